From an optimization exercise on the open Yosys and OpenROAD flow, aimed at small area, a short achievable clock period and few clock cycles per item; shortcuts taken in it are not production practice.
RTL that was checked went through simulation tests only; none was proved equivalent to the original.
The runs stand in the order in which they began. Some may have run side by side, so a run need not build on the results above it, and the first need not be the original design.
Not every run is shown, and edits may drop behaviour that the tests do not exercise.
The RTL of runs 2 to 5, 15, 17 to 19, 22 and 23 was laid out without a check of its function.
Power is estimated from default activity; no workload was simulated.

==> design.v <==
`default_nettype none
`default_nettype wire
`default_nettype none
package cpu_pkg;
    typedef logic [16-1:0]  word_t;
    typedef logic [16-1:0]  addr_t;
    typedef logic [25-1:0] dram_addr_t;
    typedef logic [3:0]                  reg_idx_t;
    typedef enum logic [3:0] {
        OP_ADD  = 4'd0,
        OP_SUB  = 4'd1,
        OP_AND  = 4'd2,
        OP_OR   = 4'd3,
        OP_XOR  = 4'd4,
        OP_SHL  = 4'd5,
        OP_SHR  = 4'd6,
        OP_ADDI = 4'd7,
        OP_LDI  = 4'd8,
        OP_LD   = 4'd9,
        OP_ST   = 4'd10,
        OP_BRZ  = 4'd11
    } opcode_e;
    typedef enum logic [2:0] {
        IDLE,
        FETCH_INSTR,
        WAIT_INSTR,
        INSTR_OUT,
        FETCH_DATA,
        WAIT_DATA,
        DATA_OUT
    } seq_state_e;
endpackage
`default_nettype wire
`timescale 1ns/1ps
`default_nettype none
module cpu_top (
    input  wire         clk,
    input  wire         rst,
    output logic [24:0] dram_addr,
    output logic        dram_write_en,
    output logic [15:0] dram_write_data,
    input  wire  [15:0] dram_read_data,
    output logic [15:0] pc,
    output logic        retire
);
    logic [15:0] regs [16];
    logic [15:0] rv;                  
    logic [15:0] zf;                  
    logic [15:0] fa;                  
    logic        f0, f1, f2;          
    logic        lq0, lq1, lq2;       
    logic [3:0]  lq0_rd, lq1_rd, lq2_rd;
    logic        ev;                  
    logic        ei;                  
    logic        e_add, e_sub, e_and, e_or, e_xor, e_shl, e_shr, e_passb;
    logic        e_ld, e_st, e_br, e_wr;
    logic [3:0]  e_rd;
    logic [15:0] e_a, e_b, e_tgt;
    logic        e_z;
    logic [15:0] e_res;
    logic        e_wen;
    logic        e_mem;
    logic        e_taken;
    logic        a_inmap;
    logic        st_wen;
    logic [15:0] st_diff;
    logic        smc_hit;
    logic        flush;
    logic [15:0] pc1;
    logic [15:0] e_sum;
    logic [15:0] e_shl_r, e_shr_r;
    assign e_sum   = e_a + (e_sub ? ~e_b : e_b) + {15'd0, e_sub};
    assign e_shl_r = e_a << e_b[3:0];
    assign e_shr_r = e_a >> e_b[3:0];
    assign e_res = ({16{e_add | e_sub}} & e_sum)          |
                   ({16{e_and}}         & (e_a & e_b))    |
                   ({16{e_or}}          & (e_a | e_b))    |
                   ({16{e_xor}}         & (e_a ^ e_b))    |
                   ({16{e_shl}}         & e_shl_r)        |
                   ({16{e_shr}}         & e_shr_r)        |
                   ({16{e_passb}}       & e_b);
    assign e_wen   = (ev && e_wr) || ei;
    assign e_mem   = ev && (e_ld || e_st);
    assign e_taken = ev && e_br && e_z;
    assign a_inmap = (e_a[15:11] != 5'b11111);
    assign st_wen  = ev && e_st && a_inmap;
    assign pc1     = pc + 16'd1;
    assign st_diff = e_a - pc;
    assign smc_hit = ((st_diff[15:2] == 14'd0) && (st_diff[1:0] != 2'd0)) ||
                     ((e_a == 16'h0000) && (pc >= 16'hF7FC));
    assign flush   = st_wen && smc_hit;
    logic [15:0] faddr;
    logic [15:0] paddr;
    logic        issue;
    assign faddr = e_taken ? e_tgt : fa;
    assign paddr = e_mem ? e_a : faddr;
    assign issue = !e_mem;
    assign dram_addr       = {9'd0, (paddr[15:11] == 5'b11111) ? 16'h0000 : paddr};
    assign dram_write_en   = st_wen;
    assign dram_write_data = e_b;
    assign retire          = ev;
    logic [15:0] ins;
    logic [3:0]  d_op, d_rd, d_rs, d_rt;
    logic        d_uses_rs, d_uses_rt, d_br, d_wr;
    logic        haz;
    logic        kill_d;
    logic        go;
    logic        replay;
    logic [15:0] d_addr;
    logic [15:0] ra, rb;
    logic        rz;
    logic        res_zero;
    assign ins  = dram_read_data;
    assign d_op = ins[15:12];
    assign d_rd = ins[11:8];
    assign d_rs = ins[7:4];
    assign d_rt = ins[3:0];
    assign d_uses_rs = (d_op <= 4'd7) || (d_op == 4'd9) || (d_op == 4'd10);
    assign d_uses_rt = (d_op <= 4'd6) || (d_op == 4'd10);
    assign d_br      = (d_op == 4'd11);
    assign d_wr      = (d_op <= 4'd9);
    function automatic logic clash(input logic v, input logic [3:0] r,
                                   input logic urs, input logic urt, input logic ubr,
                                   input logic uwr, input logic [3:0] s, input logic [3:0] t,
                                   input logic [3:0] d);
        clash = v && ((urs && s == r) || (urt && t == r) || ((ubr || uwr) && d == r));
    endfunction
    assign haz = clash(ev && e_ld, e_rd, d_uses_rs, d_uses_rt, d_br, d_wr, d_rs, d_rt, d_rd) ||
                 clash(lq0,        lq0_rd, d_uses_rs, d_uses_rt, d_br, d_wr, d_rs, d_rt, d_rd) ||
                 clash(lq1,        lq1_rd, d_uses_rs, d_uses_rt, d_br, d_wr, d_rs, d_rt, d_rd);
    assign kill_d = e_taken || flush;
    assign go     = f2 && !kill_d && !haz;
    assign replay = f2 && !kill_d && haz;
    assign d_addr = ev ? pc1 : pc;
    assign res_zero = (e_res == 16'h0000);
    always_comb begin
        if (e_wen && e_rd == d_rs) ra = e_res;
        else                       ra = rv[d_rs] ? regs[d_rs] : 16'h0000;
        if (e_wen && e_rd == d_rt) rb = e_res;
        else                       rb = rv[d_rt] ? regs[d_rt] : 16'h0000;
        if (e_wen && e_rd == d_rd) rz = res_zero;
        else                       rz = !rv[d_rd] || zf[d_rd];
    end
    always_ff @(posedge clk) begin
        if (!rst) begin
            pc  <= 16'h0000;
            fa  <= 16'h0000;
            f0  <= 1'b0;
            f1  <= 1'b0;
            f2  <= 1'b0;
            lq0 <= 1'b0;
            lq1 <= 1'b0;
            lq2 <= 1'b0;
            ev  <= 1'b0;
            ei  <= 1'b0;
            rv  <= 16'h0000;
        end else begin
            if (ev) pc <= e_taken ? e_tgt : pc1;
            if (e_taken) begin
                f0 <= 1'b1;
                f1 <= 1'b0;
                f2 <= 1'b0;
                fa <= e_tgt + 16'd1;
            end else if (flush || replay) begin
                f0 <= 1'b0;
                f1 <= 1'b0;
                f2 <= 1'b0;
                fa <= d_addr;
            end else begin
                f0 <= issue;
                f1 <= f0;
                f2 <= f1;
                if (issue) fa <= fa + 16'd1;
            end
            lq0 <= ev && e_ld;
            lq1 <= lq0;
            lq2 <= lq1;
            ev <= go;
            ei <= lq2;
            if (e_wen) rv[e_rd] <= 1'b1;
        end
    end
    always_ff @(posedge clk) begin
        lq0_rd <= e_rd;
        lq1_rd <= lq0_rd;
        lq2_rd <= lq1_rd;
        if (e_wen) begin
            regs[e_rd] <= e_res;
            zf[e_rd]   <= res_zero;
        end
        e_add   <= !lq2 && ((d_op == 4'd0) || (d_op == 4'd7));
        e_sub   <= !lq2 && (d_op == 4'd1);
        e_and   <= !lq2 && (d_op == 4'd2);
        e_or    <= !lq2 && (d_op == 4'd3);
        e_xor   <= !lq2 && (d_op == 4'd4);
        e_shl   <= !lq2 && (d_op == 4'd5);
        e_shr   <= !lq2 && (d_op == 4'd6);
        e_passb <= lq2 || (d_op == 4'd8);
        e_ld    <= (d_op == 4'd9);
        e_st    <= (d_op == 4'd10);
        e_br    <= d_br;
        e_wr    <= (d_op <= 4'd8);
        e_rd    <= lq2 ? lq2_rd : d_rd;
        e_a     <= ra;
        if (lq2)                 e_b <= dram_read_data;
        else if (d_op == 4'd7)   e_b <= {{12{ins[3]}}, ins[3:0]};
        else if (d_op == 4'd8)   e_b <= {8'h00, ins[7:0]};
        else                     e_b <= rb;
        e_z     <= rz;
        e_tgt   <= d_addr + 16'd1 + {{8{ins[7]}}, ins[7:0]};
    end
endmodule
`default_nettype wire
==> run.sh <==
#!/bin/bash
# synth_recipe.tcl (not shown) runs the flow's synth.tcl, then flattens the netlist and writes it again
# the make line also repeats each setting of config.mk as NAME=value (left out here)
make -C /OpenROAD-flow-scripts/flow DESIGN_CONFIG=/design/flow/config.mk WORK_HOME=/design/flow/orfs CLKGATE_MAP_FILE= SYNTH_SCRIPT=/design/flow/synth_recipe.tcl finish
==> config.mk <==
export PLATFORM = sky130hd
export DESIGN_NAME = cpu_top
export DESIGN_NICKNAME = cpu_top
export VERILOG_FILES = /design/flow/design.v
export SDC_FILE = /design/flow/constraint.sdc
export NUM_CORES = 4
export LEC_CHECK = 0
export CAP_MARGIN = 20
export CORE_MARGIN = 2
export CORE_UTILIZATION = 40
export PLACE_DENSITY = 0.6
export SLEW_MARGIN = 20
==> constraint.sdc <==
create_clock -name core_clock -period 7.5 [get_ports {clk}]
set_input_delay 1.5000 -clock core_clock [delete_from_list [all_inputs] [get_ports {clk}]]
set_output_delay 1.5000 -clock core_clock [all_outputs]
set_load 0.01 [all_outputs]
==> results of run 1 <==
cell type report:
| type | count | share of cell area [%] |
|---|---|---|
| clock buffers | 54 | 4.44 |
| clock inverters | 30 | 1.22 |
| repair buffers | 119 | 3.73 |
| multi-input cells | 1529 | 46.8 |
| inverters | 96 | 1.30 |
| diodes | 1 | 0.00900 |
| flip-flops and latches | 405 | 39.0 |
| well taps | 790 | 3.56 |
worst min-delay path by stage:
stage | slack (ns) | to | start | cells after the start
4_1_cts | 0.43 | lq1_rd[3] | lq0_rd[3] | 0
5_1_grt | 0.44 | lq1_rd[3] | lq0_rd[3] | 0
3_3_place_gp | 0.41 | lq1_rd[1] | lq0_rd[1] | 0
3_5_place_dp | 0.42 | e_rd[1] | lq2_rd[1] | 2
6_report | 0.43 | lq1_rd[3] | lq0_rd[3] | 0
2_1_floorplan | 0.38 | lq0_rd[1] | e_rd[1] | 0
flip-flops by register name, indices dropped and copies added, names as in the netlist, 16 cells and up:
register  flops
e_a          16
zf           16
regs        256
fa           16
e_b          16
pc           16
rv           16
e_tgt        16
layout by cell type (no fill, tap or decap), types with 56 or more instances in the layout:
master / netlist / final
xnor2_1: 56 / 56
o21ai_0: 77 / 76
mux2i_1: 58 / 58
edfxtp_1: 272 / 272
nand3_1: 61 / 60
a21oi_1: 80 / 79
nand2_1: 204 / 204
xor2_1: 63 / 63
dfxtp_1: 133 / 132
mux4_2: 181 / 181
nor2_1: 186 / 173
inv_1: 92 / 92
clkdlybuf4s50_1: 0 / 60
ha_1: 88 / 88
routing by layer:
layer | part of all wire, % | vias to the layer above
met5 | 0 | -
met4 | 4.3 | 0
met3 | 7.5 | 183
met2 | 47 | 953
met1 | 41 | 9501
li1 | - | 8351
cell families after synthesis:
group           Yosys count  share of synthesized area (%)
fa+ha+maj                91                           4.69
other cells               1                         0.0151
xor+xnor                119                           4.21
buf+inv                 258                           4.20
compound gates          412                           11.6
flops                   405                           43.7
mux                     252                           19.4
simple gates            646                           12.2
cells in the mapped netlist, drive strengths merged, types with 6 or more instances:
cell / number / share of area (%)
o311ai: 6 / 0.21
a221oi: 7 / 0.27
o21a: 9 / 0.27
a311oi: 16 / 0.57
ha: 88 / 4.4
nand2b: 20 / 0.51
a22oi: 20 / 0.61
inv: 93 / 1.4
and3: 12 / 0.30
nor4: 26 / 0.74
xnor2: 56 / 2.0
clkbuf: 112 / 1.7
o211ai: 22 / 0.67
dfxtp: 133 / 11
edfxtp: 272 / 33
a211o: 7 / 0.25
o31ai: 20 / 0.63
nand3: 61 / 1.2
o221ai: 11 / 0.39
a211oi: 15 / 0.45
or3: 15 / 0.38
nand2: 204 / 3.1
nor2b: 19 / 0.48
mux2: 13 / 0.61
o21ai: 77 / 1.6
o2111ai: 9 / 0.34
nand4: 24 / 0.66
nor3: 44 / 0.89
o32ai: 8 / 0.28
mux4: 181 / 16
and2: 11 / 0.28
buf: 50 / 1.1
xor2: 63 / 2.2
mux2i: 58 / 2.3
o22ai: 10 / 0.25
a21o: 14 / 0.42
a31oi: 22 / 0.58
a2111oi: 6 / 0.21
nor2: 186 / 2.8
a21oi: 80 / 1.6
power groups by stage:
stage,Sequential [mW],Clock [mW],Combinational [mW]
finish,2.44,2.36,0.472
global route,2.44,2.47,0.508
CTS,2.44,2.39,0.470
detailed placement,2.49,0,0.468
global placement,2.49,0,0.463
floorplan,2.47,0,0.345
through the flow:
step / util, % / hold WS [ns]
after floorplan: - / 0.384
after global placement: 42.6 / 0.414
after detailed placement: 42.6 / 0.422
after CTS: 45.2 / 0.429
after global routing: 45.2 / 0.439
final: 45.2 / 0.427
==> summary.txt, run 1 <==
per-cell routed wire length = 26.6 um
Seq/Total Area, Yosys = 43.7%
fin area = 0.0278 mm^2
CTS Hold Bufs = 0
Finished Layout Cells = 3024
Clock Tree Buf Depth = 3
die area = 0.0639 mm^2
CP Max Fanout = 48
setup TNS = 0 ns
via count = 19000
chip width = 253 um
sw power = 1.28 mW
critical path depth = 9
Final Max Tran Viols = 0
maximum vdd drop = 157 uV
startpoint types = flip-flop
critical path arrival = 3.95 ns
R2R Setup Slk = 2.14 ns
HP Class = flip-flop to flip-flop
first-pass GRT wire length = 120000 um
fillcell total = 5608
# resized after CTS = 0
row cnt = 91
measured slew at the worst slew-check pin = 1.14 ns
crit end category = output pin
DP Cell Count = 2938
Post-Syn Area per Cell = 11.3 um^2
post-DP HPWL = 53900 um
area of the multi-input gates = 0.0130 mm^2
PortBufs = 67
TritonCTS Sinks = 405
Setup Crit Path Kind = flip-flop to output pin
layout cell share with drive strength beyond 1 = 16.4%
count of different cell masters after synthesis = 85
Area growth syn-to-layout = 12.3%
slew margin rel. = 24.2%
Most Crowded Layer GR = met2
TritonRoute pass-1 iters = 5
vias per cell = 6.28
Final #Nets = 2306
Skew-Pair Late Insertion Delay = 0.60 ns
drt drc = 0
number of global-route vias before repair = 18600
WP data required = 6.00 ns
Buf/Inv on CP = 3
RR Startpoint = e_b[0]
# setup viols final = 0
CP Cell Sequence = buf_4 > and3_1 > buf_4 > nand3_1 > o21ai_0 > mux2i_1 > nor2_1 > a311oi_1 > clkdlybuf4s50_1
CTS tree = built
clk_skew = 0.0306 ns
Int Power = 3.99 mW
grt ovf = 0
combinational share of power = 9.0%
worst r2r dst = zf[12]
post-synth design cell area = 0.0248 mm^2
status = timing/DRC/antenna clean
met3 usage = 3.44%
Register Area = 0.0108 mm^2
Clock Power Share = 44.7%
FMAX = 184 MHz
Root Buffer = clkbuf_16
R2R cell count = 12
max_cap viols = 0
DRT antenna net count = 0
CTS H-Tree Depth = 2
delay-heaviest family, CP = buffers and inverters
Syn. warnings = 1
period utilization = 72.7%
Initial Util = 40.3%
met1 track demand over resource = 33.5%
Post-synth ARST share = 0%
total CTS buffers = 46
Worst setup endpoint = dram_addr[0]
Critical path origin = ev
Placed Area = 0.0262 mm^2
power consumption = 5.27 mW
cell mode on critical path = buf_4
initial antenna violation count = 0
register bit total from synthesis = 405
final WL = 80300 um
die height = 253 um
GR Util All Layers = 25.0%
Post CTS Setup Buffer Count = 0
sw frac = 24.3%
Final Hold Fails = 0
largest net degree at the start of global routing = 66
met2 GRT Util = 40.9%
initial drt markers = 2163
fin worst setup slack = 2.05 ns
Post-synth top flop = edfxtp_1
core area = 0.0615 mm^2
pre-CTS WS = 2.21 ns
Power Dens Cells = 190 mW/mm^2
Placer Congestion = 0.959
IO Pins = 77
max incr delay on CP = 0.75 ns
minimum clock period = 5.45 ns
unrepaired setup endpoints after global routing = false
synthesized instance count = 2184
leakage = 9.69 nW
CP max-delay cell = nor2_1
clock-pin transition on the worst setup and hold timing paths = 0.06 ns
register share of total power = 46.3%
Post-synth EDFFs = 272
Testbench counts, summed over its fixed seeds: cycles 54,051, instructions 38,400.
==> run 2, diff against run 1 <==
--- a/design.v
+++ b/design.v
@@ -133,13 +133,27 @@
     assign replay = f2 && !kill_d && haz;
     assign d_addr = ev ? pc1 : pc;
     assign res_zero = (e_res == 16'h0000);
+    logic [15:0] sel_s, sel_t, sel_d;
+    logic [15:0] rf_s, rf_t;
+    logic        rf_z;
     always_comb begin
+        rf_s = 16'h0000;
+        rf_t = 16'h0000;
+        rf_z = 1'b0;
+        for (int i = 0; i < 16; i++) begin
+            sel_s[i] = rv[i] && (d_rs == 4'(i));
+            sel_t[i] = rv[i] && (d_rt == 4'(i));
+            sel_d[i] = (d_rd == 4'(i));
+            rf_s = rf_s | ({16{sel_s[i]}} & regs[i]);
+            rf_t = rf_t | ({16{sel_t[i]}} & regs[i]);
+            rf_z = rf_z | (sel_d[i] && (!rv[i] || zf[i]));
+        end
         if (e_wen && e_rd == d_rs) ra = e_res;
-        else                       ra = rv[d_rs] ? regs[d_rs] : 16'h0000;
+        else                       ra = rf_s;
         if (e_wen && e_rd == d_rt) rb = e_res;
-        else                       rb = rv[d_rt] ? regs[d_rt] : 16'h0000;
+        else                       rb = rf_t;
         if (e_wen && e_rd == d_rd) rz = res_zero;
-        else                       rz = !rv[d_rd] || zf[d_rd];
+        else                       rz = rf_z;
     end
     always_ff @(posedge clk) begin
         if (!rst) begin
--- a/config.mk
+++ b/config.mk
@@ -9,4 +9,5 @@
 export CORE_MARGIN = 2
 export CORE_UTILIZATION = 40
 export PLACE_DENSITY = 0.6
+export SETUP_SLACK_MARGIN = 3.0
 export SLEW_MARGIN = 20
==> run 2 against run 1 <==
Net effect: still clean on timing, DRC and antenna; fmax increased by 23%; synthesized cell count up 7.0%; clock power shrank 6%; critical path depth grew 3; final area fell by 3.1%; combinational power shrank 31%; worst setup slack better by 1.0 ns; via count rose by 11%; critical endpoint is now zf[2].
==> summary.txt, run 2 <==
post-DP HPWL = 56900 um (+5.7%)
CTS H-Tree Depth = 2 (unchanged)
core area = 0.0587 mm^2 (-4.6%)
Int Power = 3.78 mW (-5.2%)
leading cell type in the layout, fill and taps excluded = edfxtp_1
minimum clock period = 4.44 ns (-1.01 ns)
max_cap viols = 0 (unchanged)
cell mode on critical path = buf_4
TritonRoute pass-1 iters = 6 (+1)
maximum vdd drop = 132 uV (-16%)
Largest register FFs = 256 (unchanged)
Power Dens Cells = 184 mW/mm^2 (-2.7%)
Placer Congestion = 0.954 (-0.51%)
post-synth design cell area = 0.0236 mm^2 (-4.6%)
Setup Crit Path Kind = flip-flop to flip-flop
initial drt markers = 2940 (+36%)
measured slew at the worst slew-check pin = 1.31 ns (+0.175 ns)
CTS Hold Bufs = 0 (unchanged)
post-synth top area cell = edfxtp_1
clk_skew = 0.0354 ns (+0.00483 ns)
commonest non-fill, non-tap cells in the layout = edfxtp_1 (272), nand2_1 (172), nor2_1 (170)
per-cell routed wire length = 28.1 um (+5.8%)
share of the synthesized area in the top cell type = 34.6% (+1.6 points)
critical path arrival = 4.85 ns (+0.90 ns)
Initial Util = 40.3% (about the same)
WP data required = 7.91 ns (+1.91 ns)
register with the most flip-flops = regs
max incr delay on CP = 0.62 ns (-0.13 ns)
Skew-Pair Late Insertion Delay = 0.61 ns (about the same)
synthesized instance count = 2336 (+7.0%)
slew margin rel. = 12.6% (-12 points)
first-pass GRT wire length = 128000 um (+7.0%)
Area growth syn-to-layout = 14.0%
drt drc = 0 (unchanged)
TritonCTS Sinks = 405 (unchanged)
chip width = 247 um (-2.3%)
Seq/Total Area, Yosys = 45.8% (+2.1 points)
via count = 21000 (+11%)
Clock Power Share = 44.4% (-0.3 points)
initial antenna violation count = 5 (+5)
Post-synth top flop = edfxtp_1
die area = 0.0610 mm^2 (-4.6%)
GR Util All Layers = 28.3% (+3.2 points)
most common library cells after synthesis = edfxtp_1 (272), nor2_1 (185), nand2_1 (172)
DRT antenna net count = 0 (unchanged)
Finished Core Util = 45.9% (+0.67 points)
CP Cell Sequence = buf_4 > mux2_2 > mux4_2 > nor2_1 > a21oi_1 > a221oi_1 > o31ai_2 > buf_4 > or3_4 > or4_4 > buf_4 > o41ai_2
crit end category = flip-flop
sw frac = 23.9% (-0.44 points)
layout cell share with drive strength beyond 1 = 11.5% (-4.9 points)
startpoint types = flip-flop
CP Max Fanout = 22 (-54%)
Post-synth EDFFs = 272 (unchanged)
final WL = 89000 um (+11%)
PortBufs = 67 (unchanged)
Final Hold Fails = 0 (unchanged)
total CTS buffers = 44 (-4.3%)
CTS tree = built
die height = 247 um (-2.3%)
largest net degree at the start of global routing = 54 (-18%)
Final #Nets = 2466 (+6.9%)
Final Max Tran Viols = 0 (unchanged)
row cnt = 89 (-2.2%)
status = timing/DRC/antenna clean
leakage = 9.83 nW (+1.4%)
HP Class = flip-flop to flip-flop
clock-pin transition on the worst setup and hold timing paths = 0.06 ns (about the same)
CP max-delay cell = or4_4
Post-Syn Area per Cell = 10.1 um^2 (-11%)
FMAX = 225 MHz (+23%)
number of global-route vias before repair = 20000 (+7.5%)
Root Buffer = clkbuf_16
sw power = 1.19 mW (-7.4%)
register share of total power = 49.0% (+2.7 points)
Post-synth ARST share = 0% (unchanged)
register bit total from synthesis = 405 (unchanged)
Clock Tree Buf Depth = 3 (unchanged)
IO Pins = 77 (unchanged)
vias per cell = 6.63 (+5.6%)
period utilization = 59.1% (-14 points)
count leader, synth = edfxtp_1
unrepaired setup endpoints after global routing = true
combinational share of power = 6.6% (-2.4 points)
Syn. warnings = 1 (unchanged)
# setup viols final = 0 (unchanged)
grt ovf = 0 (unchanged)
biggest area contributors in the synthesized netlist = edfxtp_1 (35%), dfxtp_1 (11%), ha_1 (4.7%), a221oi_1 (3.6%), a22o_1 (3.4%)
count of different cell masters after synthesis = 85 (unchanged)
setup TNS = 0 ns (unchanged)
## run 2: cell count changes after synthesis, moves of 12 or more
cell	delta
and3_1	+64
buf_1	-18
mux2_2	+13
a22oi_1	+77
nand4_1	+24
nand2_1	-32
clkbuf_1	+47
a22o_1	+90
o21ai_0	+14
xor2_1	+12
nand3_1	+25
mux2i_1	-22
a221oi_1	+92
mux4_2	-166
## run 2: worst paths after layout
| path | startpoint | to | slack [ns] | cells past startpoint |
|---|---|---|---|---|
| min | lq0_rd[2] | lq1_rd[2] | 0.42 | 0 |
| max | e_b[0] | zf[2] | 3.06 | 12 |
| min reg2reg | lq0_rd[2] | lq1_rd[2] | 0.42 | 0 |
| max reg2reg | e_b[0] | zf[2] | 3.06 | 12 |
## run 2: cells by family after synthesis
logic type	Yosys count	synth area share, %
AND/OR/NAND/NOR	708	14.5
buffers and inverters	274	4.77
adder cells (fa/ha/maj)	91	4.92
other	1	0.0159
XOR/XNOR	123	4.56
flip-flops	405	45.8
AO/OA/AOI/OAI	654	21.0
multiplexers	80	4.45
## run 2: per-layer routing
metal	part of all wire [%]	GRT usage (%)	wire length, um
met4	5.7	13.8	5110
met5	0.071	0	63
met3	11	8.04	9790
met2	46	45.8	40600
met1	38	34.4	33400
## run 2: repair_timing
action                                 4_1_cts  5_1_grt
setup buffers                                3       21
pin swaps                                    1        7
setup endpoints to repair                   33       31
gates cloned                                 0        2
endpoints found under the hold margin        0        0
gates resized for setup                     45       25
## run 2: worst max-delay path: cells and delay by family (launching register included)
kind	cells	cell delay, ns
and+or+nand+nor	3	1.19
DFF	1	0.42
muxes	2	0.89
AOI/OAI and AO/OA	4	0.96
buffers and inverters	3	0.76
## run 2: power groups by stage
stage	logic (mW)	registers [mW]	clock network (mW)
after floorplan	0.206	2.46	0
after global placement	0.273	2.48	0
after detailed placement	0.278	2.48	0
after CTS	0.284	2.43	2.23
after global routing	0.351	2.44	2.32
final	0.327	2.43	2.21
## run 2: stage by stage
step                      total power, mW  cell area (um^2)  setup slack [ns]  hold WS, ns  std cells
after detailed placement             2.76             25000              2.14        0.416       3057
after CTS                            4.95             26600              3.00        0.408       3141
after global routing                 5.11             26900              2.90        0.424       3165
after floorplan                      2.67             23700              3.01        0.384       2344
after global placement               2.76             25000              2.34        0.405       3057
final                                4.97             26900              3.06        0.417       3166
## run 2: final cells by class
class / instances / area, um^2
well taps: 773 / 967
multi-input cells: 1667 / 12000
inverters: 88 / 335
clock inverters: 26 / 265
flip-flops and latches: 405 / 10800
repair buffers: 151 / 1380
diodes: 1 / 2.50
fillers: 5408 / 31800
clock buffers: 55 / 1180
==> run 3, diff against run 2 <==
--- a/config.mk
+++ b/config.mk
@@ -9,5 +9,4 @@
 export CORE_MARGIN = 2
 export CORE_UTILIZATION = 40
 export PLACE_DENSITY = 0.6
-export SETUP_SLACK_MARGIN = 3.0
 export SLEW_MARGIN = 20
==> run 3 against run 2 <==
Net effect: final area decreased by 1.3%; largest power group unchanged; cell count is 0.69% lower; register-to-register slack got worse by 0.69 ns; clock power is essentially flat; worst setup slack got worse by 1.0 ns; count of clock-buffer cells in the layout fell by 2; non-clock buffer count is 16 lower; via count down 0.87%; sequential power about the same; first-iteration DRC count fell by 2.3%.
==> summary.txt, run 3 <==
Skew-Pair Late Insertion Delay = 0.61 ns (about the same)
largest net degree at the start of global routing = 54 (unchanged)
drt drc = 0 (unchanged)
delay-heaviest family, CP = buffers and inverters
vias per cell = 6.62 (-0.17%)
chip width = 247 um (unchanged)
Setup Crit Path Kind = flip-flop to output pin
measured slew at the worst slew-check pin = 1.21 ns (-0.100 ns)
Placer Congestion = 0.936 (-1.9%)
xor and xnor fraction of the mapped netlist area = 4.56% (unchanged)
die height = 247 um (unchanged)
Largest register FFs = 256 (unchanged)
post-synthesis mux area share = 4.45% (unchanged)
CTS H-Tree Depth = 2 (unchanged)
Post-synth ARST share = 0% (unchanged)
Post-synth EDFFs = 272 (unchanged)
Antenna Cells = 0 (-1)
status = timing/DRC/antenna clean
CP max-delay cell = nor2_1
post-DP HPWL = 58500 um (+2.7%)
Final Max Tran Viols = 0 (unchanged)
WP data required = 6.00 ns (-1.91 ns)
Finished Layout Cells = 3144 (-0.69%)
largest family of logic cells by synthesized area = compound AO/OA/AOI/OAI gates
via count = 20800 (-0.87%)
post-synthesis compound-gate area fraction = 21.0% (unchanged)
leakage = 9.60 nW (-2.3%)
period utilization = 72.9% (+14 points)
post-synth top area cell = edfxtp_1
max incr delay on CP = 0.78 ns (+0.16 ns)
combinational share of power = 5.9% (-0.7 points)
die area = 0.0610 mm^2 (unchanged)
PortBufs = 67 (unchanged)
GR Util All Layers = 28.8% (+0.51 points)
count leader, synth = edfxtp_1
register with the most flip-flops = regs
Initial Util = 40.3% (unchanged)
total CTS buffers = 43 (-2.3%)
Post-synth top flop = edfxtp_1
Final Hold Fails = 0 (unchanged)
slew margin rel. = 19.3% (+6.7 points)
adder-cell share of the synthesized area = 4.92% (unchanged)
TritonRoute pass-1 iters = 8 (+2)
Post-Syn Area per Cell = 10.1 um^2 (unchanged)
clk_skew = 0.0248 ns (-0.0107 ns)
initial drt markers = 2871 (-2.3%)
HP Class = flip-flop to flip-flop
fillcell total = 5359 (-0.91%)
TritonCTS Sinks = 405 (unchanged)
Buf/Inv on CP = 3 (unchanged)
max_cap viols = 0 (unchanged)
clock-pin transition on the worst setup and hold timing paths = 0.06 ns (about the same)
leading cell type in the layout, fill and taps excluded = edfxtp_1
initial antenna violation count = 1 (-4)
biggest area contributors in the synthesized netlist = edfxtp_1 (35%), dfxtp_1 (11%), ha_1 (4.7%), a221oi_1 (3.6%), a22o_1 (3.4%)
FMAX = 183 MHz (-19%)
unrepaired setup endpoints after global routing = false
share of the synthesized area in the top cell type = 34.6% (unchanged)
register bit total from synthesis = 405 (unchanged)
DRT antenna net count = 0 (unchanged)
count of different cell masters after synthesis = 85 (unchanged)
CP Max Fanout = 53 (+140%)
Clock Tree Buf Depth = 3 (unchanged)
IO Pins = 77 (unchanged)
row cnt = 89 (unchanged)
per-cell routed wire length = 28.3 um (+0.77%)
CTS Hold Bufs = 0 (unchanged)
final WL = 89100 um (about the same)
CTS tree = built
Final #Nets = 2447 (-0.77%)
setup TNS = 0 ns (unchanged)
# resized after CTS = 0 (-100%)
core area = 0.0587 mm^2 (unchanged)
synthesized-area fraction occupied by and/or/nand/nor cells = 14.5% (unchanged)
maximum vdd drop = 149 uV (+12%)
minimum clock period = 5.47 ns (+1.03 ns)
synthesized instance count = 2336 (unchanged)
Clock Power Share = 45.0% (+0.6 points)
register share of total power = 49.1% (about the same)
CP Cell Sequence = buf_4 > and3_1 > buf_4 > nand2_1 > a21oi_1 > a21oi_1 > nor2_1 > a311oi_1 > clkdlybuf4s50_1
startpoint types = flip-flop
Post CTS Setup Buffer Count = 0 (-3)
Root Buffer = clkbuf_16
Syn. warnings = 1 (unchanged)
most common library cells after synthesis = edfxtp_1 (272), nor2_1 (185), nand2_1 (172)
number of global-route vias before repair = 20000 (+0.28%)
layout cell share with drive strength beyond 1 = 9.66% (-1.8 points)
DP Cell Count = 3065 (+0.26%)
commonest non-fill, non-tap cells in the layout = edfxtp_1 (272), nand2_1 (172), nor2_1 (172)
first-pass GRT wire length = 130000 um (+1.5%)
sw power = 1.18 mW (-0.24%)
# setup viols final = 0 (unchanged)
crit end category = output pin
Power Dens Cells = 186 mW/mm^2 (+0.99%)
critical path arrival = 3.97 ns (-0.88 ns)
Int Power = 3.77 mW (-0.33%)
post-synth design cell area = 0.0236 mm^2 (unchanged)
grt ovf = 0 (unchanged)
Area growth syn-to-layout = 12.5%
Seq/Total Area, Yosys = 45.8% (unchanged)
sw frac = 23.9% (about the same)
## run 3: cell count changes in the layout (fill, tap and decap cells not counted), sizes merged, moves of 3 or more
| cell | previous run | this run |
|---|---|---|
| clkdlybuf4s50 | 51 | 67 |
| clkinvlp | 7 | 3 |
| dlymetal6s2s | 3 | 0 |
| dlygate4sd2 | 13 | 0 |
| buf | 84 | 68 |
| clkinv | 16 | 19 |
## run 3: power by group through the flow
stage / Sequential (mW) / Combinational [mW] / Clock, mW
6_report: 2.43 / 0.294 / 2.23
5_1_grt: 2.43 / 0.318 / 2.35
4_1_cts: 2.43 / 0.289 / 2.25
3_5_place_dp: 2.48 / 0.287 / 0
3_3_place_gp: 2.48 / 0.282 / 0
2_1_floorplan: 2.46 / 0.206 / 0
## run 3: worst paths after layout
| check | to | startpoint | slack, ns | depth (start not counted) |
|---|---|---|---|---|
| hold reg to reg | lq1_rd[1] | lq0_rd[1] | 0.42 | 0 |
| setup reg to reg | zf[15] | e_b[2] | 2.37 | 12 |
| hold / removal | lq1_rd[1] | lq0_rd[1] | 0.42 | 0 |
| setup / recovery | dram_addr[0] | ev | 2.03 | 9 |
## run 3: through the flow
stage          util [%]  setup WS [ns]  total power [mW]  cell area (um^2)  hold slack [ns]
2_1_floorplan         -           2.82              2.67             23700            0.384
3_3_place_gp       42.8           2.40              2.76             25100            0.410
3_5_place_dp       42.8           2.27              2.77             25100            0.410
4_1_cts            45.3           2.12              4.97             26600            0.420
5_1_grt            45.3           1.75              5.10             26600            0.434
6_report           45.3           2.03              4.95             26600            0.424
## run 3: cell type report
type	instances	area, um^2	share of cell area (%)
flip-flops and latches	405	10800	40.7
well taps	773	967	3.64
clock inverters	25	322	1.21
clock buffers	53	1140	4.30
inverters	88	330	1.24
multi-input cells	1665	11800	44.4
repair buffers	135	1180	4.44
## run 3: logic make-up (layout without fill, tap and decap cells)
logic type | after synthesis | in the layout
xor+xnor | 123 | 123
fa+ha+maj | 91 | 91
buf+inv | 274 | 301
compound gates | 654 | 654
flops | 405 | 405
other cells | 1 | 9
simple gates | 708 | 708
mux | 80 | 80
## run 3: metal layers
layer	vias to the layer above	global-route usage (%)	part of all wire, %
met5	-	0	0
met4	0	14.7	5.7
met3	348	7.18	11
met2	1424	46.8	46
met1	10100	35.3	38
li1	8925	-	-
==> run 4, diff against run 3 <==
--- a/config.mk
+++ b/config.mk
@@ -5,8 +5,10 @@
 export SDC_FILE = /design/flow/constraint.sdc
 export NUM_CORES = 4
 export LEC_CHECK = 0
+export ABC_CLOCK_PERIOD_IN_PS = 3000
 export CAP_MARGIN = 20
 export CORE_MARGIN = 2
 export CORE_UTILIZATION = 40
 export PLACE_DENSITY = 0.6
+export SETUP_SLACK_MARGIN = 4.5
 export SLEW_MARGIN = 20
==> run 4 against run 3 <==
Net effect: non-clock buffer count is 170 higher; wire length is 8.0% higher; fmax is 39% higher; synthesized area stayed put; largest power group unchanged.
==> summary.txt, run 4 <==
clock-pin transition on the worst setup and hold timing paths = 0.06 ns (about the same)
grt ovf = 0 (unchanged)
worst hold margin = 0.417 ns (-0.00734 ns)
Largest register FFs = 256 (unchanged)
fin worst setup slack = 3.58 ns (+1.55 ns)
post-synth top area cell = edfxtp_1
Register Area = 0.0110 mm^2 (+1.3%)
Post-synth top flop = edfxtp_1
die area = 0.0610 mm^2 (unchanged)
first-pass GRT wire length = 137000 um (+5.5%)
post-synth design cell area = 0.0236 mm^2 (unchanged)
CTS tree = built
clk_skew = 0.0486 ns (+0.0238 ns)
fillcell total = 5041 (-5.9%)
share of the synthesized area in the top cell type = 34.6% (unchanged)
Root Buffer = clkbuf_16
leakage = 11.3 nW (+18%)
CTS H-Tree Depth = 2 (unchanged)
post-DP HPWL = 57500 um (-1.7%)
RR Startpoint = e_sub
measured slew at the worst slew-check pin = 1.15 ns (-0.0643 ns)
WP data required = 7.90 ns (+1.90 ns)
largest net degree at the start of global routing = 38 (-30%)
Skew-Pair Late Insertion Delay = 0.61 ns (about the same)
most common library cells after synthesis = edfxtp_1 (272), nor2_1 (185), nand2_1 (172)
CTS Hold Bufs = 0 (unchanged)
DRT antenna net count = 0 (unchanged)
Post-Syn Area per Cell = 10.1 um^2 (unchanged)
register bit total from synthesis = 405 (unchanged)
maximum vdd drop = 159 uV (+6.7%)
vias per cell = 6.64 (+0.31%)
initial antenna violation count = 4 (+3)
layout cell share with drive strength beyond 1 = 29.0% (+19 points)
TritonRoute pass-1 iters = 9 (+1)
Final #Nets = 2625 (+7.3%)
Setup Crit Path Kind = flip-flop to flip-flop
PortBufs = 67 (unchanged)
biggest area contributors in the synthesized netlist = edfxtp_1 (35%), dfxtp_1 (11%), ha_1 (4.7%), a221oi_1 (3.6%), a22o_1 (3.4%)
Final Hold Fails = 0 (unchanged)
period utilization = 52.3% (-21 points)
Post-synth EDFFs = 272 (unchanged)
slew margin rel. = 23.2% (+3.9 points)
pre-CTS WS = 2.49 ns (+0.218 ns)
GR Util All Layers = 30.4% (+1.6 points)
HP Class = flip-flop to flip-flop
synthesized instance count = 2336 (unchanged)
TritonCTS Sinks = 405 (unchanged)
Post-synth ARST share = 0% (unchanged)
final WL = 96200 um (+8.0%)
Critical path origin = e_sub
Placer Congestion = 0.941 (+0.59%)
leading cell type in the layout, fill and taps excluded = edfxtp_1
Clock Tree Buf Depth = 3 (unchanged)
IO Pins = 77 (unchanged)
power consumption = 5.13 mW (+3.6%)
total CTS buffers = 45 (+4.7%)
Finished Core Util = 51.8% (+6.5 points)
critical path arrival = 4.33 ns (+0.36 ns)
count leader, synth = edfxtp_1
unrepaired setup endpoints after global routing = true
Seq/Total Area, Yosys = 45.8% (unchanged)
row cnt = 89 (unchanged)
Hold Startpoint = lq0_rd[2]
Final Max Tran Viols = 0 (unchanged)
via count = 22100 (+6.1%)
register with the most flip-flops = regs
initial drt markers = 3215 (+12%)
area of the multi-input gates = 0.0136 mm^2 (+15%)
commonest non-fill, non-tap cells in the layout = edfxtp_1 (272), buf_4 (179), nand2_1 (167)
number of global-route vias before repair = 21200 (+5.6%)
per-cell routed wire length = 28.9 um (+2.1%)
Initial Util = 40.3% (unchanged)
status = timing/DRC/antenna clean
minimum clock period = 3.92 ns (-1.55 ns)
Syn. warnings = 1 (unchanged)
chip width = 247 um (unchanged)
R2R Setup Slk = 3.58 ns (+1.21 ns)
setup TNS = 0 ns (unchanged)
crit end category = flip-flop
Area growth syn-to-layout = 28.6%
startpoint types = flip-flop
core area = 0.0587 mm^2 (unchanged)
max_cap viols = 0 (unchanged)
CP Max Fanout = 19 (-64%)
FMAX = 255 MHz (+39%)
count of different cell masters after synthesis = 85 (unchanged)
die height = 247 um (unchanged)
drt drc = 0 (unchanged)
Power Dens Cells = 169 mW/mm^2 (-9.3%)
# setup viols final = 0 (unchanged)
run 4: cell counts after synthesis:
No cell type changed its count.
run 4: path summary, 6_finish.rpt:
kind	endpoint	cells after the start
hold / removal	lq1_rd[2]	0
setup reg to reg	zf[14]	14
hold reg to reg	lq1_rd[2]	0
setup / recovery	zf[14]	14
run 4: final cells by class:
class	count	share of cell area, %
Timing Repair Buffer	305	9.47
Sequential cell	405	36.1
Antenna cell	1	0.00824
Multi-Input combinational cell	1671	44.9
Inverter	88	1.24
Clock inverter	24	1.01
Clock buffer	59	4.05
Tap cell	773	3.18
run 4: worst max-delay path, cell delays in order, from the launching register on:
cell     delay, ns
dfxtp_4       0.40
buf_6         0.18
xor2_1        0.18
ha_1          0.30
a21oi_2       0.24
buf_4         0.14
nor2_1        0.03
o21ai_0       0.21
nand4_1       0.16
nor3_2        0.23
o21ai_1       0.15
buf_4         0.23
or3_4         0.42
or4_4         0.61
o41ai_2       0.26
run 4: cells by family after synthesis:
family | after synthesis | synth area share (%)
adders and majority gates | 91 | 4.92
and+or+nand+nor | 708 | 14.5
muxes | 80 | 4.45
other | 1 | 0.0159
xor gates and xnor gates | 123 | 4.56
AOI/OAI and AO/OA | 654 | 21.0
DFF | 405 | 45.8
buffers and inverters | 274 | 4.77
run 4: repair_timing:
item	CTS	global route
pin swaps	82	63
setup buffers	114	56
gates cloned	12	4
gates resized for setup	463	129
setup endpoints to repair	500	152
run 4: stage by stage:
stage,cells,instance area [um^2]
after floorplan,2344,25100
after global placement,3056,25600
after detailed placement,3056,25600
after global routing,3326,30400
final,3326,30400
after CTS,3265,29300
run 4: where the power goes:
group / internal [mW] / total, mW / switching [mW] / leakage [nW]
Clock: 1.34 / 2.30 / 0.957 / 0.748
Combinational: 0.162 / 0.407 / 0.245 / 6.99
Sequential: 2.39 / 2.43 / 0.0390 / 3.58
run 4: layer usage:
metal / GRT usage [%] / part of all wire, % / wire length [um] / up-vias
met1: 35.9 / 36 / 34400 / 10700
met4: 18.5 / 7.2 / 6890 / 4
met3: 7.39 / 11 / 10700 / 460
met5: 0 / 0.017 / 16 / -
met2: 49.8 / 46 / 44300 / 1621
li1: - / - / - / 9343
==> run 5, diff against run 4 <==
--- a/config.mk
+++ b/config.mk
@@ -5,7 +5,6 @@
 export SDC_FILE = /design/flow/constraint.sdc
 export NUM_CORES = 4
 export LEC_CHECK = 0
-export ABC_CLOCK_PERIOD_IN_PS = 3000
 export CAP_MARGIN = 20
 export CORE_MARGIN = 2
 export CORE_UTILIZATION = 40
==> run 5 against run 4 <==
Net effect: utilization unchanged; via count unchanged; critical path depth unchanged; power unchanged; sequential power about the same; sequential share of layout area unchanged; critical path type unchanged; largest power group unchanged.
==> summary.txt, run 5 <==
WP data required = 7.90 ns (about the same)
Post-synth top flop = edfxtp_1
Finished Core Util = 51.8% (unchanged)
slew margin rel. = 23.2% (unchanged)
share of the synthesized area in the top cell type = 34.6% (unchanged)
Register Area = 0.0110 mm^2 (unchanged)
hold endpoint = lq1_rd[2]
commonest non-fill, non-tap cells in the layout = edfxtp_1 (272), buf_4 (179), nand2_1 (167)
unrepaired setup endpoints after global routing = true
Hold Startpoint = lq0_rd[2]
register bit total from synthesis = 405 (unchanged)
initial drt markers = 3215 (unchanged)
GR Util All Layers = 30.4% (unchanged)
PortBufs = 67 (unchanged)
via count = 22100 (unchanged)
Skew-Pair Late Insertion Delay = 0.61 ns (about the same)
Final Max Tran Viols = 0 (unchanged)
startpoint types = flip-flop
final WL = 96200 um (unchanged)
clk_skew = 0.0486 ns (unchanged)
R2R Setup Slk = 3.58 ns (about the same)
Final Hold Fails = 0 (unchanged)
Final #Nets = 2625 (unchanged)
Root Buffer = clkbuf_16
setup TNS = 0 ns (unchanged)
TritonCTS Sinks = 405 (unchanged)
per-cell routed wire length = 28.9 um (unchanged)
drt drc = 0 (unchanged)
Area growth syn-to-layout = 28.6% (unchanged)
Post-Syn Area per Cell = 10.1 um^2 (unchanged)
sw power = 1.24 mW (unchanged)
register with the most flip-flops = regs
FMAX = 255 MHz (unchanged)
Syn. warnings = 1 (unchanged)
TritonRoute pass-1 iters = 9 (unchanged)
combinational share of power = 7.9% (about the same)
layout cell share with drive strength beyond 1 = 29.0% (unchanged)
Clock Power Share = 44.8% (about the same)
CP Max Fanout = 19 (unchanged)
core area = 0.0587 mm^2 (unchanged)
fin worst setup slack = 3.58 ns (unchanged)
first-pass GRT wire length = 137000 um (unchanged)
row cnt = 89 (unchanged)
post-synth top area cell = edfxtp_1
maximum vdd drop = 159 uV (unchanged)
number of global-route vias before repair = 21200 (unchanged)
grt ovf = 0 (unchanged)
synthesized instance count = 2336 (unchanged)
critical path arrival = 4.33 ns (about the same)
Initial Util = 40.3% (unchanged)
RR Startpoint = e_sub
Buf/Inv on CP = 3 (unchanged)
fillcell total = 5041 (unchanged)
post-DP HPWL = 57500 um (unchanged)
Post-synth EDFFs = 272 (unchanged)
Power Dens Cells = 169 mW/mm^2 (unchanged)
cell mode on critical path = buf_4
initial antenna violation count = 4 (unchanged)
CP Cell Sequence = buf_6 > xor2_1 > ha_1 > a21oi_2 > buf_4 > nor2_1 > o21ai_0 > nand4_1 > nor3_2 > o21ai_1 > buf_4 > or3_4 > or4_4 > o41ai_2
sw frac = 24.2% (unchanged)
worst r2r dst = zf[14]
total CTS buffers = 45 (unchanged)
CTS tree = built
Int Power = 3.89 mW (unchanged)
HP Class = flip-flop to flip-flop
clock-pin transition on the worst setup and hold timing paths = 0.06 ns (about the same)
CTS H-Tree Depth = 2 (unchanged)
DRT antenna net count = 0 (unchanged)
biggest area contributors in the synthesized netlist = edfxtp_1 (35%), dfxtp_1 (11%), ha_1 (4.7%), a221oi_1 (3.6%), a22o_1 (3.4%)
CP max-delay cell = or4_4
status = timing/DRC/antenna clean
vias per cell = 6.64 (unchanged)
max_cap viols = 0 (unchanged)
minimum clock period = 3.92 ns (unchanged)
period utilization = 52.3% (unchanged)
largest net degree at the start of global routing = 38 (unchanged)
delay-heaviest family, CP = simple AND/OR/NAND/NOR gates
IO Pins = 77 (unchanged)
R2R cell count = 14 (unchanged)
Placed Area = 0.0256 mm^2 (unchanged)
leakage = 11.3 nW (unchanged)
worst hold stages = 0 (unchanged)
die area = 0.0610 mm^2 (unchanged)
Post-synth ARST share = 0% (unchanged)
crit end category = flip-flop
Clock Tree Buf Depth = 3 (unchanged)
Largest register FFs = 256 (unchanged)
area of the multi-input gates = 0.0136 mm^2 (unchanged)
Seq/Total Area, Yosys = 45.8% (unchanged)
die height = 247 um (unchanged)
worst hold margin = 0.417 ns (unchanged)
register share of total power = 47.3% (about the same)
Placer Congestion = 0.941 (unchanged)
post-synth design cell area = 0.0236 mm^2 (unchanged)
most common library cells after synthesis = edfxtp_1 (272), nor2_1 (185), nand2_1 (172)
count leader, synth = edfxtp_1
fin area = 0.0304 mm^2 (unchanged)
Setup Crit Path Kind = flip-flop to flip-flop
# setup viols final = 0 (unchanged)
pre-CTS WS = 2.49 ns (unchanged)
chip width = 247 um (unchanged)
leading cell type in the layout, fill and taps excluded = edfxtp_1
max incr delay on CP = 0.61 ns (about the same)
count of different cell masters after synthesis = 85 (unchanged)
measured slew at the worst slew-check pin = 1.15 ns (unchanged)
==> run 5: per-layer routing <==
layer	track usage [%]	part of all wire [%]	vias to the layer above
met4	18.5	7.2	4
li1	-	-	9343
met1	35.9	36	10700
met2	49.8	46	1621
met5	0	0.017	-
met3	7.39	11	460
==> run 5: worst max-delay path by stage <==
| stage | from | endpoint | cells after the start | slack, ns |
|---|---|---|---|---|
| floorplan | e_b[2] | zf[13] | 15 | 3.46 |
| global placement | dram_read_data[7] | fa[15] | 10 | 2.51 |
| detailed placement | dram_read_data[7] | fa[15] | 10 | 2.49 |
| CTS | e_sub | zf[1] | 12 | 3.51 |
| global route | e_sub | zf[5] | 14 | 3.50 |
| finish | e_sub | zf[14] | 14 | 3.58 |
==> run 5: cell type report <==
type | instances | area share, %
Antenna cell | 1 | 0.00824
Clock buffer | 59 | 4.05
Tap cell | 773 | 3.18
Timing Repair Buffer | 305 | 9.47
Multi-Input combinational cell | 1671 | 44.9
Clock inverter | 24 | 1.01
Inverter | 88 | 1.24
Sequential cell | 405 | 36.1
==> run 5: cells by family (layout without fill, tap and decap cells) <==
logic type               after synthesis  in the layout  share of synthesized area [%]
other                                  1             10                         0.0159
flip-flops                           405            405                           45.8
AND/OR/NAND/NOR                      708            712                           14.5
AO/OA/AOI/OAI                        654            656                           21.0
multiplexers                          80             80                           4.45
buffers and inverters                274            476                           4.77
XOR/XNOR                             123            123                           4.56
adder cells (fa/ha/maj)               91             91                           4.92
==> run 5: power groups by stage <==
stage / clock (mW) / combinational (mW) / sequential [mW]
after floorplan: 0 / 0.233 / 2.46
after global placement: 0 / 0.286 / 2.49
after detailed placement: 0 / 0.292 / 2.49
after CTS: 2.32 / 0.365 / 2.42
after global routing: 2.40 / 0.428 / 2.43
final: 2.30 / 0.407 / 2.43
==> run 5: stage by stage <==
stage	total power [mW]	std cells
2_1_floorplan	2.70	2344
3_3_place_gp	2.77	3056
3_5_place_dp	2.78	3056
4_1_cts	5.11	3265
5_1_grt	5.25	3326
6_report	5.13	3326
==> run 5: repair_timing <==
action,4_1_cts,5_1_grt
endpoints found under the setup margin,500,152
hold buffers,0,0
pin swaps,82,63
setup buffers,114,56
gates resized for setup,463,129
cloned,12,4
==> run 6, diff against run 5 <==
==> design.v (replaced) <==
`default_nettype none
`default_nettype wire
`default_nettype none
package cpu_pkg;
    typedef logic [16-1:0]  word_t;
    typedef logic [16-1:0]  addr_t;
    typedef logic [25-1:0] dram_addr_t;
    typedef logic [3:0]                  reg_idx_t;
    typedef enum logic [3:0] {
        OP_ADD  = 4'd0,
        OP_SUB  = 4'd1,
        OP_AND  = 4'd2,
        OP_OR   = 4'd3,
        OP_XOR  = 4'd4,
        OP_SHL  = 4'd5,
        OP_SHR  = 4'd6,
        OP_ADDI = 4'd7,
        OP_LDI  = 4'd8,
        OP_LD   = 4'd9,
        OP_ST   = 4'd10,
        OP_BRZ  = 4'd11
    } opcode_e;
    typedef enum logic [2:0] {
        IDLE,
        FETCH_INSTR,
        WAIT_INSTR,
        INSTR_OUT,
        FETCH_DATA,
        WAIT_DATA,
        DATA_OUT
    } seq_state_e;
endpackage
`default_nettype wire
`timescale 1ns/1ps
`default_nettype none
module cpu_top (
    input  wire         clk,
    input  wire         rst,
    output logic [24:0] dram_addr,
    output logic        dram_write_en,
    output logic [15:0] dram_write_data,
    input  wire  [15:0] dram_read_data,
    output logic [15:0] pc,
    output logic        retire
);
    logic [15:0] regs [16];
    logic [15:0] rv;                  
    logic [15:0] zf;                  
    logic [15:0] fa;                  
    logic        f0, f1, f2;          
    logic        lq0, lq1, lq2;       
    logic [3:0]  lq0_rd, lq1_rd, lq2_rd;
    logic        ev;                  
    logic        ei;                  
    logic        e_addsub, e_sub, e_and, e_or, e_xor, e_shl, e_shr, e_passb;
    logic        e_ld, e_st, e_wr;    
    logic        e_mem;               
    logic        e_taken;             
    logic [3:0]  e_rd;
    logic [15:0] e_a, e_b, e_tgt;
    logic        s_mem;               
    logic        s_tgt;               
    logic        s_fa;                
    logic [15:0] e_res;
    logic [15:0] e_sum;
    logic [15:0] e_bx;
    logic [15:0] e_shl_r, e_shr_r;
    logic [15:0] e_other;
    logic        res_zero;
    logic        e_wen;
    logic        a_ok;
    logic        st_wen;
    logic        smc_hit;
    logic        flush;
    logic [15:0] pc1;
    logic [13:0] pcb1;
    assign e_bx    = e_b ^ {16{e_sub}};
    assign e_sum   = e_a + e_bx + {15'd0, e_sub};
    assign e_shl_r = e_a << e_b[3:0];
    assign e_shr_r = e_a >> e_b[3:0];
    assign e_other = ({16{e_and}}   & (e_a & e_b)) |
                     ({16{e_or}}    & (e_a | e_b)) |
                     ({16{e_xor}}   & (e_a ^ e_b)) |
                     ({16{e_shl}}   & e_shl_r)     |
                     ({16{e_shr}}   & e_shr_r)     |
                     ({16{e_passb}} & e_b);
    assign e_res   = e_addsub ? e_sum : e_other;
    logic [15:0] zk;
    logic [15:0] m_l, m_r;
    logic        z_as, z_and, z_or, z_xor, z_shl, z_shr, z_pb;
    assign zk    = {e_a[14:0] | e_bx[14:0], e_sub};
    assign z_as  = ((e_a ^ e_bx) == zk);
    assign z_and = ((e_a & e_b) == 16'h0000);
    assign z_or  = ((e_a | e_b) == 16'h0000);
    assign z_xor = (e_a == e_b);
    always_comb begin
        for (int i = 0; i < 16; i++) begin
            m_l[i] = (5'(i) + {1'b0, e_b[3:0]}) <= 5'd15;    
            m_r[i] = 4'(i) >= e_b[3:0];                      
        end
    end
    assign z_shl = ((e_a & m_l) == 16'h0000);
    assign z_shr = ((e_a & m_r) == 16'h0000);
    assign z_pb  = (e_b == 16'h0000);
    assign res_zero = (e_addsub & z_as) | (e_and & z_and) | (e_or & z_or) | (e_xor & z_xor) |
                      (e_shl & z_shl) | (e_shr & z_shr) | (e_passb & z_pb);
    assign e_wen   = (ev && e_wr) || ei;
    assign a_ok    = (e_a[15:11] != 5'b11111);
    assign st_wen  = e_st && a_ok;
    assign pc1     = pc + 16'd1;
    assign pcb1    = pc[15:2] + 14'd1;
    assign smc_hit = (e_a[15:2] == pc[15:2]) || (e_a[15:2] == pcb1) ||
                     ((e_a == 16'h0000) && (pc >= 16'hF7FC));
    assign flush   = st_wen && smc_hit;
    assign dram_addr       = {9'd0, ({16{s_mem && a_ok}} & e_a) |
                                    ({16{s_tgt}}         & e_tgt) |
                                    ({16{s_fa}}          & fa)};
    assign dram_write_en   = st_wen;
    assign dram_write_data = e_b;
    assign retire          = ev;
    logic [15:0] ins;
    logic [3:0]  d_op, d_rd, d_rs, d_rt;
    logic        d_uses_rs, d_uses_rt, d_br, d_wr, d_mem;
    logic        haz;
    logic        kill_d;
    logic        go;
    logic        replay;
    logic [15:0] d_addr;
    logic [15:0] d_tgt;
    logic [15:0] ra, rb;
    logic        rz;
    assign ins  = dram_read_data;
    assign d_op = ins[15:12];
    assign d_rd = ins[11:8];
    assign d_rs = ins[7:4];
    assign d_rt = ins[3:0];
    assign d_uses_rs = (d_op <= 4'd7) || (d_op == 4'd9) || (d_op == 4'd10);
    assign d_uses_rt = (d_op <= 4'd6) || (d_op == 4'd10);
    assign d_br      = (d_op == 4'd11);
    assign d_wr      = (d_op <= 4'd9);
    assign d_mem     = (d_op == 4'd9) || (d_op == 4'd10);
    function automatic logic clash(input logic v, input logic [3:0] r,
                                   input logic urs, input logic urt, input logic ubr,
                                   input logic uwr, input logic [3:0] s, input logic [3:0] t,
                                   input logic [3:0] d);
        clash = v && ((urs && s == r) || (urt && t == r) || ((ubr || uwr) && d == r));
    endfunction
    assign haz = clash(e_ld, e_rd,   d_uses_rs, d_uses_rt, d_br, d_wr, d_rs, d_rt, d_rd) ||
                 clash(lq0,  lq0_rd, d_uses_rs, d_uses_rt, d_br, d_wr, d_rs, d_rt, d_rd) ||
                 clash(lq1,  lq1_rd, d_uses_rs, d_uses_rt, d_br, d_wr, d_rs, d_rt, d_rd);
    assign kill_d = e_taken || flush;
    assign go     = f2 && !kill_d && !haz;
    assign replay = f2 && !kill_d && haz;
    assign d_addr = ev ? pc1 : pc;
    assign d_tgt  = d_addr + 16'd1 + {{8{ins[7]}}, ins[7:0]};
    logic [15:0] sel_s, sel_t, sel_d;
    logic [15:0] rf_s, rf_t;
    logic        rf_z;
    always_comb begin
        rf_s = 16'h0000;
        rf_t = 16'h0000;
        rf_z = 1'b0;
        for (int i = 0; i < 16; i++) begin
            sel_s[i] = rv[i] && (d_rs == 4'(i));
            sel_t[i] = rv[i] && (d_rt == 4'(i));
            sel_d[i] = (d_rd == 4'(i));
            rf_s = rf_s | ({16{sel_s[i]}} & regs[i]);
            rf_t = rf_t | ({16{sel_t[i]}} & regs[i]);
            rf_z = rf_z | (sel_d[i] && (!rv[i] || zf[i]));
        end
        if (e_wen && e_rd == d_rs) ra = e_res;
        else                       ra = rf_s;
        if (e_wen && e_rd == d_rt) rb = e_res;
        else                       rb = rf_t;
        if (e_wen && e_rd == d_rd) rz = res_zero;
        else                       rz = rf_z;
    end
    logic [15:0] fa_next;
    logic [15:0] tgt1, fa1;
    logic        d_taken;
    logic        d_tgt_ok;
    assign tgt1 = e_tgt + 16'd1;
    assign fa1  = fa + 16'd1;
    always_comb begin
        if (e_taken)               fa_next = tgt1;
        else if (flush || replay)  fa_next = d_addr;
        else if (!e_mem)           fa_next = fa1;
        else                       fa_next = fa;
    end
    assign d_taken  = go && d_br && rz;
    assign d_tgt_ok = (d_tgt[15:11] != 5'b11111);
    always_ff @(posedge clk) begin
        if (!rst) begin
            pc      <= 16'h0000;
            fa      <= 16'h0000;
            f0      <= 1'b0;
            f1      <= 1'b0;
            f2      <= 1'b0;
            lq0     <= 1'b0;
            lq1     <= 1'b0;
            lq2     <= 1'b0;
            ev      <= 1'b0;
            ei      <= 1'b0;
            e_ld    <= 1'b0;
            e_st    <= 1'b0;
            e_mem   <= 1'b0;
            e_taken <= 1'b0;
            s_mem   <= 1'b0;
            s_tgt   <= 1'b0;
            s_fa    <= 1'b1;
            rv      <= 16'h0000;
        end else begin
            if (ev) pc <= e_taken ? e_tgt : pc1;
            fa <= fa_next;
            if (e_taken) begin
                f0 <= 1'b1;
                f1 <= 1'b0;
                f2 <= 1'b0;
            end else if (flush || replay) begin
                f0 <= 1'b0;
                f1 <= 1'b0;
                f2 <= 1'b0;
            end else begin
                f0 <= !e_mem;
                f1 <= f0;
                f2 <= f1;
            end
            lq0 <= e_ld;
            lq1 <= lq0;
            lq2 <= lq1;
            ev      <= go;
            ei      <= lq2;
            e_ld    <= go && (d_op == 4'd9);
            e_st    <= go && (d_op == 4'd10);
            e_mem   <= go && d_mem;
            e_taken <= d_taken;
            s_mem   <= go && d_mem;
            s_tgt   <= d_taken && d_tgt_ok;
            s_fa    <= !(go && d_mem) && !d_taken && (fa_next[15:11] != 5'b11111);
            if (e_wen) rv[e_rd] <= 1'b1;
        end
    end
    always_ff @(posedge clk) begin
        lq0_rd <= e_rd;
        lq1_rd <= lq0_rd;
        lq2_rd <= lq1_rd;
        if (e_wen) begin
            regs[e_rd] <= e_res;
            zf[e_rd]   <= res_zero;
        end
        e_addsub <= !lq2 && ((d_op == 4'd0) || (d_op == 4'd1) || (d_op == 4'd7));
        e_sub    <= !lq2 && (d_op == 4'd1);
        e_and    <= !lq2 && (d_op == 4'd2);
        e_or     <= !lq2 && (d_op == 4'd3);
        e_xor    <= !lq2 && (d_op == 4'd4);
        e_shl    <= !lq2 && (d_op == 4'd5);
        e_shr    <= !lq2 && (d_op == 4'd6);
        e_passb  <= lq2 || (d_op == 4'd8);
        e_wr     <= (d_op <= 4'd8);
        e_rd     <= lq2 ? lq2_rd : d_rd;
        e_a      <= ra;
        if (lq2)                 e_b <= dram_read_data;
        else if (d_op == 4'd7)   e_b <= {{12{ins[3]}}, ins[3:0]};
        else if (d_op == 4'd8)   e_b <= {8'h00, ins[7:0]};
        else                     e_b <= rb;
        e_tgt    <= d_tgt;
    end
endmodule
`default_nettype wire
--- a/config.mk
+++ b/config.mk
@@ -9,5 +9,5 @@
 export CORE_MARGIN = 2
 export CORE_UTILIZATION = 40
 export PLACE_DENSITY = 0.6
-export SETUP_SLACK_MARGIN = 4.5
+export SETUP_SLACK_MARGIN = 3
 export SLEW_MARGIN = 20
==> run 6 against run 5 <==
Net effect: global-route usage fell by 1.7 points; utilization is 6.1 points lower; worst hold slack improved by 0.0085 ns; clock skew fell by 0.012 ns; via count is 4.4% lower; sequential share of layout area rose by 4.1 points; register-to-register slack lost 0.45 ns; synthesized area increased by 1.6%; final area fell by 11%; critical path depth shrank 1; still clean.
==> summary.txt, run 6 <==
crit end category = flip-flop
clk_skew = 0.0368 ns (-0.0118 ns)
sw power = 1.22 mW (-1.6%)
DP Cell Count = 3116 (+2.0%)
Final Max Tran Viols = 0 (unchanged)
Syn. warnings = 1 (unchanged)
GR Util All Layers = 28.6% (-1.7 points)
CTS tree = built
chip width = 249 um (+0.80%)
vias per cell = 6.61 (-0.50%)
Post CTS Setup Buffer Count = 0 (-100%)
leading cell type in the layout, fill and taps excluded = edfxtp_1
count of different cell masters after synthesis = 87 (+2.4%)
initial antenna violation count = 3 (-1)
CTS H-Tree Depth = 2 (unchanged)
pre-CTS WS = 2.58 ns (+0.0879 ns)
first-pass GRT wire length = 134000 um (-2.7%)
Finished Core Util = 45.7% (-6.1 points)
slew margin rel. = 19.1% (-4.1 points)
FMAX = 229 MHz (-10%)
fillcell total = 5418 (+7.5%)
worst hold margin = 0.425 ns (+0.00845 ns)
PortBufs = 67 (unchanged)
Finished Layout Cells = 3197 (-3.9%)
Root Buffer = clkbuf_16
commonest non-fill, non-tap cells in the layout = edfxtp_1 (272), nand2_1 (152), dfxtp_1 (130)
Clock Tree Buf Depth = 3 (unchanged)
Post-synth EDFFs = 272 (unchanged)
max_cap viols = 0 (unchanged)
die height = 249 um (+0.80%)
layout cell share with drive strength beyond 1 = 8.63% (-20 points)
register with the most flip-flops = regs
CTS Hold Bufs = 0 (unchanged)
sw frac = 24.2% (about the same)
synthesized instance count = 2389 (+2.3%)
largest net degree at the start of global routing = 57 (+50%)
period utilization = 58.3% (+6.0 points)
delay-heaviest family, CP = simple AND/OR/NAND/NOR gates
count leader, synth = edfxtp_1
total CTS buffers = 43 (-4.4%)
unrepaired setup endpoints after global routing = false
share of the synthesized area in the top cell type = 34.0% (-0.56 points)
CP Max Fanout = 47 (+28)
IO Pins = 77 (unchanged)
Post-synth ARST share = 0% (unchanged)
DRT antenna net count = 0 (unchanged)
fin worst setup slack = 3.13 ns (-0.449 ns)
via count = 21100 (-4.4%)
Setup Crit Path Kind = flip-flop to flip-flop
TritonCTS Sinks = 407 (+0.49%)
power consumption = 5.05 mW (-1.6%)
Largest register FFs = 256 (unchanged)
status = timing/DRC/antenna clean
leakage = 9.77 nW (-14%)
Placer Congestion = 0.960 (+2.0%)
per-cell routed wire length = 28.8 um (-0.33%)
minimum clock period = 4.37 ns (+0.449 ns)
post-synth top area cell = edfxtp_1
HP Class = flip-flop to flip-flop
xor and xnor fraction of the mapped netlist area = 6.09% (+1.5 points)
drt drc = 0 (unchanged)
Area growth syn-to-layout = 12.5%
Seq/Total Area, Yosys = 45.3% (-0.57 points)
Power Dens Cells = 187 mW/mm^2 (+11%)
post-synthesis compound-gate area fraction = 21.6% (+0.67 points)
maximum vdd drop = 158 uV (-0.74%)
Buf/Inv on CP = 3 (unchanged)
startpoint types = flip-flop
post-synth design cell area = 0.0240 mm^2 (+1.6%)
CP Cell Sequence = buf_4 > inv_1 > ha_1 > nand2_1 > nor3b_1 > a211oi_1 > nor4b_1 > nand4_1 > a21oi_1 > a21oi_1 > buf_4 > nor3_1 > a22o_1
most common library cells after synthesis = edfxtp_1 (272), clkbuf_1 (155), nand2_1 (152)
critical path arrival = 4.83 ns (+0.50 ns)
initial drt markers = 3027 (-5.8%)
grt ovf = 0 (unchanged)
final WL = 92200 um (-4.2%)
Skew-Pair Late Insertion Delay = 0.60 ns (about the same)
Int Power = 3.83 mW (-1.5%)
Placed Area = 0.0255 mm^2 (-0.44%)
combinational share of power = 7.1% (-0.8 points)
biggest area contributors in the synthesized netlist = edfxtp_1 (34%), dfxtp_1 (11%), ha_1 (5.4%), a22o_1 (3.8%), xnor2_1 (3.6%)
WP data required = 7.96 ns (+0.06 ns)
synthesized-area fraction occupied by and/or/nand/nor cells = 13.6% (-0.91 points)
post-synthesis mux area share = 2.69% (-1.8 points)
clock-pin transition on the worst setup and hold timing paths = 0.06 ns (about the same)
register share of total power = 48.9% (+1.6 points)
die area = 0.0620 mm^2 (+1.6%)
Final Hold Fails = 0 (unchanged)
Post-synth top flop = edfxtp_1
measured slew at the worst slew-check pin = 1.21 ns (+0.0666 ns)
Post-Syn Area per Cell = 10.0 um^2 (-0.62%)
Initial Util = 40.6% (+0.35 points)
setup TNS = 0 ns (unchanged)
register bit total from synthesis = 407 (+0.49%)
adder-cell share of the synthesized area = 5.59% (+0.67 points)
post-DP HPWL = 59500 um (+3.5%)
fin area = 0.0270 mm^2 (-11%)
max incr delay on CP = 0.61 ns (about the same)
Final #Nets = 2512 (-4.3%)
Clock Power Share = 44.0% (-0.8 points)
CP max-delay cell = dfxtp_2
row cnt = 89 (unchanged)
core area = 0.0591 mm^2 (+0.76%)
number of global-route vias before repair = 20200 (-4.6%)
largest family of logic cells by synthesized area = compound AO/OA/AOI/OAI gates
TritonRoute pass-1 iters = 10 (+1)
# setup viols final = 0 (unchanged)
[run 6: layout make-up]
| type | instances | area [um^2] | area share [%] |
|---|---|---|---|
| diodes | 1 | 2.50 | 0.00926 |
| well taps | 773 | 967 | 3.58 |
| inverters | 109 | 409 | 1.51 |
| multi-input cells | 1682 | 12000 | 44.6 |
| clock buffers | 54 | 1160 | 4.28 |
| repair buffers | 145 | 1260 | 4.65 |
| flip-flops and latches | 407 | 10900 | 40.3 |
| clock inverters | 26 | 304 | 1.13 |
[run 6: per-layer routing]
metal | vias up | GRT usage, % | part of all wire [%]
met5 | - | 0 | 0.012
met4 | 2 | 15.4 | 6.0
met3 | 398 | 6.38 | 11
met2 | 1503 | 46.2 | 45
met1 | 10200 | 35.8 | 38
li1 | 9065 | - | -
[run 6: what timing repair did]
action,4_1_cts,5_1_grt
resized for setup,1,7
setup endpoints to repair,1,14
pin swaps,0,1
hold endpoints to repair,0,0
[run 6: worst paths after layout]
check                                  to  slack, ns  depth (start not counted)      start
worst max-delay path               zf[10]       3.13                         13     e_b[1]
worst min-delay path            lq1_rd[0]       0.43                          0  lq0_rd[0]
worst max register to register     zf[10]       3.13                         13     e_b[1]
worst min register to register  lq1_rd[0]       0.43                          0  lq0_rd[0]
[run 6: logic make-up after synthesis]
logic type      Yosys count
buf+inv                 308
xor+xnor                167
other cells               1
mux                      53
flops                   407
simple gates            644
fa+ha+maj               106
compound gates          703
[run 6: power by group through the flow]
stage               clock network (mW)  logic, mW  registers (mW)
global route                      2.33      0.389            2.47
floorplan                            0      0.241            2.49
CTS                               2.25      0.351            2.47
finish                            2.22      0.359            2.47
detailed placement                   0      0.350            2.52
global placement                     0      0.343            2.51
Testbench counts for the RTL of run 6, summed over its fixed seeds: cycles 54,051, instructions 38,400.
==> run 7, diff against run 6 <==
--- a/config.mk
+++ b/config.mk
@@ -9,5 +9,5 @@
 export CORE_MARGIN = 2
 export CORE_UTILIZATION = 40
 export PLACE_DENSITY = 0.6
-export SETUP_SLACK_MARGIN = 3
+export SETUP_SLACK_MARGIN = 4
 export SLEW_MARGIN = 20
==> run 7 against run 6 <==
Net effect: still clean on timing, DRC and antenna; synthesized cell count is the same; utilization up 1.3 points; combinational power rose by 6.7%; worst hold slack improved by 0.0015 ns; critical path depth is 8 lower; die area is the same; cell count increased by 1.2%; critical path type is now flip-flop to output pin; largest power group unchanged; highest routed layer unchanged.
==> summary.txt, run 7 <==
status = timing/DRC/antenna clean
pre-CTS WS = 2.70 ns (+0.117 ns)
count leader, synth = edfxtp_1
max_cap viols = 0 (unchanged)
CTS Hold Bufs = 0 (unchanged)
Post-synth ARST share = 0% (unchanged)
grt ovf = 0 (unchanged)
Skew-Pair Late Insertion Delay = 0.59 ns (about the same)
CP Max Fanout = 3 (-94%)
minimum clock period = 3.82 ns (-0.550 ns)
leading cell type in the layout, fill and taps excluded = edfxtp_1
chip width = 249 um (unchanged)
xor and xnor fraction of the mapped netlist area = 6.09% (unchanged)
drt drc = 0 (unchanged)
largest net degree at the start of global routing = 64 (+12%)
slew margin rel. = 38.8% (+20 points)
PortBufs = 67 (unchanged)
Final Hold Fails = 0 (unchanged)
R2R Setup Slk = 4.03 ns (+0.90 ns)
largest family of logic cells by synthesized area = compound AO/OA/AOI/OAI gates
commonest non-fill, non-tap cells in the layout = edfxtp_1 (272), nand2_1 (152), nor2_1 (111)
vias per cell = 6.65 (+0.67%)
Largest register FFs = 256 (unchanged)
Post-synth EDFFs = 272 (unchanged)
hold endpoint = lq1_rd[2]
Hold Startpoint = lq0_rd[2]
post-synthesis mux area share = 2.69% (unchanged)
clock-pin transition on the worst setup and hold timing paths = 0.06 ns (about the same)
clk_skew = 0.0569 ns (+0.0202 ns)
TritonRoute pass-1 iters = 9 (-1)
share of the synthesized area in the top cell type = 34.0% (unchanged)
first-pass GRT wire length = 134000 um (+0.44%)
layout cell share with drive strength beyond 1 = 15.0% (+6.3 points)
FMAX = 262 MHz (+14%)
most common library cells after synthesis = edfxtp_1 (272), clkbuf_1 (155), nand2_1 (152)
core area = 0.0591 mm^2 (unchanged)
HP Class = flip-flop to flip-flop
row cnt = 89 (unchanged)
Final Max Tran Viols = 0 (unchanged)
period utilization = 50.9% (-7.3 points)
die area = 0.0620 mm^2 (unchanged)
Final #Nets = 2550 (+1.5%)
number of global-route vias before repair = 20500 (+1.5%)
register with the most flip-flops = regs
crit end category = output pin
R2R cell count = 14 (+1)
fin worst setup slack = 3.68 ns (+0.550 ns)
TritonCTS Sinks = 407 (unchanged)
Syn. warnings = 1 (unchanged)
Power Dens Cells = 180 mW/mm^2 (-3.7%)
CTS H-Tree Depth = 2 (unchanged)
synthesized-area fraction occupied by and/or/nand/nor cells = 13.6% (unchanged)
worst hold stages = 0 (unchanged)
post-synthesis compound-gate area fraction = 21.6% (unchanged)
Area growth syn-to-layout = 15.8%
biggest area contributors in the synthesized netlist = edfxtp_1 (34%), dfxtp_1 (11%), ha_1 (5.4%), a22o_1 (3.8%), xnor2_1 (3.6%)
setup TNS = 0 ns (unchanged)
WP data required = 6.00 ns (-1.96 ns)
post-synth top area cell = edfxtp_1
Setup Crit Path Kind = flip-flop to output pin
adder-cell share of the synthesized area = 5.59% (unchanged)
register bit total from synthesis = 407 (unchanged)
worst r2r dst = s_tgt
IO Pins = 77 (unchanged)
Seq/Total Area, Yosys = 45.3% (unchanged)
RR Startpoint = e_a[12]
maximum vdd drop = 154 uV (-2.4%)
via count = 21500 (+1.9%)
# setup viols final = 0 (unchanged)
Placer Congestion = 1.00 (+4.5%)
final WL = 92500 um (+0.35%)
initial drt markers = 3271 (+8.1%)
leakage = 10.1 nW (+3.2%)
Post-Syn Area per Cell = 10.0 um^2 (unchanged)
power consumption = 5.01 mW (-0.88%)
GR Util All Layers = 28.7% (+0.034 points)
post-DP HPWL = 59600 um (+0.20%)
die height = 249 um (unchanged)
measured slew at the worst slew-check pin = 0.919 ns (-0.294 ns)
critical path arrival = 2.32 ns (-2.51 ns)
Root Buffer = clkbuf_16
DRT antenna net count = 0 (unchanged)
synthesized instance count = 2389 (unchanged)
initial antenna violation count = 4 (+1)
Initial Util = 40.6% (unchanged)
count of different cell masters after synthesis = 87 (unchanged)
Post-synth top flop = edfxtp_1
per-cell routed wire length = 28.6 um (-0.83%)
fillcell total = 5366 (-0.96%)
unrepaired setup endpoints after global routing = true
startpoint types = flip-flop
post-synth design cell area = 0.0240 mm^2 (unchanged)
total CTS buffers = 44 (+2.3%)
CTS tree = built
Clock Tree Buf Depth = 3 (unchanged)
-- run 7: cell count changes in the layout (fill, tap and decap cells not counted), sizes merged, moves of 3 or more --
cell,delta
clkdlybuf4s15,+3
inv,-5
buf,+55
clkinvlp,+13
clkbuf,+5
clkdlybuf4s50,-30
-- run 7: timing repair --
action,4_1_cts,5_1_grt
gates resized for setup,193,68
setup buffers,26,20
pin swaps,24,20
gates cloned,3,2
setup endpoints to repair,234,132
-- run 7: power by group --
group	switching [mW]	total [mW]	internal [mW]
Combinational	0.242	0.383	0.141
Clock	0.930	2.16	1.23
Sequential	0.0458	2.47	2.42
-- run 7: worst max-delay path by stage --
| stage | from | to | slack, ns | depth (start not counted) |
|---|---|---|---|---|
| final | e_a[13] | dram_write_en | 3.68 | 5 |
| after global routing | e_a[11] | dram_addr[0] | 3.61 | 8 |
| after CTS | e_a[13] | dram_addr[0] | 3.64 | 8 |
| after detailed placement | dram_read_data[7] | fa[6] | 2.70 | 9 |
| after global placement | dram_read_data[12] | fa[6] | 2.74 | 9 |
| after floorplan | dram_read_data[0] | s_tgt | 3.80 | 14 |
-- run 7: cells by family after synthesis --
family                   after synthesis
AO/OA/AOI/OAI                        703
AND/OR/NAND/NOR                      644
flip-flops                           407
buffers and inverters                308
XOR/XNOR                             167
adder cells (fa/ha/maj)              106
multiplexers                          53
other                                  1
-- run 7: per-layer routing --
layer  global-route usage, %  vias up  share of wire (%)
li1                        -     9163                  -
met1                    35.9    10400                 38
met2                    45.8     1561                 45
met3                    6.33      421                 11
met4                    16.3        6                6.3
met5                       0        -              0.049
-- run 7: worst max-delay path, cell delays in order (launching register included) --
cell	delay, ns
dfxtp_2	0.35
buf_12	0.12
nand4_1	0.12
o21ai_0	0.48
inv_1	0.14
clkdlybuf4s50_1	0.52
-- run 7: final cells by class --
| class | instances | area [um^2] | area share, % |
|---|---|---|---|
| Sequential cell | 407 | 10900 | 39.3 |
| Clock inverter | 29 | 269 | 0.968 |
| Timing Repair Buffer | 180 | 1610 | 5.80 |
| Clock buffer | 52 | 1170 | 4.21 |
| Timing Repair inverter | 1 | 7.51 | 0.0270 |
| Tap cell | 773 | 967 | 3.48 |
| Multi-Input combinational cell | 1683 | 12400 | 44.6 |
| Antenna cell | 1 | 2.50 | 0.00900 |
| Inverter | 109 | 438 | 1.58 |
-- run 7: through the flow --
stage / util (%) / instance area [um^2] / std cells / hold WS [ns]
2_1_floorplan: - / 24200 / 2397 / 0.329
3_3_place_gp: 43.2 / 25500 / 3102 / 0.413
3_5_place_dp: 43.2 / 25500 / 3102 / 0.418
4_1_cts: 46.6 / 27500 / 3212 / 0.426
5_1_grt: 47.0 / 27800 / 3235 / 0.435
6_report: 47.0 / 27800 / 3235 / 0.427
==> run 8, diff against run 7 <==
--- a/config.mk
+++ b/config.mk
@@ -9,5 +9,5 @@
 export CORE_MARGIN = 2
 export CORE_UTILIZATION = 40
 export PLACE_DENSITY = 0.6
-export SETUP_SLACK_MARGIN = 4
+export SETUP_SLACK_MARGIN = 4.5
 export SLEW_MARGIN = 20
==> run 8 against run 7 <==
Net effect: combinational power increased by 38%; synthesized cell count stayed put; flip-flop and latch count unchanged; via count is 5.1% higher; clock skew is 0.0073 ns higher; utilization is 5.2 points higher; cell count rose by 4.0%; first-iteration DRC count rose by 8.3%; final area up 11%; global-route usage grew 2.4 points; power is 3.6% higher; worst setup slack improved by 0.028 ns; critical path type unchanged; largest power group unchanged.
==> summary.txt, run 8 <==
status = timing/DRC/antenna clean
maximum vdd drop = 153 uV (-0.97%)
max_cap viols = 0 (unchanged)
HP Class = flip-flop to flip-flop
max incr delay on CP = 0.37 ns (-0.15 ns)
vias per cell = 6.72 (+1.0%)
slew margin rel. = 34.8% (-4.0 points)
initial drt markers = 3541 (+8.3%)
Root Buffer = clkbuf_16
Skew-Pair Late Insertion Delay = 0.61 ns (+0.02 ns)
most common library cells after synthesis = edfxtp_1 (272), clkbuf_1 (155), nand2_1 (152)
CP Max Fanout = 6 (+3)
# setup viols final = 0 (unchanged)
TritonCTS Sinks = 407 (unchanged)
commonest non-fill, non-tap cells in the layout = edfxtp_1 (272), nand2_1 (148), buf_4 (131)
Largest register FFs = 256 (unchanged)
crit end category = output pin
post-synth top area cell = edfxtp_1
Initial Util = 40.6% (unchanged)
chip width = 249 um (unchanged)
met2 GRT Util = 50.5% (+4.6 points)
largest net degree at the start of global routing = 65 (+1.6%)
grt ovf = 0 (unchanged)
Post-synth top flop = edfxtp_1
Area growth syn-to-layout = 28.6%
CTS Hold Bufs = 0 (unchanged)
Seq/Total Area, Yosys = 45.3% (unchanged)
clk_skew = 0.0642 ns (+0.00729 ns)
core area = 0.0591 mm^2 (unchanged)
CP Cell Sequence = buf_8 > nand4_1 > o21a_4 > buf_6 > buf_4 > a222oi_1 > inv_1 > buf_2
count leader, synth = edfxtp_1
startpoint types = flip-flop
unrepaired setup endpoints after global routing = true
power consumption = 5.19 mW (+3.6%)
Most Crowded Layer GR = met2
register bit total from synthesis = 407 (unchanged)
die height = 249 um (unchanged)
post-DP HPWL = 61000 um (+2.3%)
share of the synthesized area in the top cell type = 34.0% (unchanged)
FMAX = 264 MHz (+0.74%)
minimum clock period = 3.79 ns (-0.0279 ns)
via count = 22600 (+5.1%)
period utilization = 50.6% (-0.37 points)
DRT antenna net count = 0 (unchanged)
number of global-route vias before repair = 21500 (+4.9%)
IO Pins = 77 (unchanged)
measured slew at the worst slew-check pin = 0.977 ns (+0.0584 ns)
synthesized instance count = 2389 (unchanged)
Clock Tree Buf Depth = 3 (unchanged)
Post-synth EDFFs = 272 (unchanged)
count of different cell masters after synthesis = 87 (unchanged)
TritonRoute pass-1 iters = 7 (-2)
Syn. warnings = 1 (unchanged)
Final Max Tran Viols = 0 (unchanged)
GR Util All Layers = 31.1% (+2.4 points)
drt drc = 0 (unchanged)
clock-pin transition on the worst setup and hold timing paths = 0.06 ns (about the same)
setup TNS = 0 ns (unchanged)
post-synth design cell area = 0.0240 mm^2 (unchanged)
row cnt = 89 (unchanged)
Final #Nets = 2676 (+4.9%)
WP data required = 6.00 ns (about the same)
per-cell routed wire length = 29.9 um (+4.7%)
biggest area contributors in the synthesized netlist = edfxtp_1 (34%), dfxtp_1 (11%), ha_1 (5.4%), a22o_1 (3.8%), xnor2_1 (3.6%)
Post-Syn Area per Cell = 10.0 um^2 (unchanged)
first-pass GRT wire length = 144000 um (+7.2%)
met1 track demand over resource = 38.2% (+2.2 points)
total CTS buffers = 44 (unchanged)
met3 usage = 7.12% (+0.78 points)
Placer Congestion = 0.954 (-4.9%)
final WL = 101000 um (+8.9%)
PortBufs = 67 (unchanged)
register with the most flip-flops = regs
Setup Crit Path Kind = flip-flop to output pin
CP max-delay cell = dfxtp_4
Power Dens Cells = 168 mW/mm^2 (-6.7%)
leakage = 11.4 nW (+13%)
critical path arrival = 2.29 ns (-0.03 ns)
CTS H-Tree Depth = 2 (unchanged)
die area = 0.0620 mm^2 (unchanged)
Post-synth ARST share = 0% (unchanged)
Final Hold Fails = 0 (unchanged)
layout cell share with drive strength beyond 1 = 26.5% (+12 points)
initial antenna violation count = 3 (-1)
CTS tree = built
leading cell type in the layout, fill and taps excluded = edfxtp_1
[run 8: cell counts after synthesis]
Identical to the previous run, type by type.
[run 8: worst paths after layout]
path                                 from  slack (ns)             to  cells past startpoint
worst max-delay path              e_a[13]        3.71  dram_addr[11]                      8
worst min register to register  lq0_rd[0]        0.42      lq1_rd[0]                      0
worst max register to register    e_a[13]        3.76          s_tgt                     22
worst min-delay path            lq0_rd[0]        0.42      lq1_rd[0]                      0
[run 8: what timing repair did]
item	in CTS	in global routing
pin swaps	100	86
gates resized for setup	502	139
endpoints found under the setup margin	408	299
gates cloned	14	4
hold endpoints to repair	0	0
setup buffers	119	48
[run 8: metal layers]
metal  vias up  share of wire [%]
met5         -              0.089
met3       467                 11
met4         4                6.4
met2      1783                 46
met1     10900                 36
li1       9440                  -
[run 8: metrics by stage]
stage          cell area, um^2  worst slack [ns]  hold WS, ns  utilization [%]  cells
2_1_floorplan            25100              3.80        0.329                -   2397
3_3_place_gp             25900              2.71        0.407             43.7   3094
3_5_place_dp             25900              2.66        0.414             43.7   3094
4_1_cts                  29700              3.71        0.424             50.2   3309
5_1_grt                  30900              3.65        0.439             52.2   3361
6_report                 30900              3.71        0.418             52.2   3365
[run 8: layout make-up]
| type | count | area (um^2) |
|---|---|---|
| multi-input cells | 1684 | 13800 |
| clock buffers | 61 | 1190 |
| clock inverters | 21 | 259 |
| repair inverters | 5 | 35.0 |
| fillers | 5067 | 28300 |
| flip-flops and latches | 407 | 11000 |
| inverters | 109 | 478 |
| diodes | 4 | 10.0 |
| repair buffers | 301 | 3150 |
| well taps | 773 | 967 |
[run 8: kinds of logic after synthesis]
logic type,after synthesis,share of synthesized area [%]
compound gates,703,21.6
simple gates,644,13.6
flops,407,45.3
buf+inv,308,5.13
xor+xnor,167,6.09
fa+ha+maj,106,5.59
mux,53,2.69
other cells,1,0.0156
[run 8: where the power goes]
group	internal (mW)	total (mW)	switching (mW)
sequential	2.41	2.46	0.0470
clock	1.26	2.20	0.937
combinational	0.228	0.528	0.300
[run 8: critical path, delay by kind of cell (launching register included)]
kind                   cells  cell delay (ns)
AOI/OAI and AO/OA          2             0.58
buffers and inverters      5             0.60
and+or+nand+nor            1             0.13
DFF                        1             0.37
==> run 9, diff against run 8 <==
--- a/config.mk
+++ b/config.mk
@@ -9,5 +9,5 @@
 export CORE_MARGIN = 2
 export CORE_UTILIZATION = 40
 export PLACE_DENSITY = 0.6
-export SETUP_SLACK_MARGIN = 4.5
+export SETUP_SLACK_MARGIN = 5
 export SLEW_MARGIN = 20
==> run 9 against run 8 <==
Net effect: synthesized area unchanged; first-iteration DRC count down 3.2%; worst hold slack better by 0.0084 ns; power shrank 1.1%; sequential share of layout area down 3.1 points; combinational power is 11% higher; sequential power is essentially flat; via count rose by 3.9%; critical path type unchanged; clock skew fell by 0.034 ns; critical path depth did not move; global-route usage grew 1.3 points.
==> summary.txt, run 9 <==
status = timing/DRC/antenna clean
share of the synthesized area in the top cell type = 34.0% (unchanged)
worst hold margin = 0.427 ns (+0.00843 ns)
fin area = 0.0339 mm^2 (+9.8%)
minimum clock period = 3.87 ns (+0.0806 ns)
Final #Nets = 2863 (+7.0%)
Setup Crit Path Kind = flip-flop to output pin
DRT antenna net count = 0 (unchanged)
drt drc = 0 (unchanged)
WP data required = 6.00 ns (about the same)
register bit total from synthesis = 407 (unchanged)
post-synthesis mux area share = 2.69% (unchanged)
largest family of logic cells by synthesized area = compound AO/OA/AOI/OAI gates
cell mode on critical path = buf_6
TritonRoute pass-1 iters = 6 (-1)
Largest register FFs = 256 (unchanged)
count of different cell masters after synthesis = 87 (unchanged)
Final Max Tran Viols = 0 (unchanged)
Power Dens Cells = 151 mW/mm^2 (-9.9%)
measured slew at the worst slew-check pin = 0.965 ns (-0.0119 ns)
Finished Core Util = 57.3% (+5.1 points)
final WL = 107000 um (+6.4%)
TritonCTS Sinks = 407 (unchanged)
crit end category = output pin
hold endpoint = lq2_rd[3]
layout cell share with drive strength beyond 1 = 36.2% (+9.7 points)
worst hold stages = 0 (unchanged)
Buf/Inv on CP = 5 (unchanged)
leading cell type in the layout, fill and taps excluded = edfxtp_1
delay-heaviest family, CP = compound AO/OA/AOI/OAI gates
critical path depth = 8 (unchanged)
Clock Tree Buf Depth = 3 (unchanged)
largest net degree at the start of global routing = 65 (unchanged)
fillcell total = 4723 (-6.8%)
R2R Setup Slk = 4.05 ns (+0.29 ns)
post-synth design cell area = 0.0240 mm^2 (unchanged)
synthesized instance count = 2389 (unchanged)
HP Class = flip-flop to flip-flop
clock-pin transition on the worst setup and hold timing paths = 0.06 ns (about the same)
period utilization = 51.6% (+1.1 points)
post-synthesis compound-gate area fraction = 21.6% (unchanged)
critical path arrival = 2.37 ns (+0.08 ns)
adder-cell share of the synthesized area = 5.59% (unchanged)
Hold Startpoint = lq1_rd[3]
maximum vdd drop = 151 uV (-1.3%)
count leader, synth = edfxtp_1
Syn. warnings = 1 (unchanged)
post-synth top area cell = edfxtp_1
CP Cell Sequence = buf_12 > nand4_1 > buf_6 > o21a_4 > buf_6 > a222oi_1 > inv_1 > buf_2
max incr delay on CP = 0.48 ns (+0.11 ns)
startpoint types = flip-flop
R2R cell count = 14 (-36%)
CP max-delay cell = a222oi_1
worst r2r dst = s_tgt
first-pass GRT wire length = 150000 um (+4.2%)
grt ovf = 0 (unchanged)
CP Max Fanout = 6 (unchanged)
Post-synth ARST share = 0% (unchanged)
CTS tree = built
post-DP HPWL = 60700 um (-0.50%)
CTS Hold Bufs = 0 (unchanged)
row cnt = 89 (unchanged)
Placer Congestion = 0.957 (+0.31%)
setup TNS = 0 ns (unchanged)
xor and xnor fraction of the mapped netlist area = 6.09% (unchanged)
per-cell routed wire length = 30.2 um (+0.90%)
max_cap viols = 0 (unchanged)
commonest non-fill, non-tap cells in the layout = edfxtp_1 (272), buf_4 (242), nand2_1 (145)
initial antenna violation count = 1 (-2)
IO Pins = 77 (unchanged)
Seq/Total Area, Yosys = 45.3% (unchanged)
slew margin rel. = 35.2% (+0.38 points)
core area = 0.0591 mm^2 (unchanged)
leakage = 12.8 nW (+13%)
die area = 0.0620 mm^2 (unchanged)
Post-synth EDFFs = 272 (unchanged)
Skew-Pair Late Insertion Delay = 0.59 ns (-0.02 ns)
chip width = 249 um (unchanged)
clk_skew = 0.0300 ns (-0.0342 ns)
Post-Syn Area per Cell = 10.0 um^2 (unchanged)
most common library cells after synthesis = edfxtp_1 (272), clkbuf_1 (155), nand2_1 (152)
initial drt markers = 3428 (-3.2%)
Final Hold Fails = 0 (unchanged)
RR Startpoint = e_a[12]
Placed Area = 0.0262 mm^2 (+1.2%)
number of global-route vias before repair = 22600 (+5.3%)
total CTS buffers = 43 (-2.3%)
Area growth syn-to-layout = 41.2%
# setup viols final = 0 (unchanged)
Initial Util = 40.6% (unchanged)
Post-synth top flop = edfxtp_1
via count = 23500 (+3.9%)
CTS H-Tree Depth = 2 (unchanged)
unrepaired setup endpoints after global routing = true
PortBufs = 67 (unchanged)
register with the most flip-flops = regs
GR Util All Layers = 32.4% (+1.3 points)
synthesized-area fraction occupied by and/or/nand/nor cells = 13.6% (unchanged)
FMAX = 258 MHz (-2.1%)
die height = 249 um (unchanged)
Root Buffer = clkbuf_16
vias per cell = 6.62 (-1.4%)
biggest area contributors in the synthesized netlist = edfxtp_1 (34%), dfxtp_1 (11%), ha_1 (5.4%), a22o_1 (3.8%), xnor2_1 (3.6%)
run 9: worst max path at each step:
stage | start | endpoint | slack, ns
6_report | e_a[12] | dram_addr[5] | 3.63
5_1_grt | e_a[12] | dram_addr[5] | 3.56
4_1_cts | e_a[12] | dram_addr[5] | 3.61
3_5_place_dp | dram_read_data[7] | s_fa | 2.73
3_3_place_gp | dram_read_data[1] | s_tgt | 2.79
2_1_floorplan | dram_read_data[0] | s_tgt | 3.80
run 9: stage by stage:
stage	setup slack [ns]	cells	power (mW)
finish	3.63	3547	5.13
global route	3.56	3544	5.26
CTS	3.61	3445	5.07
detailed placement	2.73	3091	2.89
global placement	2.79	3091	2.88
floorplan	3.80	2397	2.77
run 9: routing by layer:
metal,part of all wire (%),wire length [um],GRT usage [%]
met4,8.4,9040,22.8
met3,12,12600,8.36
met1,35,37600,37.9
met2,45,48000,51.9
met5,0,0,0
run 9: final cells by class:
| cell class | instances | area [um^2] | share of cell area [%] |
|---|---|---|---|
| clock buffer | 56 | 1170 | 3.44 |
| timing repair buffer | 493 | 5590 | 16.5 |
| clock inverter | 21 | 171 | 0.506 |
| inverter | 109 | 490 | 1.45 |
| multi-input combinational | 1685 | 14500 | 42.7 |
| tap | 773 | 967 | 2.85 |
| sequential | 407 | 11000 | 32.6 |
| antenna | 3 | 7.51 | 0.0222 |
run 9: kinds of logic (layout without fill, tap and decap cells):
group | after synthesis | after routing
compound gates | 703 | 704
simple gates | 644 | 646
flops | 407 | 407
buf+inv | 308 | 679
xor+xnor | 167 | 167
fa+ha+maj | 106 | 106
mux | 53 | 53
other cells | 1 | 12
run 9: where the power goes:
| part | internal [mW] | leakage, nW | total, mW | switching (mW) |
|---|---|---|---|---|
| clock network | 1.17 | 0.656 | 2.09 | 0.922 |
| registers | 2.41 | 3.64 | 2.45 | 0.0426 |
| logic | 0.268 | 8.51 | 0.587 | 0.319 |
run 9: what timing repair did:
item / in CTS / in global routing
endpoints found under the setup margin: 650 / 426
gates resized for setup: 795 / 162
pin swaps: 153 / 95
gates cloned: 21 / 7
setup buffers: 256 / 92
==> run 10, diff against run 9 <==
--- a/config.mk
+++ b/config.mk
@@ -9,5 +9,5 @@
 export CORE_MARGIN = 2
 export CORE_UTILIZATION = 40
 export PLACE_DENSITY = 0.6
-export SETUP_SLACK_MARGIN = 5
+export SETUP_SLACK_MARGIN = 3.5
 export SLEW_MARGIN = 20
==> run 10 against run 9 <==
Net effect: largest power group unchanged; register-to-register slack got worse by 0.51 ns; largest cell class unchanged; synthesized area unchanged; final area down 19%; first-iteration DRC count fell by 22%; power is 3.2% higher; sequential share of layout area is 7.1 points higher; sequential power hardly changed.
==> summary.txt, run 10 <==
Post-synth ARST share = 0% (unchanged)
worst hold margin = 0.428 ns (+0.00123 ns)
DP Cell Count = 3111 (+0.65%)
GR Util All Layers = 29.0% (-3.4 points)
Register Area = 0.0109 mm^2 (-1.3%)
HP Class = flip-flop to flip-flop
most common library cells after synthesis = edfxtp_1 (272), clkbuf_1 (155), nand2_1 (152)
leakage = 10.1 nW (-21%)
Skew-Pair Late Insertion Delay = 0.59 ns (about the same)
DRT antenna net count = 0 (unchanged)
clock-pin transition on the worst setup and hold timing paths = 0.06 ns (about the same)
R2R cell count = 12 (-2)
Placed Area = 0.0255 mm^2 (-2.6%)
count of different cell masters after synthesis = 87 (unchanged)
CTS Hold Bufs = 0 (unchanged)
worst hold stages = 0 (unchanged)
vias per cell = 6.59 (-0.57%)
pre-CTS WS = 2.50 ns (-0.236 ns)
fin area = 0.0275 mm^2 (-19%)
post-synth design cell area = 0.0240 mm^2 (unchanged)
Power Dens Cells = 193 mW/mm^2 (+27%)
Final #Nets = 2531 (-12%)
CTS H-Tree Depth = 2 (unchanged)
row cnt = 89 (unchanged)
Placer Congestion = 0.994 (+3.8%)
unrepaired setup endpoints after global routing = true
register bit total from synthesis = 407 (unchanged)
fin worst setup slack = 3.52 ns (-0.103 ns)
# setup viols final = 0 (unchanged)
Seq/Total Area, Yosys = 45.3% (unchanged)
Area growth syn-to-layout = 14.5%
layout cell share with drive strength beyond 1 = 11.1% (-25 points)
crit end category = output pin
final WL = 92800 um (-13%)
count leader, synth = edfxtp_1
CTS tree = built
Post-synth top flop = edfxtp_1
drt drc = 0 (unchanged)
register with the most flip-flops = regs
core area = 0.0591 mm^2 (unchanged)
leading cell type in the layout, fill and taps excluded = edfxtp_1
slew margin rel. = 18.0% (-17 points)
Final Hold Fails = 0 (unchanged)
number of global-route vias before repair = 20400 (-10%)
maximum vdd drop = 141 uV (-6.5%)
area of the multi-input gates = 0.0121 mm^2 (-16%)
clk_skew = 0.0165 ns (-0.0135 ns)
biggest area contributors in the synthesized netlist = edfxtp_1 (34%), dfxtp_1 (11%), ha_1 (5.4%), a22o_1 (3.8%), xnor2_1 (3.6%)
die height = 249 um (unchanged)
initial antenna violation count = 4 (+3)
fillcell total = 5420 (+15%)
share of the synthesized area in the top cell type = 34.0% (unchanged)
Initial Util = 40.6% (unchanged)
commonest non-fill, non-tap cells in the layout = edfxtp_1 (272), nand2_1 (152), dfxtp_1 (119)
post-DP HPWL = 59500 um (-1.9%)
CP Max Fanout = 4 (-2)
TritonCTS Sinks = 407 (unchanged)
startpoint types = flip-flop
grt ovf = 0 (unchanged)
setup TNS = 0 ns (unchanged)
Root Buffer = clkbuf_16
total CTS buffers = 45 (+4.7%)
Largest register FFs = 256 (unchanged)
Clock Tree Buf Depth = 3 (unchanged)
minimum clock period = 3.98 ns (+0.103 ns)
initial drt markers = 2673 (-22%)
period utilization = 53.0% (+1.4 points)
Setup Crit Path Kind = flip-flop to output pin
Post-synth EDFFs = 272 (unchanged)
PortBufs = 67 (unchanged)
max_cap viols = 0 (unchanged)
status = timing/DRC/antenna clean
WP data required = 6.00 ns (about the same)
Syn. warnings = 1 (unchanged)
via count = 21200 (-9.8%)
largest net degree at the start of global routing = 63 (-3.1%)
die area = 0.0620 mm^2 (unchanged)
FMAX = 252 MHz (-2.6%)
synthesized instance count = 2389 (unchanged)
IO Pins = 77 (unchanged)
TritonRoute pass-1 iters = 7 (+1)
critical path arrival = 2.48 ns (+0.11 ns)
Post-Syn Area per Cell = 10.0 um^2 (unchanged)
chip width = 249 um (unchanged)
post-synth top area cell = edfxtp_1
Finished Layout Cells = 3219 (-9.2%)
first-pass GRT wire length = 135000 um (-10%)
Final Max Tran Viols = 0 (unchanged)
per-cell routed wire length = 28.8 um (-4.6%)
measured slew at the worst slew-check pin = 1.23 ns (+0.265 ns)
==> run 10: final timing paths <==
path	startpoint	to	slack (ns)
max reg2reg	e_a[9]	e_a[13]	3.54
min reg2reg	lq0_rd[0]	lq1_rd[0]	0.43
min	lq0_rd[0]	lq1_rd[0]	0.43
max	e_a[12]	dram_addr[5]	3.52
==> run 10: logic make-up (layout without fill, tap and decap cells) <==
family / count (synthesis) / after routing / share of synthesized area [%]
other: 1 / 12 / 0.0156
xor gates and xnor gates: 167 / 167 / 6.09
and+or+nand+nor: 644 / 644 / 13.6
AOI/OAI and AO/OA: 703 / 704 / 21.6
adders and majority gates: 106 / 106 / 5.59
DFF: 407 / 407 / 45.3
buffers and inverters: 308 / 353 / 5.13
muxes: 53 / 53 / 2.69
==> run 10: area by class of cell <==
class	instances	area share, %
antenna	3	0.0273
clock buffer	52	4.42
multi-input combinational	1683	44.1
timing repair buffer	161	5.16
inverter	109	1.52
tap	773	3.52
sequential	407	39.6
clock inverter	31	1.56
==> run 10: layer usage <==
metal | part of all wire, % | up-vias | wire [um] | global-route usage (%)
li1 | - | 9122 | - | -
met1 | 38 | 10200 | 35200 | 35.7
met2 | 45 | 1482 | 42200 | 46.9
met3 | 11 | 381 | 10000 | 7.61
met4 | 5.7 | 2 | 5280 | 14.6
met5 | 0.012 | - | 11 | 0
==> run 10: repair_timing <==
item | in CTS | in global routing
setup buffers | 11 | 10
setup endpoints to repair | 113 | 78
gates resized for setup | 48 | 56
pin swaps | 16 | 15
gates cloned | 1 | 0
==> run 10: critical path: stages (launching register included) <==
cell and delay, ns:
dfxtp_2 0.34, buf_12 0.11, nand4_1 0.23, o21a_2 0.32, buf_4 0.14, a222oi_1 0.39, inv_1 0.07, dlygate4sd2_1 0.29
==> run 10: through the flow <==
stage	util, %	power, mW
global placement	43.1	2.86
detailed placement	43.1	2.86
global route	46.5	5.44
finish	46.5	5.29
CTS	46.2	5.30
floorplan	-	2.73
==> run 10: where the power goes <==
part | internal, mW | switching, mW
combinational | 0.129 | 0.235
sequential | 2.42 | 0.0436
clock | 1.51 | 0.954
==> run 11, diff against run 10 <==
--- a/config.mk
+++ b/config.mk
@@ -9,5 +9,5 @@
 export CORE_MARGIN = 2
 export CORE_UTILIZATION = 40
 export PLACE_DENSITY = 0.6
-export SETUP_SLACK_MARGIN = 3.5
+export SETUP_SLACK_MARGIN = 3.8
 export SLEW_MARGIN = 20
==> run 11 against run 10 <==
Net effect: critical path depth stayed put; utilization hardly changed; worst setup slack better by 0.14 ns; synthesized area stayed put; cell count is 0.28% higher; non-clock buffer count is 13 higher; power is 6.8% lower; flip-flop and latch count stayed put; largest power group unchanged; highest routed layer unchanged.
==> summary.txt, run 11 <==
status = timing/DRC/antenna clean
Root Buffer = clkbuf_16
startpoint types = flip-flop
leakage = 9.99 nW (-1.3%)
R2R Setup Slk = 3.87 ns (+0.33 ns)
met1 track demand over resource = 35.1% (-0.55 points)
Placer Congestion = 0.993 (about the same)
GR Util All Layers = 29.2% (+0.28 points)
Skew-Pair Late Insertion Delay = 0.60 ns (about the same)
die area = 0.0620 mm^2 (unchanged)
core area = 0.0591 mm^2 (unchanged)
setup TNS = 0 ns (unchanged)
Post-synth top flop = edfxtp_1
Final #Nets = 2543 (+0.47%)
Power Dens Cells = 180 mW/mm^2 (-6.7%)
layout cell share with drive strength beyond 1 = 12.8% (+1.7 points)
largest family of logic cells by synthesized area = compound AO/OA/AOI/OAI gates
Post-Syn Area per Cell = 10.0 um^2 (unchanged)
register with the most flip-flops = regs
Clock Tree Buf Depth = 3 (unchanged)
drt drc = 0 (unchanged)
final WL = 93800 um (+1.0%)
unrepaired setup endpoints after global routing = true
register bit total from synthesis = 407 (unchanged)
post-synthesis mux area share = 2.69% (unchanged)
initial drt markers = 2889 (+8.1%)
Syn. warnings = 1 (unchanged)
DP Cell Count = 3113 (+0.064%)
Final Max Tran Viols = 0 (unchanged)
count of different cell masters after synthesis = 87 (unchanged)
biggest area contributors in the synthesized netlist = edfxtp_1 (34%), dfxtp_1 (11%), ha_1 (5.4%), a22o_1 (3.8%), xnor2_1 (3.6%)
Initial Util = 40.6% (unchanged)
DRT antenna net count = 0 (unchanged)
max_cap viols = 0 (unchanged)
met3 usage = 7.48% (-0.13 points)
PortBufs = 67 (unchanged)
commonest non-fill, non-tap cells in the layout = edfxtp_1 (272), nand2_1 (152), dfxtp_1 (116)
xor and xnor fraction of the mapped netlist area = 6.09% (unchanged)
period utilization = 51.1% (-1.9 points)
IO Pins = 77 (unchanged)
post-synthesis compound-gate area fraction = 21.6% (unchanged)
Largest register FFs = 256 (unchanged)
most common library cells after synthesis = edfxtp_1 (272), clkbuf_1 (155), nand2_1 (152)
crit end category = output pin
TritonCTS Sinks = 407 (unchanged)
number of global-route vias before repair = 20600 (+1.0%)
HP Class = flip-flop to flip-flop
total CTS buffers = 44 (-2.2%)
FMAX = 261 MHz (+3.7%)
clk_skew = 0.0624 ns (+0.0458 ns)
power consumption = 4.93 mW (-6.8%)
met2 GRT Util = 48.3% (+1.4 points)
# setup viols final = 0 (unchanged)
worst hold margin = 0.438 ns (+0.00976 ns)
first-pass GRT wire length = 136000 um (+1.0%)
leading cell type in the layout, fill and taps excluded = edfxtp_1
adder-cell share of the synthesized area = 5.59% (unchanged)
grt ovf = 0 (unchanged)
Most Crowded Layer GR = met2
WP data required = 6.00 ns (about the same)
Finished Layout Cells = 3228 (+0.28%)
synthesized instance count = 2389 (unchanged)
share of the synthesized area in the top cell type = 34.0% (unchanged)
via count = 21200 (+0.033%)
Seq/Total Area, Yosys = 45.3% (unchanged)
Post-synth ARST share = 0% (unchanged)
CP Max Fanout = 6 (+2)
maximum vdd drop = 212 uV (+51%)
largest net degree at the start of global routing = 65 (+3.2%)
CTS H-Tree Depth = 2 (unchanged)
initial antenna violation count = 2 (-2)
measured slew at the worst slew-check pin = 0.973 ns (-0.257 ns)
clock-pin transition on the worst setup and hold timing paths = 0.06 ns (about the same)
TritonRoute pass-1 iters = 9 (+2)
post-synth design cell area = 0.0240 mm^2 (unchanged)
die height = 249 um (unchanged)
synthesized-area fraction occupied by and/or/nand/nor cells = 13.6% (unchanged)
slew margin rel. = 35.0% (+17 points)
minimum clock period = 3.84 ns (-0.140 ns)
row cnt = 89 (unchanged)
post-synth top area cell = edfxtp_1
Final Hold Fails = 0 (unchanged)
per-cell routed wire length = 29.0 um (+0.76%)
count leader, synth = edfxtp_1
Setup Crit Path Kind = flip-flop to output pin
Post-synth EDFFs = 272 (unchanged)
post-DP HPWL = 59900 um (+0.55%)
CTS tree = built
critical path arrival = 2.34 ns (-0.14 ns)
vias per cell = 6.57 (-0.25%)
chip width = 249 um (unchanged)
Area growth syn-to-layout = 14.4% (about the same)
[run 11: cell counts after synthesis]
Identical to the previous run, type by type.
[run 11: metrics by stage]
| step | utilization, % | worst slack [ns] | instance area, um^2 |
|---|---|---|---|
| after floorplan | - | 3.80 | 24100 |
| after detailed placement | 43.2 | 2.65 | 25600 |
| after global routing | 46.4 | 3.59 | 27500 |
| after CTS | 46.0 | 3.56 | 27200 |
| after global placement | 43.2 | 2.72 | 25600 |
| final | 46.4 | 3.66 | 27500 |
[run 11: worst paths after layout]
| check | startpoint | to | cells after the start |
|---|---|---|---|
| worst max-delay path | e_a[15] | dram_addr[3] | 7 |
| worst max register to register | e_a[2] | e_b[11] | 11 |
| worst min-delay path | lq1_rd[2] | lq2_rd[2] | 0 |
| worst min register to register | lq1_rd[2] | lq2_rd[2] | 0 |
[run 11: per-layer routing]
layer  up-vias  part of all wire (%)
met1     10200                    37
met5         -                 0.014
met2      1453                    46
met3       393                    11
li1       9140                     -
met4         2                   6.4
[run 11: critical path, stage by stage, from the launching register on]
cell and delay [ns]:
dfxtp_1 0.36, buf_8 0.13, nand4_1 0.11, buf_6 0.15, o21a_4 0.23, a222oi_1 0.52, inv_1 0.07, buf_2 0.16
[run 11: area by class of cell]
cell class	count	area (um^2)
diodes	1	2.50
clock buffers	61	1170
clock inverters	20	189
fillers	5457	31700
inverters	109	428
multi-input cells	1683	12300
flip-flops and latches	407	10900
well taps	773	967
repair buffers	174	1480
[run 11: repair_timing]
item,CTS,global route
pin swaps,21,17
setup endpoints to repair,222,80
hold buffers,0,0
resized for setup,142,56
gates cloned,1,0
setup buffers,17,15
[run 11: cell families (layout without fill, tap and decap cells)]
group | Yosys count | after routing
mux | 53 | 53
other cells | 1 | 10
xor+xnor | 167 | 167
simple gates | 644 | 644
compound gates | 703 | 704
buf+inv | 308 | 364
fa+ha+maj | 106 | 106
flops | 407 | 407
[run 11: power by group]
part	internal [mW]	switching, mW	leakage (nW)
registers	2.42	0.0466	3.62
clock network	1.17	0.921	0.659
logic	0.133	0.239	5.71
==> run 12, diff against run 11 <==
--- a/design.v
+++ b/design.v
@@ -56,6 +56,8 @@
     logic        e_ld, e_st, e_wr;    
     logic        e_mem;               
     logic        e_taken;             
+    logic        e_skip1, e_skip2;    
+    logic        e_redir;             
     logic [3:0]  e_rd;
     logic [15:0] e_a, e_b, e_tgt;
     logic        s_mem;               
@@ -73,7 +75,6 @@
     logic        smc_hit;
     logic        flush;
     logic [15:0] pc1;
-    logic [13:0] pcb1;
     assign e_bx    = e_b ^ {16{e_sub}};
     assign e_sum   = e_a + e_bx + {15'd0, e_sub};
     assign e_shl_r = e_a << e_b[3:0];
@@ -108,8 +109,7 @@
     assign a_ok    = (e_a[15:11] != 5'b11111);
     assign st_wen  = e_st && a_ok;
     assign pc1     = pc + 16'd1;
-    assign pcb1    = pc[15:2] + 14'd1;
-    assign smc_hit = (e_a[15:2] == pc[15:2]) || (e_a[15:2] == pcb1) ||
+    assign smc_hit = (e_a[15:2] == pc[15:2]) || (e_a[15:2] == fa[15:2]) ||
                      ((e_a == 16'h0000) && (pc >= 16'hF7FC));
     assign flush   = st_wen && smc_hit;
     assign dram_addr       = {9'd0, ({16{s_mem && a_ok}} & e_a) |
@@ -148,7 +148,8 @@
     assign haz = clash(e_ld, e_rd,   d_uses_rs, d_uses_rt, d_br, d_wr, d_rs, d_rt, d_rd) ||
                  clash(lq0,  lq0_rd, d_uses_rs, d_uses_rt, d_br, d_wr, d_rs, d_rt, d_rd) ||
                  clash(lq1,  lq1_rd, d_uses_rs, d_uses_rt, d_br, d_wr, d_rs, d_rt, d_rd);
-    assign kill_d = e_taken || flush;
+    assign e_redir = e_taken && !e_skip1 && !e_skip2;
+    assign kill_d  = e_taken || flush;
     assign go     = f2 && !kill_d && !haz;
     assign replay = f2 && !kill_d && haz;
     assign d_addr = ev ? pc1 : pc;
@@ -178,16 +179,19 @@
     logic [15:0] fa_next;
     logic [15:0] tgt1, fa1;
     logic        d_taken;
+    logic        d_skip1, d_skip2;
     logic        d_tgt_ok;
     assign tgt1 = e_tgt + 16'd1;
     assign fa1  = fa + 16'd1;
     always_comb begin
-        if (e_taken)               fa_next = tgt1;
+        if (e_redir)               fa_next = tgt1;
         else if (flush || replay)  fa_next = d_addr;
         else if (!e_mem)           fa_next = fa1;
         else                       fa_next = fa;
     end
     assign d_taken  = go && d_br && rz;
+    assign d_skip1  = (ins[7:0] == 8'd1) && f1;
+    assign d_skip2  = (ins[7:0] == 8'd2) && f1 && f0;
     assign d_tgt_ok = (d_tgt[15:11] != 5'b11111);
     always_ff @(posedge clk) begin
         if (!rst) begin
@@ -205,6 +209,8 @@
             e_st    <= 1'b0;
             e_mem   <= 1'b0;
             e_taken <= 1'b0;
+            e_skip1 <= 1'b0;
+            e_skip2 <= 1'b0;
             s_mem   <= 1'b0;
             s_tgt   <= 1'b0;
             s_fa    <= 1'b1;
@@ -212,7 +218,7 @@
         end else begin
             if (ev) pc <= e_taken ? e_tgt : pc1;
             fa <= fa_next;
-            if (e_taken) begin
+            if (e_redir) begin
                 f0 <= 1'b1;
                 f1 <= 1'b0;
                 f2 <= 1'b0;
@@ -223,7 +229,7 @@
             end else begin
                 f0 <= !e_mem;
                 f1 <= f0;
-                f2 <= f1;
+                f2 <= f1 && !e_skip2;
             end
             lq0 <= e_ld;
             lq1 <= lq0;
@@ -234,9 +240,12 @@
             e_st    <= go && (d_op == 4'd10);
             e_mem   <= go && d_mem;
             e_taken <= d_taken;
+            e_skip1 <= d_taken && d_skip1;
+            e_skip2 <= d_taken && d_skip2;
             s_mem   <= go && d_mem;
-            s_tgt   <= d_taken && d_tgt_ok;
-            s_fa    <= !(go && d_mem) && !d_taken && (fa_next[15:11] != 5'b11111);
+            s_tgt   <= d_taken && !d_skip1 && !d_skip2 && d_tgt_ok;
+            s_fa    <= !(go && d_mem) && !(d_taken && !d_skip1 && !d_skip2) &&
+                       (fa_next[15:11] != 5'b11111);
             if (e_wen) rv[e_rd] <= 1'b1;
         end
     end
--- a/config.mk
+++ b/config.mk
@@ -7,7 +7,7 @@
 export LEC_CHECK = 0
 export CAP_MARGIN = 20
 export CORE_MARGIN = 2
-export CORE_UTILIZATION = 40
-export PLACE_DENSITY = 0.6
+export CORE_UTILIZATION = 55
+export PLACE_DENSITY = 0.75
 export SETUP_SLACK_MARGIN = 3.8
 export SLEW_MARGIN = 20
==> run 12 against run 11 <==
Net effect: still clean on timing, DRC and antenna; flip-flop and latch count grew 2; worst setup slack gained 0.079 ns; cell count shrank 7.4%; critical path depth grew 1; critical path type unchanged; largest power group unchanged.
==> summary.txt, run 12 <==
status = timing/DRC/antenna clean
Final Max Tran Viols = 0 (unchanged)
drt drc = 0 (unchanged)
Root Buffer = clkbuf_16
per-cell routed wire length = 29.4 um (+1.3%)
TritonRoute pass-1 iters = 10 (+1)
DRT antenna net count = 0 (unchanged)
R2R Setup Slk = 3.88 ns (about the same)
Int Power = 3.84 mW (+2.9%)
maximum vdd drop = 226 uV (+6.8%)
clk_skew = 0.0396 ns (-0.0227 ns)
setup TNS = 0 ns (unchanged)
Buf/Inv on CP = 5 (+1)
R2R cell count = 10 (-1)
row cnt = 76 (-15%)
critical path depth = 8 (+1)
Largest register FFs = 256 (unchanged)
number of global-route vias before repair = 20600 (+0.16%)
HP Class = flip-flop to flip-flop
via count = 21600 (+1.8%)
register share of total power = 49.0% (-1.0 points)
count of different cell masters after synthesis = 81 (-6.9%)
TritonCTS Sinks = 409 (+0.49%)
Worst setup endpoint = dram_addr[0]
Initial Util = 55.7% (+15 points)
initial antenna violation count = 4 (+2)
IO Pins = 77 (unchanged)
delay-heaviest family, CP = buffers and inverters
CTS H-Tree Depth = 2 (unchanged)
PortBufs = 67 (unchanged)
FMAX = 266 MHz (+2.1%)
worst r2r dst = e_b[7]
chip width = 213 um (-15%)
biggest area contributors in the synthesized netlist = edfxtp_1 (34%), dfxtp_1 (11%), ha_1 (5.3%), a221oi_1 (3.7%), a22o_1 (3.6%)
measured slew at the worst slew-check pin = 1.31 ns (+0.336 ns)
max incr delay on CP = 0.38 ns (-0.14 ns)
# setup viols final = 0 (unchanged)
post-synth top area cell = edfxtp_1
register with the most flip-flops = regs
RR Startpoint = e_a[7]
Syn. warnings = 1 (unchanged)
Clock Tree Buf Depth = 3 (unchanged)
post-DP HPWL = 55100 um (-8.0%)
Skew-Pair Late Insertion Delay = 0.62 ns (+0.02 ns)
Seq/Total Area, Yosys = 45.5% (+0.22 points)
count leader, synth = edfxtp_1
period utilization = 50.1% (-1.0 points)
total CTS buffers = 43 (-2.3%)
core area = 0.0431 mm^2 (-27%)
slew margin rel. = 12.7% (-22 points)
sw power = 1.22 mW (+1.5%)
leading cell type in the layout, fill and taps excluded = edfxtp_1
die height = 213 um (-15%)
CTS tree = built
unrepaired setup endpoints after global routing = true
post-synth design cell area = 0.0240 mm^2 (-0.11%)
final WL = 88000 um (-6.1%)
die area = 0.0453 mm^2 (-27%)
sw frac = 24.2% (-0.26 points)
commonest non-fill, non-tap cells in the layout = edfxtp_1 (272), nor2_1 (149), dfxtp_1 (118)
initial drt markers = 3680 (+27%)
combinational share of power = 6.9% (-0.6 points)
leakage = 10.1 nW (+1.4%)
register bit total from synthesis = 409 (+0.49%)
Final Hold Fails = 0 (unchanged)
first-pass GRT wire length = 128000 um (-5.8%)
critical path arrival = 2.26 ns (-0.08 ns)
synthesized instance count = 2360 (-1.2%)
Finished Core Util = 62.8% (+16 points)
crit end category = output pin
CP Cell Sequence = buf_8 > and3_4 > a31oi_4 > buf_6 > buf_4 > a222oi_1 > inv_1 > clkbuf_2
Setup Crit Path Kind = flip-flop to output pin
GR Util All Layers = 38.2% (+8.9 points)
share of the synthesized area in the top cell type = 34.1% (+0.039 points)
Power Dens Cells = 187 mW/mm^2 (+4.1%)
Post-synth EDFFs = 272 (unchanged)
Critical path origin = e_a[14]
Area growth syn-to-layout = 12.8%
minimum clock period = 3.76 ns (-0.0786 ns)
Post-synth top flop = edfxtp_1
Post-Syn Area per Cell = 10.2 um^2 (+1.1%)
most common library cells after synthesis = edfxtp_1 (272), nor2_1 (164), clkbuf_1 (140)
area of the multi-input gates = 0.0121 mm^2 (-1.5%)
Final #Nets = 2492 (-2.0%)
WP data required = 6.00 ns (about the same)
grt ovf = 0 (unchanged)
layout cell share with drive strength beyond 1 = 13.5% (+0.72 points)
clock-pin transition on the worst setup and hold timing paths = 0.07 ns (about the same)
Clock Power Share = 44.2% (+1.8 points)
Post-synth ARST share = 0% (unchanged)
Placer Congestion = 1.01 (+2.1%)
max_cap viols = 0 (unchanged)
startpoint types = flip-flop
CP max-delay cell = a222oi_1
vias per cell = 7.22 (+9.9%)
CP Max Fanout = 6 (unchanged)
fillcell total = 3498 (-36%)
Register Area = 0.0110 mm^2 (+0.46%)
largest net degree at the start of global routing = 53 (-18%)
[run 12: changes by cell type in the layout (fill, tap and decap cells not counted), moves of 15 or more]
cell / delta
o21ai_0: +23
mux2i_1: -17
buf_4: -19
xor2_1: +25
nor2_1: +36
mux2_2: +18
nor2b_1: -22
nand2_1: -36
buf_2: -15
xnor2_1: -25
[run 12: per-stage QoR]
step                power [mW]  setup slack (ns)  cells  hold WS, ns  area [um^2]
floorplan                 2.73              3.80   2368        0.326        24100
global placement          2.85              2.44   2885        0.425        25200
detailed placement        2.85              2.33   2885        0.418        25200
CTS                       5.05              3.63   2973        0.429        26800
global route              5.18              3.71   2990        0.443        27100
finish                    5.06              3.74   2990        0.433        27100
[run 12: worst register-to-register path: stages (launching register included)]
cell and delay (ns):
dfxtp_4 0.50, inv_1 0.22, ha_1 0.34, a221oi_1 0.61
nand2_1 0.10, a2111oi_0 0.75, buf_4 0.27, a21oi_2 0.14
mux2_2 0.35, a21oi_1 0.14, o21ai_0 0.09
[run 12: layout make-up]
type                    instances  area share, %
diodes                          1        0.00925
clock buffers                  55           4.44
clock inverters                24          0.962
inverters                     113           1.62
multi-input cells            1651           44.8
flip-flops and latches        409           40.5
well taps                     585           2.70
repair buffers                152           4.95
[run 12: logic make-up (layout without fill, tap and decap cells)]
logic type | count (synthesis) | count (layout) | share of synthesized area [%]
AO/OA/AOI/OAI | 675 | 675 | 20.7
AND/OR/NAND/NOR | 631 | 632 | 13.1
flip-flops | 409 | 409 | 45.5
buffers and inverters | 309 | 344 | 5.26
XOR/XNOR | 167 | 167 | 6.10
adder cells (fa/ha/maj) | 104 | 104 | 5.49
multiplexers | 64 | 64 | 3.81
other | 1 | 10 | 0.0156
[run 12: worst min-delay path by stage]
stage / start / slack, ns / endpoint / cells after the start
2_1_floorplan: e_rd[2] / 0.33 / lq0_rd[2] / 0
3_3_place_gp: lq0_rd[2] / 0.43 / lq1_rd[2] / 0
3_5_place_dp: lq1_rd[1] / 0.42 / lq2_rd[1] / 0
4_1_cts: lq1_rd[1] / 0.43 / lq2_rd[1] / 0
5_1_grt: lq0_rd[0] / 0.44 / lq1_rd[0] / 0
6_report: lq1_rd[1] / 0.43 / lq2_rd[1] / 0
[run 12: power groups by stage]
stage                     Clock, mW  Sequential (mW)  Combinational [mW]
final                          2.24             2.48               0.348
after global placement            0             2.53               0.320
after CTS                      2.25             2.48               0.330
after floorplan                   0             2.50               0.234
after detailed placement          0             2.53               0.328
after global routing           2.33             2.48               0.375
[run 12: what timing repair did]
action,in CTS,in global routing
hold buffers,0,0
pin swaps,15,20
resized for setup,81,112
endpoints found under the hold margin,0,0
setup buffers,8,12
cloned,1,4
setup endpoints to repair,186,156
[run 12: layer usage]
layer / vias up / routed length (um) / global-route usage (%)
li1: 9022 / - / -
met4: 6 / 6010 / 21.6
met1: 10300 / 31400 / 47.9
met3: 479 / 12400 / 12.6
met5: - / 38 / 0
met2: 1827 / 38200 / 58.1
Testbench counts for the RTL of run 12, summed over its fixed seeds: cycles 53,226, instructions 38,400.
==> run 13, diff against run 12 <==
--- a/config.mk
+++ b/config.mk
@@ -7,7 +7,7 @@
 export LEC_CHECK = 0
 export CAP_MARGIN = 20
 export CORE_MARGIN = 2
-export CORE_UTILIZATION = 55
-export PLACE_DENSITY = 0.75
+export CORE_UTILIZATION = 40
+export PLACE_DENSITY = 0.6
 export SETUP_SLACK_MARGIN = 3.8
 export SLEW_MARGIN = 20
==> run 13 against run 12 <==
Net effect: still clean on timing, DRC and antenna; die area increased by 37%; flip-flop and latch count unchanged; worst setup slack improved by 0.047 ns; register-to-register slack about the same; final area increased by 1.3%; combinational power increased by 3%; sequential share of layout area decreased by 0.54 points; fmax increased by 1.3%; first-iteration DRC count decreased by 7.4%; largest cell class unchanged; largest power group unchanged.
==> summary.txt, run 13 <==
Initial Util = 40.6% (-15 points)
crit end category = output pin
post-synth design cell area = 0.0240 mm^2 (unchanged)
initial antenna violation count = 4 (unchanged)
Register Area = 0.0110 mm^2 (about the same)
most common library cells after synthesis = edfxtp_1 (272), nor2_1 (164), clkbuf_1 (140)
largest net degree at the start of global routing = 51 (-3.8%)
final WL = 93700 um (+6.4%)
Int Power = 3.88 mW (+1.1%)
leading cell type in the layout, fill and taps excluded = edfxtp_1
CTS Hold Bufs = 0 (unchanged)
post-synth top area cell = edfxtp_1
Antenna Cells = 0 (-1)
die area = 0.0619 mm^2 (+37%)
total CTS buffers = 43 (unchanged)
post-DP HPWL = 58700 um (+6.6%)
PortBufs = 67 (unchanged)
combinational share of power = 7.0% (about the same)
CTS H-Tree Depth = 2 (unchanged)
Clock Power Share = 44.4% (+0.2 points)
row cnt = 89 (+17%)
number of global-route vias before repair = 20300 (-1.7%)
clock-pin transition on the worst setup and hold timing paths = 0.06 ns (about the same)
sw frac = 24.0% (-0.22 points)
setup TNS = 0 ns (unchanged)
clk_skew = 0.0345 ns (-0.00510 ns)
vias per cell = 6.64 (-8.0%)
Syn. warnings = 1 (unchanged)
area of the multi-input gates = 0.0122 mm^2 (+0.42%)
per-cell routed wire length = 29.4 um (about the same)
worst hold margin = 0.422 ns (-0.0111 ns)
chip width = 249 um (+17%)
layout cell share with drive strength beyond 1 = 14.1% (+0.67 points)
GR Util All Layers = 29.0% (-9.1 points)
power consumption = 5.10 mW (+0.77%)
CTS tree = built
DRT antenna net count = 0 (unchanged)
core area = 0.0591 mm^2 (+37%)
Final Max Tran Viols = 0 (unchanged)
period utilization = 49.5% (-0.62 points)
Root Buffer = clkbuf_16
drt drc = 0 (unchanged)
DP Cell Count = 3086 (+7.0%)
count leader, synth = edfxtp_1
Largest register FFs = 256 (unchanged)
IO Pins = 77 (unchanged)
TritonRoute pass-1 iters = 9 (-1)
Post-synth top flop = edfxtp_1
commonest non-fill, non-tap cells in the layout = edfxtp_1 (272), nor2_1 (149), dfxtp_1 (121)
register share of total power = 48.6% (-0.4 points)
Clock Tree Buf Depth = 3 (unchanged)
first-pass GRT wire length = 136000 um (+5.7%)
biggest area contributors in the synthesized netlist = edfxtp_1 (34%), dfxtp_1 (11%), ha_1 (5.3%), a221oi_1 (3.7%), a22o_1 (3.6%)
Final Hold Fails = 0 (unchanged)
TritonCTS Sinks = 409 (unchanged)
measured slew at the worst slew-check pin = 1.31 ns (-0.00381 ns)
Final #Nets = 2500 (+0.32%)
max_cap viols = 0 (unchanged)
leakage = 10.2 nW (+0.40%)
Power Dens Cells = 186 mW/mm^2 (-0.48%)
die height = 249 um (+17%)
critical path arrival = 2.21 ns (-0.05 ns)
HP Class = flip-flop to flip-flop
Area growth syn-to-layout = 14.3%
FMAX = 270 MHz (+1.3%)
Setup Crit Path Kind = flip-flop to output pin
sw power = 1.22 mW (-0.14%)
# setup viols final = 0 (unchanged)
Post-Syn Area per Cell = 10.2 um^2 (unchanged)
status = timing/DRC/antenna clean
R2R Setup Slk = 3.88 ns (about the same)
minimum clock period = 3.71 ns (-0.0467 ns)
share of the synthesized area in the top cell type = 34.1% (unchanged)
initial drt markers = 3407 (-7.4%)
Seq/Total Area, Yosys = 45.5% (unchanged)
count of different cell masters after synthesis = 81 (unchanged)
Placer Congestion = 1.04 (+2.3%)
WP data required = 6.00 ns (about the same)
via count = 21200 (-2.0%)
maximum vdd drop = 174 uV (-23%)
Finished Layout Cells = 3184 (+6.5%)
grt ovf = 0 (unchanged)
register bit total from synthesis = 409 (unchanged)
slew margin rel. = 13.0% (+0.25 points)
Post-synth ARST share = 0% (unchanged)
CP Max Fanout = 6 (unchanged)
Skew-Pair Late Insertion Delay = 0.60 ns (-0.02 ns)
synthesized instance count = 2360 (unchanged)
Post-synth EDFFs = 272 (unchanged)
startpoint types = flip-flop
register with the most flip-flops = regs
unrepaired setup endpoints after global routing = true
fillcell total = 5448 (+56%)
-- run 13: cell counts after synthesis --
Identical to the previous run, type by type.
-- run 13: per-stage QoR --
stage	utilization, %	worst slack (ns)	cell area (um^2)
2_1_floorplan	-	3.80	24100
3_3_place_gp	43.1	2.45	25500
3_5_place_dp	43.1	2.27	25500
4_1_cts	46.0	3.69	27200
5_1_grt	46.3	3.73	27400
6_report	46.3	3.79	27400
-- run 13: worst max-delay path, stage by stage (launching register included) --
cell      delay [ns]
dfxtp_2         0.34
buf_8           0.10
and3_4          0.18
a31oi_4         0.09
buf_6           0.15
buf_6           0.12
a222oi_1        0.33
inv_1           0.14
buf_2           0.16
-- run 13: metal layers --
layer | share of wire, % | wire length [um] | vias up | GRT usage (%)
met5 | 0.027 | 25 | - | 0
met4 | 5.7 | 5300 | 4 | 14.1
met3 | 11 | 10700 | 373 | 7.40
met2 | 45 | 42100 | 1540 | 46.4
met1 | 38 | 35500 | 10200 | 36.7
li1 | - | - | 9020 | -
-- run 13: logic make-up after synthesis --
family | count (synthesis) | share of synthesized area [%]
AOI/OAI and AO/OA | 675 | 20.7
xor gates and xnor gates | 167 | 6.10
adders and majority gates | 104 | 5.49
buffers and inverters | 309 | 5.26
DFF | 409 | 45.5
muxes | 64 | 3.81
other | 1 | 0.0156
and+or+nand+nor | 631 | 13.1
-- run 13: power groups by stage --
stage / registers, mW / logic [mW] / clock network, mW
after floorplan: 2.50 / 0.234 / 0
after global placement: 2.53 / 0.331 / 0
after detailed placement: 2.53 / 0.337 / 0
after CTS: 2.48 / 0.341 / 2.29
after global routing: 2.48 / 0.388 / 2.38
final: 2.48 / 0.358 / 2.27
-- run 13: area by class of cell --
type,instances,share of cell area [%]
clock buffer,48,4.07
timing repair buffer,160,5.01
sequential,409,40.0
tap,773,3.53
multi-input combinational,1651,44.4
clock inverter,30,1.40
inverter,113,1.59
-- run 13: repair_timing --
action | in CTS | in global routing
gates resized for setup | 128 | 91
endpoints found under the hold margin | 0 | 0
setup buffers | 11 | 4
cloned | 2 | 3
endpoints found under the setup margin | 252 | 187
pin swaps | 18 | 21
-- run 13: path summary, 6_finish.rpt --
| path | from | end | cells past startpoint |
|---|---|---|---|
| worst min register to register | e_skip2 | f2 | 1 |
| worst max register to register | e_b[2] | e_b[11] | 13 |
| worst min-delay path | e_skip2 | f2 | 1 |
| worst max-delay path | e_a[14] | dram_addr[6] | 8 |
==> run 14, diff against run 13 <==
--- a/config.mk
+++ b/config.mk
@@ -7,7 +7,9 @@
 export LEC_CHECK = 0
 export CAP_MARGIN = 20
 export CORE_MARGIN = 2
-export CORE_UTILIZATION = 40
-export PLACE_DENSITY = 0.6
+export CORE_UTILIZATION = 55
+export CTS_BUF_LIST = sky130_fd_sc_hd__clkbuf_4 sky130_fd_sc_hd__clkbuf_8
+export CTS_CLUSTER_SIZE = 30
+export PLACE_DENSITY = 0.75
 export SETUP_SLACK_MARGIN = 3.8
 export SLEW_MARGIN = 20
==> run 14 against run 13 <==
Net effect: still clean on timing, DRC and antenna; via count is 1.9% higher; register-to-register slack improved by 0.04 ns; sequential share of layout area rose by 0.81 points; sequential power barely moved; count of clock-buffer cells in the layout up 51; first-iteration DRC count up 2.5%; power down 4.8%; global-route usage is 9.0 points higher; combinational power fell by 4%; final area down 1.9%.
==> summary.txt, run 14 <==
number of global-route vias before repair = 20800 (+2.5%)
via count = 21600 (+1.9%)
Clock Tree Buf Depth = 3 (unchanged)
vias per cell = 7.12 (+7.2%)
worst hold stages = 0 (-1)
IO Pins = 77 (unchanged)
register bit total from synthesis = 409 (unchanged)
slew margin rel. = 11.0% (-2.0 points)
Post-synth ARST share = 0% (unchanged)
Placed Area = 0.0252 mm^2 (-1.3%)
count of different cell masters after synthesis = 81 (unchanged)
adder-cell share of the synthesized area = 5.49% (unchanged)
Post-Syn Area per Cell = 10.2 um^2 (unchanged)
Final Hold Fails = 0 (unchanged)
pre-CTS WS = 2.33 ns (+0.0668 ns)
worst hold margin = 0.430 ns (+0.00789 ns)
first-pass GRT wire length = 128000 um (-5.8%)
final WL = 87500 um (-6.6%)
fin area = 0.0269 mm^2 (-1.9%)
Skew-Pair Late Insertion Delay = 0.66 ns (+0.06 ns)
critical path arrival = 4.24 ns (+2.03 ns)
sw power = 1.20 mW (-1.4%)
CP Cell Sequence = dlygate4sd2_1 > nor2b_1 > and3_1 > a22oi_1 > nand3_1 > nor3_1 > a21oi_1
WP data required = 8.01 ns (+2.01 ns)
RR Startpoint = e_b[2]
max incr delay on CP = 1.10 ns (+0.76 ns)
HP Class = flip-flop to flip-flop
TritonCTS Sinks = 409 (unchanged)
status = timing/DRC/antenna clean
initial drt markers = 3491 (+2.5%)
worst r2r dst = zf[5]
minimum clock period = 3.73 ns (+0.0197 ns)
register share of total power = 51.0% (+2.4 points)
die area = 0.0453 mm^2 (-27%)
Post-synth top flop = edfxtp_1
CTS tree = built
commonest non-fill, non-tap cells in the layout = edfxtp_1 (272), nor2_1 (149), nand2_1 (116)
max_cap viols = 0 (unchanged)
post-synthesis mux area share = 3.81% (unchanged)
total CTS buffers = 69 (+60%)
largest net degree at the start of global routing = 53 (+3.9%)
# setup viols final = 0 (unchanged)
measured slew at the worst slew-check pin = 1.34 ns (+0.0302 ns)
CTS Hold Bufs = 0 (unchanged)
Root Buffer = clkbuf_8
Final #Nets = 2509 (+0.36%)
leading cell type in the layout, fill and taps excluded = edfxtp_1
xor and xnor fraction of the mapped netlist area = 6.10% (unchanged)
Placer Congestion = 1.01 (-2.3%)
DRT antenna net count = 0 (unchanged)
CP Max Fanout = 17 (+11)
core area = 0.0431 mm^2 (-27%)
Area growth syn-to-layout = 12.1%
Post-synth EDFFs = 272 (unchanged)
PortBufs = 67 (unchanged)
startpoint types = input pin
FMAX = 268 MHz (-0.53%)
Initial Util = 55.7% (+15 points)
Power Dens Cells = 181 mW/mm^2 (-2.9%)
post-DP HPWL = 55100 um (-6.2%)
sw frac = 24.8% (+0.84 points)
CP max-delay cell = and3_1
per-cell routed wire length = 28.9 um (-1.7%)
chip width = 213 um (-14%)
Seq/Total Area, Yosys = 45.5% (unchanged)
TritonRoute pass-1 iters = 9 (unchanged)
synthesized-area fraction occupied by and/or/nand/nor cells = 13.1% (unchanged)
CTS H-Tree Depth = 3 (+1)
initial antenna violation count = 6 (+2)
setup TNS = 0 ns (unchanged)
Clock Power Share = 41.8% (-2.6 points)
GR Util All Layers = 38.1% (+9.0 points)
layout cell share with drive strength beyond 1 = 14.6% (+0.47 points)
post-synth design cell area = 0.0240 mm^2 (unchanged)
clk_skew = 0.0435 ns (+0.00893 ns)
period utilization = 49.7% (+0.26 points)
unrepaired setup endpoints after global routing = true
R2R Setup Slk = 3.92 ns (+0.04 ns)
crit end category = flip-flop
hold endpoint = lq2_rd[1]
Final Max Tran Viols = 0 (unchanged)
post-synthesis compound-gate area fraction = 20.7% (unchanged)
Syn. warnings = 1 (unchanged)
biggest area contributors in the synthesized netlist = edfxtp_1 (34%), dfxtp_1 (11%), ha_1 (5.3%), a221oi_1 (3.7%), a22o_1 (3.6%)
Setup Crit Path Kind = input pin to flip-flop
R2R cell count = 12 (-1)
row cnt = 76 (-15%)
synthesized instance count = 2360 (unchanged)
combinational share of power = 7.1% (about the same)
largest family of logic cells by synthesized area = compound AO/OA/AOI/OAI gates
fin worst setup slack = 3.77 ns (-0.0197 ns)
maximum vdd drop = 249 uV (+43%)
grt ovf = 0 (unchanged)
leakage = 10.1 nW (-0.90%)
post-synth top area cell = edfxtp_1
Int Power = 3.65 mW (-5.8%)
register with the most flip-flops = regs
most common library cells after synthesis = edfxtp_1 (272), nor2_1 (164), clkbuf_1 (140)
clock-pin transition on the worst setup and hold timing paths = 0.06 ns (about the same)
count leader, synth = edfxtp_1
Hold Startpoint = lq1_rd[1]
Largest register FFs = 256 (unchanged)
drt drc = 0 (unchanged)
share of the synthesized area in the top cell type = 34.1% (unchanged)
die height = 213 um (-14%)
[run 14: cell count changes in the layout (fill, tap and decap cells not counted), moves of 7 or more]
cell       change
clkbuf_8      +76
clkbuf_16     -44
clkinv_1       +9
buf_4         -11
clkinv_2       -8
clkbuf_4      +19
buf_6          -7
[run 14: how the worst max path moves through the flow]
stage	startpoint	cells past startpoint	to
CTS	dram_read_data[13]	10	s_fa
detailed placement	dram_read_data[9]	10	fa[8]
global route	e_a[14]	7	dram_addr[8]
finish	dram_read_data[6]	7	e_a[3]
global placement	dram_read_data[9]	10	fa[2]
floorplan	dram_read_data[12]	10	s_fa
[run 14: power by group through the flow]
stage,sequential (mW),clock (mW),combinational (mW)
6_report,2.48,2.03,0.345
5_1_grt,2.48,2.15,0.372
4_1_cts,2.48,2.05,0.329
3_5_place_dp,2.53,0,0.328
3_3_place_gp,2.53,0,0.320
2_1_floorplan,2.50,0,0.234
[run 14: layer usage]
layer	track usage [%]	vias to the layer above	routed length, um
met2	57.8	1721	38200
met4	22.9	8	5980
li1	-	9065	-
met3	12.4	460	11700
met1	47.4	10300	31500
met5	0.334	-	51
[run 14: layout make-up]
class | count | area [um^2]
Sequential cell | 409 | 11000
Clock buffer | 99 | 1240
Multi-Input combinational cell | 1651 | 12100
Inverter | 113 | 435
Tap cell | 585 | 732
Timing Repair Buffer | 143 | 1230
Clock inverter | 21 | 146
Antenna cell | 5 | 12.5
Fill cell | 3536 | 16200
[run 14: per-stage QoR]
step                total power [mW]  cells  util [%]
finish                          4.86   3026      62.4
global route                    5.00   3023      62.4
CTS                             4.85   3013      61.9
floorplan                       2.73   2368         -
global placement                2.85   2885      58.4
detailed placement              2.85   2885      58.4
[run 14: what timing repair did]
item / in CTS / in global routing
gates resized for setup: 122 / 74
setup endpoints to repair: 184 / 133
setup buffers: 6 / 6
cloned: 2 / 2
pin swaps: 17 / 19
[run 14: cell families after synthesis]
family                   Yosys count
buffers and inverters            309
XOR/XNOR                         167
AO/OA/AOI/OAI                    675
other                              1
multiplexers                      64
AND/OR/NAND/NOR                  631
adder cells (fa/ha/maj)          104
flip-flops                       409
[run 14: critical path, delay by kind of cell]
family	cells	cell delay, ns
buffers and inverters	1	0.51
AND/OR/NAND/NOR	4	1.68
AO/OA/AOI/OAI	2	0.53
==> run 15, diff against run 14 <==
--- a/design.v
+++ b/design.v
@@ -59,14 +59,15 @@
     logic        e_skip1, e_skip2;    
     logic        e_redir;             
     logic [3:0]  e_rd;
-    logic [15:0] e_a, e_b, e_tgt;
+    logic [15:0] e_a, e_b;            
     logic        s_mem;               
     logic        s_tgt;               
     logic        s_fa;                
     logic [15:0] e_res;
     logic [15:0] e_sum;
     logic [15:0] e_bx;
-    logic [15:0] e_shl_r, e_shr_r;
+    logic [15:0] e_p, e_g;
+    logic [15:0] e_shx, e_shy, e_shyr;
     logic [15:0] e_other;
     logic        res_zero;
     logic        e_wen;
@@ -77,34 +78,39 @@
     logic [15:0] pc1;
     assign e_bx    = e_b ^ {16{e_sub}};
     assign e_sum   = e_a + e_bx + {15'd0, e_sub};
-    assign e_shl_r = e_a << e_b[3:0];
-    assign e_shr_r = e_a >> e_b[3:0];
-    assign e_other = ({16{e_and}}   & (e_a & e_b)) |
-                     ({16{e_or}}    & (e_a | e_b)) |
-                     ({16{e_xor}}   & (e_a ^ e_b)) |
-                     ({16{e_shl}}   & e_shl_r)     |
-                     ({16{e_shr}}   & e_shr_r)     |
+    assign e_p     = e_a ^ e_bx;
+    assign e_g     = e_a & e_bx;
+    always_comb begin
+        for (int i = 0; i < 16; i++) e_shx[i] = e_shr ? e_a[15 - i] : e_a[i];
+    end
+    assign e_shy = e_shx << e_b[3:0];
+    always_comb begin
+        for (int i = 0; i < 16; i++) e_shyr[i] = e_shy[15 - i];
+    end
+    assign e_other = ({16{e_and}}   & e_g)         |
+                     ({16{e_or}}    & (e_p | e_g)) |
+                     ({16{e_xor}}   & e_p)         |
+                     ({16{e_shl}}   & e_shy)       |
+                     ({16{e_shr}}   & e_shyr)      |
                      ({16{e_passb}} & e_b);
     assign e_res   = e_addsub ? e_sum : e_other;
     logic [15:0] zk;
-    logic [15:0] m_l, m_r;
-    logic        z_as, z_and, z_or, z_xor, z_shl, z_shr, z_pb;
-    assign zk    = {e_a[14:0] | e_bx[14:0], e_sub};
-    assign z_as  = ((e_a ^ e_bx) == zk);
-    assign z_and = ((e_a & e_b) == 16'h0000);
-    assign z_or  = ((e_a | e_b) == 16'h0000);
-    assign z_xor = (e_a == e_b);
+    logic [15:0] m_l;
+    logic        z_as, z_and, z_or, z_xor, z_sh, z_pb;
+    assign zk    = {e_p[14:0] | e_g[14:0], e_sub};
+    assign z_as  = (e_p == zk);
+    assign z_and = (e_g == 16'h0000);
+    assign z_or  = ((e_p | e_g) == 16'h0000);
+    assign z_xor = (e_p == 16'h0000);
     always_comb begin
         for (int i = 0; i < 16; i++) begin
             m_l[i] = (5'(i) + {1'b0, e_b[3:0]}) <= 5'd15;    
-            m_r[i] = 4'(i) >= e_b[3:0];                      
-        end
-    end
-    assign z_shl = ((e_a & m_l) == 16'h0000);
-    assign z_shr = ((e_a & m_r) == 16'h0000);
+        end
+    end
+    assign z_sh  = ((e_shx & m_l) == 16'h0000);
     assign z_pb  = (e_b == 16'h0000);
     assign res_zero = (e_addsub & z_as) | (e_and & z_and) | (e_or & z_or) | (e_xor & z_xor) |
-                      (e_shl & z_shl) | (e_shr & z_shr) | (e_passb & z_pb);
+                      ((e_shl | e_shr) & z_sh) | (e_passb & z_pb);
     assign e_wen   = (ev && e_wr) || ei;
     assign a_ok    = (e_a[15:11] != 5'b11111);
     assign st_wen  = e_st && a_ok;
@@ -113,7 +119,7 @@
                      ((e_a == 16'h0000) && (pc >= 16'hF7FC));
     assign flush   = st_wen && smc_hit;
     assign dram_addr       = {9'd0, ({16{s_mem && a_ok}} & e_a) |
-                                    ({16{s_tgt}}         & e_tgt) |
+                                    ({16{s_tgt}}         & e_b) |
                                     ({16{s_fa}}          & fa)};
     assign dram_write_en   = st_wen;
     assign dram_write_data = e_b;
@@ -181,7 +187,7 @@
     logic        d_taken;
     logic        d_skip1, d_skip2;
     logic        d_tgt_ok;
-    assign tgt1 = e_tgt + 16'd1;
+    assign tgt1 = e_b + 16'd1;
     assign fa1  = fa + 16'd1;
     always_comb begin
         if (e_redir)               fa_next = tgt1;
@@ -216,7 +222,7 @@
             s_fa    <= 1'b1;
             rv      <= 16'h0000;
         end else begin
-            if (ev) pc <= e_taken ? e_tgt : pc1;
+            if (ev) pc <= e_taken ? e_b : pc1;
             fa <= fa_next;
             if (e_redir) begin
                 f0 <= 1'b1;
@@ -271,8 +277,8 @@
         if (lq2)                 e_b <= dram_read_data;
         else if (d_op == 4'd7)   e_b <= {{12{ins[3]}}, ins[3:0]};
         else if (d_op == 4'd8)   e_b <= {8'h00, ins[7:0]};
+        else if (d_br)           e_b <= d_tgt;
         else                     e_b <= rb;
-        e_tgt    <= d_tgt;
     end
 endmodule
 `default_nettype wire
==> config.mk (replaced) <==
export PLATFORM = sky130hd
export DESIGN_NAME = cpu_top
export DESIGN_NICKNAME = cpu_top
export VERILOG_FILES = /design/flow/design.v
export SDC_FILE = /design/flow/constraint.sdc
export NUM_CORES = 4
export LEC_CHECK = 0
export CAP_MARGIN = 20
export CORE_MARGIN = 2
export CORE_UTILIZATION = 40
export PLACE_DENSITY = 0.6
export SETUP_SLACK_MARGIN = 3.8
export SLEW_MARGIN = 20
==> run 15 against run 14 <==
Net effect: synthesized cell count is 2.5% lower; worst setup slack worse by 0.15 ns; fmax is 3.8% lower; non-clock buffer count is 28 higher; final area is 0.31% lower; still clean on timing, DRC and antenna; global-route usage is 8.5 points lower; first-iteration DRC count is 6.4% lower; highest routed layer unchanged; utilization is 16 points lower; clock power is 8% higher; clock skew is 0.0035 ns higher; sequential share of layout area is 1.1 points lower.
==> summary.txt, run 15 <==
status = timing/DRC/antenna clean
CTS H-Tree Depth = 2 (-1)
first-pass GRT wire length = 133000 um (+4.1%)
area of the multi-input gates = 0.0119 mm^2 (-2.1%)
register with the most flip-flops = regs
count leader, synth = edfxtp_1
CP Max Fanout = 6 (-11)
total CTS buffers = 43 (-38%)
initial antenna violation count = 3 (-3)
clk_skew = 0.0470 ns (+0.00354 ns)
Post-Syn Area per Cell = 10.2 um^2 (+0.19%)
post-DP HPWL = 59100 um (+7.3%)
grt ovf = 0 (unchanged)
Area growth syn-to-layout = 14.4%
HP Class = flip-flop to flip-flop
clock-pin transition on the worst setup and hold timing paths = 0.06 ns (about the same)
Root Buffer = clkbuf_16
register bit total from synthesis = 393 (-3.9%)
startpoint types = flip-flop
TritonRoute pass-1 iters = 10 (+1)
most common library cells after synthesis = edfxtp_1 (272), clkbuf_1 (150), nand2_1 (137)
share of the synthesized area in the top cell type = 34.9% (+0.82 points)
Power Dens Cells = 188 mW/mm^2 (+4.1%)
PortBufs = 67 (unchanged)
R2R cell count = 13 (+1)
Placer Congestion = 0.970 (-4.4%)
vias per cell = 6.75 (-5.2%)
FMAX = 258 MHz (-3.8%)
die area = 0.0605 mm^2 (+34%)
minimum clock period = 3.88 ns (+0.148 ns)
slew margin rel. = 27.3% (+16 points)
final WL = 92300 um (+5.5%)
crit end category = output pin
drt drc = 0 (unchanged)
power consumption = 5.04 mW (+3.8%)
count of different cell masters after synthesis = 89 (+9.9%)
Initial Util = 40.5% (-15 points)
CTS Hold Bufs = 0 (unchanged)
GR Util All Layers = 29.6% (-8.5 points)
Largest register FFs = 256 (unchanged)
Setup Crit Path Kind = flip-flop to output pin
measured slew at the worst slew-check pin = 1.09 ns (-0.245 ns)
Syn. warnings = 1 (unchanged)
post-synth design cell area = 0.0234 mm^2 (-2.4%)
synthesized instance count = 2300 (-2.5%)
layout cell share with drive strength beyond 1 = 14.6% (about the same)
WP data required = 6.00 ns (-2.01 ns)
Seq/Total Area, Yosys = 45.2% (-0.27 points)
post-synth top area cell = edfxtp_1
initial drt markers = 3266 (-6.4%)
Post-synth EDFFs = 272 (unchanged)
worst hold stages = 0 (unchanged)
Clock Tree Buf Depth = 3 (unchanged)
via count = 21000 (-2.7%)
# setup viols final = 0 (unchanged)
Finished Core Util = 46.4% (-16 points)
period utilization = 51.7% (+2.0 points)
per-cell routed wire length = 29.7 um (+2.8%)
largest net degree at the start of global routing = 56 (+5.7%)
Post-synth top flop = edfxtp_1
DRT antenna net count = 0 (unchanged)
TritonCTS Sinks = 393 (-3.9%)
Antenna Cells = 0 (-5)
R2R Setup Slk = 3.82 ns (-0.10 ns)
Register Area = 0.0106 mm^2 (-3.0%)
number of global-route vias before repair = 19800 (-4.8%)
fillcell total = 5319 (+50%)
die height = 246 um (+16%)
Final Max Tran Viols = 0 (unchanged)
chip width = 246 um (+16%)
max_cap viols = 0 (unchanged)
Final #Nets = 2402 (-4.3%)
core area = 0.0578 mm^2 (+34%)
Post-synth ARST share = 0% (unchanged)
critical path arrival = 2.38 ns (-1.86 ns)
leakage = 9.82 nW (-2.6%)
commonest non-fill, non-tap cells in the layout = edfxtp_1 (272), nand2_1 (137), nor2_1 (116)
row cnt = 88 (+16%)
Skew-Pair Late Insertion Delay = 0.60 ns (-0.06 ns)
biggest area contributors in the synthesized netlist = edfxtp_1 (35%), dfxtp_1 (10%), xor2_1 (4.3%), ha_1 (3.9%), a221oi_1 (3.8%)
CTS tree = built
setup TNS = 0 ns (unchanged)
IO Pins = 77 (unchanged)
unrepaired setup endpoints after global routing = true
leading cell type in the layout, fill and taps excluded = edfxtp_1
Final Hold Fails = 0 (unchanged)
maximum vdd drop = 175 uV (-30%)
## run 15: changes by cell type in the layout (fill, tap and decap cells not counted), moves of 22 or more
cell / delta
clkbuf_8: -76
clkbuf_16: +43
nor2_1: -33
ha_1: -32
o21ai_0: -32
nand3_1: -30
buf_4: +26
xnor2_1: -25
xor2_1: +22
## run 15: layout make-up
cell class | count | area share, %
timing repair buffer | 171 | 5.35
timing repair inverter | 1 | 0.0187
inverter | 110 | 1.64
multi-input combinational | 1589 | 44.3
tap | 765 | 3.57
sequential | 393 | 39.7
clock buffer | 56 | 4.47
clock inverter | 21 | 0.990
## run 15: per-layer routing
layer / vias up / track usage (%) / share of wire, % / wire length [um]
met1: 10100 / 37.1 / 38 / 34900
met3: 397 / 8.47 / 12 / 11300
met4: 2 / 15.3 / 6.2 / 5710
met5: - / 0.327 / 0.012 / 11
met2: 1633 / 46.2 / 44 / 40400
li1: 8813 / - / - / -
## run 15: kinds of logic after synthesis
| group | share of synthesized area (%) |
|---|---|
| xor gates and xnor gates | 6.25 |
| DFF | 45.2 |
| buffers and inverters | 5.85 |
| other | 0.0160 |
| muxes | 3.56 |
| and+or+nand+nor | 13.2 |
| adders and majority gates | 4.07 |
| AOI/OAI and AO/OA | 21.9 |
## run 15: report_power, final
part | internal (mW) | leakage, nW | switching [mW] | total [mW]
sequential | 2.35 | 3.48 | 0.0405 | 2.39
clock | 1.28 | 0.715 | 0.921 | 2.20
combinational | 0.160 | 5.62 | 0.293 | 0.453
## run 15: worst max-delay path: stages, from the launching register on
cell and delay [ns]:
dfxtp_4 0.39, clkinvlp_4 0.14, nor3_4 0.22, nand3_2 0.12, and2_4 0.23, buf_6 0.12
a222oi_1 0.35, inv_1 0.08, buf_2 0.15
## run 15: worst paths after layout
kind | startpoint | endpoint
worst min register to register | lq0_rd[3] | lq1_rd[3]
worst min-delay path | lq0_rd[3] | lq1_rd[3]
worst max register to register | e_b[3] | e_b[11]
worst max-delay path | e_a[12] | dram_addr[9]
## run 15: metrics by stage
step	std cells	hold WS (ns)	setup WS, ns	area (um^2)
after floorplan	2308	0.326	3.47	23500
after global placement	2994	0.412	2.54	24800
after detailed placement	2994	0.414	2.51	24800
after CTS	3094	0.423	3.57	26600
after global routing	3106	0.431	3.51	26800
final	3106	0.425	3.62	26800
## run 15: timing repair
| item | in CTS | in global routing |
|---|---|---|
| endpoints found under the setup margin | 201 | 160 |
| setup buffers | 20 | 12 |
| gates cloned | 3 | 0 |
| gates resized for setup | 155 | 63 |
| pin swaps | 26 | 18 |
==> run 16, diff against run 15 <==
--- a/design.v
+++ b/design.v
@@ -61,6 +61,7 @@
     logic [3:0]  e_rd;
     logic [15:0] e_a, e_b;            
     logic        s_mem;               
+    logic        st_wen;              
     logic        s_tgt;               
     logic        s_fa;                
     logic [15:0] e_res;
@@ -71,8 +72,6 @@
     logic [15:0] e_other;
     logic        res_zero;
     logic        e_wen;
-    logic        a_ok;
-    logic        st_wen;
     logic        smc_hit;
     logic        flush;
     logic [15:0] pc1;
@@ -112,13 +111,11 @@
     assign res_zero = (e_addsub & z_as) | (e_and & z_and) | (e_or & z_or) | (e_xor & z_xor) |
                       ((e_shl | e_shr) & z_sh) | (e_passb & z_pb);
     assign e_wen   = (ev && e_wr) || ei;
-    assign a_ok    = (e_a[15:11] != 5'b11111);
-    assign st_wen  = e_st && a_ok;
     assign pc1     = pc + 16'd1;
     assign smc_hit = (e_a[15:2] == pc[15:2]) || (e_a[15:2] == fa[15:2]) ||
                      ((e_a == 16'h0000) && (pc >= 16'hF7FC));
     assign flush   = st_wen && smc_hit;
-    assign dram_addr       = {9'd0, ({16{s_mem && a_ok}} & e_a) |
+    assign dram_addr       = {9'd0, ({16{s_mem}}         & e_a) |
                                     ({16{s_tgt}}         & e_b) |
                                     ({16{s_fa}}          & fa)};
     assign dram_write_en   = st_wen;
@@ -218,6 +215,7 @@
             e_skip1 <= 1'b0;
             e_skip2 <= 1'b0;
             s_mem   <= 1'b0;
+            st_wen  <= 1'b0;
             s_tgt   <= 1'b0;
             s_fa    <= 1'b1;
             rv      <= 16'h0000;
@@ -248,7 +246,8 @@
             e_taken <= d_taken;
             e_skip1 <= d_taken && d_skip1;
             e_skip2 <= d_taken && d_skip2;
-            s_mem   <= go && d_mem;
+            s_mem   <= go && d_mem && (ra[15:11] != 5'b11111);
+            st_wen  <= go && (d_op == 4'd10) && (ra[15:11] != 5'b11111);
             s_tgt   <= d_taken && !d_skip1 && !d_skip2 && d_tgt_ok;
             s_fa    <= !(go && d_mem) && !(d_taken && !d_skip1 && !d_skip2) &&
                        (fa_next[15:11] != 5'b11111);
--- a/config.mk
+++ b/config.mk
@@ -7,7 +7,9 @@
 export LEC_CHECK = 0
 export CAP_MARGIN = 20
 export CORE_MARGIN = 2
-export CORE_UTILIZATION = 40
-export PLACE_DENSITY = 0.6
+export CORE_UTILIZATION = 55
+export CTS_BUF_LIST = sky130_fd_sc_hd__clkbuf_4 sky130_fd_sc_hd__clkbuf_8
+export CTS_CLUSTER_SIZE = 30
+export PLACE_DENSITY = 0.75
 export SETUP_SLACK_MARGIN = 3.8
 export SLEW_MARGIN = 20
==> run 16 against run 15 <==
Net effect: largest power group unchanged; die area fell by 27%; register-to-register slack better by 0.03 ns; still clean; critical path type unchanged; sequential share of layout area grew 0.44 points; synthesized cell count decreased by 0.61%; count of clock-buffer cells in the layout grew 37; fmax up 5.4%; highest routed layer is now met4; non-clock buffer count decreased by 13; clock skew increased by 0.011 ns; sequential power about the same; largest cell class unchanged.
==> summary.txt, run 16 <==
core area = 0.0420 mm^2 (-27%)
Final #Nets = 2386 (-0.67%)
Seq/Total Area, Yosys = 45.2% (about the same)
worst r2r dst = s_tgt
slew margin rel. = 24.6% (-2.7 points)
chip width = 211 um (-14%)
largest net degree at the start of global routing = 58 (+3.6%)
CTS Hold Bufs = 0 (unchanged)
most common library cells after synthesis = edfxtp_1 (272), nand2_1 (161), clkbuf_1 (158)
share of the synthesized area in the top cell type = 34.8% (-0.076 points)
Clock Tree Buf Depth = 3 (unchanged)
Placer Congestion = 0.981 (+1.2%)
count of different cell masters after synthesis = 96 (+7.9%)
Setup Crit Path Kind = flip-flop to output pin
Final Hold Fails = 0 (unchanged)
Syn. warnings = 1 (unchanged)
setup TNS = 0 ns (unchanged)
Final Max Tran Viols = 0 (unchanged)
Initial Util = 55.8% (+15 points)
startpoint types = flip-flop
crit end category = output pin
R2R Setup Slk = 3.85 ns (+0.03 ns)
Finished Core Util = 63.2% (+17 points)
Skew-Pair Late Insertion Delay = 0.65 ns (+0.05 ns)
Highest Signal Layer = met4
Root Buffer = clkbuf_8
post-synth top area cell = edfxtp_1
synthesized instance count = 2286 (-0.61%)
Post-synth top flop = edfxtp_1
clk_skew = 0.0584 ns (+0.0114 ns)
GR Util All Layers = 38.7% (+9.1 points)
first-pass GRT wire length = 127000 um (-4.3%)
DRT antenna net count = 0 (unchanged)
R2R cell count = 16 (+3)
met3 wire len = 11900 um (+4.8%)
row cnt = 75 (-15%)
total CTS buffers = 68 (+58%)
max_cap viols = 0 (unchanged)
PortBufs = 67 (unchanged)
die height = 211 um (-14%)
RR Startpoint = pc[1]
met2 wire len = 38600 um (-4.4%)
per-cell routed wire length = 30.3 um (+1.9%)
unrepaired setup endpoints after global routing = true
status = timing/DRC/antenna clean
initial drt markers = 3964 (+21%)
IO Pins = 77 (unchanged)
HP Class = flip-flop to flip-flop
# setup viols final = 0 (unchanged)
CP Max Fanout = 7 (+1)
Post-synth EDFFs = 272 (unchanged)
maximum vdd drop = 173 uV (-0.93%)
biggest area contributors in the synthesized netlist = edfxtp_1 (35%), dfxtp_1 (10%), xor2_1 (4.4%), a221oi_1 (3.8%), a22o_1 (3.8%)
CTS tree = built
count leader, synth = edfxtp_1
period utilization = 49.0% (-2.7 points)
register bit total from synthesis = 394 (+0.25%)
clock-pin transition on the worst setup and hold timing paths = 0.06 ns (about the same)
leakage = 9.70 nW (-1.2%)
measured slew at the worst slew-check pin = 1.13 ns (+0.0406 ns)
via count = 21300 (+1.4%)
Largest register FFs = 256 (unchanged)
post-DP HPWL = 56700 um (-4.1%)
Worst setup endpoint = dram_addr[15]
commonest non-fill, non-tap cells in the layout = edfxtp_1 (272), nand2_1 (159), xor2_1 (117)
Critical path origin = e_b[15]
final WL = 87600 um (-5.2%)
WL met1 = 31000 um (-11%)
fillcell total = 3405 (-36%)
grt ovf = 0 (unchanged)
register with the most flip-flops = regs
critical path arrival = 2.18 ns (-0.20 ns)
leading cell type in the layout, fill and taps excluded = edfxtp_1
drt drc = 0 (unchanged)
FMAX = 272 MHz (+5.4%)
WP data required = 6.00 ns (about the same)
CTS H-Tree Depth = 3 (+1)
Antenna Cells = 0 (unchanged)
minimum clock period = 3.68 ns (-0.200 ns)
number of global-route vias before repair = 20100 (+1.8%)
post-synth design cell area = 0.0235 mm^2 (+0.22%)
initial antenna violation count = 1 (-2)
Area growth syn-to-layout = 13.2%
TritonCTS Sinks = 394 (+0.25%)
die area = 0.0443 mm^2 (-27%)
Power Dens Cells = 188 mW/mm^2 (about the same)
Post-synth ARST share = 0% (unchanged)
layout cell share with drive strength beyond 1 = 16.9% (+2.3 points)
vias per cell = 7.36 (+8.9%)
Post-Syn Area per Cell = 10.3 um^2 (+0.83%)
TritonRoute pass-1 iters = 9 (-1)
## run 16: through the flow
step | hold slack, ns | cells | area (um^2) | power (mW) | worst slack [ns]
finish | 0.418 | 2890 | 26600 | 4.99 | 3.82
global route | 0.432 | 2890 | 26600 | 5.13 | 3.75
CTS | 0.417 | 2873 | 26300 | 4.97 | 3.80
detailed placement | 0.410 | 2744 | 24500 | 2.83 | 2.28
global placement | 0.408 | 2744 | 24500 | 2.83 | 2.34
floorplan | 0.326 | 2294 | 23600 | 2.69 | 3.44
## run 16: worst min-delay path by stage
stage | from | endpoint | cells after the start
6_report | lq0_rd[2] | lq1_rd[2] | 0
5_1_grt | lq1_rd[0] | lq2_rd[0] | 0
4_1_cts | lq1_rd[0] | lq2_rd[0] | 0
3_5_place_dp | lq0_rd[2] | lq1_rd[2] | 0
3_3_place_gp | lq0_rd[1] | lq1_rd[1] | 0
2_1_floorplan | e_rd[2] | lq0_rd[2] | 0
## run 16: final cells by class
cell class	instances	area, um^2	share of cell area (%)
clock buffers	93	1200	4.51
clock inverters	28	323	1.21
inverters	90	348	1.31
multi-input cells	1587	12000	45.2
flip-flops and latches	394	10700	40.1
well taps	539	674	2.54
repair buffers	158	1360	5.12
repair inverters	1	5.00	0.0188
## run 16: cell families after synthesis
group                    share of synthesized area (%)
flip-flops                                        45.2
XOR/XNOR                                          6.26
adder cells (fa/ha/maj)                           3.69
multiplexers                                      3.65
AND/OR/NAND/NOR                                   13.3
AO/OA/AOI/OAI                                     22.3
other                                           0.0160
buffers and inverters                             5.64
## run 16: where the power goes
group | internal, mW | switching, mW
clock | 1.25 | 0.910
combinational | 0.154 | 0.285
sequential | 2.35 | 0.0388
## run 16: critical path, stage by stage, from the launching register on
cell             delay [ns]
dfxtp_1                0.71
a222oi_1               0.22
inv_1                  0.09
clkdlybuf4s50_1        0.53
## run 16: routing by layer
layer,track usage [%],up-vias
met1,49.6,10000
li1,-,8814
met5,0,-
met4,23.9,0
met3,8.82,500
met2,59.6,1921
## run 16: repair_timing
action | CTS | global route
gates resized for setup | 108 | 78
cloned | 1 | 0
pin swaps | 7 | 26
endpoints found under the hold margin | 0 | 0
setup endpoints to repair | 136 | 55
setup buffers | 7 | 17
Testbench counts for the RTL of run 16, summed over its fixed seeds: cycles 53,226, instructions 38,400.
==> run 17, diff against run 16 <==
--- a/design.v
+++ b/design.v
@@ -52,7 +52,7 @@
     logic [3:0]  lq0_rd, lq1_rd, lq2_rd;
     logic        ev;                  
     logic        ei;                  
-    logic        e_addsub, e_sub, e_and, e_or, e_xor, e_shl, e_shr, e_passb;
+    logic        e_addsub, e_sub, e_and, e_or, e_xor, e_shl, e_shr, e_passa;
     logic        e_ld, e_st, e_wr;    
     logic        e_mem;               
     logic        e_taken;             
@@ -91,11 +91,11 @@
                      ({16{e_xor}}   & e_p)         |
                      ({16{e_shl}}   & e_shy)       |
                      ({16{e_shr}}   & e_shyr)      |
-                     ({16{e_passb}} & e_b);
+                     ({16{e_passa}} & e_a);
     assign e_res   = e_addsub ? e_sum : e_other;
     logic [15:0] zk;
     logic [15:0] m_l;
-    logic        z_as, z_and, z_or, z_xor, z_sh, z_pb;
+    logic        z_as, z_and, z_or, z_xor, z_sh, z_pa;
     assign zk    = {e_p[14:0] | e_g[14:0], e_sub};
     assign z_as  = (e_p == zk);
     assign z_and = (e_g == 16'h0000);
@@ -107,9 +107,9 @@
         end
     end
     assign z_sh  = ((e_shx & m_l) == 16'h0000);
-    assign z_pb  = (e_b == 16'h0000);
+    assign z_pa  = (e_a == 16'h0000);
     assign res_zero = (e_addsub & z_as) | (e_and & z_and) | (e_or & z_or) | (e_xor & z_xor) |
-                      ((e_shl | e_shr) & z_sh) | (e_passb & z_pb);
+                      ((e_shl | e_shr) & z_sh) | (e_passa & z_pa);
     assign e_wen   = (ev && e_wr) || ei;
     assign pc1     = pc + 16'd1;
     assign smc_hit = (e_a[15:2] == pc[15:2]) || (e_a[15:2] == fa[15:2]) ||
@@ -269,13 +269,13 @@
         e_xor    <= !lq2 && (d_op == 4'd4);
         e_shl    <= !lq2 && (d_op == 4'd5);
         e_shr    <= !lq2 && (d_op == 4'd6);
-        e_passb  <= lq2 || (d_op == 4'd8);
+        e_passa  <= lq2 || (d_op == 4'd8);
         e_wr     <= (d_op <= 4'd8);
         e_rd     <= lq2 ? lq2_rd : d_rd;
-        e_a      <= ra;
-        if (lq2)                 e_b <= dram_read_data;
-        else if (d_op == 4'd7)   e_b <= {{12{ins[3]}}, ins[3:0]};
-        else if (d_op == 4'd8)   e_b <= {8'h00, ins[7:0]};
+        if (lq2)                 e_a <= dram_read_data;
+        else if (d_op == 4'd8)   e_a <= {8'h00, ins[7:0]};
+        else                     e_a <= ra;
+        if (d_op == 4'd7)        e_b <= {{12{ins[3]}}, ins[3:0]};
         else if (d_br)           e_b <= d_tgt;
         else                     e_b <= rb;
     end
==> config.mk (replaced) <==
export PLATFORM = sky130hd
export DESIGN_NAME = cpu_top
export DESIGN_NICKNAME = cpu_top
export VERILOG_FILES = /design/flow/design.v
export SDC_FILE = /design/flow/constraint.sdc
export NUM_CORES = 4
export LEC_CHECK = 0
export CAP_MARGIN = 20
export CORE_MARGIN = 2
export CORE_UTILIZATION = 40
export PLACE_DENSITY = 0.6
export SETUP_SLACK_MARGIN = 3.8
export SLEW_MARGIN = 20
==> run 17 against run 16 <==
Net effect: critical endpoint is now s_fa; wire length up 4.0%; clock power up 2%; power increased by 0.92%; cell count up 7.6%; sequential share of layout area is 0.33 points lower; largest power group unchanged; utilization shrank 17 points; critical path type is now input pin to flip-flop; count of clock-buffer cells in the layout decreased by 38; first-iteration DRC count fell by 20%; synthesized area hardly changed.
==> summary.txt, run 17 <==
Post-Syn Area per Cell = 10.1 um^2 (-1.6%)
Final #Nets = 2397 (+0.46%)
Post-synth EDFFs = 272 (unchanged)
Syn. warnings = 1 (unchanged)
DP Cell Count = 3010 (+9.7%)
Post-synth top flop = edfxtp_1
post-DP HPWL = 59500 um (+4.9%)
largest net degree at the start of global routing = 55 (-5.2%)
most common library cells after synthesis = edfxtp_1 (272), clkbuf_1 (164), nand2_1 (143)
count of different cell masters after synthesis = 92 (-4.2%)
RR Startpoint = e_b[2]
total CTS buffers = 43 (-37%)
leakage = 9.32 nW (-3.9%)
register with the most flip-flops = regs
share of the synthesized area in the top cell type = 34.8% (about the same)
startpoint types = input pin
via count = 20800 (-2.3%)
maximum vdd drop = 188 uV (+8.5%)
Largest register FFs = 256 (unchanged)
fillcell total = 5378 (+58%)
Placer Congestion = 0.973 (-0.85%)
power consumption = 5.04 mW (+0.92%)
die height = 246 um (+17%)
FMAX = 268 MHz (-1.3%)
Root Buffer = clkbuf_16
pre-CTS WS = 2.35 ns (+0.0694 ns)
TritonRoute pass-1 iters = 12 (+3)
CTS tree = built
WP data required = 8.00 ns (+2.00 ns)
setup TNS = 0 ns (unchanged)
measured slew at the worst slew-check pin = 1.06 ns (-0.0689 ns)
status = timing/DRC/antenna clean
die area = 0.0607 mm^2 (+37%)
Power Dens Cells = 188 mW/mm^2 (+0.17%)
Seq/Total Area, Yosys = 45.2% (about the same)
GR Util All Layers = 29.3% (-9.3 points)
Hold Startpoint = lq0_rd[1]
# setup viols final = 0 (unchanged)
clk_skew = 0.0370 ns (-0.0214 ns)
per-cell routed wire length = 29.3 um (-3.4%)
count leader, synth = edfxtp_1
vias per cell = 6.68 (-9.2%)
Initial Util = 40.6% (-15 points)
register bit total from synthesis = 394 (unchanged)
row cnt = 88 (+17%)
crit end category = flip-flop
Area growth syn-to-layout = 14.0%
unrepaired setup endpoints after global routing = true
Antenna Cells = 0 (unchanged)
post-synth design cell area = 0.0235 mm^2 (about the same)
Skew-Pair Late Insertion Delay = 0.60 ns (-0.05 ns)
Critical path origin = dram_read_data[11]
layout cell share with drive strength beyond 1 = 14.4% (-2.5 points)
final WL = 91000 um (+4.0%)
leading cell type in the layout, fill and taps excluded = edfxtp_1
initial antenna violation count = 1 (unchanged)
post-synth top area cell = edfxtp_1
slew margin rel. = 29.0% (+4.4 points)
period utilization = 49.7% (+0.63 points)
commonest non-fill, non-tap cells in the layout = edfxtp_1 (272), nand2_1 (143), nor2_1 (128)
CTS H-Tree Depth = 2 (-1)
Finished Layout Cells = 3110 (+7.6%)
first-pass GRT wire length = 132000 um (+4.0%)
initial drt markers = 3187 (-20%)
number of global-route vias before repair = 19700 (-2.2%)
grt ovf = 0 (unchanged)
minimum clock period = 3.73 ns (+0.0473 ns)
CP Max Fanout = 16 (+9)
biggest area contributors in the synthesized netlist = edfxtp_1 (35%), dfxtp_1 (10%), a221oi_1 (3.9%), a22o_1 (3.8%), ha_1 (3.6%)
TritonCTS Sinks = 394 (unchanged)
IO Pins = 77 (unchanged)
critical path arrival = 4.22 ns (+2.04 ns)
Final Max Tran Viols = 0 (unchanged)
DRT antenna net count = 0 (unchanged)
Clock Tree Buf Depth = 3 (unchanged)
chip width = 246 um (+17%)
drt drc = 0 (unchanged)
Final Hold Fails = 0 (unchanged)
Setup Crit Path Kind = input pin to flip-flop
Post-synth ARST share = 0% (unchanged)
core area = 0.0579 mm^2 (+38%)
PortBufs = 67 (unchanged)
clock-pin transition on the worst setup and hold timing paths = 0.06 ns (about the same)
max_cap viols = 0 (unchanged)
synthesized instance count = 2325 (+1.7%)
worst hold margin = 0.411 ns (-0.00681 ns)
HP Class = flip-flop to flip-flop
fin worst setup slack = 3.77 ns (-0.0473 ns)
-- run 17: cell count changes in the layout (fill, tap and decap cells not counted), moves of 23 or more --
cell       previous run  this run
xnor2_1              43        69
nor2_1              105       128
o21ai_0              63       101
a21oi_1              60        83
clkbuf_8             80         3
clkbuf_16             0        44
xor2_1              117        85
-- run 17: repair_timing --
item / CTS / global route
endpoints found under the setup margin: 163 / 56
cloned: 0 / 0
pin swaps: 7 / 4
hold buffers: 0 / 0
resized for setup: 76 / 67
setup buffers: 12 / 8
-- run 17: cell families after synthesis --
kind of cell             Yosys count  synth area share, %
AO/OA/AOI/OAI                    710                 22.6
AND/OR/NAND/NOR                  604                 13.0
flip-flops                       394                 45.2
buffers and inverters            329                 5.81
XOR/XNOR                         166                 6.22
adder cells (fa/ha/maj)           69                 3.74
multiplexers                      52                 3.37
other                              1               0.0160
-- run 17: cell type report --
| class | count | area, um^2 | share of cell area (%) |
|---|---|---|---|
| multi-input cells | 1610 | 11900 | 44.5 |
| flip-flops and latches | 394 | 10700 | 39.8 |
| repair buffers | 158 | 1370 | 5.13 |
| clock buffers | 55 | 1170 | 4.38 |
| well taps | 765 | 957 | 3.58 |
| inverters | 103 | 395 | 1.48 |
| clock inverters | 25 | 297 | 1.11 |
-- run 17: final timing paths --
| check | slack (ns) | end | cells past startpoint |
|---|---|---|---|
| max reg2reg | 3.89 | s_mem | 13 |
| min reg2reg | 0.41 | lq1_rd[1] | 0 |
| min | 0.41 | lq1_rd[1] | 0 |
| max | 3.77 | s_fa | 10 |
-- run 17: through the flow --
step | area (um^2) | util, %
2_1_floorplan | 23600 | -
3_3_place_gp | 24800 | 42.9
3_5_place_dp | 24800 | 42.9
4_1_cts | 26600 | 45.9
5_1_grt | 26800 | 46.2
6_report | 26800 | 46.2
-- run 17: per-layer routing --
metal / part of all wire (%) / track usage [%] / vias up
li1: - / - / 8853
met1: 39 / 37.6 / 10100
met2: 45 / 46.3 / 1483
met3: 11 / 6.60 / 362
met4: 6.0 / 15.3 / 2
met5: 0.014 / 0 / -
-- run 17: worst max-delay path, stage by stage --
cell,delay (ns)
dlygate4sd2_1,0.54
xor2_1,0.15
nor4_2,0.34
nand2_1,0.13
a21o_1,0.21
a31o_2,0.30
nand2_4,0.22
mux2_1,0.36
o211a_1,0.21
a311oi_1,0.25
-- run 17: power breakdown --
group          total, mW  switching (mW)  internal, mW  leakage [nW]
Clock               2.20           0.935          1.26         0.701
Sequential          2.40          0.0442          2.36          3.49
Combinational      0.444           0.287         0.157          5.13
==> run 18, diff against run 17 <==
--- a/design.v
+++ b/design.v
@@ -180,6 +180,7 @@
         else                       rz = rf_z;
     end
     logic [15:0] fa_next;
+    logic        fa_next_ok;
     logic [15:0] tgt1, fa1;
     logic        d_taken;
     logic        d_skip1, d_skip2;
@@ -191,6 +192,10 @@
         else if (flush || replay)  fa_next = d_addr;
         else if (!e_mem)           fa_next = fa1;
         else                       fa_next = fa;
+        if (e_redir)               fa_next_ok = (tgt1[15:11] != 5'b11111);
+        else if (flush || replay)  fa_next_ok = (d_addr[15:11] != 5'b11111);
+        else if (!e_mem)           fa_next_ok = (fa1[15:11] != 5'b11111);
+        else                       fa_next_ok = (fa[15:11] != 5'b11111);
     end
     assign d_taken  = go && d_br && rz;
     assign d_skip1  = (ins[7:0] == 8'd1) && f1;
@@ -250,7 +255,7 @@
             st_wen  <= go && (d_op == 4'd10) && (ra[15:11] != 5'b11111);
             s_tgt   <= d_taken && !d_skip1 && !d_skip2 && d_tgt_ok;
             s_fa    <= !(go && d_mem) && !(d_taken && !d_skip1 && !d_skip2) &&
-                       (fa_next[15:11] != 5'b11111);
+                       fa_next_ok;
             if (e_wen) rv[e_rd] <= 1'b1;
         end
     end
==> run 18 against run 17 <==
Net effect: via count increased by 2.8%; flip-flop and latch count is the same; still clean; synthesized cell count is 1.5% higher; sequential share of layout area shrank 0.90 points; power grew 3.5%; worst hold slack improved by 0.011 ns; cell count grew 2.3%; worst setup slack better by 0.068 ns.
==> summary.txt, run 18 <==
status = timing/DRC/antenna clean
initial drt markers = 3227 (+1.3%)
post-DP HPWL = 60300 um (+1.3%)
leakage = 9.59 nW (+2.9%)
critical path arrival = 4.10 ns (-0.12 ns)
Root Buffer = clkbuf_16
maximum vdd drop = 189 uV (+0.35%)
worst hold margin = 0.422 ns (+0.0107 ns)
PortBufs = 67 (unchanged)
delay-heaviest family, CP = compound AO/OA/AOI/OAI gates
share of the synthesized area in the top cell type = 34.6% (-0.19 points)
die height = 247 um (+0.27%)
measured slew at the worst slew-check pin = 0.914 ns (-0.148 ns)
total CTS buffers = 44 (+2.3%)
final WL = 94300 um (+3.6%)
Buf/Inv on CP = 2 (+1)
setup TNS = 0 ns (unchanged)
Placed Area = 0.0250 mm^2 (+0.61%)
Power Dens Cells = 191 mW/mm^2 (+1.2%)
count leader, synth = edfxtp_1
Clock Tree Buf Depth = 3 (unchanged)
chip width = 247 um (+0.27%)
max incr delay on CP = 0.60 ns (+0.06 ns)
crit end category = flip-flop
WP data required = 7.95 ns (-0.05 ns)
Final Max Tran Viols = 0 (unchanged)
die area = 0.0610 mm^2 (+0.55%)
initial antenna violation count = 2 (+1)
Skew-Pair Late Insertion Delay = 0.63 ns (+0.03 ns)
first-pass GRT wire length = 136000 um (+2.6%)
grt ovf = 0 (unchanged)
Post-synth top flop = edfxtp_1
GR Util All Layers = 30.2% (+0.81 points)
vias per cell = 6.71 (+0.51%)
IO Pins = 77 (unchanged)
biggest area contributors in the synthesized netlist = edfxtp_1 (35%), dfxtp_1 (10%), a221oi_1 (3.8%), a22o_1 (3.8%), ha_1 (3.5%)
startpoint types = flip-flop
Worst setup endpoint = e_b[0]
RR Startpoint = e_shr
clock-pin transition on the worst setup and hold timing paths = 0.06 ns (about the same)
DRT antenna net count = 0 (unchanged)
row cnt = 89 (+1.1%)
Placer Congestion = 0.972 (about the same)
CP Cell Sequence = buf_4 > mux4_2 > mux2_2 > o2bb2ai_1 > o21ai_0 > and4_1 > a21oi_1 > buf_4 > o21ai_0 > nor2_1 > a2bb2oi_1
drt drc = 0 (unchanged)
period utilization = 48.8% (-0.91 points)
post-synth top area cell = edfxtp_1
Critical path origin = e_shr
leading cell type in the layout, fill and taps excluded = edfxtp_1
count of different cell masters after synthesis = 86 (-6.5%)
core area = 0.0587 mm^2 (+1.3%)
Post-Syn Area per Cell = 10.0 um^2 (-0.97%)
clk_skew = 0.0623 ns (+0.0252 ns)
worst r2r dst = e_b[0]
register with the most flip-flops = regs
DP Cell Count = 3061 (+1.7%)
Seq/Total Area, Yosys = 44.9% (-0.25 points)
register bit total from synthesis = 394 (unchanged)
post-synth design cell area = 0.0236 mm^2 (+0.56%)
TritonCTS Sinks = 394 (unchanged)
HP Class = flip-flop to flip-flop
Area growth syn-to-layout = 15.9%
minimum clock period = 3.66 ns (-0.0681 ns)
unrepaired setup endpoints after global routing = true
per-cell routed wire length = 29.7 um (+1.3%)
CTS tree = built
R2R cell count = 11 (-2)
CP Max Fanout = 50 (+34)
Finished Layout Cells = 3181 (+2.3%)
fillcell total = 5413 (+0.65%)
CP max-delay cell = mux4_2
Setup Crit Path Kind = flip-flop to flip-flop
Initial Util = 40.2% (-0.31 points)
TritonRoute pass-1 iters = 12 (unchanged)
number of global-route vias before repair = 20300 (+3.4%)
Final #Nets = 2454 (+2.4%)
synthesized instance count = 2361 (+1.5%)
most common library cells after synthesis = edfxtp_1 (272), nor2_1 (176), clkbuf_1 (148)
Largest register FFs = 256 (unchanged)
CTS H-Tree Depth = 2 (unchanged)
largest net degree at the start of global routing = 51 (-7.3%)
via count = 21400 (+2.8%)
Syn. warnings = 1 (unchanged)
R2R Setup Slk = 3.84 ns (-0.05 ns)
FMAX = 273 MHz (+1.9%)
slew margin rel. = 38.9% (+9.8 points)
Final Hold Fails = 0 (unchanged)
fin area = 0.0274 mm^2 (+2.3%)
commonest non-fill, non-tap cells in the layout = edfxtp_1 (272), nor2_1 (162), nand2_1 (146)
# setup viols final = 0 (unchanged)
critical path depth = 11 (+1)
Finished Core Util = 46.7% (+0.44 points)
layout cell share with drive strength beyond 1 = 14.7% (+0.32 points)
Post-synth EDFFs = 272 (unchanged)
Post-synth ARST share = 0% (unchanged)
max_cap viols = 0 (unchanged)
==> run 18: changes by cell type after synthesis, sizes merged, moves of 9 or more <==
| cell | previous run | this run |
|---|---|---|
| mux2i | 12 | 32 |
| nand3 | 34 | 48 |
| o22ai | 0 | 12 |
| clkbuf | 164 | 152 |
| and3 | 77 | 60 |
| nor2 | 142 | 176 |
| a211oi | 9 | 18 |
| mux2 | 21 | 11 |
==> run 18: worst min-delay path by stage <==
stage / startpoint / end / slack (ns) / cells after the start
2_1_floorplan: e_rd[2] / lq0_rd[2] / 0.38 / 0
3_3_place_gp: lq0_rd[0] / lq1_rd[0] / 0.41 / 0
3_5_place_dp: lq1_rd[0] / lq2_rd[0] / 0.42 / 0
4_1_cts: lq0_rd[0] / lq1_rd[0] / 0.42 / 0
5_1_grt: lq0_rd[0] / lq1_rd[0] / 0.44 / 0
6_report: lq0_rd[0] / lq1_rd[0] / 0.42 / 0
==> run 18: through the flow <==
stage	setup slack, ns	total power [mW]
final	3.84	5.22
after global placement	2.47	2.86
after global routing	3.74	5.36
after detailed placement	2.41	2.87
after CTS	3.71	5.20
after floorplan	3.61	2.71
==> run 18: kinds of logic after synthesis <==
group,after synthesis,synth area share (%)
muxes,67,4.17
AOI/OAI and AO/OA,697,21.7
other,1,0.0159
and+or+nand+nor,639,13.3
buffers and inverters,326,5.92
xor gates and xnor gates,168,6.23
adders and majority gates,69,3.72
DFF,394,44.9
==> run 18: worst register-to-register path, delay by kind of cell (launching register included) <==
| family | cells | cell delay, ns |
|---|---|---|
| and+or+nand+nor | 2 | 0.35 |
| buffers and inverters | 2 | 0.77 |
| muxes | 2 | 0.91 |
| AOI/OAI and AO/OA | 5 | 1.17 |
| DFF | 1 | 0.31 |
==> run 18: final cells by class <==
cell class              count  area (um^2)  area share [%]
multi-input cells        1649        12200            44.4
flip-flops and latches    394        10700            38.9
repair buffers            174         1610            5.87
clock buffers              51         1140            4.15
well taps                 773          967            3.53
clock inverters            30          444            1.62
inverters                 104          408            1.49
diodes                      6         15.0          0.0548
==> run 18: timing repair <==
item,4_1_cts,5_1_grt
setup buffers,3,28
pin swaps,5,20
hold buffers,0,0
hold endpoints to repair,0,0
gates cloned,0,2
setup endpoints to repair,192,79
resized for setup,114,64
==> run 18: layer usage <==
metal,GRT usage [%],up-vias,share of wire [%]
li1,-,9017,-
met1,38.2,10400,38
met2,47.6,1588,45
met3,7.62,402,12
met4,15.3,0,5.5
met5,0,-,0
==> run 18: power breakdown <==
part / leakage [nW] / internal (mW) / switching, mW
registers: 3.50 / 2.36 / 0.0403
logic: 5.34 / 0.164 / 0.304
clock network: 0.760 / 1.39 / 0.966
total: 9.59 / 3.91 / 1.31
==> run 19, diff against run 18 <==
--- a/config.mk
+++ b/config.mk
@@ -9,5 +9,5 @@
 export CORE_MARGIN = 2
 export CORE_UTILIZATION = 40
 export PLACE_DENSITY = 0.6
-export SETUP_SLACK_MARGIN = 3.8
+export SETUP_SLACK_MARGIN = 4.1
 export SLEW_MARGIN = 20
==> run 19 against run 18 <==
Net effect: combinational power grew 9.4%; count of clock-buffer cells in the layout decreased by 3; worst setup slack gained 0.083 ns; critical path type is now flip-flop to output pin; largest power group unchanged.
==> summary.txt, run 19 <==
status = timing/DRC/antenna clean
TritonRoute pass-1 iters = 12 (unchanged)
per-cell routed wire length = 30.1 um (+1.4%)
vias per cell = 6.75 (+0.52%)
Post-synth ARST share = 0% (unchanged)
count leader, synth = edfxtp_1
Root Buffer = clkbuf_16
slew margin rel. = 31.0% (-7.8 points)
register bit total from synthesis = 394 (unchanged)
Clock Tree Buf Depth = 3 (unchanged)
FMAX = 280 MHz (+2.3%)
fillcell total = 5291 (-2.3%)
register share of total power = 48.1% (+2.2 points)
post-DP HPWL = 61200 um (+1.6%)
pre-CTS WS = 2.50 ns (+0.0927 ns)
maximum vdd drop = 171 uV (-9.2%)
CP Max Fanout = 12 (-76%)
initial drt markers = 3129 (-3.0%)
commonest non-fill, non-tap cells in the layout = edfxtp_1 (272), nor2_1 (159), nand2_1 (145)
fin worst setup slack = 3.93 ns (+0.0825 ns)
Post-Syn Area per Cell = 10.0 um^2 (unchanged)
TritonCTS Sinks = 394 (unchanged)
Final Hold Fails = 0 (unchanged)
Largest register FFs = 256 (unchanged)
power consumption = 4.98 mW (-4.5%)
count of different cell masters after synthesis = 86 (unchanged)
sw power = 1.28 mW (-2.3%)
synthesized instance count = 2361 (unchanged)
first-pass GRT wire length = 138000 um (+1.9%)
crit end category = output pin
via count = 21700 (+1.5%)
Clock Power Share = 41.7% (-3.4 points)
Initial Util = 40.2% (unchanged)
sw frac = 25.7% (+0.59 points)
startpoint types = flip-flop
minimum clock period = 3.57 ns (-0.0825 ns)
Area growth syn-to-layout = 19.1%
leading cell type in the layout, fill and taps excluded = edfxtp_1
Post-synth EDFFs = 272 (unchanged)
PortBufs = 67 (unchanged)
core area = 0.0587 mm^2 (unchanged)
Post-synth top flop = edfxtp_1
die area = 0.0610 mm^2 (unchanged)
HP Class = flip-flop to flip-flop
GR Util All Layers = 30.7% (+0.50 points)
setup TNS = 0 ns (unchanged)
chip width = 247 um (unchanged)
period utilization = 47.7% (-1.1 points)
Final #Nets = 2493 (+1.6%)
measured slew at the worst slew-check pin = 1.03 ns (+0.116 ns)
fin area = 0.0281 mm^2 (+2.7%)
Final Max Tran Viols = 0 (unchanged)
Skew-Pair Late Insertion Delay = 0.58 ns (-0.05 ns)
Placer Congestion = 0.986 (+1.4%)
Setup Crit Path Kind = flip-flop to output pin
register with the most flip-flops = regs
die height = 247 um (unchanged)
final WL = 96600 um (+2.4%)
number of global-route vias before repair = 20400 (+0.54%)
WP data required = 6.00 ns (-1.95 ns)
clk_skew = 0.0143 ns (-0.0479 ns)
Int Power = 3.70 mW (-5.3%)
Syn. warnings = 1 (unchanged)
CTS tree = built
combinational share of power = 10.3% (+1.3 points)
post-synth top area cell = edfxtp_1
Seq/Total Area, Yosys = 44.9% (unchanged)
critical path arrival = 2.07 ns (-2.03 ns)
# setup viols final = 0 (unchanged)
leakage = 9.88 nW (+3.0%)
DRT antenna net count = 0 (unchanged)
largest net degree at the start of global routing = 51 (unchanged)
grt ovf = 0 (unchanged)
row cnt = 89 (unchanged)
total CTS buffers = 42 (-4.5%)
max_cap viols = 0 (unchanged)
Power Dens Cells = 177 mW/mm^2 (-7.1%)
drt drc = 0 (unchanged)
layout cell share with drive strength beyond 1 = 19.4% (+4.7 points)
biggest area contributors in the synthesized netlist = edfxtp_1 (35%), dfxtp_1 (10%), a221oi_1 (3.8%), a22o_1 (3.8%), ha_1 (3.5%)
share of the synthesized area in the top cell type = 34.6% (unchanged)
Placed Area = 0.0250 mm^2 (+0.14%)
unrepaired setup endpoints after global routing = true
initial antenna violation count = 3 (+1)
IO Pins = 77 (unchanged)
CTS H-Tree Depth = 2 (unchanged)
most common library cells after synthesis = edfxtp_1 (272), nor2_1 (176), clkbuf_1 (148)
clock-pin transition on the worst setup and hold timing paths = 0.06 ns (about the same)
post-synth design cell area = 0.0236 mm^2 (unchanged)
## run 19: worst paths after layout
| path | startpoint | to | slack (ns) | depth (start not counted) |
|---|---|---|---|---|
| worst max-delay path | e_a[15] | dram_addr[15] | 3.93 | 3 |
| worst min-delay path | lq0_rd[3] | lq1_rd[3] | 0.42 | 0 |
| worst max register to register | e_a[13] | e_b[9] | 4.07 | 11 |
| worst min register to register | lq0_rd[3] | lq1_rd[3] | 0.42 | 0 |
## run 19: power groups by stage
stage | logic, mW | registers, mW | clock network [mW]
6_report | 0.512 | 2.39 | 2.08
5_1_grt | 0.542 | 2.39 | 2.18
4_1_cts | 0.460 | 2.39 | 2.10
3_5_place_dp | 0.425 | 2.44 | 0
3_3_place_gp | 0.419 | 2.44 | 0
2_1_floorplan | 0.293 | 2.42 | 0
## run 19: worst max-delay path, cell delays in order, from the launching register on
cell and delay (ns):
dfxtp_4 0.42, a222oi_1 0.49, inv_1 0.10, clkdlybuf4s50_1 0.50
## run 19: area by class of cell
| type | count | area [um^2] | area share (%) |
|---|---|---|---|
| multi-input combinational | 1649 | 12700 | 45.0 |
| sequential | 394 | 10700 | 38.0 |
| timing repair buffer | 214 | 2040 | 7.25 |
| clock buffer | 48 | 1090 | 3.89 |
| tap | 773 | 967 | 3.44 |
| inverter | 104 | 424 | 1.51 |
| clock inverter | 24 | 245 | 0.872 |
| antenna | 4 | 10.0 | 0.0356 |
| timing repair inverter | 1 | 5.00 | 0.0178 |
## run 19: metal layers
layer / global-route usage, % / part of all wire, % / vias up / wire length, um
met5: 0 / 0.013 / - / 13
met1: 38.8 / 37 / 10500 / 35800
met3: 7.43 / 12 / 428 / 11400
met4: 15.2 / 6.2 / 2 / 6000
li1: - / - / 9106 / -
met2: 48.8 / 45 / 1622 / 43300
## run 19: timing repair
action,4_1_cts,5_1_grt
hold buffers,0,0
pin swaps,40,32
setup buffers,36,30
endpoints found under the setup margin,280,105
gates cloned,4,3
gates resized for setup,247,125
## run 19: stage by stage
step,util [%],hold slack (ns),cells
floorplan,-,0.382,2369
global placement,42.6,0.409,3062
detailed placement,42.6,0.414,3062
CTS,46.6,0.422,3174
global route,47.9,0.439,3207
finish,47.9,0.424,3211
## run 19: cell families after synthesis
family / share of synthesized area (%)
flip-flops: 44.9
adder cells (fa/ha/maj): 3.72
XOR/XNOR: 6.23
AND/OR/NAND/NOR: 13.3
other: 0.0159
multiplexers: 4.17
buffers and inverters: 5.92
AO/OA/AOI/OAI: 21.7
==> run 20, diff against run 19 <==
==> design.v: back to that of run 16 <==
--- a/config.mk
+++ b/config.mk
@@ -9,5 +9,5 @@
 export CORE_MARGIN = 2
 export CORE_UTILIZATION = 40
 export PLACE_DENSITY = 0.6
-export SETUP_SLACK_MARGIN = 4.1
+export SETUP_SLACK_MARGIN = 3.8
 export SLEW_MARGIN = 20
==> run 20 against run 19 <==
Net effect: still clean on timing, DRC and antenna; flip-flop and latch count did not move; synthesized area fell by 0.65%; global-route usage is 0.68 points lower; critical path type is now input pin to flip-flop; largest cell class unchanged; highest routed layer unchanged.
==> summary.txt, run 20 <==
slew margin rel. = 28.8% (-2.2 points)
register share of total power = 47.8% (-0.3 points)
post-synth design cell area = 0.0235 mm^2 (-0.65%)
setup TNS = 0 ns (unchanged)
Power Dens Cells = 186 mW/mm^2 (+4.9%)
Int Power = 3.74 mW (+1.0%)
clock-pin transition on the worst setup and hold timing paths = 0.06 ns (about the same)
Antenna Cells = 0 (-4)
final WL = 93300 um (-3.4%)
hold endpoint = lq1_rd[1]
# setup viols final = 0 (unchanged)
DP Cell Count = 2973 (-2.9%)
sw power = 1.26 mW (-1.7%)
sw frac = 25.2% (-0.52 points)
register bit total from synthesis = 394 (unchanged)
Final #Nets = 2363 (-5.2%)
leakage = 9.69 nW (-1.9%)
CTS Hold Bufs = 0 (unchanged)
Initial Util = 40.6% (+0.35 points)
Hold Startpoint = lq0_rd[1]
TritonRoute pass-1 iters = 14 (+2)
Skew-Pair Late Insertion Delay = 0.59 ns (about the same)
status = timing/DRC/antenna clean
Post-synth top flop = edfxtp_1
biggest area contributors in the synthesized netlist = edfxtp_1 (35%), dfxtp_1 (10%), xor2_1 (4.4%), a221oi_1 (3.8%), a22o_1 (3.8%)
FMAX = 271 MHz (-3.1%)
fin area = 0.0269 mm^2 (-4.3%)
startpoint types = input pin
critical path arrival = 4.15 ns (+2.08 ns)
row cnt = 88 (-1.1%)
Syn. warnings = 1 (unchanged)
synthesized instance count = 2286 (-3.2%)
clk_skew = 0.0398 ns (+0.0255 ns)
power consumption = 5.00 mW (+0.33%)
measured slew at the worst slew-check pin = 1.06 ns (+0.0294 ns)
worst r2r dst = s_fa
CTS H-Tree Depth = 2 (unchanged)
core area = 0.0578 mm^2 (-1.5%)
minimum clock period = 3.69 ns (+0.113 ns)
chip width = 246 um (-0.32%)
die area = 0.0606 mm^2 (-0.63%)
share of the synthesized area in the top cell type = 34.8% (+0.22 points)
max_cap viols = 0 (unchanged)
leading cell type in the layout, fill and taps excluded = edfxtp_1
Area growth syn-to-layout = 14.7%
combinational share of power = 8.9% (-1.4 points)
post-synth top area cell = edfxtp_1
total CTS buffers = 43 (+2.4%)
crit end category = flip-flop
HP Class = flip-flop to flip-flop
vias per cell = 6.78 (+0.46%)
Setup Crit Path Kind = input pin to flip-flop
worst hold margin = 0.412 ns (-0.0116 ns)
post-DP HPWL = 60400 um (-1.3%)
most common library cells after synthesis = edfxtp_1 (272), nand2_1 (161), clkbuf_1 (158)
PortBufs = 67 (unchanged)
first-pass GRT wire length = 134000 um (-2.8%)
number of global-route vias before repair = 19900 (-2.6%)
via count = 20900 (-3.7%)
Post-synth ARST share = 0% (unchanged)
largest net degree at the start of global routing = 58 (+14%)
die height = 246 um (-0.32%)
TritonCTS Sinks = 394 (unchanged)
GR Util All Layers = 30.0% (-0.68 points)
grt ovf = 0 (unchanged)
worst hold stages = 0 (unchanged)
Largest register FFs = 256 (unchanged)
Root Buffer = clkbuf_16
CP Max Fanout = 9 (-3)
Final Max Tran Viols = 0 (unchanged)
Clock Tree Buf Depth = 3 (unchanged)
R2R Setup Slk = 3.85 ns (-0.22 ns)
Post-synth EDFFs = 272 (unchanged)
per-cell routed wire length = 30.3 um (+0.81%)
Finished Layout Cells = 3077 (-4.2%)
DRT antenna net count = 0 (unchanged)
R2R cell count = 13 (+2)
CTS tree = built
Final Hold Fails = 0 (unchanged)
register with the most flip-flops = regs
initial antenna violation count = 3 (unchanged)
Seq/Total Area, Yosys = 45.2% (+0.29 points)
commonest non-fill, non-tap cells in the layout = edfxtp_1 (272), nand2_1 (157), xor2_1 (113)
count of different cell masters after synthesis = 96 (+12%)
drt drc = 0 (unchanged)
unrepaired setup endpoints after global routing = true
count leader, synth = edfxtp_1
maximum vdd drop = 194 uV (+13%)
Post-Syn Area per Cell = 10.3 um^2 (+2.6%)
RR Startpoint = e_b[6]
Clock Power Share = 43.2% (+1.5 points)
period utilization = 49.2% (+1.5 points)
WP data required = 7.97 ns (+1.97 ns)
initial drt markers = 3262 (+4.3%)
Placer Congestion = 0.996 (+0.97%)
Placed Area = 0.0248 mm^2 (-0.80%)
layout cell share with drive strength beyond 1 = 15.7% (-3.7 points)
IO Pins = 77 (unchanged)
[run 20: cell count changes in the layout (fill, tap and decap cells not counted), moves of 19 or more]
| cell | previous run | this run |
|---|---|---|
| nor2_1 | 159 | 101 |
| o21ai_0 | 99 | 63 |
| xor2_1 | 80 | 113 |
| xnor2_1 | 73 | 41 |
| buf_4 | 114 | 84 |
| a21oi_1 | 81 | 59 |
| nand4_1 | 55 | 35 |
| a22oi_1 | 78 | 97 |
| and3_1 | 45 | 64 |
[run 20: logic make-up (layout without fill, tap and decap cells)]
kind of cell | count (synthesis) | after routing | share of synthesized area, %
DFF | 394 | 394 | 45.2
muxes | 61 | 61 | 3.65
xor gates and xnor gates | 167 | 167 | 6.26
adders and majority gates | 68 | 68 | 3.69
other | 1 | 9 | 0.0160
AOI/OAI and AO/OA | 680 | 680 | 22.3
buffers and inverters | 313 | 331 | 5.64
and+or+nand+nor | 602 | 602 | 13.3
[run 20: area by class of cell]
type                            instances  area, um^2
Fill cell                            5340       30900
Multi-Input combinational cell       1587       12200
Sequential cell                       394       10700
Timing Repair Buffer                  160        1360
Clock buffer                           57        1160
Tap cell                              765         957
Inverter                               90         348
Clock inverter                         23         255
Timing Repair inverter                  1        5.00
[run 20: worst max-delay path by stage]
| stage | startpoint | end | slack [ns] | cells after the start |
|---|---|---|---|---|
| 5_1_grt | dram_read_data[2] | s_fa | 3.72 | 10 |
| 3_3_place_gp | dram_read_data[7] | s_mem | 2.38 | 9 |
| 2_1_floorplan | dram_read_data[0] | s_tgt | 3.44 | 14 |
| 3_5_place_dp | dram_read_data[7] | s_mem | 2.28 | 9 |
| 4_1_cts | e_b[3] | s_fa | 3.71 | 14 |
| 6_report | dram_read_data[2] | s_fa | 3.81 | 10 |
[run 20: what timing repair did]
action / CTS / global route
resized for setup: 109 / 96
gates cloned: 1 / 0
endpoints found under the setup margin: 218 / 58
setup buffers: 11 / 12
pin swaps: 7 / 22
endpoints found under the hold margin: 0 / 0
[run 20: per-stage QoR]
step	util, %	setup slack, ns
after floorplan	-	3.44
after global placement	42.9	2.38
after detailed placement	42.9	2.28
after CTS	46.0	3.71
after global routing	46.6	3.72
final	46.6	3.81
[run 20: worst max-delay path: stages]
cell	delay, ns
clkdlybuf4s18_2	0.39
xor2_2	0.22
nor4_4	0.07
a222oi_1	0.37
nor2b_2	0.14
or4_1	0.59
nor2_4	0.17
o2111ai_4	0.20
or2_2	0.39
o311a_1	0.11
[run 20: power by group through the flow]
stage | clock, mW | sequential, mW | combinational, mW
2_1_floorplan | 0 | 2.41 | 0.283
3_3_place_gp | 0 | 2.44 | 0.400
3_5_place_dp | 0 | 2.44 | 0.404
4_1_cts | 2.18 | 2.39 | 0.423
5_1_grt | 2.26 | 2.39 | 0.475
6_report | 2.16 | 2.39 | 0.446
[run 20: metal layers]
layer  global-route usage, %  up-vias  part of all wire [%]
met2                    46.8     1543                    44
met3                    5.97      376                    11
li1                        -     8752                     -
met5                       0        -                 0.026
met1                    39.4    10200                    38
met4                    15.3        4                   5.9
Testbench counts for the RTL of run 20, summed over its fixed seeds: cycles 53,226, instructions 38,400.
==> run 21, diff against run 20 <==
==> flow/run.sh (new file) <==
#!/bin/bash
# The standard layout (standard.sh: ORFS from synthesis to the final
# layout), with one change: the ports get the smallest plain buffer instead
# of the delay cells buffer_ports picks by default. Repair still sizes the
# buffers on critical ports up. ORFS writes each step's full log under
# orfs/logs/; the make output goes to standard.log here.
set -o pipefail
export BUFFER_PORTS_ARGS="-buffer_cell sky130_fd_sc_hd__buf_1"
bash standard.sh > standard.log 2>&1
==> standard.sh (new file) <==
#!/bin/bash
# synth_recipe.tcl (not shown) runs the flow's synth.tcl, then flattens the netlist and writes it again
# the make line also repeats each setting of config.mk as NAME=value (left out here)
make -C /OpenROAD-flow-scripts/flow DESIGN_CONFIG=/design/flow/config.mk WORK_HOME=/design/flow/orfs CLKGATE_MAP_FILE= SYNTH_SCRIPT=/design/flow/synth_recipe.tcl "${@:-finish}"
removed: run.sh
==> run 21 against run 20 <==
Net effect: worst hold slack gained 0.011 ns; die area is the same; sequential power is essentially flat; fmax shrank 0.84%; power grew 2.1%; combinational power is essentially flat; synthesized cell count is the same; largest power group unchanged; highest routed layer unchanged.
==> summary.txt, run 21 <==
FMAX = 269 MHz (-0.84%)
post-DP HPWL = 59100 um (-2.2%)
delay-heaviest family, CP = simple AND/OR/NAND/NOR gates
Area growth syn-to-layout = 14.3%
Placer Congestion = 0.993 (-0.30%)
Final #Nets = 2378 (+0.63%)
fin area = 0.0268 mm^2 (-0.38%)
biggest area contributors in the synthesized netlist = edfxtp_1 (35%), dfxtp_1 (10%), xor2_1 (4.4%), a221oi_1 (3.8%), a22o_1 (3.8%)
layout cell share with drive strength beyond 1 = 16.2% (+0.51 points)
clock-pin transition on the worst setup and hold timing paths = 0.06 ns (about the same)
largest family of logic cells by synthesized area = compound AO/OA/AOI/OAI gates
Final Max Tran Viols = 0 (unchanged)
leading cell type in the layout, fill and taps excluded = edfxtp_1
DRT antenna net count = 0 (unchanged)
Largest register FFs = 256 (unchanged)
die height = 246 um (unchanged)
Seq/Total Area, Yosys = 45.2% (unchanged)
per-cell routed wire length = 29.8 um (-1.9%)
startpoint types = input pin
WP data required = 7.97 ns (about the same)
measured slew at the worst slew-check pin = 1.23 ns (+0.175 ns)
Post-synth ARST share = 0% (unchanged)
synthesized instance count = 2286 (unchanged)
setup TNS = 0 ns (unchanged)
xor and xnor fraction of the mapped netlist area = 6.26% (unchanged)
GR Util All Layers = 29.5% (-0.46 points)
# setup viols final = 0 (unchanged)
grt ovf = 0 (unchanged)
Finished Core Util = 46.4% (-0.18 points)
Power Dens Cells = 190 mW/mm^2 (+2.5%)
CP Cell Sequence = buf_2 > nor2b_1 > and3_1 > a22o_1 > a221oi_1 > and3_1 > nand4_1 > o211ai_2 > o21ai_1 > a221o_1
crit end category = flip-flop
synthesized-area fraction occupied by and/or/nand/nor cells = 13.3% (unchanged)
register with the most flip-flops = regs
Buf/Inv on CP = 1 (unchanged)
Clock Tree Buf Depth = 3 (unchanged)
Clock Power Share = 44.5% (+1.3 points)
register bit total from synthesis = 394 (unchanged)
pre-CTS WS = 2.61 ns (+0.335 ns)
most common library cells after synthesis = edfxtp_1 (272), nand2_1 (161), clkbuf_1 (158)
post-synthesis mux area share = 3.65% (unchanged)
fillcell total = 5330 (-0.19%)
CTS tree = built
first-pass GRT wire length = 133000 um (-0.99%)
die area = 0.0606 mm^2 (unchanged)
DP Cell Count = 2970 (-0.10%)
minimum clock period = 3.72 ns (+0.0314 ns)
PortBufs = 67 (unchanged)
CP max-delay cell = and3_1
Setup Crit Path Kind = input pin to flip-flop
cell mode on critical path = and3_1
register share of total power = 46.8% (-1.0 points)
maximum vdd drop = 217 uV (+12%)
Post-Syn Area per Cell = 10.3 um^2 (unchanged)
Syn. warnings = 1 (unchanged)
final WL = 92000 um (-1.4%)
CP Max Fanout = 16 (+7)
slew margin rel. = 17.7% (-11 points)
count of different cell masters after synthesis = 96 (unchanged)
sw power = 1.25 mW (-0.83%)
max incr delay on CP = 0.99 ns (+0.40 ns)
Placed Area = 0.0244 mm^2 (-1.8%)
Finished Layout Cells = 3090 (+0.42%)
IO Pins = 77 (unchanged)
CTS H-Tree Depth = 2 (unchanged)
Initial Util = 40.6% (unchanged)
post-synthesis compound-gate area fraction = 22.3% (unchanged)
Int Power = 3.86 mW (+3.1%)
max_cap viols = 0 (unchanged)
unrepaired setup endpoints after global routing = true
clk_skew = 0.0662 ns (+0.0263 ns)
row cnt = 88 (unchanged)
commonest non-fill, non-tap cells in the layout = edfxtp_1 (272), nand2_1 (159), xor2_1 (113)
leakage = 9.60 nW (-0.89%)
critical path arrival = 4.19 ns (+0.04 ns)
post-synth design cell area = 0.0235 mm^2 (unchanged)
initial drt markers = 3292 (+0.92%)
Final Hold Fails = 0 (unchanged)
Root Buffer = clkbuf_16
adder-cell share of the synthesized area = 3.69% (unchanged)
Antenna Cells = 0 (unchanged)
post-synth top area cell = edfxtp_1
initial antenna violation count = 2 (-1)
Post-synth EDFFs = 272 (unchanged)
CTS Hold Bufs = 0 (unchanged)
Skew-Pair Late Insertion Delay = 0.60 ns (about the same)
period utilization = 49.6% (+0.42 points)
HP Class = flip-flop to flip-flop
fin worst setup slack = 3.78 ns (-0.0314 ns)
chip width = 246 um (unchanged)
count leader, synth = edfxtp_1
largest net degree at the start of global routing = 58 (unchanged)
TritonCTS Sinks = 394 (unchanged)
Post-synth top flop = edfxtp_1
vias per cell = 6.81 (+0.38%)
combinational share of power = 8.8% (about the same)
status = timing/DRC/antenna clean
via count = 21000 (+0.80%)
TritonRoute pass-1 iters = 9 (-5)
total CTS buffers = 44 (+2.3%)
sw frac = 24.5% (-0.73 points)
share of the synthesized area in the top cell type = 34.8% (unchanged)
core area = 0.0578 mm^2 (unchanged)
drt drc = 0 (unchanged)
number of global-route vias before repair = 20100 (+1.2%)
[run 21: power by group through the flow]
stage	sequential, mW	combinational [mW]	clock (mW)
6_report	2.39	0.447	2.27
5_1_grt	2.39	0.476	2.37
4_1_cts	2.39	0.411	2.29
3_5_place_dp	2.44	0.390	0
3_3_place_gp	2.44	0.385	0
2_1_floorplan	2.41	0.283	0
[run 21: layout make-up]
cell class                      instances  area [um^2]  area share, %
Inverter                               90          348           1.30
Clock buffer                           53         1160           4.34
Sequential cell                       394        10700           39.7
Timing Repair Buffer                  174         1170           4.38
Clock inverter                         26          345           1.29
Tap cell                              765          957           3.57
Multi-Input combinational cell       1587        12200           45.4
Timing Repair inverter                  1         5.00         0.0187
[run 21: worst paths after layout]
check	from	to	slack (ns)	cells after the start
hold / removal	lq0_rd[0]	lq1_rd[0]	0.42	0
setup / recovery	dram_read_data[3]	e_b[12]	3.78	10
hold reg to reg	lq0_rd[0]	lq1_rd[0]	0.42	0
setup reg to reg	pc[0]	s_tgt	3.81	15
[run 21: cell families (layout without fill, tap and decap cells)]
family	count (synthesis)	in the layout
multiplexers	61	61
flip-flops	394	394
XOR/XNOR	167	167
AO/OA/AOI/OAI	680	680
buffers and inverters	313	344
AND/OR/NAND/NOR	602	602
other	1	9
adder cells (fa/ha/maj)	68	68
[run 21: what timing repair did]
item                       CTS  global route
cloned                       1             0
pin swaps                   12            24
gates resized for setup     66            95
setup buffers               15            25
setup endpoints to repair  175            58
[run 21: worst reg2reg max path, cell delays in order, from the launching register on]
cell      delay, ns
dfxtp_4        0.38
buf_6          0.11
nand4_1        0.14
nor2_1         0.18
nand2_1        0.11
xnor2_2        0.35
ha_4           0.28
and4_1         0.18
a211oi_2       0.26
o31ai_4        0.13
o31ai_4        0.28
o21bai_1       0.14
a21oi_2        0.17
xor2_2         0.13
or4_1          0.48
o31a_1         0.24
[run 21: stage by stage]
step           hold WS, ns  power, mW
2_1_floorplan        0.326       2.69
3_3_place_gp         0.407       2.82
3_5_place_dp         0.415       2.83
4_1_cts              0.424       5.09
5_1_grt              0.442       5.24
6_report             0.423       5.11
[run 21: layer usage]
metal	up-vias	global-route usage (%)	part of all wire [%]
li1	8781	-	-
met1	10200	37.7	38
met2	1617	46.0	44
met3	439	6.20	11
met4	4	17.7	6.6
met5	-	0	0.038
==> run 22, diff against run 21 <==
--- a/design.v
+++ b/design.v
@@ -52,7 +52,7 @@
     logic [3:0]  lq0_rd, lq1_rd, lq2_rd;
     logic        ev;                  
     logic        ei;                  
-    logic        e_addsub, e_sub, e_and, e_or, e_xor, e_shl, e_shr, e_passb;
+    logic        e_addsub, e_sub, e_and, e_or, e_xor, e_shl, e_shr, e_passa;
     logic        e_ld, e_st, e_wr;    
     logic        e_mem;               
     logic        e_taken;             
@@ -91,11 +91,11 @@
                      ({16{e_xor}}   & e_p)         |
                      ({16{e_shl}}   & e_shy)       |
                      ({16{e_shr}}   & e_shyr)      |
-                     ({16{e_passb}} & e_b);
+                     ({16{e_passa}} & e_a);
     assign e_res   = e_addsub ? e_sum : e_other;
     logic [15:0] zk;
     logic [15:0] m_l;
-    logic        z_as, z_and, z_or, z_xor, z_sh, z_pb;
+    logic        z_as, z_and, z_or, z_xor, z_sh, z_pa;
     assign zk    = {e_p[14:0] | e_g[14:0], e_sub};
     assign z_as  = (e_p == zk);
     assign z_and = (e_g == 16'h0000);
@@ -107,9 +107,9 @@
         end
     end
     assign z_sh  = ((e_shx & m_l) == 16'h0000);
-    assign z_pb  = (e_b == 16'h0000);
+    assign z_pa  = (e_a == 16'h0000);
     assign res_zero = (e_addsub & z_as) | (e_and & z_and) | (e_or & z_or) | (e_xor & z_xor) |
-                      ((e_shl | e_shr) & z_sh) | (e_passb & z_pb);
+                      ((e_shl | e_shr) & z_sh) | (e_passa & z_pa);
     assign e_wen   = (ev && e_wr) || ei;
     assign pc1     = pc + 16'd1;
     assign smc_hit = (e_a[15:2] == pc[15:2]) || (e_a[15:2] == fa[15:2]) ||
@@ -156,7 +156,19 @@
     assign go     = f2 && !kill_d && !haz;
     assign replay = f2 && !kill_d && haz;
     assign d_addr = ev ? pc1 : pc;
-    assign d_tgt  = d_addr + 16'd1 + {{8{ins[7]}}, ins[7:0]};
+    logic [15:0] pc2, t_base;
+    logic [8:0]  t_lo;
+    logic [7:0]  t_hi, t_hi_p, t_hi_m;
+    logic        t_up, t_dn;
+    assign pc2    = pc + 16'd2;
+    assign t_base = ev ? pc2 : pc1;
+    assign t_hi_p = t_base[15:8] + 8'd1;
+    assign t_hi_m = t_base[15:8] - 8'd1;
+    assign t_lo   = {1'b0, t_base[7:0]} + {1'b0, ins[7:0]};
+    assign t_up   = t_lo[8] && !ins[7];
+    assign t_dn   = !t_lo[8] && ins[7];
+    assign t_hi   = t_up ? t_hi_p : (t_dn ? t_hi_m : t_base[15:8]);
+    assign d_tgt  = {t_hi, t_lo[7:0]};
     logic [15:0] sel_s, sel_t, sel_d;
     logic [15:0] rf_s, rf_t;
     logic        rf_z;
@@ -180,6 +192,7 @@
         else                       rz = rf_z;
     end
     logic [15:0] fa_next;
+    logic        fa_next_ok;
     logic [15:0] tgt1, fa1;
     logic        d_taken;
     logic        d_skip1, d_skip2;
@@ -191,11 +204,16 @@
         else if (flush || replay)  fa_next = d_addr;
         else if (!e_mem)           fa_next = fa1;
         else                       fa_next = fa;
+        if (e_redir)               fa_next_ok = (tgt1[15:11] != 5'b11111);
+        else if (flush || replay)  fa_next_ok = (d_addr[15:11] != 5'b11111);
+        else if (!e_mem)           fa_next_ok = (fa1[15:11] != 5'b11111);
+        else                       fa_next_ok = (fa[15:11] != 5'b11111);
     end
     assign d_taken  = go && d_br && rz;
     assign d_skip1  = (ins[7:0] == 8'd1) && f1;
     assign d_skip2  = (ins[7:0] == 8'd2) && f1 && f0;
-    assign d_tgt_ok = (d_tgt[15:11] != 5'b11111);
+    assign d_tgt_ok = t_up ? (t_hi_p[7:3] != 5'b11111) :
+                      (t_dn ? (t_hi_m[7:3] != 5'b11111) : (t_base[15:11] != 5'b11111));
     always_ff @(posedge clk) begin
         if (!rst) begin
             pc      <= 16'h0000;
@@ -250,7 +268,7 @@
             st_wen  <= go && (d_op == 4'd10) && (ra[15:11] != 5'b11111);
             s_tgt   <= d_taken && !d_skip1 && !d_skip2 && d_tgt_ok;
             s_fa    <= !(go && d_mem) && !(d_taken && !d_skip1 && !d_skip2) &&
-                       (fa_next[15:11] != 5'b11111);
+                       fa_next_ok;
             if (e_wen) rv[e_rd] <= 1'b1;
         end
     end
@@ -269,13 +287,13 @@
         e_xor    <= !lq2 && (d_op == 4'd4);
         e_shl    <= !lq2 && (d_op == 4'd5);
         e_shr    <= !lq2 && (d_op == 4'd6);
-        e_passb  <= lq2 || (d_op == 4'd8);
+        e_passa  <= lq2 || (d_op == 4'd8);
         e_wr     <= (d_op <= 4'd8);
         e_rd     <= lq2 ? lq2_rd : d_rd;
-        e_a      <= ra;
-        if (lq2)                 e_b <= dram_read_data;
-        else if (d_op == 4'd7)   e_b <= {{12{ins[3]}}, ins[3:0]};
-        else if (d_op == 4'd8)   e_b <= {8'h00, ins[7:0]};
+        if (lq2)                 e_a <= dram_read_data;
+        else if (d_op == 4'd8)   e_a <= {8'h00, ins[7:0]};
+        else                     e_a <= ra;
+        if (d_op == 4'd7)        e_b <= {{12{ins[3]}}, ins[3:0]};
         else if (d_br)           e_b <= d_tgt;
         else                     e_b <= rb;
     end
==> run.sh (new file) <==
#!/bin/bash
# synth_recipe.tcl (not shown) runs the flow's synth.tcl, then flattens the netlist and writes it again
# the make line also repeats each setting of config.mk as NAME=value (left out here)
make -C /OpenROAD-flow-scripts/flow DESIGN_CONFIG=/design/flow/config.mk WORK_HOME=/design/flow/orfs CLKGATE_MAP_FILE= SYNTH_SCRIPT=/design/flow/synth_recipe.tcl finish
removed: flow/run.sh
removed: standard.sh
==> run 22 against run 21 <==
Net effect: worst hold slack better by 0.0086 ns; still clean on timing, DRC and antenna; global-route usage is 0.75 points higher; non-clock buffer count decreased by 23; highest routed layer unchanged; combinational power increased by 2%.
==> summary.txt, run 22 <==
status = timing/DRC/antenna clean
Post-synth EDFFs = 272 (unchanged)
Seq/Total Area, Yosys = 44.0% (-1.3 points)
Placer Congestion = 0.996 (+0.30%)
Int Power = 3.91 mW (+1.3%)
post-DP HPWL = 63900 um (+8.2%)
max incr delay on CP = 0.72 ns (-0.27 ns)
Area growth syn-to-layout = 14.8%
Final Max Tran Viols = 0 (unchanged)
count leader, synth = edfxtp_1
fillcell total = 5494 (+3.1%)
CTS tree = built
setup TNS = 0 ns (unchanged)
Post-synth top flop = edfxtp_1
share of the synthesized area in the top cell type = 33.8% (-0.97 points)
Hold Startpoint = lq0_rd[3]
CP max-delay cell = nor4_1
register with the most flip-flops = regs
Syn. warnings = 1 (unchanged)
max_cap viols = 0 (unchanged)
core area = 0.0600 mm^2 (+3.8%)
crit end category = flip-flop
Final Hold Fails = 0 (unchanged)
Final #Nets = 2523 (+6.1%)
grt ovf = 0 (unchanged)
unrepaired setup endpoints after global routing = true
Power Dens Cells = 187 mW/mm^2 (-1.6%)
die area = 0.0623 mm^2 (+2.8%)
die height = 250 um (+1.4%)
measured slew at the worst slew-check pin = 1.01 ns (-0.221 ns)
pre-CTS WS = 2.29 ns (-0.320 ns)
Skew-Pair Late Insertion Delay = 0.61 ns (about the same)
clk_skew = 0.0390 ns (-0.0272 ns)
delay-heaviest family, CP = simple AND/OR/NAND/NOR gates
post-synth top area cell = edfxtp_1
CP Max Fanout = 10 (-6)
combinational share of power = 8.7% (about the same)
number of global-route vias before repair = 21200 (+5.0%)
synthesized instance count = 2465 (+7.8%)
Root Buffer = clkbuf_16
final WL = 97600 um (+6.1%)
chip width = 250 um (+1.4%)
IO Pins = 77 (unchanged)
FMAX = 269 MHz (unchanged)
worst r2r dst = s_tgt
hold endpoint = lq1_rd[3]
Clock Tree Buf Depth = 3 (unchanged)
TritonCTS Sinks = 394 (unchanged)
area of the multi-input gates = 0.0128 mm^2 (+4.9%)
critical path arrival = 4.19 ns (about the same)
RR Startpoint = pc[0]
Register Area = 0.0107 mm^2 (about the same)
clock-pin transition on the worst setup and hold timing paths = 0.06 ns (about the same)
PortBufs = 67 (unchanged)
Clock Power Share = 44.9% (+0.4 points)
biggest area contributors in the synthesized netlist = edfxtp_1 (34%), dfxtp_1 (10%), a22oi_1 (6.3%), xnor2_1 (3.9%), nand2_1 (3.4%)
Post-Syn Area per Cell = 9.79 um^2 (-4.6%)
sw frac = 24.7% (+0.29 points)
first-pass GRT wire length = 142000 um (+6.5%)
# setup viols final = 0 (unchanged)
worst hold stages = 0 (unchanged)
HP Class = flip-flop to flip-flop
CP Cell Sequence = clkdlybuf4s15_2 > nor2_1 > and3_2 > buf_4 > a22oi_1 > nand2_1 > nor4_1 > nand2_1 > a31o_2
Post-synth ARST share = 0% (unchanged)
R2R cell count = 15 (unchanged)
Largest register FFs = 256 (unchanged)
register share of total power = 46.3% (-0.5 points)
via count = 22100 (+5.1%)
maximum vdd drop = 184 uV (-15%)
DRT antenna net count = 0 (unchanged)
CTS H-Tree Depth = 2 (unchanged)
CTS Hold Bufs = 0 (unchanged)
fin worst setup slack = 3.78 ns (unchanged)
cell mode on critical path = nand2_1
minimum clock period = 3.72 ns (unchanged)
TritonRoute pass-1 iters = 8 (-1)
count of different cell masters after synthesis = 88 (-8.3%)
most common library cells after synthesis = edfxtp_1 (272), nand2_1 (221), a22oi_1 (204)
initial drt markers = 3697 (+12%)
initial antenna violation count = 1 (-1)
WP data required = 7.97 ns (about the same)
period utilization = 49.6% (unchanged)
sw power = 1.28 mW (+2.9%)
startpoint types = input pin
per-cell routed wire length = 29.9 um (+0.62%)
register bit total from synthesis = 394 (unchanged)
vias per cell = 6.78 (-0.34%)
commonest non-fill, non-tap cells in the layout = edfxtp_1 (272), nand2_1 (219), a22oi_1 (204)
largest net degree at the start of global routing = 42 (-28%)
Buf/Inv on CP = 2 (+1)
GR Util All Layers = 30.3% (+0.75 points)
total CTS buffers = 43 (-2.3%)
R2R Setup Slk = 3.85 ns (+0.04 ns)
slew margin rel. = 32.4% (+15 points)
leading cell type in the layout, fill and taps excluded = edfxtp_1
leakage = 9.87 nW (+2.8%)
layout cell share with drive strength beyond 1 = 14.0% (-2.2 points)
Setup Crit Path Kind = input pin to flip-flop
Initial Util = 40.2% (-0.38 points)
drt drc = 0 (unchanged)
post-synth design cell area = 0.0241 mm^2 (+2.9%)
row cnt = 90 (+2.3%)
[run 22: kinds of logic after synthesis]
kind of cell,count (synthesis),synth area share [%]
simple gates,729,15.2
compound gates,692,20.9
mux,73,4.27
other cells,1,0.0155
fa+ha+maj,65,3.43
buf+inv,329,5.61
flops,394,44.0
xor+xnor,182,6.60
[run 22: timing repair]
item	CTS	global route
hold endpoints to repair	0	0
pin swaps	4	1
setup buffers	7	8
cloned	1	0
setup endpoints to repair	263	161
resized for setup	106	74
[run 22: area by class of cell]
class / instances / area share, %
Antenna cell: 2 / 0.0181
Inverter: 100 / 1.40
Clock inverter: 26 / 1.46
Timing Repair Buffer: 151 / 4.86
Sequential cell: 394 / 38.5
Multi-Input combinational cell: 1750 / 46.1
Clock buffer: 53 / 4.17
Tap cell: 782 / 3.53
[run 22: worst max-delay path by stage]
stage	startpoint	slack (ns)	to	cells after the start
3_3_place_gp	dram_read_data[5]	2.31	fa[1]	10
6_report	dram_read_data[2]	3.78	e_b[5]	9
5_1_grt	pc[0]	3.71	s_tgt	15
4_1_cts	dram_read_data[14]	3.81	s_fa	9
2_1_floorplan	e_sub	3.82	e_b[11]	14
3_5_place_dp	dram_read_data[5]	2.29	fa[6]	10
[run 22: metal layers]
metal	GRT usage (%)	share of wire, %	up-vias
met5	0	0.013	-
met4	15.7	5.9	2
li1	-	-	9300
met1	37.7	37	10700
met3	8.20	12	433
met2	48.1	45	1669
[run 22: power by group through the flow]
stage          clock network [mW]  registers [mW]  logic, mW
2_1_floorplan                   0            2.42      0.291
4_1_cts                      2.35            2.40      0.432
5_1_grt                      2.44            2.41      0.483
3_3_place_gp                    0            2.45      0.413
6_report                     2.33            2.41      0.454
3_5_place_dp                    0            2.45      0.417
[run 22: metrics by stage]
step | util (%) | hold slack, ns | cells | power (mW) | cell area, um^2
detailed placement | 42.5 | 0.414 | 3161 | 2.87 | 25500
global placement | 42.5 | 0.416 | 3161 | 2.86 | 25500
floorplan | - | 0.359 | 2473 | 2.71 | 24200
CTS | 45.6 | 0.424 | 3248 | 5.19 | 27400
global route | 46.1 | 0.455 | 3256 | 5.33 | 27700
finish | 46.2 | 0.432 | 3258 | 5.19 | 27700
==> run 23, diff against run 22 <==
--- a/config.mk
+++ b/config.mk
@@ -9,5 +9,5 @@
 export CORE_MARGIN = 2
 export CORE_UTILIZATION = 40
 export PLACE_DENSITY = 0.6
-export SETUP_SLACK_MARGIN = 3.8
+export SETUP_SLACK_MARGIN = 4.1
 export SLEW_MARGIN = 20
==> run 23 against run 22 <==
Net effect: via count increased by 2.7%; critical endpoint is now e_b[13]; sequential power hardly changed; worst setup slack improved by 0.24 ns; die area is the same; power decreased by 3.3%; worst hold slack worse by 0.0067 ns; fmax grew 6.8%; synthesized area did not move.
==> summary.txt, run 23 <==
chip width = 250 um (unchanged)
IO Pins = 77 (unchanged)
synthesized instance count = 2465 (unchanged)
first-pass GRT wire length = 144000 um (+1.6%)
Int Power = 3.69 mW (-5.5%)
via count = 22700 (+2.7%)
R2R Setup Slk = 4.08 ns (+0.23 ns)
Final Max Tran Viols = 0 (unchanged)
pre-CTS WS = 2.16 ns (-0.132 ns)
per-cell routed wire length = 30.2 um (+0.91%)
die area = 0.0623 mm^2 (unchanged)
Finished Core Util = 47.9% (+1.7 points)
post-synth top area cell = edfxtp_1
count of different cell masters after synthesis = 88 (unchanged)
R2R cell count = 15 (unchanged)
drt drc = 0 (unchanged)
Final #Nets = 2586 (+2.5%)
Clock Power Share = 42.2% (-2.7 points)
combinational share of power = 10.1% (+1.4 points)
clk_skew = 0.0308 ns (-0.00815 ns)
sw frac = 26.5% (+1.7 points)
TritonRoute pass-1 iters = 10 (+2)
fin worst setup slack = 4.02 ns (+0.238 ns)
Syn. warnings = 1 (unchanged)
register with the most flip-flops = regs
most common library cells after synthesis = edfxtp_1 (272), nand2_1 (221), a22oi_1 (204)
GR Util All Layers = 30.8% (+0.49 points)
worst r2r dst = s_tgt
post-DP HPWL = 65100 um (+1.8%)
Placer Congestion = 0.974 (-2.2%)
grt ovf = 0 (unchanged)
FMAX = 287 MHz (+6.8%)
leakage = 10.4 nW (+4.9%)
Post-synth EDFFs = 272 (unchanged)
power consumption = 5.02 mW (-3.3%)
CTS Hold Bufs = 0 (unchanged)
Seq/Total Area, Yosys = 44.0% (unchanged)
register share of total power = 47.7% (+1.4 points)
CTS H-Tree Depth = 2 (unchanged)
largest net degree at the start of global routing = 41 (-2.4%)
row cnt = 90 (unchanged)
vias per cell = 6.84 (+0.79%)
Worst setup endpoint = e_b[13]
Power Dens Cells = 175 mW/mm^2 (-6.8%)
final WL = 100000 um (+2.9%)
Initial Util = 40.2% (unchanged)
WP data required = 7.96 ns (about the same)
slew margin rel. = 37.9% (+5.5 points)
CTS tree = built
CP Max Fanout = 13 (+3)
critical path arrival = 3.94 ns (-0.25 ns)
Skew-Pair Late Insertion Delay = 0.60 ns (about the same)
initial drt markers = 3634 (-1.7%)
crit end category = flip-flop
fillcell total = 5484 (-0.18%)
register bit total from synthesis = 394 (unchanged)
startpoint types = input pin
Largest register FFs = 256 (unchanged)
initial antenna violation count = 2 (+1)
Final Hold Fails = 0 (unchanged)
Post-Syn Area per Cell = 9.79 um^2 (unchanged)
post-synth design cell area = 0.0241 mm^2 (unchanged)
Clock Tree Buf Depth = 3 (unchanged)
total CTS buffers = 43 (unchanged)
# setup viols final = 0 (unchanged)
maximum vdd drop = 221 uV (+20%)
HP Class = flip-flop to flip-flop
Area growth syn-to-layout = 19.1%
biggest area contributors in the synthesized netlist = edfxtp_1 (34%), dfxtp_1 (10%), a22oi_1 (6.3%), xnor2_1 (3.9%), nand2_1 (3.4%)
count leader, synth = edfxtp_1
leading cell type in the layout, fill and taps excluded = edfxtp_1
Root Buffer = clkbuf_16
share of the synthesized area in the top cell type = 33.8% (unchanged)
Post-synth top flop = edfxtp_1
status = timing/DRC/antenna clean
die height = 250 um (unchanged)
Critical path origin = dram_read_data[3]
period utilization = 46.4% (-3.2 points)
number of global-route vias before repair = 21400 (+1.0%)
measured slew at the worst slew-check pin = 0.929 ns (-0.0850 ns)
setup TNS = 0 ns (unchanged)
TritonCTS Sinks = 394 (unchanged)
PortBufs = 67 (unchanged)
max_cap viols = 0 (unchanged)
DRT antenna net count = 0 (unchanged)
Setup Crit Path Kind = input pin to flip-flop
RR Startpoint = pc[1]
layout cell share with drive strength beyond 1 = 19.7% (+5.7 points)
commonest non-fill, non-tap cells in the layout = edfxtp_1 (272), nand2_1 (218), a22oi_1 (203)
core area = 0.0600 mm^2 (unchanged)
clock-pin transition on the worst setup and hold timing paths = 0.06 ns (about the same)
unrepaired setup endpoints after global routing = true
sw power = 1.33 mW (+3.5%)
Post-synth ARST share = 0% (unchanged)
minimum clock period = 3.48 ns (-0.238 ns)
-- run 23: cell types whose count changed in the layout (fill, tap and decap cells not counted), moves of 8 or more --
cell,before,now
dfxtp_2,30,20
dlygate4sd2_1,4,16
ha_4,5,13
dfxtp_4,4,30
buf_4,75,134
dfxtp_1,88,72
clkdlybuf4s50_1,51,34
ha_1,54,42
-- run 23: kinds of logic after synthesis --
group / share of synthesized area, %
AOI/OAI and AO/OA: 20.9
xor gates and xnor gates: 6.60
adders and majority gates: 3.43
buffers and inverters: 5.61
DFF: 44.0
muxes: 4.27
other: 0.0155
and+or+nand+nor: 15.2
-- run 23: final cells by class --
| class | instances | area [um^2] | area share [%] |
|---|---|---|---|
| sequential | 394 | 10700 | 37.4 |
| inverter | 100 | 400 | 1.39 |
| timing repair buffer | 214 | 1910 | 6.65 |
| clock buffer | 50 | 1130 | 3.94 |
| clock inverter | 29 | 267 | 0.927 |
| multi-input combinational | 1750 | 13300 | 46.3 |
| antenna | 2 | 5.00 | 0.0174 |
| tap | 782 | 978 | 3.40 |
-- run 23: critical path, cell delays in order --
cell and delay, ns:
buf_4 0.18, and2_1 0.22, and3_1 0.37, buf_4 0.27
a22oi_1 0.16, nand2_1 0.08, nor4_1 0.76, mux2_2 0.31
a21oi_1 0.07
-- run 23: metal layers --
metal  vias up  GRT usage, %  share of wire (%)
met4         0          17.3                6.6
li1       9428             -                  -
met2      1833          48.3                 44
met1     11000          39.0                 37
met3       480          7.24                 12
met5         -             0                  0
-- run 23: worst min path at each step --
stage                    from         to  slack [ns]  cells past startpoint
global route        lq0_rd[2]  lq1_rd[2]        0.44                      0
detailed placement  lq0_rd[0]  lq1_rd[0]        0.42                      0
global placement    lq0_rd[0]  lq1_rd[0]        0.42                      0
finish              lq0_rd[0]  lq1_rd[0]        0.42                      0
CTS                 lq0_rd[0]  lq1_rd[0]        0.43                      0
floorplan             e_rd[3]  lq0_rd[3]        0.36                      0
-- run 23: repair_timing --
action | CTS | global route
pin swaps | 19 | 30
resized for setup | 255 | 132
endpoints found under the setup margin | 334 | 176
setup buffers | 33 | 47
endpoints found under the hold margin | 0 | 0
gates cloned | 0 | 3
-- run 23: power by group through the flow --
stage               Sequential (mW)  Combinational, mW  Clock, mW
finish                         2.40              0.506       2.12
global route                   2.40              0.537       2.24
CTS                            2.40              0.450       2.14
detailed placement             2.45              0.413          0
global placement               2.45              0.407          0
floorplan                      2.42              0.295          0
-- run 23: stage by stage --
| step | cells | hold WS, ns | instance area, um^2 |
|---|---|---|---|
| floorplan | 2473 | 0.359 | 24300 |
| global placement | 3156 | 0.419 | 25500 |
| detailed placement | 3156 | 0.419 | 25500 |
| CTS | 3268 | 0.428 | 27800 |
| global route | 3319 | 0.440 | 28700 |
| finish | 3321 | 0.425 | 28700 |
==> run 24, diff against run 23 <==
--- a/design.v
+++ b/design.v
@@ -52,7 +52,7 @@
     logic [3:0]  lq0_rd, lq1_rd, lq2_rd;
     logic        ev;                  
     logic        ei;                  
-    logic        e_addsub, e_sub, e_and, e_or, e_xor, e_shl, e_shr, e_passa;
+    logic        e_addsub, e_sub, e_and, e_or, e_xor, e_shl, e_shr, e_passb;
     logic        e_ld, e_st, e_wr;    
     logic        e_mem;               
     logic        e_taken;             
@@ -91,11 +91,11 @@
                      ({16{e_xor}}   & e_p)         |
                      ({16{e_shl}}   & e_shy)       |
                      ({16{e_shr}}   & e_shyr)      |
-                     ({16{e_passa}} & e_a);
+                     ({16{e_passb}} & e_b);
     assign e_res   = e_addsub ? e_sum : e_other;
     logic [15:0] zk;
     logic [15:0] m_l;
-    logic        z_as, z_and, z_or, z_xor, z_sh, z_pa;
+    logic        z_as, z_and, z_or, z_xor, z_sh, z_pb;
     assign zk    = {e_p[14:0] | e_g[14:0], e_sub};
     assign z_as  = (e_p == zk);
     assign z_and = (e_g == 16'h0000);
@@ -107,9 +107,9 @@
         end
     end
     assign z_sh  = ((e_shx & m_l) == 16'h0000);
-    assign z_pa  = (e_a == 16'h0000);
+    assign z_pb  = (e_b == 16'h0000);
     assign res_zero = (e_addsub & z_as) | (e_and & z_and) | (e_or & z_or) | (e_xor & z_xor) |
-                      ((e_shl | e_shr) & z_sh) | (e_passa & z_pa);
+                      ((e_shl | e_shr) & z_sh) | (e_passb & z_pb);
     assign e_wen   = (ev && e_wr) || ei;
     assign pc1     = pc + 16'd1;
     assign smc_hit = (e_a[15:2] == pc[15:2]) || (e_a[15:2] == fa[15:2]) ||
@@ -144,31 +144,21 @@
     assign d_mem     = (d_op == 4'd9) || (d_op == 4'd10);
     function automatic logic clash(input logic v, input logic [3:0] r,
                                    input logic urs, input logic urt, input logic ubr,
-                                   input logic uwr, input logic [3:0] s, input logic [3:0] t,
+                                   input logic [3:0] s, input logic [3:0] t,
                                    input logic [3:0] d);
-        clash = v && ((urs && s == r) || (urt && t == r) || ((ubr || uwr) && d == r));
+        clash = v && ((urs && s == r) || (urt && t == r) || (ubr && d == r));
     endfunction
-    assign haz = clash(e_ld, e_rd,   d_uses_rs, d_uses_rt, d_br, d_wr, d_rs, d_rt, d_rd) ||
-                 clash(lq0,  lq0_rd, d_uses_rs, d_uses_rt, d_br, d_wr, d_rs, d_rt, d_rd) ||
-                 clash(lq1,  lq1_rd, d_uses_rs, d_uses_rt, d_br, d_wr, d_rs, d_rt, d_rd);
+    assign haz = clash(e_ld, e_rd,   d_uses_rs, d_uses_rt, d_br, d_rs, d_rt, d_rd) ||
+                 clash(lq0,  lq0_rd, d_uses_rs, d_uses_rt, d_br, d_rs, d_rt, d_rd) ||
+                 clash(lq1,  lq1_rd, d_uses_rs, d_uses_rt, d_br, d_rs, d_rt, d_rd);
+    logic        wr_go;
+    assign wr_go = go && d_wr;
     assign e_redir = e_taken && !e_skip1 && !e_skip2;
     assign kill_d  = e_taken || flush;
     assign go     = f2 && !kill_d && !haz;
     assign replay = f2 && !kill_d && haz;
     assign d_addr = ev ? pc1 : pc;
-    logic [15:0] pc2, t_base;
-    logic [8:0]  t_lo;
-    logic [7:0]  t_hi, t_hi_p, t_hi_m;
-    logic        t_up, t_dn;
-    assign pc2    = pc + 16'd2;
-    assign t_base = ev ? pc2 : pc1;
-    assign t_hi_p = t_base[15:8] + 8'd1;
-    assign t_hi_m = t_base[15:8] - 8'd1;
-    assign t_lo   = {1'b0, t_base[7:0]} + {1'b0, ins[7:0]};
-    assign t_up   = t_lo[8] && !ins[7];
-    assign t_dn   = !t_lo[8] && ins[7];
-    assign t_hi   = t_up ? t_hi_p : (t_dn ? t_hi_m : t_base[15:8]);
-    assign d_tgt  = {t_hi, t_lo[7:0]};
+    assign d_tgt  = d_addr + 16'd1 + {{8{ins[7]}}, ins[7:0]};
     logic [15:0] sel_s, sel_t, sel_d;
     logic [15:0] rf_s, rf_t;
     logic        rf_z;
@@ -192,7 +182,6 @@
         else                       rz = rf_z;
     end
     logic [15:0] fa_next;
-    logic        fa_next_ok;
     logic [15:0] tgt1, fa1;
     logic        d_taken;
     logic        d_skip1, d_skip2;
@@ -204,16 +193,11 @@
         else if (flush || replay)  fa_next = d_addr;
         else if (!e_mem)           fa_next = fa1;
         else                       fa_next = fa;
-        if (e_redir)               fa_next_ok = (tgt1[15:11] != 5'b11111);
-        else if (flush || replay)  fa_next_ok = (d_addr[15:11] != 5'b11111);
-        else if (!e_mem)           fa_next_ok = (fa1[15:11] != 5'b11111);
-        else                       fa_next_ok = (fa[15:11] != 5'b11111);
     end
     assign d_taken  = go && d_br && rz;
     assign d_skip1  = (ins[7:0] == 8'd1) && f1;
     assign d_skip2  = (ins[7:0] == 8'd2) && f1 && f0;
-    assign d_tgt_ok = t_up ? (t_hi_p[7:3] != 5'b11111) :
-                      (t_dn ? (t_hi_m[7:3] != 5'b11111) : (t_base[15:11] != 5'b11111));
+    assign d_tgt_ok = (d_tgt[15:11] != 5'b11111);
     always_ff @(posedge clk) begin
         if (!rst) begin
             pc      <= 16'h0000;
@@ -253,9 +237,9 @@
                 f1 <= f0;
                 f2 <= f1 && !e_skip2;
             end
-            lq0 <= e_ld;
-            lq1 <= lq0;
-            lq2 <= lq1;
+            lq0 <= e_ld && !(wr_go && d_rd == e_rd);
+            lq1 <= lq0  && !(wr_go && d_rd == lq0_rd);
+            lq2 <= lq1  && !(wr_go && d_rd == lq1_rd);
             ev      <= go;
             ei      <= lq2;
             e_ld    <= go && (d_op == 4'd9);
@@ -268,7 +252,7 @@
             st_wen  <= go && (d_op == 4'd10) && (ra[15:11] != 5'b11111);
             s_tgt   <= d_taken && !d_skip1 && !d_skip2 && d_tgt_ok;
             s_fa    <= !(go && d_mem) && !(d_taken && !d_skip1 && !d_skip2) &&
-                       fa_next_ok;
+                       (fa_next[15:11] != 5'b11111);
             if (e_wen) rv[e_rd] <= 1'b1;
         end
     end
@@ -287,13 +271,13 @@
         e_xor    <= !lq2 && (d_op == 4'd4);
         e_shl    <= !lq2 && (d_op == 4'd5);
         e_shr    <= !lq2 && (d_op == 4'd6);
-        e_passa  <= lq2 || (d_op == 4'd8);
+        e_passb  <= lq2 || (d_op == 4'd8);
         e_wr     <= (d_op <= 4'd8);
         e_rd     <= lq2 ? lq2_rd : d_rd;
-        if (lq2)                 e_a <= dram_read_data;
-        else if (d_op == 4'd8)   e_a <= {8'h00, ins[7:0]};
-        else                     e_a <= ra;
-        if (d_op == 4'd7)        e_b <= {{12{ins[3]}}, ins[3:0]};
+        e_a      <= ra;
+        if (lq2)                 e_b <= dram_read_data;
+        else if (d_op == 4'd7)   e_b <= {{12{ins[3]}}, ins[3:0]};
+        else if (d_op == 4'd8)   e_b <= {8'h00, ins[7:0]};
         else if (d_br)           e_b <= d_tgt;
         else                     e_b <= rb;
     end
--- a/config.mk
+++ b/config.mk
@@ -9,5 +9,5 @@
 export CORE_MARGIN = 2
 export CORE_UTILIZATION = 40
 export PLACE_DENSITY = 0.6
-export SETUP_SLACK_MARGIN = 4.1
+export SETUP_SLACK_MARGIN = 3.8
 export SLEW_MARGIN = 20
==> run 24 against run 23 <==
Net effect: synthesized cell count fell by 6.7%; critical path type is now flip-flop to output pin; worst setup slack got worse by 0.21 ns; utilization fell by 1.5 points.
==> summary.txt, run 24 <==
number of global-route vias before repair = 19500 (-8.7%)
FMAX = 271 MHz (-5.6%)
critical path depth = 3 (-6)
register bit total from synthesis = 394 (unchanged)
per-cell routed wire length = 29.9 um (-1.0%)
chip width = 245 um (-2.0%)
crit end category = output pin
Critical path origin = e_a[13]
Post-synth top flop = edfxtp_1
TritonRoute pass-1 iters = 11 (+1)
CP Max Fanout = 11 (-2)
first-pass GRT wire length = 133000 um (-7.8%)
CTS H-Tree Depth = 2 (unchanged)
max incr delay on CP = 0.74 ns (-0.02 ns)
HP Class = flip-flop to flip-flop
Final Max Tran Viols = 0 (unchanged)
total CTS buffers = 43 (unchanged)
# setup viols final = 0 (unchanged)
slew margin rel. = 26.3% (-12 points)
unrepaired setup endpoints after global routing = true
post-synth top area cell = edfxtp_1
core area = 0.0575 mm^2 (-4.2%)
most common library cells after synthesis = edfxtp_1 (272), clkbuf_1 (183), nor2_1 (169)
Buf/Inv on CP = 2 (unchanged)
setup TNS = 0 ns (unchanged)
Root Buffer = clkbuf_16
CTS tree = built
die area = 0.0598 mm^2 (-4.1%)
startpoint types = flip-flop
R2R cell count = 12 (-3)
CP max-delay cell = dfxtp_1
vias per cell = 6.71 (-1.8%)
clk_skew = 0.0453 ns (+0.0144 ns)
drt drc = 0 (unchanged)
Placer Congestion = 0.975 (about the same)
GR Util All Layers = 29.9% (-0.88 points)
clock-pin transition on the worst setup and hold timing paths = 0.06 ns (about the same)
via count = 20700 (-8.7%)
PortBufs = 67 (unchanged)
DP Cell Count = 2972 (-5.8%)
Post-synth ARST share = 0% (unchanged)
Largest register FFs = 256 (unchanged)
layout cell share with drive strength beyond 1 = 14.8% (-4.9 points)
Syn. warnings = 1 (unchanged)
max_cap viols = 0 (unchanged)
initial drt markers = 3247 (-11%)
DRT antenna net count = 0 (unchanged)
worst hold stages = 0 (unchanged)
fin area = 0.0267 mm^2 (-7.1%)
RR Startpoint = e_b[13]
initial antenna violation count = 2 (unchanged)
Initial Util = 40.3% (+0.052 points)
minimum clock period = 3.69 ns (+0.207 ns)
critical path arrival = 2.19 ns (-1.75 ns)
biggest area contributors in the synthesized netlist = edfxtp_1 (35%), dfxtp_1 (11%), a221oi_1 (3.8%), ha_1 (3.6%), a22o_1 (3.5%)
IO Pins = 77 (unchanged)
measured slew at the worst slew-check pin = 1.10 ns (+0.173 ns)
Area growth syn-to-layout = 15.3%
TritonCTS Sinks = 394 (unchanged)
CTS Hold Bufs = 0 (unchanged)
Hold Startpoint = lq0_rd[2]
delay-heaviest family, CP = flip-flops
Final #Nets = 2373 (-8.2%)
CP Cell Sequence = a222oi_1 > inv_1 > clkdlybuf4s50_1
Finished Core Util = 46.4% (-1.5 points)
Post-Syn Area per Cell = 10.1 um^2 (+2.8%)
leakage = 9.47 nW (-8.5%)
synthesized instance count = 2299 (-6.7%)
Placed Area = 0.0244 mm^2 (-4.1%)
Clock Tree Buf Depth = 3 (unchanged)
leading cell type in the layout, fill and taps excluded = edfxtp_1
Setup Crit Path Kind = flip-flop to output pin
post-synth design cell area = 0.0231 mm^2 (-4.1%)
grt ovf = 0 (unchanged)
commonest non-fill, non-tap cells in the layout = edfxtp_1 (272), nor2_1 (155), nand2_1 (122)
Power Dens Cells = 184 mW/mm^2 (+5.5%)
post-DP HPWL = 59700 um (-8.3%)
status = timing/DRC/antenna clean
Finished Layout Cells = 3087 (-7.0%)
final WL = 92300 um (-8.0%)
die height = 245 um (-2.0%)
worst hold margin = 0.435 ns (+0.00999 ns)
register with the most flip-flops = regs
Post-synth EDFFs = 272 (unchanged)
Seq/Total Area, Yosys = 45.8% (+1.9 points)
share of the synthesized area in the top cell type = 35.3% (+1.5 points)
Final Hold Fails = 0 (unchanged)
maximum vdd drop = 158 uV (-29%)
count of different cell masters after synthesis = 91 (+3.4%)
period utilization = 49.2% (+2.8 points)
count leader, synth = edfxtp_1
fillcell total = 5274 (-3.8%)
row cnt = 88 (-2.2%)
WP data required = 6.00 ns (-1.96 ns)
largest net degree at the start of global routing = 51 (+24%)
Skew-Pair Late Insertion Delay = 0.61 ns (about the same)
==> run 24: timing repair <==
item / 4_1_cts / 5_1_grt
gates cloned: 0 / 2
setup buffers: 9 / 24
pin swaps: 5 / 9
resized for setup: 111 / 88
endpoints found under the setup margin: 212 / 101
hold endpoints to repair: 0 / 0
==> run 24: worst paths after layout <==
path,slack (ns),endpoint
min,0.43,lq1_rd[2]
max,3.81,dram_addr[13]
min reg2reg,0.43,lq1_rd[2]
max reg2reg,3.85,s_fa
==> run 24: area by class of cell <==
cell class                 instances  area (um^2)  share of cell area (%)
multi-input combinational       1586        11800                    44.3
sequential                       394        10700                    40.0
timing repair buffer             162         1480                    5.55
clock buffer                      57         1170                    4.38
tap                              765          957                    3.59
inverter                         100          397                    1.49
clock inverter                    21          198                   0.741
antenna                            2         5.00                  0.0188
==> run 24: power breakdown <==
| group | internal (mW) | total [mW] | switching [mW] |
|---|---|---|---|
| sequential | 2.35 | 2.39 | 0.0408 |
| clock | 1.15 | 2.08 | 0.933 |
| combinational | 0.163 | 0.447 | 0.285 |
| total | 3.66 | 4.92 | 1.26 |
==> run 24: per-layer routing <==
metal | track usage (%) | vias up | part of all wire, %
met2 | 47.4 | 1556 | 46
met5 | 0 | - | 0.028
li1 | - | 8744 | -
met4 | 13.9 | 4 | 5.2
met1 | 38.3 | 10100 | 38
met3 | 7.44 | 357 | 11
==> run 24: kinds of logic after synthesis <==
logic type               synth area share, %
multiplexers                            3.35
AND/OR/NAND/NOR                         13.1
other                                 0.0162
XOR/XNOR                                6.28
AO/OA/AOI/OAI                           22.0
flip-flops                              45.8
buffers and inverters                   5.65
adder cells (fa/ha/maj)                 3.78
==> run 24: stage by stage <==
stage / setup WS [ns] / power, mW
finish: 3.81 / 4.92
global route: 3.72 / 5.07
CTS: 3.73 / 4.91
detailed placement: 2.20 / 2.82
global placement: 2.34 / 2.82
floorplan: 3.70 / 2.68
Testbench counts for the RTL of run 24, summed over its fixed seeds: cycles 52,560, instructions 38,400.
==> run 25, diff against run 24 <==
--- a/config.mk
+++ b/config.mk
@@ -9,5 +9,5 @@
 export CORE_MARGIN = 2
 export CORE_UTILIZATION = 40
 export PLACE_DENSITY = 0.6
-export SETUP_SLACK_MARGIN = 3.8
+export SETUP_SLACK_MARGIN = 4.1
 export SLEW_MARGIN = 20
==> run 25 against run 24 <==
Net effect: utilization is 1.6 points higher; critical endpoint is now e_b[0]; largest power group unchanged; via count is 1.9% higher; highest routed layer is now met4; count of clock-buffer cells in the layout is 4 lower.
==> summary.txt, run 25 <==
fin worst setup slack = 4.08 ns (+0.272 ns)
drt drc = 0 (unchanged)
largest net degree at the start of global routing = 51 (unchanged)
area of the multi-input gates = 0.0122 mm^2 (+3.1%)
xor and xnor fraction of the mapped netlist area = 6.28% (unchanged)
initial antenna violation count = 0 (-2)
post-synth design cell area = 0.0231 mm^2 (unchanged)
post-synth top area cell = edfxtp_1
Final Hold Fails = 0 (unchanged)
slew margin rel. = 33.9% (+7.7 points)
count leader, synth = edfxtp_1
via count = 21100 (+1.9%)
fillcell total = 5257 (-0.32%)
synthesized-area fraction occupied by and/or/nand/nor cells = 13.1% (unchanged)
# setup viols final = 0 (unchanged)
Post-synth top flop = edfxtp_1
Largest register FFs = 256 (unchanged)
core area = 0.0575 mm^2 (unchanged)
TritonCTS Sinks = 394 (unchanged)
fin area = 0.0276 mm^2 (+3.5%)
share of the synthesized area in the top cell type = 35.3% (unchanged)
minimum clock period = 3.42 ns (-0.272 ns)
WP data required = 7.93 ns (+1.93 ns)
CTS tree = built
Post-synth EDFFs = 272 (unchanged)
CTS Hold Bufs = 0 (unchanged)
Skew-Pair Late Insertion Delay = 0.61 ns (about the same)
register bit total from synthesis = 394 (unchanged)
row cnt = 88 (unchanged)
Register Area = 0.0107 mm^2 (+0.49%)
final WL = 93500 um (+1.2%)
most common library cells after synthesis = edfxtp_1 (272), clkbuf_1 (183), nor2_1 (169)
unrepaired setup endpoints after global routing = true
total CTS buffers = 44 (+2.3%)
commonest non-fill, non-tap cells in the layout = edfxtp_1 (272), nor2_1 (151), nand2_1 (118)
Final Max Tran Viols = 0 (unchanged)
number of global-route vias before repair = 20300 (+4.0%)
Antenna Cells = 0 (-2)
vias per cell = 6.77 (+0.84%)
post-DP HPWL = 58800 um (-1.5%)
clock-pin transition on the worst setup and hold timing paths = 0.06 ns (about the same)
leading cell type in the layout, fill and taps excluded = edfxtp_1
FMAX = 293 MHz (+7.9%)
Finished Layout Cells = 3120 (+1.1%)
biggest area contributors in the synthesized netlist = edfxtp_1 (35%), dfxtp_1 (11%), a221oi_1 (3.8%), ha_1 (3.6%), a22o_1 (3.5%)
CP Max Fanout = 16 (+5)
chip width = 245 um (unchanged)
PortBufs = 67 (unchanged)
die height = 245 um (unchanged)
critical path arrival = 3.85 ns (+1.66 ns)
IO Pins = 77 (unchanged)
clk_skew = 0.0585 ns (+0.0133 ns)
register with the most flip-flops = regs
die area = 0.0598 mm^2 (unchanged)
Area growth syn-to-layout = 19.3%
layout cell share with drive strength beyond 1 = 19.2% (+4.4 points)
TritonRoute pass-1 iters = 13 (+2)
power consumption = 5.08 mW (+3.3%)
worst hold margin = 0.428 ns (-0.00734 ns)
largest family of logic cells by synthesized area = compound AO/OA/AOI/OAI gates
CTS H-Tree Depth = 2 (unchanged)
Setup Crit Path Kind = input pin to flip-flop
count of different cell masters after synthesis = 91 (unchanged)
measured slew at the worst slew-check pin = 0.987 ns (-0.115 ns)
startpoint types = input pin
post-synthesis compound-gate area fraction = 22.0% (unchanged)
adder-cell share of the synthesized area = 3.78% (unchanged)
Final #Nets = 2406 (+1.4%)
maximum vdd drop = 147 uV (-6.7%)
Post-synth ARST share = 0% (unchanged)
DP Cell Count = 2981 (+0.30%)
period utilization = 45.6% (-3.6 points)
grt ovf = 0 (unchanged)
setup TNS = 0 ns (unchanged)
Post-Syn Area per Cell = 10.1 um^2 (unchanged)
post-synthesis mux area share = 3.35% (unchanged)
crit end category = flip-flop
leakage = 9.99 nW (+5.4%)
status = timing/DRC/antenna clean
Initial Util = 40.3% (unchanged)
DRT antenna net count = 0 (unchanged)
GR Util All Layers = 30.2% (+0.30 points)
Clock Tree Buf Depth = 3 (unchanged)
per-cell routed wire length = 30.0 um (+0.14%)
Seq/Total Area, Yosys = 45.8% (unchanged)
HP Class = flip-flop to flip-flop
Placed Area = 0.0246 mm^2 (+0.60%)
Syn. warnings = 1 (unchanged)
pre-CTS WS = 2.28 ns (+0.0863 ns)
Root Buffer = clkbuf_16
Finished Core Util = 48.1% (+1.6 points)
Power Dens Cells = 184 mW/mm^2 (-0.14%)
Placer Congestion = 0.976 (+0.11%)
initial drt markers = 3512 (+8.2%)
first-pass GRT wire length = 135000 um (+1.6%)
max_cap viols = 0 (unchanged)
synthesized instance count = 2299 (unchanged)
-- run 25: changes by cell type in the layout (fill, tap and decap cells not counted), moves of 5 or more --
cell,delta
a221oi_1,-7
a221oi_2,+7
and2_4,+5
and3_1,+5
buf_12,+5
buf_4,+13
buf_6,+12
clkdlybuf4s50_1,-16
dfxtp_1,-12
dfxtp_4,+15
dlygate4sd2_1,+10
ha_1,-7
xnor2_1,-6
xnor2_2,+5
-- run 25: report_power, final --
group          leakage (nW)  internal [mW]  switching, mW
combinational          5.74          0.183          0.295
sequential             3.51           2.34         0.0434
clock                 0.730           1.27          0.944
-- run 25: layout make-up --
cell class,count,area share (%)
inverter,100,1.47
clock inverter,28,1.09
sequential,394,38.8
multi-input combinational,1586,44.1
clock buffer,53,4.26
timing repair buffer,194,6.77
tap,765,3.47
-- run 25: worst max-delay path: stages --
cell       delay (ns)
buf_4            0.18
nor2b_1          0.19
and3_2           0.45
a22o_1           0.32
a221oi_1         0.22
nand3_1          0.13
nor3_1           0.54
nor3_1           0.11
a2bb2oi_1        0.18
-- run 25: logic make-up after synthesis --
group	Yosys count
compound gates	677
xor+xnor	166
fa+ha+maj	69
buf+inv	327
flops	394
mux	58
other cells	1
simple gates	607
-- run 25: final timing paths --
path	start	end	slack, ns	depth (start not counted)
hold reg to reg	lq0_rd[2]	lq1_rd[2]	0.43	0
setup / recovery	dram_read_data[3]	e_b[0]	4.08	9
setup reg to reg	e_b[1]	e_skip1	4.12	12
hold / removal	lq0_rd[2]	lq1_rd[2]	0.43	0
-- run 25: routing by layer --
layer | track usage, % | routed length (um) | vias to the layer above
met4 | 16.5 | 5710 | 0
met3 | 7.87 | 11500 | 402
met2 | 47.1 | 41400 | 1647
li1 | - | - | 8803
met1 | 38.2 | 34900 | 10300
met5 | 0.0817 | 0 | -
-- run 25: repair_timing --
item	CTS	global route
setup buffers	40	14
gates resized for setup	263	95
cloned	1	3
setup endpoints to repair	246	111
pin swaps	53	40
==> run 26, diff against run 25 <==
==> flow/run.sh (new file) <==
#!/bin/bash
# The standard layout (standard.sh: ORFS from synthesis to the final
# layout), with one change: the ports get a plain buffer instead of the delay
# cells buffer_ports picks by default. Repair still sizes the buffers on
# critical ports up. ORFS writes each step's full log under orfs/logs/; the
# output of make goes to standard.log here.
set -o pipefail
export BUFFER_PORTS_ARGS="-buffer_cell sky130_fd_sc_hd__buf_2"
bash standard.sh > standard.log 2>&1
==> standard.sh (new file) <==
#!/bin/bash
# synth_recipe.tcl (not shown) runs the flow's synth.tcl, then flattens the netlist and writes it again
# the make line also repeats each setting of config.mk as NAME=value (left out here)
make -C /OpenROAD-flow-scripts/flow DESIGN_CONFIG=/design/flow/config.mk WORK_HOME=/design/flow/orfs CLKGATE_MAP_FILE= SYNTH_SCRIPT=/design/flow/synth_recipe.tcl "${@:-finish}"
--- a/config.mk
+++ b/config.mk
@@ -9,5 +9,5 @@
 export CORE_MARGIN = 2
 export CORE_UTILIZATION = 40
 export PLACE_DENSITY = 0.6
-export SETUP_SLACK_MARGIN = 4.1
+export SETUP_SLACK_MARGIN = 3.8
 export SLEW_MARGIN = 20
removed: run.sh
==> run 26 against run 25 <==
Net effect: wire length shrank 2.2%; first-iteration DRC count shrank 13%; combinational power shrank 14%; highest routed layer is now met5; clock skew shrank 0.027 ns; cell count shrank 1.3%; global-route usage shrank 0.50 points; power shrank 3.8%; final area shrank 6.0%; fmax shrank 6.3%; count of clock-buffer cells in the layout shrank 2; sequential power is essentially flat.
==> summary.txt, run 26 <==
fin area = 0.0260 mm^2 (-6.0%)
TritonCTS Sinks = 394 (unchanged)
initial drt markers = 3047 (-13%)
worst hold stages = 0 (unchanged)
Post-synth EDFFs = 272 (unchanged)
CP Cell Sequence = buf_2 > nor2b_1 > and3_2 > buf_4 > a22o_1 > a221oi_1 > and3_1 > nand4_1 > o21ai_1 > a21oi_1 > a21o_1
Post-synth top flop = edfxtp_1
Post-Syn Area per Cell = 10.1 um^2 (unchanged)
Initial Util = 40.3% (unchanged)
drt drc = 0 (unchanged)
startpoint types = input pin
Highest Signal Layer = met5
grt ovf = 0 (unchanged)
number of global-route vias before repair = 19300 (-5.0%)
PortBufs = 67 (unchanged)
worst r2r dst = e_a[0]
area of the multi-input gates = 0.0115 mm^2 (-5.2%)
final WL = 91400 um (-2.2%)
layout cell share with drive strength beyond 1 = 15.2% (-4.0 points)
most common library cells after synthesis = edfxtp_1 (272), clkbuf_1 (183), nor2_1 (169)
register with the most flip-flops = regs
count leader, synth = edfxtp_1
met3 wire len = 11000 um (-4.3%)
DRT antenna net count = 0 (unchanged)
commonest non-fill, non-tap cells in the layout = edfxtp_1 (272), nor2_1 (155), nand2_1 (121)
WL met1 = 34200 um (-2.0%)
delay-heaviest family, CP = compound AO/OA/AOI/OAI gates
Placed Area = 0.0242 mm^2 (-1.7%)
leakage = 9.45 nW (-5.4%)
clock-pin transition on the worst setup and hold timing paths = 0.06 ns (about the same)
WP data required = 7.99 ns (+0.06 ns)
die area = 0.0598 mm^2 (unchanged)
Antenna Cells = 0 (unchanged)
IO Pins = 77 (unchanged)
Placer Congestion = 1.01 (+3.2%)
measured slew at the worst slew-check pin = 1.05 ns (+0.0642 ns)
power consumption = 4.89 mW (-3.8%)
period utilization = 48.6% (+3.1 points)
Area growth syn-to-layout = 12.2%
Finished Core Util = 45.2% (-2.9 points)
minimum clock period = 3.65 ns (+0.229 ns)
Final Hold Fails = 0 (unchanged)
Register Area = 0.0106 mm^2 (-0.78%)
Setup Crit Path Kind = input pin to flip-flop
Buf/Inv on CP = 2 (+1)
Final #Nets = 2367 (-1.6%)
setup TNS = 0 ns (unchanged)
TritonRoute pass-1 iters = 10 (-3)
max incr delay on CP = 0.43 ns (-0.11 ns)
CP Max Fanout = 11 (-5)
CP max-delay cell = and3_2
Hold Startpoint = lq1_rd[2]
Largest register FFs = 256 (unchanged)
RR Startpoint = e_a[8]
maximum vdd drop = 169 uV (+15%)
Power Dens Cells = 188 mW/mm^2 (+2.3%)
status = timing/DRC/antenna clean
initial antenna violation count = 4 (+4)
crit end category = flip-flop
clk_skew = 0.0314 ns (-0.0271 ns)
vias per cell = 6.65 (-1.7%)
Final Max Tran Viols = 0 (unchanged)
post-synth top area cell = edfxtp_1
Post-synth ARST share = 0% (unchanged)
via count = 20500 (-3.0%)
hold endpoint = lq2_rd[2]
CTS tree = built
row cnt = 88 (unchanged)
max_cap viols = 0 (unchanged)
chip width = 245 um (unchanged)
synthesized instance count = 2299 (unchanged)
unrepaired setup endpoints after global routing = false
met2 wire len = 40700 um (-1.8%)
core area = 0.0575 mm^2 (unchanged)
biggest area contributors in the synthesized netlist = edfxtp_1 (35%), dfxtp_1 (11%), a221oi_1 (3.8%), ha_1 (3.6%), a22o_1 (3.5%)
Skew-Pair Late Insertion Delay = 0.60 ns (about the same)
largest net degree at the start of global routing = 51 (unchanged)
critical path arrival = 4.14 ns (+0.29 ns)
per-cell routed wire length = 29.7 um (-0.87%)
Seq/Total Area, Yosys = 45.8% (unchanged)
R2R cell count = 8 (-4)
CTS H-Tree Depth = 2 (unchanged)
register bit total from synthesis = 394 (unchanged)
leading cell type in the layout, fill and taps excluded = edfxtp_1
post-DP HPWL = 59600 um (+1.4%)
fillcell total = 5337 (+1.5%)
Root Buffer = clkbuf_16
Syn. warnings = 1 (unchanged)
slew margin rel. = 29.6% (-4.4 points)
Clock Tree Buf Depth = 3 (unchanged)
R2R Setup Slk = 3.93 ns (-0.19 ns)
FMAX = 274 MHz (-6.3%)
first-pass GRT wire length = 132000 um (-2.4%)
share of the synthesized area in the top cell type = 35.3% (unchanged)
total CTS buffers = 43 (-2.3%)
HP Class = flip-flop to flip-flop
GR Util All Layers = 29.7% (-0.50 points)
post-synth design cell area = 0.0231 mm^2 (unchanged)
critical path depth = 11 (+2)
die height = 245 um (unchanged)
count of different cell masters after synthesis = 91 (unchanged)
# setup viols final = 0 (unchanged)
worst hold margin = 0.436 ns (+0.00798 ns)
## run 26: cell counts after synthesis
No cell type changed its count.
## run 26: logic make-up after synthesis
family / count (synthesis) / share of synthesized area (%)
other: 1 / 0.0162
muxes: 58 / 3.35
and+or+nand+nor: 607 / 13.1
buffers and inverters: 327 / 5.65
DFF: 394 / 45.8
adders and majority gates: 69 / 3.78
xor gates and xnor gates: 166 / 6.28
AOI/OAI and AO/OA: 677 / 22.0
## run 26: cell type report
type,instances,share of cell area [%]
Clock inverter,27,0.882
Tap cell,765,3.69
Sequential cell,394,41.0
Clock buffer,51,4.39
Timing Repair Buffer,156,4.06
Inverter,100,1.52
Multi-Input combinational cell,1586,44.5
## run 26: through the flow
stage | setup WS (ns) | std cells
after floorplan | 3.70 | 2307
after global placement | 3.03 | 2981
after detailed placement | 2.93 | 2981
after CTS | 3.75 | 3068
after global routing | 3.77 | 3079
final | 3.85 | 3079
## run 26: how the worst max path moves through the flow
stage,from,to,slack [ns]
after floorplan,dram_read_data[0],e_b[14],3.70
after global placement,dram_read_data[13],fa[9],3.03
after detailed placement,dram_read_data[13],fa[5],2.93
after CTS,e_a[4],zf[3],3.75
after global routing,dram_read_data[1],s_tgt,3.77
final,dram_read_data[1],e_b[2],3.85
## run 26: repair_timing
| action | 4_1_cts | 5_1_grt |
|---|---|---|
| cloned | 0 | 0 |
| setup buffers | 9 | 11 |
| pin swaps | 5 | 3 |
| gates resized for setup | 18 | 63 |
| hold buffers | 0 | 0 |
| setup endpoints to repair | 94 | 124 |
## run 26: routing by layer
layer	global-route usage, %	vias to the layer above
met2	46.6	1521
met3	7.46	355
met4	15.5	8
met5	0	-
met1	37.8	9885
li1	-	8712
## run 26: power by group
part / total, mW / switching (mW) / internal [mW]
Sequential: 2.39 / 0.0386 / 2.35
Clock: 2.09 / 0.926 / 1.16
Combinational: 0.410 / 0.272 / 0.138
## run 26: worst reg2reg max path: stages (launching register included)
cell and delay (ns):
dfxtp_1 0.82, mux4_2 0.44, mux2i_1 0.17, mux2_1 0.34
mux2i_1 0.20, a221oi_1 0.14, a21oi_2 0.71, nor2_1 0.09
a41oi_1 0.49
==> run 27, diff against run 26 <==
--- a/config.mk
+++ b/config.mk
@@ -9,5 +9,5 @@
 export CORE_MARGIN = 2
 export CORE_UTILIZATION = 40
 export PLACE_DENSITY = 0.6
-export SETUP_SLACK_MARGIN = 3.8
+export SETUP_SLACK_MARGIN = 4.1
 export SLEW_MARGIN = 20
==> run 27 against run 26 <==
Net effect: still clean on timing, DRC and antenna; wire length up 1.7%; first-iteration DRC count up 9.2%; flip-flop and latch count unchanged; global-route usage up 0.20 points; register-to-register slack better by 0.21 ns; via count up 2.3%; sequential share of layout area down 1.4 points; cell count up 0.94%; clock skew down 0.0063 ns; final area up 4.0%; critical path type unchanged.
==> summary.txt, run 27 <==
synthesized instance count = 2299 (unchanged)
grt ovf = 0 (unchanged)
worst hold stages = 0 (unchanged)
hold endpoint = lq1_rd[0]
most common library cells after synthesis = edfxtp_1 (272), clkbuf_1 (183), nor2_1 (169)
unrepaired setup endpoints after global routing = true
fillcell total = 5320 (-0.32%)
chip width = 245 um (unchanged)
post-synth design cell area = 0.0231 mm^2 (unchanged)
critical path arrival = 3.84 ns (-0.30 ns)
initial antenna violation count = 4 (unchanged)
worst r2r dst = e_b[14]
crit end category = flip-flop
via count = 21000 (+2.3%)
Placer Congestion = 0.966 (-4.1%)
RR Startpoint = pc[3]
final WL = 93000 um (+1.7%)
measured slew at the worst slew-check pin = 1.06 ns (+0.0119 ns)
Skew-Pair Late Insertion Delay = 0.58 ns (-0.02 ns)
Syn. warnings = 1 (unchanged)
per-cell routed wire length = 29.9 um (+0.79%)
CP Max Fanout = 6 (-5)
vias per cell = 6.74 (+1.4%)
maximum vdd drop = 182 uV (+8.0%)
Area growth syn-to-layout = 16.7%
CTS Hold Bufs = 0 (unchanged)
Post-Syn Area per Cell = 10.1 um^2 (unchanged)
register bit total from synthesis = 394 (unchanged)
Seq/Total Area, Yosys = 45.8% (unchanged)
power consumption = 5.16 mW (+5.6%)
fin worst setup slack = 4.10 ns (+0.249 ns)
FMAX = 294 MHz (+7.3%)
count of different cell masters after synthesis = 91 (unchanged)
Clock Tree Buf Depth = 3 (unchanged)
R2R Setup Slk = 4.14 ns (+0.21 ns)
startpoint types = input pin
WP data required = 7.95 ns (-0.04 ns)
Final #Nets = 2393 (+1.1%)
clock-pin transition on the worst setup and hold timing paths = 0.06 ns (about the same)
HP Class = flip-flop to flip-flop
GR Util All Layers = 29.9% (+0.20 points)
row cnt = 88 (unchanged)
DRT antenna net count = 0 (unchanged)
largest net degree at the start of global routing = 51 (unchanged)
Setup Crit Path Kind = input pin to flip-flop
PortBufs = 67 (unchanged)
Root Buffer = clkbuf_16
clk_skew = 0.0251 ns (-0.00632 ns)
R2R cell count = 16 (+8)
setup TNS = 0 ns (unchanged)
die height = 245 um (unchanged)
Placed Area = 0.0243 mm^2 (+0.43%)
worst hold margin = 0.423 ns (-0.0127 ns)
pre-CTS WS = 3.13 ns (+0.200 ns)
Largest register FFs = 256 (unchanged)
core area = 0.0575 mm^2 (unchanged)
first-pass GRT wire length = 133000 um (+1.0%)
post-DP HPWL = 59300 um (-0.41%)
IO Pins = 77 (unchanged)
Post-synth EDFFs = 272 (unchanged)
slew margin rel. = 28.8% (-0.73 points)
layout cell share with drive strength beyond 1 = 19.4% (+4.3 points)
biggest area contributors in the synthesized netlist = edfxtp_1 (35%), dfxtp_1 (11%), a221oi_1 (3.8%), ha_1 (3.6%), a22o_1 (3.5%)
CTS tree = built
Hold Startpoint = lq0_rd[0]
Post-synth top flop = edfxtp_1
TritonRoute pass-1 iters = 10 (unchanged)
fin area = 0.0270 mm^2 (+4.0%)
initial drt markers = 3326 (+9.2%)
# setup viols final = 0 (unchanged)
commonest non-fill, non-tap cells in the layout = edfxtp_1 (272), nor2_1 (152), nand2_1 (120)
leading cell type in the layout, fill and taps excluded = edfxtp_1
Final Hold Fails = 0 (unchanged)
period utilization = 45.3% (-3.3 points)
CTS H-Tree Depth = 2 (unchanged)
number of global-route vias before repair = 19800 (+2.5%)
total CTS buffers = 43 (unchanged)
max_cap viols = 0 (unchanged)
minimum clock period = 3.40 ns (-0.249 ns)
status = timing/DRC/antenna clean
register with the most flip-flops = regs
Initial Util = 40.3% (unchanged)
drt drc = 0 (unchanged)
Power Dens Cells = 191 mW/mm^2 (+1.5%)
share of the synthesized area in the top cell type = 35.3% (unchanged)
post-synth top area cell = edfxtp_1
TritonCTS Sinks = 394 (unchanged)
leakage = 9.84 nW (+4.1%)
die area = 0.0598 mm^2 (unchanged)
count leader, synth = edfxtp_1
Post-synth ARST share = 0% (unchanged)
Final Max Tran Viols = 0 (unchanged)
run 27: cell counts after synthesis:
No cell type changed its count.
run 27: logic make-up after synthesis:
kind of cell,share of synthesized area [%]
AND/OR/NAND/NOR,13.1
adder cells (fa/ha/maj),3.78
flip-flops,45.8
multiplexers,3.35
AO/OA/AOI/OAI,22.0
XOR/XNOR,6.28
other,0.0162
buffers and inverters,5.65
run 27: metal layers:
layer | GRT usage, % | share of wire (%)
met2 | 46.6 | 44
met4 | 15.5 | 6.1
met1 | 38.5 | 38
met3 | 7.20 | 12
met5 | 0 | 0.020
run 27: how the worst max path moves through the flow:
stage | startpoint | to | slack, ns
finish | dram_read_data[0] | e_b[14] | 4.10
detailed placement | dram_read_data[7] | st_wen | 3.13
CTS | e_b[1] | zf[5] | 4.10
global placement | e_b[2] | s_fa | 3.23
floorplan | dram_read_data[0] | e_b[14] | 3.70
global route | pc[0] | e_b[14] | 4.00
run 27: worst max-delay path, cell delays in order:
cell	delay, ns
buf_12	0.12
inv_8	0.05
ha_4	0.12
inv_2	0.04
fa_2	0.39
a21o_1	0.19
a21o_1	0.18
a21oi_2	0.18
o21ai_2	0.13
a2111oi_4	0.29
o21bai_1	0.12
xor2_1	0.21
a221oi_2	0.24
nand2b_1	0.08
run 27: timing repair:
item,in CTS,in global routing
setup endpoints to repair,193,118
setup buffers,31,10
cloned,1,2
pin swaps,21,28
resized for setup,94,104
run 27: area by class of cell:
class	count	area, um^2	area share (%)
flip-flops and latches	394	10700	39.6
well taps	765	957	3.54
inverters	100	400	1.48
multi-input cells	1586	12000	44.3
diodes	2	5.00	0.0185
repair buffers	182	1450	5.37
clock buffers	49	1150	4.26
clock inverters	30	393	1.45
run 27: power by group:
part / internal (mW) / leakage (nW) / switching [mW]
sequential: 2.35 / 3.50 / 0.0442
clock: 1.39 / 0.741 / 0.930
combinational: 0.163 / 5.59 / 0.286
run 27: through the flow:
stage | std cells | utilization (%)
after floorplan | 2307 | -
after global placement | 2983 | 42.2
after detailed placement | 2983 | 42.2
after CTS | 3094 | 46.0
after global routing | 3107 | 47.0
final | 3108 | 47.0
==> run 28, diff against run 27 <==
--- a/config.mk
+++ b/config.mk
@@ -9,5 +9,5 @@
 export CORE_MARGIN = 2
 export CORE_UTILIZATION = 40
 export PLACE_DENSITY = 0.6
-export SETUP_SLACK_MARGIN = 4.1
+export SETUP_SLACK_MARGIN = 4.4
 export SLEW_MARGIN = 20
==> run 28 against run 27 <==
Net effect: still clean; flip-flop and latch count stayed put; utilization is 4.8 points higher; synthesized cell count stayed put; via count is 4.9% higher; clock power is about 10% lower; synthesized area stayed put.
==> summary.txt, run 28 <==
status = timing/DRC/antenna clean
via count = 22000 (+4.9%)
maximum vdd drop = 158 uV (-13%)
Post-synth top flop = edfxtp_1
Placer Congestion = 0.973 (+0.70%)
CTS tree = built
most common library cells after synthesis = edfxtp_1 (272), clkbuf_1 (183), nor2_1 (169)
CTS H-Tree Depth = 2 (unchanged)
final WL = 96400 um (+3.7%)
CTS Hold Bufs = 0 (unchanged)
chip width = 245 um (unchanged)
clk_skew = 0.0305 ns (+0.00539 ns)
setup TNS = 0 ns (unchanged)
delay-heaviest family, CP = compound AO/OA/AOI/OAI gates
critical path arrival = 3.84 ns (about the same)
post-synth top area cell = edfxtp_1
Setup Crit Path Kind = input pin to flip-flop
Final Hold Fails = 0 (unchanged)
vias per cell = 6.74 (about the same)
leakage = 10.9 nW (+11%)
minimum clock period = 3.37 ns (-0.0276 ns)
leading cell type in the layout, fill and taps excluded = edfxtp_1
WP data required = 7.97 ns (+0.02 ns)
fillcell total = 4993 (-6.1%)
Buf/Inv on CP = 6 (+3)
Largest register FFs = 256 (unchanged)
Skew-Pair Late Insertion Delay = 0.59 ns (about the same)
row cnt = 88 (unchanged)
cell mode on critical path = buf_12
crit end category = flip-flop
register bit total from synthesis = 394 (unchanged)
initial drt markers = 3872 (+16%)
first-pass GRT wire length = 137000 um (+3.2%)
commonest non-fill, non-tap cells in the layout = edfxtp_1 (272), buf_4 (193), nor2_1 (146)
post-DP HPWL = 58000 um (-2.3%)
initial antenna violation count = 2 (-2)
max incr delay on CP = 0.26 ns (-0.13 ns)
CP max-delay cell = nor4_4
IO Pins = 77 (unchanged)
TritonRoute pass-1 iters = 14 (+4)
die height = 245 um (unchanged)
post-synth design cell area = 0.0231 mm^2 (unchanged)
grt ovf = 0 (unchanged)
Initial Util = 40.3% (unchanged)
clock-pin transition on the worst setup and hold timing paths = 0.06 ns (about the same)
Post-Syn Area per Cell = 10.1 um^2 (unchanged)
# setup viols final = 0 (unchanged)
Syn. warnings = 1 (unchanged)
Register Area = 0.0107 mm^2 (+0.55%)
drt drc = 0 (unchanged)
Area growth syn-to-layout = 28.7%
per-cell routed wire length = 29.6 um (-1.1%)
CP Cell Sequence = buf_12 > buf_4 > buf_8 > xor2_4 > nor4_4 > a22oi_2 > a21boi_2 > buf_12 > o31ai_4 > buf_12 > buf_4 > a211oi_2 > a31oi_1 > and3_1 > a311oi_1
FMAX = 297 MHz (+0.82%)
max_cap viols = 0 (unchanged)
synthesized instance count = 2299 (unchanged)
number of global-route vias before repair = 20700 (+4.8%)
register with the most flip-flops = regs
Root Buffer = clkbuf_16
Power Dens Cells = 169 mW/mm^2 (-12%)
TritonCTS Sinks = 394 (unchanged)
PortBufs = 67 (unchanged)
Finished Core Util = 51.8% (+4.8 points)
measured slew at the worst slew-check pin = 1.07 ns (+0.00234 ns)
DRT antenna net count = 0 (unchanged)
startpoint types = input pin
HP Class = flip-flop to flip-flop
period utilization = 44.9% (-0.37 points)
largest net degree at the start of global routing = 51 (unchanged)
count leader, synth = edfxtp_1
Final Max Tran Viols = 0 (unchanged)
area of the multi-input gates = 0.0133 mm^2 (+11%)
Post-synth EDFFs = 272 (unchanged)
total CTS buffers = 43 (unchanged)
die area = 0.0598 mm^2 (unchanged)
biggest area contributors in the synthesized netlist = edfxtp_1 (35%), dfxtp_1 (11%), a221oi_1 (3.8%), ha_1 (3.6%), a22o_1 (3.5%)
Seq/Total Area, Yosys = 45.8% (unchanged)
Clock Tree Buf Depth = 3 (unchanged)
unrepaired setup endpoints after global routing = true
count of different cell masters after synthesis = 91 (unchanged)
GR Util All Layers = 30.7% (+0.85 points)
Post-synth ARST share = 0% (unchanged)
layout cell share with drive strength beyond 1 = 31.2% (+12 points)
slew margin rel. = 28.9% (about the same)
Final #Nets = 2546 (+6.4%)
CP Max Fanout = 5 (-1)
share of the synthesized area in the top cell type = 35.3% (unchanged)
core area = 0.0575 mm^2 (unchanged)
[run 28: cell counts after synthesis]
No cell type changed its count.
[run 28: logic make-up (layout without fill, tap and decap cells)]
group,Yosys count,after routing,share of synthesized area (%)
multiplexers,58,58,3.35
other,1,10,0.0162
AO/OA/AOI/OAI,677,678,22.0
AND/OR/NAND/NOR,607,610,13.1
buffers and inverters,327,510,5.65
adder cells (fa/ha/maj),69,69,3.78
XOR/XNOR,166,166,6.28
flip-flops,394,394,45.8
[run 28: per-layer routing]
metal  GRT usage [%]  wire length [um]
met1            38.4             34800
met4            16.4              6330
met2            48.2             42500
met5               0                 0
met3            8.79             12800
[run 28: area by class of cell]
| cell class | instances | share of cell area [%] |
|---|---|---|
| Timing Repair inverter | 3 | 0.0672 |
| Multi-Input combinational cell | 1590 | 44.7 |
| Clock buffer | 55 | 3.97 |
| Antenna cell | 1 | 0.00840 |
| Inverter | 100 | 1.42 |
| Timing Repair Buffer | 328 | 9.91 |
| Clock inverter | 24 | 0.651 |
| Tap cell | 765 | 3.21 |
| Sequential cell | 394 | 36.1 |
[run 28: worst reg2reg max path, delay by kind of cell, from the launching register on]
kind | cells | cell delay [ns]
compound gates | 7 | 1.35
xor+xnor | 2 | 0.76
fa+ha+maj | 2 | 0.57
buf+inv | 1 | 0.04
flops | 1 | 0.38
simple gates | 1 | 0.08
[run 28: through the flow]
stage	cell area, um^2	power (mW)	std cells	setup WS [ns]	hold slack [ns]
floorplan	23800	2.70	2307	3.70	0.382
global placement	24300	2.81	2967	2.94	0.407
detailed placement	24300	2.82	2967	2.95	0.407
CTS	27900	4.95	3169	4.18	0.409
global route	29800	5.17	3259	4.04	0.427
finish	29800	5.04	3260	4.13	0.412
[run 28: timing repair]
item | in CTS | in global routing
gates cloned | 7 | 3
setup buffers | 116 | 87
endpoints found under the setup margin | 289 | 174
resized for setup | 295 | 225
pin swaps | 92 | 122
[run 28: final timing paths]
check / from / to / slack [ns] / cells past startpoint
min reg2reg: lq0_rd[2] / lq1_rd[2] / 0.41 / 0
min: lq0_rd[2] / lq1_rd[2] / 0.41 / 0
max: dram_read_data[0] / s_fa / 4.13 / 15
max reg2reg: pc[0] / e_b[14] / 4.18 / 13
[run 28: where the power goes]
part | switching (mW) | total [mW] | internal [mW] | leakage, nW
clock network | 0.919 | 2.08 | 1.16 | 0.681
logic | 0.332 | 0.568 | 0.236 | 6.74
registers | 0.0450 | 2.39 | 2.34 | 3.51
total | 1.30 | 5.04 | 3.74 | 10.9
==> run 29, diff against run 28 <==
--- a/config.mk
+++ b/config.mk
@@ -7,7 +7,7 @@
 export LEC_CHECK = 0
 export CAP_MARGIN = 20
 export CORE_MARGIN = 2
-export CORE_UTILIZATION = 40
-export PLACE_DENSITY = 0.6
-export SETUP_SLACK_MARGIN = 4.4
+export CORE_UTILIZATION = 50
+export PLACE_DENSITY = 0.7
+export SETUP_SLACK_MARGIN = 4.1
 export SLEW_MARGIN = 20
==> run 29 against run 28 <==
Net effect: flip-flop and latch count is the same; first-iteration DRC count is 1.2% higher; sequential power hardly changed; worst hold slack lost 0.0049 ns; sequential share of layout area rose by 3.8 points; wire length shrank 7.1%; clock power about the same; critical path type unchanged; largest power group unchanged.
==> summary.txt, run 29 <==
fillcell total = 3729 (-25%)
Placer Congestion = 1.00 (+3.0%)
register bit total from synthesis = 394 (unchanged)
Syn. warnings = 1 (unchanged)
setup TNS = 0 ns (unchanged)
clk_skew = 0.0272 ns (-0.00333 ns)
fin area = 0.0268 mm^2 (-10%)
post-DP HPWL = 56500 um (-2.5%)
Post-synth top flop = edfxtp_1
CTS Hold Bufs = 0 (unchanged)
Final #Nets = 2412 (-5.3%)
slew margin rel. = 37.0% (+8.1 points)
R2R cell count = 11 (-2)
DRT antenna net count = 0 (unchanged)
count leader, synth = edfxtp_1
Skew-Pair Late Insertion Delay = 0.59 ns (about the same)
Clock Tree Buf Depth = 3 (unchanged)
maximum vdd drop = 204 uV (+29%)
Post-Syn Area per Cell = 10.1 um^2 (unchanged)
sw power = 1.22 mW (-5.8%)
grt ovf = 0 (unchanged)
leakage = 9.83 nW (-10%)
Final Hold Fails = 0 (unchanged)
post-synth top area cell = edfxtp_1
status = timing/DRC/antenna clean
IO Pins = 77 (unchanged)
CP max-delay cell = mux2_4
CP Cell Sequence = buf_2 > nor2b_1 > and3_1 > buf_6 > a22o_1 > a221oi_2 > nand4_1 > mux2_4 > o2111a_1 > o211a_1 > a211oi_2
# setup viols final = 0 (unchanged)
CTS H-Tree Depth = 2 (unchanged)
Largest register FFs = 256 (unchanged)
power consumption = 4.96 mW (-1.5%)
chip width = 219 um (-10%)
worst hold stages = 0 (unchanged)
sw frac = 24.6% (-1.1 points)
critical path arrival = 3.88 ns (+0.04 ns)
max incr delay on CP = 0.35 ns (+0.09 ns)
die area = 0.0480 mm^2 (-20%)
worst hold margin = 0.408 ns (-0.00488 ns)
most common library cells after synthesis = edfxtp_1 (272), clkbuf_1 (183), nor2_1 (169)
Seq/Total Area, Yosys = 45.8% (unchanged)
xor and xnor fraction of the mapped netlist area = 6.28% (unchanged)
Setup Crit Path Kind = input pin to flip-flop
largest family of logic cells by synthesized area = compound AO/OA/AOI/OAI gates
first-pass GRT wire length = 129000 um (-5.9%)
Clock Power Share = 42.4% (+1.1 points)
drt drc = 0 (unchanged)
minimum clock period = 3.38 ns (+0.0114 ns)
layout cell share with drive strength beyond 1 = 20.2% (-11 points)
PortBufs = 67 (unchanged)
CP Max Fanout = 16 (+11)
Finished Core Util = 58.8% (+7.0 points)
count of different cell masters after synthesis = 91 (unchanged)
total CTS buffers = 42 (-2.3%)
per-cell routed wire length = 30.3 um (+2.3%)
number of global-route vias before repair = 20000 (-3.4%)
crit end category = flip-flop
startpoint types = input pin
synthesized instance count = 2299 (unchanged)
adder-cell share of the synthesized area = 3.78% (unchanged)
register with the most flip-flops = regs
leading cell type in the layout, fill and taps excluded = edfxtp_1
Post-synth EDFFs = 272 (unchanged)
Initial Util = 50.8% (+11 points)
core area = 0.0456 mm^2 (-21%)
vias per cell = 7.15 (+6.0%)
combinational share of power = 9.5% (-1.8 points)
biggest area contributors in the synthesized netlist = edfxtp_1 (35%), dfxtp_1 (11%), a221oi_1 (3.8%), ha_1 (3.6%), a22o_1 (3.5%)
post-synthesis compound-gate area fraction = 22.0% (unchanged)
TritonCTS Sinks = 394 (unchanged)
clock-pin transition on the worst setup and hold timing paths = 0.06 ns (about the same)
Root Buffer = clkbuf_16
commonest non-fill, non-tap cells in the layout = edfxtp_1 (272), nor2_1 (153), nand2_1 (121)
period utilization = 45.1% (+0.15 points)
post-synthesis mux area share = 3.35% (unchanged)
register share of total power = 48.1% (+0.7 points)
row cnt = 78 (-11%)
unrepaired setup endpoints after global routing = true
synthesized-area fraction occupied by and/or/nand/nor cells = 13.1% (unchanged)
initial antenna violation count = 2 (unchanged)
final WL = 89600 um (-7.1%)
GR Util All Layers = 36.3% (+5.6 points)
measured slew at the worst slew-check pin = 0.942 ns (-0.124 ns)
TritonRoute pass-1 iters = 14 (unchanged)
Area growth syn-to-layout = 15.8%
Final Max Tran Viols = 0 (unchanged)
max_cap viols = 0 (unchanged)
share of the synthesized area in the top cell type = 35.3% (unchanged)
HP Class = flip-flop to flip-flop
WP data required = 8.00 ns (+0.03 ns)
FMAX = 296 MHz (-0.34%)
die height = 219 um (-10%)
post-synth design cell area = 0.0231 mm^2 (unchanged)
Post-synth ARST share = 0% (unchanged)
initial drt markers = 3918 (+1.2%)
Power Dens Cells = 185 mW/mm^2 (+9.5%)
CTS tree = built
largest net degree at the start of global routing = 51 (unchanged)
Int Power = 3.74 mW (about the same)
Placed Area = 0.0241 mm^2 (-1.1%)
via count = 21200 (-3.8%)
run 29: cell type report:
| class | instances | area [um^2] | share of cell area [%] |
|---|---|---|---|
| antenna | 2 | 5.00 | 0.0187 |
| clock buffer | 51 | 1130 | 4.20 |
| clock inverter | 24 | 255 | 0.952 |
| inverter | 100 | 414 | 1.54 |
| multi-input combinational | 1587 | 12000 | 44.7 |
| sequential | 394 | 10700 | 39.9 |
| tap | 600 | 751 | 2.80 |
| timing repair buffer | 200 | 1580 | 5.90 |
| timing repair inverter | 1 | 7.51 | 0.0280 |
run 29: power groups by stage:
stage,Combinational [mW],Sequential [mW],Clock (mW)
floorplan,0.280,2.41,0
global placement,0.375,2.43,0
detailed placement,0.381,2.43,0
CTS,0.416,2.39,2.12
global route,0.499,2.39,2.20
finish,0.471,2.39,2.10
run 29: worst max-delay path: cells and delay by family:
kind | cells | cell delay (ns)
compound gates | 5 | 0.96
buf+inv | 2 | 0.38
mux | 1 | 0.35
simple gates | 3 | 0.67
run 29: final timing paths:
kind / startpoint / end / slack [ns]
worst min register to register: lq0_rd[3] / lq1_rd[3] / 0.41
worst max register to register: e_b[0] / e_a[1] / 4.15
worst max-delay path: dram_read_data[6] / st_wen / 4.12
worst min-delay path: lq0_rd[3] / lq1_rd[3] / 0.41
run 29: cells by family (layout without fill, tap and decap cells):
kind of cell | after synthesis | count (layout)
flip-flops | 394 | 394
XOR/XNOR | 166 | 166
AND/OR/NAND/NOR | 607 | 608
multiplexers | 58 | 58
adder cells (fa/ha/maj) | 69 | 69
buffers and inverters | 327 | 376
AO/OA/AOI/OAI | 677 | 677
other | 1 | 11
run 29: metal layers:
| metal | wire length, um | vias to the layer above | GRT usage (%) | part of all wire [%] |
|---|---|---|---|---|
| met2 | 38600 | 1817 | 55.8 | 43 |
| met3 | 12000 | 521 | 10.4 | 13 |
| met1 | 31900 | 10000 | 45.5 | 36 |
| met5 | 27 | - | 0 | 0.030 |
| li1 | - | 8811 | - | - |
| met4 | 7060 | 4 | 21.8 | 7.9 |
run 29: stage by stage:
| step | std cells | setup WS, ns |
|---|---|---|
| finish | 2959 | 4.12 |
| global route | 2957 | 4.04 |
| CTS | 2921 | 4.10 |
| detailed placement | 2816 | 2.97 |
| global placement | 2816 | 3.15 |
| floorplan | 2307 | 3.70 |
run 29: repair_timing:
item                       CTS  global route
gates cloned                 2             4
gates resized for setup     85           121
setup buffers               28            32
pin swaps                   21            33
setup endpoints to repair  190           126

## separate check: timing with driven ports
How much do the figures lean on ideal ports? The routed layouts below were timed once more, with nothing changed but the port constraints.
Step 1, drivers: a clkbuf_16 drives clk and a buf_2 each remaining input, both assumed.
Step 2 also shifts input and output timing later by t, the mid clock arrival at the registers, as if the neighbouring blocks saw the same clock.
Three values: ideal ports, drivers, drivers and shift; two values: the first two.
| run | shift t [ns] | setup WS [ns] | worst setup path at the end | latest minus earliest clock arrival (ns) |
|---|---|---|---|---|
| run 1 | 0.637 | 2.051 / 1.992 / 2.140 | register to register | 0.033 / 0.033 |
| run 2 | 0.659 | 3.064 / 3.064 / 2.473 | input to register | 0.035 / 0.035 |
| run 3 | 0.657 | 2.032 / 1.969 / 2.252 | input to register | 0.027 / 0.027 |
| run 4 | 0.649 | 3.578 / 3.578 / 3.528 | input to register | 0.049 / 0.049 |
| run 5 | 0.649 | 3.578 / 3.578 / 3.528 | input to register | 0.049 / 0.049 |
| run 6 | 0.641 | 3.129 / 3.090 / 2.585 | input to register | 0.037 / 0.037 |
| run 7 | 0.617 | 3.680 / 3.623 / 3.421 | input to register | 0.057 / 0.057 |
| run 8 | 0.643 | 3.708 / 3.641 / 3.595 | input to register | 0.064 / 0.065 |
| run 9 | 0.640 | 3.627 / 3.563 / 3.506 | input to register | 0.031 / 0.030 |
| run 10 | 0.647 | 3.524 / 3.460 / 3.069 | input to register | 0.017 / 0.018 |
| run 11 | 0.637 | 3.664 / 3.601 / 3.242 | input to register | 0.063 / 0.063 |
| run 12 | 0.655 | 3.743 / 3.683 / 3.114 | input to register | 0.041 / 0.041 |
| run 13 | 0.644 | 3.790 / 3.725 / 3.257 | input to register | 0.035 / 0.034 |
| run 14 | 0.691 | 3.770 / 3.748 / 3.086 | input to register | 0.044 / 0.045 |
| run 15 | 0.639 | 3.622 / 3.561 / 3.193 | input to register | 0.047 / 0.047 |
| run 16 | 0.670 | 3.822 / 3.768 / 3.197 | input to register | 0.059 / 0.059 |
| run 17 | 0.637 | 3.775 / 3.743 / 3.107 | input to register | 0.037 / 0.037 |
| run 18 | 0.660 | 3.843 / 3.843 / 3.236 | input to register | 0.064 / 0.063 |
| run 19 | 0.635 | 3.925 / 3.866 / 3.418 | input to register | 0.016 / 0.015 |
| run 20 | 0.638 | 3.812 / 3.748 / 3.215 | input to register | 0.040 / 0.040 |
| run 21 | 0.624 | 3.781 / 3.811 / 3.196 | input to register | 0.066 / 0.066 |
| run 22 | 0.649 | 3.781 / 3.751 / 3.102 | input to register | 0.044 / 0.044 |
| run 23 | 0.645 | 4.019 / 3.979 / 3.335 | input to register | 0.035 / 0.035 |
| run 24 | 0.645 | 3.812 / 3.751 / 3.202 | input to register | 0.045 / 0.045 |
| run 25 | 0.639 | 4.083 / 4.095 / 3.476 | input to register | 0.059 / 0.058 |
| run 26 | 0.643 | 3.854 / 3.819 / 3.177 | input to register | 0.031 / 0.031 |
| run 27 | 0.628 | 4.103 / 4.114 / 3.486 | input to register | 0.025 / 0.026 |
| run 28 | 0.635 | 4.131 / 4.127 / 3.509 | input to register | 0.030 / 0.030 |
| run 29 | 0.631 | 4.119 / 4.077 / 3.520 | input to register | 0.028 / 0.028 |
After both steps every run listed still meets setup and hold.
